From an optimization exercise on the open Yosys and OpenROAD flow, aimed at small area, a short achievable clock period and few clock cycles per item; shortcuts taken in it are not production practice. At most, simulation tests tie the RTL to the original design; equivalence was not proved. The runs stand in the order in which they began. Some may have run side by side, so a run need not build on the results above it, and the first need not be the original design. Some runs may be left out. An edit can pass the tests and still lose a function that they never use. No functional check of the RTL was part of runs 3, 4, 10 and 11. Power is estimated from default activity; no workload was simulated.

==> flow/design.v <==
`default_nettype none
package rleb_pkg;
	localparam int SEG_ADDR_W = 25;
	localparam int CFG_IDX_W  = 3;
	localparam int CFG_DATA_W = 14;
	localparam logic [CFG_IDX_W-1:0] CFG_DEST_COL     = 3'd0;
	localparam logic [CFG_IDX_W-1:0] CFG_DEST_ROW     = 3'd1;
	localparam logic [CFG_IDX_W-1:0] CFG_LINE_PITCH   = 3'd2;
	localparam logic [CFG_IDX_W-1:0] CFG_IMAGE_WIDTH  = 3'd3;
	localparam logic [CFG_IDX_W-1:0] CFG_IMAGE_HEIGHT = 3'd4;
	localparam logic [11:0] RST_DEST_COL     = 12'd0;
	localparam logic [11:0] RST_DEST_ROW     = 12'd0;
	localparam logic [13:0] RST_LINE_PITCH   = 14'd640;
	localparam logic [12:0] RST_IMAGE_WIDTH  = 13'd640;
	localparam logic [12:0] RST_IMAGE_HEIGHT = 13'd480;
	localparam int MIN_WIDTH  = 8;
	localparam int MIN_HEIGHT = 1;
	typedef struct packed {
		logic [7:0] color;
		logic [7:0] count;
	} token_t;
	typedef struct packed {
		logic [11:0] dest_col;
		logic [11:0] dest_row;
		logic [13:0] line_pitch;
		logic [12:0] image_width;
		logic [12:0] image_height;
	} cfg_t;
endpackage
`default_nettype wire
`default_nettype none
module rleb_front (
	input  wire logic            in_valid,
	output logic                 in_ready,
	input  wire logic            is_run,
	input  wire logic [7:0]      pixel_color,
	input  wire logic [7:0]      run_length,
	input  wire logic            q_full,
	output logic                 push,
	output rleb_pkg::token_t     push_data
);
	logic [7:0] count;
	always_comb begin
		count = is_run ? run_length : 8'd1;
		in_ready = !q_full;
		push = in_valid && !q_full && (count != 8'd0);
		push_data.color = pixel_color;
		push_data.count = count;
	end
endmodule
`default_nettype wire
`default_nettype none
module rleb_queue (
	input  wire logic             clk,
	input  wire logic             arst_n,
	input  wire logic             push,
	input  wire rleb_pkg::token_t push_data,
	input  wire logic             pop,
	output logic                  full,
	output logic                  not_empty,
	output rleb_pkg::token_t      pop_data
);
	localparam int DEPTH = 2;
	localparam int PTR_W = $clog2(DEPTH);
	logic [15:0]      mem_q [0:DEPTH-1];
	logic [PTR_W-1:0] wr_ptr_q;
	logic [PTR_W-1:0] rd_ptr_q;
	logic [PTR_W:0]   count_q;
	assign full      = (count_q == (PTR_W+1)'(DEPTH));
	assign not_empty = (count_q != '0);
	assign pop_data  = rleb_pkg::token_t'(mem_q[rd_ptr_q]);
	always_ff @(posedge clk) begin
		if (push) begin
			mem_q[wr_ptr_q] <= push_data;
		end
	end
	always_ff @(posedge clk or negedge arst_n) begin
		if (!arst_n) begin
			wr_ptr_q <= '0;
			rd_ptr_q <= '0;
			count_q  <= '0;
		end else begin
			if (push) begin
				wr_ptr_q <= wr_ptr_q + 1'b1;
			end
			if (pop) begin
				rd_ptr_q <= rd_ptr_q + 1'b1;
			end
			case ({push, pop})
				2'b10:   count_q <= count_q + 1'b1;
				2'b01:   count_q <= count_q - 1'b1;
				default: count_q <= count_q;
			endcase
		end
	end
endmodule
`default_nettype wire
`default_nettype none
module rleb_back #(
	parameter int MAX_DIM   = 4096,
	parameter int ADDR_BITS = 25
) (
	input  wire logic                          clk,
	input  wire logic                          arst_n,
	input  wire rleb_pkg::cfg_t                cfg,
	input  wire logic                          q_not_empty,
	input  wire rleb_pkg::token_t              q_data,
	output logic                               pop,
	output logic                               out_valid,
	input  wire logic                          out_ready,
	output logic [rleb_pkg::SEG_ADDR_W-1:0]    seg_address,
	output logic [7:0]                         seg_length,
	output logic [7:0]                         seg_color,
	output logic                               image_done,
	output logic                               last
);
	localparam int WB  = $clog2(MAX_DIM + 1);
	localparam int PWB = 2 * WB;
	localparam int SAW = rleb_pkg::SEG_ADDR_W;
	typedef enum logic [1:0] {
		ST_IDLE,
		ST_START,
		ST_SEG
	} state_t;
	state_t           state_q;
	rleb_pkg::token_t tok_q;
	logic [7:0]       rem_q;
	logic [WB-1:0]    col_q;
	logic [ADDR_BITS-1:0] row_q;
	logic [PWB-1:0]   pw_q;
	logic [WB-1:0]        width_q;
	logic [PWB-1:0]       size_q;
	logic [ADDR_BITS-1:0] base_q;
	logic                 out_valid_q;
	logic [SAW-1:0]       addr_q;
	logic [7:0]           len_q;
	logic [7:0]           color_q;
	logic                 done_q;
	logic                 last_q;
	logic [31:0]          w32;
	logic [31:0]          h32;
	logic [WB-1:0]        width_d;
	logic [WB-1:0]        height_d;
	logic [25:0]          base_prod;
	logic [32:0]          base_sum;
	logic [WB-1:0]        room_row;
	logic [PWB-1:0]       room_img;
	logic [7:0]           seg_len;
	logic [WB-1:0]        new_col;
	logic [PWB-1:0]       new_pw;
	logic [7:0]           rem_new;
	logic                 row_wrap;
	logic                 done;
	logic                 seg_last;
	logic [ADDR_BITS-1:0] row_next;
	logic [ADDR_BITS-1:0] addr_now;
	logic [ADDR_BITS+SAW-1:0] addr_ext;
	logic                 out_free;
	logic                 fire;
	always_comb begin
		w32 = 32'(cfg.image_width);
		h32 = 32'(cfg.image_height);
		if (w32 < 32'(rleb_pkg::MIN_WIDTH)) begin
			w32 = 32'(rleb_pkg::MIN_WIDTH);
		end else if (w32 > 32'(MAX_DIM)) begin
			w32 = 32'(MAX_DIM);
		end
		if (h32 < 32'(rleb_pkg::MIN_HEIGHT)) begin
			h32 = 32'(rleb_pkg::MIN_HEIGHT);
		end else if (h32 > 32'(MAX_DIM)) begin
			h32 = 32'(MAX_DIM);
		end
		width_d   = WB'(w32);
		height_d  = WB'(h32);
		base_prod = 26'(cfg.dest_row) * 26'(cfg.line_pitch);
		base_sum  = 33'(base_prod) + 33'(cfg.dest_col);
	end
	always_ff @(posedge clk) begin
		width_q <= width_d;
		size_q  <= PWB'(width_d) * PWB'(height_d);
		base_q  <= base_sum[ADDR_BITS-1:0];
	end
	always_comb begin
		room_row = width_q - col_q;
		room_img = size_q - pw_q;
		seg_len  = rem_q;
		if (PWB'(room_row) < PWB'(seg_len)) begin
			seg_len = 8'(room_row);
		end
		if (room_img < PWB'(seg_len)) begin
			seg_len = 8'(room_img);
		end
		new_col  = col_q + WB'(seg_len);
		new_pw   = pw_q + PWB'(seg_len);
		rem_new  = rem_q - seg_len;
		row_wrap = (new_col >= width_q);
		done     = (new_pw >= size_q);
		seg_last = done || (rem_new == 8'd0);
		row_next = row_q + ADDR_BITS'(cfg.line_pitch);
		addr_now = row_q + ADDR_BITS'(col_q);
		addr_ext = {{SAW{1'b0}}, addr_now};
		out_free = !out_valid_q || out_ready;
		fire     = (state_q == ST_SEG) && out_free;
		pop      = q_not_empty && ((state_q == ST_IDLE) || (fire && seg_last));
	end
	always_ff @(posedge clk) begin
		if (pop) begin
			tok_q <= q_data;
		end
		if (fire) begin
			addr_q  <= addr_ext[SAW-1:0];
			len_q   <= seg_len;
			color_q <= tok_q.color;
			done_q  <= done;
			last_q  <= seg_last;
		end
	end
	always_ff @(posedge clk or negedge arst_n) begin
		if (!arst_n) begin
			state_q     <= ST_IDLE;
			rem_q       <= '0;
			col_q       <= '0;
			row_q       <= '0;
			pw_q        <= '0;
			out_valid_q <= 1'b0;
		end else begin
			if (fire) begin
				out_valid_q <= 1'b1;
			end else if (out_ready) begin
				out_valid_q <= 1'b0;
			end
			case (state_q)
				ST_IDLE: begin
					if (pop) begin
						rem_q   <= q_data.count;
						state_q <= ST_START;
					end
				end
				ST_START: begin
					if ((pw_q >= size_q) || (pw_q == '0)) begin
						col_q <= '0;
						row_q <= base_q;
						pw_q  <= '0;
					end else if (col_q >= width_q) begin
						col_q <= '0;
						row_q <= row_next;
					end
					state_q <= ST_SEG;
				end
				ST_SEG: begin
					if (fire) begin
						if (done) begin
							pw_q  <= '0;
							col_q <= '0;
						end else if (row_wrap) begin
							pw_q  <= new_pw;
							col_q <= '0;
						end else begin
							pw_q  <= new_pw;
							col_q <= new_col;
						end
						if (row_wrap) begin
							row_q <= row_next;
						end
						if (seg_last && pop) begin
							rem_q   <= q_data.count;
							state_q <= ST_START;
						end else if (seg_last) begin
							rem_q   <= rem_new;
							state_q <= ST_IDLE;
						end else begin
							rem_q <= rem_new;
						end
					end
				end
				default: state_q <= ST_IDLE;
			endcase
		end
	end
	assign out_valid   = out_valid_q;
	assign seg_address = addr_q;
	assign seg_length  = len_q;
	assign seg_color   = color_q;
	assign image_done  = done_q;
	assign last        = last_q;
endmodule
`default_nettype wire
`default_nettype none
module flagged_rle_pitched_blit #(
	parameter int MAX_DIM   = 4096,
	parameter int ADDR_BITS = 25
) (
	input  wire logic                                clk,
	input  wire logic                                arst_n,
	input  wire logic                                in_valid,
	output logic                                     in_ready,
	input  wire logic                                is_run,
	input  wire logic [7:0]                          pixel_color,
	input  wire logic [7:0]                          run_length,
	output logic                                     out_valid,
	input  wire logic                                out_ready,
	output logic [rleb_pkg::SEG_ADDR_W-1:0]          seg_address,
	output logic [7:0]                               seg_length,
	output logic [7:0]                               seg_color,
	output logic                                     image_done,
	output logic                                     last,
	input  wire logic                                cfg_valid,
	output logic                                     cfg_ready,
	input  wire logic [rleb_pkg::CFG_IDX_W-1:0]      cfg_index,
	input  wire logic [rleb_pkg::CFG_DATA_W-1:0]     cfg_data
);
	rleb_pkg::cfg_t   cfg_q;
	rleb_pkg::token_t push_data;
	rleb_pkg::token_t pop_data;
	logic             push;
	logic             pop;
	logic             q_full;
	logic             q_not_empty;
	assign cfg_ready = 1'b1;
	always_ff @(posedge clk or negedge arst_n) begin
		if (!arst_n) begin
			cfg_q.dest_col     <= rleb_pkg::RST_DEST_COL;
			cfg_q.dest_row     <= rleb_pkg::RST_DEST_ROW;
			cfg_q.line_pitch   <= rleb_pkg::RST_LINE_PITCH;
			cfg_q.image_width  <= rleb_pkg::RST_IMAGE_WIDTH;
			cfg_q.image_height <= rleb_pkg::RST_IMAGE_HEIGHT;
		end else if (cfg_valid) begin
			case (cfg_index)
				rleb_pkg::CFG_DEST_COL:     cfg_q.dest_col     <= cfg_data[11:0];
				rleb_pkg::CFG_DEST_ROW:     cfg_q.dest_row     <= cfg_data[11:0];
				rleb_pkg::CFG_LINE_PITCH:   cfg_q.line_pitch   <= cfg_data[13:0];
				rleb_pkg::CFG_IMAGE_WIDTH:  cfg_q.image_width  <= cfg_data[12:0];
				rleb_pkg::CFG_IMAGE_HEIGHT: cfg_q.image_height <= cfg_data[12:0];
				default: ;
			endcase
		end
	end
	rleb_front u_front (
		.in_valid    (in_valid),
		.in_ready    (in_ready),
		.is_run      (is_run),
		.pixel_color (pixel_color),
		.run_length  (run_length),
		.q_full      (q_full),
		.push        (push),
		.push_data   (push_data)
	);
	rleb_queue u_queue (
		.clk       (clk),
		.arst_n    (arst_n),
		.push      (push),
		.push_data (push_data),
		.pop       (pop),
		.full      (q_full),
		.not_empty (q_not_empty),
		.pop_data  (pop_data)
	);
	rleb_back #(
		.MAX_DIM   (MAX_DIM),
		.ADDR_BITS (ADDR_BITS)
	) u_back (
		.clk         (clk),
		.arst_n      (arst_n),
		.cfg         (cfg_q),
		.q_not_empty (q_not_empty),
		.q_data      (pop_data),
		.pop         (pop),
		.out_valid   (out_valid),
		.out_ready   (out_ready),
		.seg_address (seg_address),
		.seg_length  (seg_length),
		.seg_color   (seg_color),
		.image_done  (image_done),
		.last        (last)
	);
endmodule
`default_nettype wire
==> flow/run.sh <==
#!/bin/bash
# synth_recipe.tcl (not shown) runs the flow's synth.tcl, then flattens the netlist and writes it again
# the make line also repeats each setting of config.mk as NAME=value (left out here)
make -C /OpenROAD-flow-scripts/flow DESIGN_CONFIG=/design/flow/config.mk WORK_HOME=/design/flow/orfs CLKGATE_MAP_FILE= SYNTH_SCRIPT=/design/flow/synth_recipe.tcl finish
==> flow/config.mk <==
export PLATFORM = sky130hd
export DESIGN_NAME = flagged_rle_pitched_blit
export DESIGN_NICKNAME = flagged_rle_pitched_blit
export VERILOG_FILES = /design/flow/design.v
export SDC_FILE = /design/flow/constraint.sdc
export NUM_CORES = 4
export LEC_CHECK = 0
export CAP_MARGIN = 20
export CORE_MARGIN = 2
export CORE_UTILIZATION = 40
export SLEW_MARGIN = 20
==> flow/constraint.sdc <==
create_clock -name core_clock -period 13.0 [get_ports {clk}]
set_input_delay 2.6000 -clock core_clock [delete_from_list [all_inputs] [get_ports {clk}]]
set_output_delay 2.6000 -clock core_clock [all_outputs]
set_load 0.01 [all_outputs]
==> impl_metrics.py, run 1 <==
metrics = {
    "sta": {
        "drv_slew": 0,
        "min_period_over_period_pct": 92.3,
        "final-hold-violation-count": 0,
        "whs_ns": 0.428,
        "fin_ws_ns": 0.996,
        "setup_tns_ns": 0,
        "min_period_ns": 12.00,
        "worstMarginPinSlew_ns": 1.16,
        "rsz0062_at_grt": "no",
        "slew_headroom_pct": 22.3,
        "setup_viol": 0,
        "skew_ns": 0.0183,
        "max_freq_mhz": 83.3,
    },
    "detailed_routing": {
        "drt_iter0_markers": 1557,
        "routed_via_density": 5.23,
        "routed_wl_um": 69000,
        "drc": 0,
        "drt_first_pass_iters": 6,
        "via_count": 20497,
        "ant_nets": 0,
        "wl_per_cell_um": 17.6,
    },
    "critical_path": {
        "crit_type": "reg2reg",
        "r2r_setup_slack_ns": 1.0,
        "start_kind": "flop",
        "regToRegStartpoint": "u_back.col_q[0]",
        "worstPathArrival_ns": 12.48,
        "end_kind": "flop",
        "r2r-end": "u_queue.count_q[1]",
        "worstPathRequired_ns": 13.48,
        "cpMostUsedCell": "ha_1",
        "r2r_cells": 53,
        "max_stage_delay_ns": 0.44,
        "crit_slowest_cell": "dfrtp_1",
        "cp_max_fo": 14,
    },
    "clock_tree": {
        "cts_tree": "built",
        "cts_root_buf": "clkbuf_16",
        "clk_pin_slew_ns": 0.06,
        "clk-insertion-delay-late_ns": 0.56,
        "cts_buffer_depth": 3,
        "numCtsBuffers": 36,
        "post-cts-setup-buffers": 0,
        "htreeDepth": 2,
        "numClockSinks": 290,
    },
    "die": {
        "io_pins": 85,
        "die_w_um": 267,
        "dieHeight_um": 267,
        "core_sq_um": 68500,
        "die-area_sq_um": 71300,
        "rows": 96,
        "initial_core_util_pct": 40.4,
    },
    "yosys": {
        "syn_nets": 3559,
        "ys.flop_type": "dfrtp_1",
        "ys_warn_count": 4,
        "syn_area_sq_um": 27700,
        "synth_cell_types": 87,
        "syn-mean-instance-area_sq_um": 9.30,
        "ys_ff_latch": 290,
        "ys_seq_area_share_pct": 26.6,
        "synthCells": 2972,
        "ys_async_sr_fraction_pct": 49.3,
        "synth_edf_count": 83,
    },
    "final_layout": {
        "multi_input_area_sq_um": 18200,
        "drive_gt1_share_pct": 6.32,
        "num-nets-final": 3598,
        "fill_cells": 6612,
        "regArea_sq_um": 7360,
        "syn_to_final_growth_pct": 10.7,
        "design_area_sq_um": 30600,
        "diodes": 0,
    },
    "grt": {
        "first_global_vias": 20700,
        "overflow": 0,
        "grt_max_degree": 83,
        "antenna_found_initial": 1,
        "grt_use_total_pct": 20.0,
        "grt_first_pass_wirelength_um": 113000,
    },
    "placed_design": {
        "pre_cts_ws_ns": 0.698,
        "dp_hpwl_um": 54300,
        "placed_cell_area_sq_um": 29300,
        "io_buffers": 83,
        "gp_congestion": 0.889,
    },
    "hold_path": {
        "hold_class": "reg2reg",
        "hp-start": "u_back.tok_q[13]",
        "holdPathStages": 0,
        "min_to": "u_back.color_q[5]",
    },
    "flow_run": {
        "maxCapViolations": 0,
    },
    "run_status": {
        "status": "timing/DRC/antenna clean",
    },
}
-- area by class of cell --
class | count | area share (%)
clock buffer | 49 | 3.41
clock inverter | 17 | 0.695
inverter | 444 | 5.44
multi-input combinational | 2136 | 59.6
sequential | 290 | 24.1
tap | 882 | 3.61
timing repair buffer | 103 | 3.21
-- what timing repair did --
| item | in CTS | in global routing |
|---|---|---|
| hold buffers | 0 | 0 |
| setup endpoints to repair | 0 | 2 |
| gates resized for setup | 0 | 2 |
-- flip-flops by register name, indices dropped and copies added (netlist names), 8 cells and up --
| name | cells |
|---|---|
| u_back.row_q | 25 |
| u_back.col_q | 13 |
| u_back.color_q | 8 |
| u_back.pw_q | 26 |
| u_back.width_q | 13 |
| u_back.size_q | 26 |
| u_back.tok_q | 8 |
| u_back.base_q | 25 |
| cfg_q | 64 |
| u_back.addr_q | 25 |
| u_back.len_q | 8 |
| u_queue.mem_q | 32 |
| u_back.rem_q | 8 |
-- logic make-up (layout without fill, tap and decap cells) --
group           count (synthesis)  count (layout)  synth area share, %
mux                            91              91                 3.63
compound gates                484             484                 11.4
buf+inv                       546             613                 7.50
xor+xnor                      132             132                 4.18
simple gates                  880             880                 14.9
flops                         290             290                 26.6
other cells                     1               1               0.0136
fa+ha+maj                     548             548                 31.8
-- metal layers --
| layer | part of all wire (%) | routed length [um] | GRT usage, % |
|---|---|---|---|
| met5 | 0 | 0 | 0 |
| met4 | 2.1 | 1470 | 5.07 |
| met3 | 4.7 | 3220 | 2.43 |
| met2 | 45 | 31200 | 31.6 |
| met1 | 48 | 33200 | 28.9 |
-- metrics by stage --
stage	util, %	std cells
after detailed placement	42.9	3854
final	44.7	3921
after CTS	44.7	3920
after floorplan	-	2972
after global routing	44.7	3921
after global placement	42.8	3854
-- cell usage after synthesis (all sizes together) (8+ instances only) --
master / count / area share (%)
nand3: 42 / 0.76
mux2: 74 / 3.0
o211ai: 10 / 0.27
a31oi: 17 / 0.46
edfxtp: 83 / 9.0
inv: 437 / 5.9
nor2: 183 / 2.5
nand2: 365 / 5.0
and2: 79 / 1.8
a21boi: 10 / 0.29
o21ai: 121 / 2.2
fa: 258 / 19
clkbuf: 89 / 1.2
a21o: 45 / 1.2
o21bai: 19 / 0.52
dfrtp: 135 / 12
nand4: 28 / 0.63
xor2: 31 / 0.98
nor2b: 31 / 0.70
a211oi: 13 / 0.37
nand2b: 26 / 0.59
or2: 13 / 0.29
dfxtp: 64 / 4.6
nor3: 34 / 0.62
buf: 13 / 0.27
a21oi: 124 / 2.2
mux2i: 17 / 0.62
xnor2: 101 / 3.2
o2111ai: 8 / 0.25
and3: 23 / 0.52
or3: 12 / 0.29
nor4: 21 / 0.53
o21a: 34 / 0.92
ha: 290 / 13
o31a: 10 / 0.32
dfstp: 8 / 0.76
-- worst max-delay path: cells and delay by family (launching register included) --
kind / cells / cell delay, ns
buffers and inverters: 1 / 0.07
muxes: 1 / 0.14
xor gates and xnor gates: 3 / 0.58
DFF: 1 / 0.44
and+or+nand+nor: 16 / 3.54
AOI/OAI and AO/OA: 24 / 4.59
adders and majority gates: 8 / 2.56
-- placed cells by master, fill, tap and decap left out, drive strengths merged, types with 23 or more instances in the layout --
master and n:
nor2b 31, and3 23, clkbuf 49, inv 441, a21oi 124, nand2 365, dfrtp 135, o21a 34
xor2 31, fa 258, ha 290, edfxtp 83, dfxtp 64, mux2 74, nand2b 26, a21o 45
nor3 34, o21ai 121, clkdlybuf4s50 82, and2 79, xnor2 101, nand3 42, nand4 28, nor2 183
-- worst max-delay path by stage --
stage	from	endpoint	cells after the start
floorplan	u_back.col_q[0]	u_queue.count_q[1]	55
global placement	u_back.col_q[0]	u_queue.count_q[1]	53
detailed placement	u_back.col_q[0]	u_queue.count_q[1]	53
CTS	u_back.col_q[0]	u_queue.count_q[1]	53
global route	u_back.col_q[0]	u_queue.count_q[1]	55
finish	u_back.col_q[0]	u_queue.count_q[1]	53
Testbench counts, summed over its fixed seeds: cycles 13,174, items 5,611.
Power of run 1 is not shown: the default activity estimate is doubtful for this run.
==> inputs of run 2 (changes only) <==
==> flow/design.v (replaced) <==
`default_nettype none
package rleb_pkg;
	localparam int SEG_ADDR_W = 25;
	localparam int CFG_IDX_W  = 3;
	localparam int CFG_DATA_W = 14;
	localparam logic [CFG_IDX_W-1:0] CFG_DEST_COL     = 3'd0;
	localparam logic [CFG_IDX_W-1:0] CFG_DEST_ROW     = 3'd1;
	localparam logic [CFG_IDX_W-1:0] CFG_LINE_PITCH   = 3'd2;
	localparam logic [CFG_IDX_W-1:0] CFG_IMAGE_WIDTH  = 3'd3;
	localparam logic [CFG_IDX_W-1:0] CFG_IMAGE_HEIGHT = 3'd4;
endpackage
`default_nettype wire
`default_nettype none
module rleb_front (
	input  wire logic        clk,
	input  wire logic        arst_n,
	input  wire logic        cfg_valid,
	input  wire logic [2:0]  cfg_index,
	input  wire logic [13:0] cfg_data,
	output logic [11:0]      dcol,
	output logic [11:0]      drow,
	output logic [13:0]      pitch,
	output logic [12:0]      wc,
	output logic [12:0]      hc
);
	logic [12:0] w_in;
	logic [12:0] h_in;
	always_comb begin
		w_in = cfg_data[12:0];
		if (cfg_data[12:3] == '0) begin
			w_in = 13'd8;
		end else if (cfg_data[12] && (cfg_data[11:0] != '0)) begin
			w_in = 13'd4096;
		end
		h_in = cfg_data[12:0];
		if (cfg_data[12:0] == '0) begin
			h_in = 13'd1;
		end else if (cfg_data[12] && (cfg_data[11:0] != '0)) begin
			h_in = 13'd4096;
		end
	end
	always_ff @(posedge clk or negedge arst_n) begin
		if (!arst_n) begin
			dcol  <= 12'd0;
			drow  <= 12'd0;
			pitch <= 14'd640;
			wc    <= 13'd640;
			hc    <= 13'd480;
		end else if (cfg_valid) begin
			case (cfg_index)
				rleb_pkg::CFG_DEST_COL:     dcol  <= cfg_data[11:0];
				rleb_pkg::CFG_DEST_ROW:     drow  <= cfg_data[11:0];
				rleb_pkg::CFG_LINE_PITCH:   pitch <= cfg_data[13:0];
				rleb_pkg::CFG_IMAGE_WIDTH:  wc    <= w_in;
				rleb_pkg::CFG_IMAGE_HEIGHT: hc    <= h_in;
				default: ;
			endcase
		end
	end
endmodule
`default_nettype wire
`default_nettype none
module rleb_queue (
	input  wire logic        clk,
	input  wire logic        arst_n,
	input  wire logic        in_valid,
	output logic             in_ready,
	input  wire logic        is_run,
	input  wire logic [7:0]  pixel_color,
	input  wire logic [7:0]  run_length,
	input  wire logic        pop,
	output logic             head_valid,
	output logic             head_nz,
	output logic [7:0]       head_count,
	output logic [7:0]       head_color
);
	logic        v0_q, v1_q;
	logic        nz0_q, nz1_q;
	logic [7:0]  cnt0_q, cnt1_q;
	logic [7:0]  col0_q, col1_q;
	logic        rdy_q;
	logic [7:0]  in_cnt;
	logic        in_nz;
	logic        push;
	logic        v0_d, v1_d;
	always_comb begin
		in_cnt = is_run ? run_length : 8'd1;
		in_nz  = !is_run || (run_length != 8'd0);
		push   = in_valid && rdy_q;
		if (pop) begin
			v0_d = v1_q || push;
			v1_d = v1_q && push;
		end else begin
			v0_d = v0_q || push;
			v1_d = v1_q || (v0_q && push);
		end
	end
	always_ff @(posedge clk) begin
		if (pop || !v0_q) begin
			if (v1_q) begin
				cnt0_q <= cnt1_q;
				col0_q <= col1_q;
				nz0_q  <= nz1_q;
			end else begin
				cnt0_q <= in_cnt;
				col0_q <= pixel_color;
				nz0_q  <= in_nz;
			end
		end
		if (!v1_q || pop) begin
			cnt1_q <= in_cnt;
			col1_q <= pixel_color;
			nz1_q  <= in_nz;
		end
	end
	always_ff @(posedge clk or negedge arst_n) begin
		if (!arst_n) begin
			v0_q  <= 1'b0;
			v1_q  <= 1'b0;
			rdy_q <= 1'b1;
		end else begin
			v0_q  <= v0_d;
			v1_q  <= v1_d;
			rdy_q <= !(v0_d && v1_d);
		end
	end
	assign in_ready   = rdy_q;
	assign head_valid = v0_q;
	assign head_nz    = nz0_q;
	assign head_count = cnt0_q;
	assign head_color = col0_q;
endmodule
`default_nettype wire
`default_nettype none
module rleb_back (
	input  wire logic          clk,
	input  wire logic          arst_n,
	input  wire logic [11:0]   dcol,
	input  wire logic [11:0]   drow,
	input  wire logic [13:0]   pitch,
	input  wire logic [12:0]   wc,
	input  wire logic [12:0]   hc,
	input  wire logic          cfg_valid,
	input  wire logic [2:0]    cfg_index,
	input  wire logic          head_valid,
	input  wire logic          head_nz,
	input  wire logic [7:0]    head_count,
	input  wire logic [7:0]    head_color,
	output logic               pop,
	output logic               out_valid,
	input  wire logic          out_ready,
	output logic [24:0]        seg_address,
	output logic [7:0]         seg_length,
	output logic [7:0]         seg_color,
	output logic               image_done,
	output logic               last
);
	typedef enum logic [2:0] {
		SU_IDLE,
		SU_BASE,    
		SU_SMUL,    
		SU_SUB,     
		SU_ADDC,    
		SU_DIV,     
		SU_INC,     
		SU_LOAD     
	} su_t;
	logic [24:0] row_q;
	logic [12:0] col_q;
	logic [12:0] room_q;
	logic [12:0] rows_q;
	logic [12:0] endc_q;
	logic [7:0]  rem_q;
	logic        part_q;
	logic        ready_q;      
	logic        started_q;    
	logic [24:0] pw_q;
	logic        renorm_q;     
	logic        base_ok_q;    
	su_t         su_q;
	logic [3:0]  cnt_q;
	logic [29:0] r_q;
	logic        out_valid_q;
	logic        fire_q;
	logic [24:0] addr_q;
	logic [7:0]  len_q;
	logic [7:0]  color_q;
	logic        done_q;
	logic        last_q;
	logic wr_base, wr_dim, wr_any;
	always_comb begin
		wr_base = cfg_valid && (cfg_index <= 3'd2);
		wr_dim  = cfg_valid && ((cfg_index == 3'd3) || (cfg_index == 3'd4));
		wr_any  = wr_base || wr_dim;
	end
	logic [7:0]  n;
	logic        room_big;
	logic        lt, eq, fin, wrap, seg_done, seg_last;
	logic [7:0]  len;
	logic        rl1;
	logic        out_free;
	logic        go;
	logic        fire;
	logic        drop;
	always_comb begin
		n        = part_q ? rem_q : head_count;
		room_big = (room_q[12:8] != '0);
		lt       = room_big || (n < room_q[7:0]);
		eq       = !room_big && (n == room_q[7:0]);
		fin      = (rows_q == '0);
		rl1      = (rows_q == 13'd1);
		len      = lt ? n : room_q[7:0];
		seg_done = !lt && fin;
		seg_last = lt || eq || fin;
		wrap     = !lt && !fin;
		out_free = !out_valid_q || out_ready;
		go       = ready_q && !renorm_q && head_valid && (head_nz || part_q);
		fire     = go && out_free;
		drop     = head_valid && !head_nz && !part_q;
		pop      = drop || (fire && seg_last);
	end
	logic [30:0] sx, sy, sz;
	logic        scin;
	logic [30:0] ss, sc, st;
	logic [13:0] mcand;
	logic [1:0]  mbits;
	logic [12:0] lim;
	logic        col_ge_w;
	always_comb begin
		mcand    = (su_q == SU_BASE) ? pitch : {1'b0, wc};
		lim      = (r_q[12:0] == '0) ? r_q[25:13] : wc;
		col_ge_w = (col_q >= wc);
		sx   = {1'b0, r_q};
		sy   = '0;
		sz   = '0;
		scin = 1'b0;
		mbits = '0;
		case (su_q)
			SU_BASE, SU_SMUL: begin
				if (cnt_q == 4'd0) begin
					sx = (su_q == SU_BASE) ? {5'b0, dcol, 2'b0, drow}
					                       : {17'b0, 1'b0, hc};
				end
				mbits = sx[1:0];
				sy = mbits[0] ? {3'b0, mcand, 14'b0} : '0;
				sz = mbits[1] ? {2'b0, mcand, 15'b0} : '0;
			end
			SU_SUB: begin
				sy = ~{6'b0, pw_q};
			end
			SU_ADDC: begin
				sy = {18'b0, col_q};
			end
			SU_DIV: begin
				sx   = {r_q, 1'b0};
				sy   = ~{5'b0, wc, 13'b0};
				scin = 1'b1;
			end
			SU_INC: begin
				sy = 31'd1 << 13;
			end
			SU_LOAD: begin
				sx   = {18'b0, lim};
				sy   = ~{18'b0, col_q};
				scin = 1'b1;
			end
			default: ;
		endcase
		ss = sx ^ sy ^ sz;
		sc = {((sx[29:0] & sy[29:0]) | (sx[29:0] & sz[29:0]) | (sy[29:0] & sz[29:0])), 1'b0};
		st = ss + sc + {30'b0, scin};
	end
	always_ff @(posedge clk or negedge arst_n) begin
		if (!arst_n) begin
			su_q      <= SU_IDLE;
			cnt_q     <= '0;
			r_q       <= '0;
			base_ok_q <= 1'b1;
			renorm_q  <= 1'b0;
			ready_q   <= 1'b0;
			started_q <= 1'b0;
			part_q    <= 1'b0;
			pw_q      <= '0;
			out_valid_q <= 1'b0;
			fire_q    <= 1'b0;
		end else begin
			fire_q <= fire;
			if (fire) begin
				out_valid_q <= 1'b1;
			end else if (out_ready) begin
				out_valid_q <= 1'b0;
			end
			if (fire_q) begin
				pw_q <= done_q ? '0 : (pw_q + 25'(len_q));
			end
			case (su_q)
				SU_IDLE: begin
					cnt_q <= '0;
					if (renorm_q && head_valid && head_nz && !part_q) begin
						su_q <= SU_SMUL;
					end else if (!base_ok_q) begin
						su_q <= SU_BASE;
					end
				end
				SU_BASE: begin
					r_q   <= st[31-1:2] ;
					cnt_q <= cnt_q + 4'd1;
					if (cnt_q == 4'd5) begin
						su_q      <= SU_IDLE;
						base_ok_q <= 1'b1;
					end
				end
				SU_SMUL: begin
					r_q   <= st[31-1:2];
					cnt_q <= cnt_q + 4'd1;
					if (cnt_q == 4'd6) begin
						su_q <= SU_SUB;
					end
				end
				SU_SUB: begin
					r_q   <= st[29:0];
					cnt_q <= '0;
					if (st[30]) begin
						su_q      <= SU_IDLE;
						renorm_q  <= 1'b0;
						ready_q   <= 1'b0;
						started_q <= 1'b0;
						pw_q      <= '0;
					end else begin
						su_q <= SU_ADDC;
					end
				end
				SU_ADDC: begin
					r_q  <= st[29:0];
					su_q <= SU_DIV;
				end
				SU_DIV: begin
					r_q   <= st[30] ? {r_q[28:0], 1'b0} : {st[29:1], 1'b1};
					cnt_q <= cnt_q + 4'd1;
					if (cnt_q == 4'd12) begin
						su_q <= SU_INC;
					end
				end
				SU_INC: begin
					r_q  <= st[29:0];
					su_q <= SU_LOAD;
				end
				SU_LOAD: begin
					su_q     <= SU_IDLE;
					renorm_q <= 1'b0;
				end
				default: su_q <= SU_IDLE;
			endcase
			if (su_q == SU_SMUL) begin
				base_ok_q <= 1'b0;
			end
			if (wr_base) begin
				base_ok_q <= 1'b0;
				su_q      <= SU_BASE;
				cnt_q     <= '0;
			end
			if (wr_any && !started_q) begin
				ready_q <= 1'b0;
			end
			if (wr_dim && started_q) begin
				renorm_q <= 1'b1;
				if (su_q != SU_IDLE && su_q != SU_BASE) begin
					su_q <= SU_IDLE;
				end
			end
			if (!ready_q && !wr_any && base_ok_q && (su_q == SU_IDLE)) begin
				ready_q <= 1'b1;
			end
			if (fire) begin
				started_q <= !seg_done;
				if (seg_done) begin
					ready_q <= 1'b0;
				end
				part_q <= wrap && !eq;
			end
		end
	end
	always_ff @(posedge clk) begin
		if (!ready_q && base_ok_q && (su_q == SU_IDLE)) begin
			row_q  <= r_q[26:2];
			col_q  <= '0;
			room_q <= wc;
			rows_q <= hc - 13'd1;
			endc_q <= wc;
		end else if (su_q == SU_SUB) begin
			if (col_ge_w) begin
				col_q <= '0;
				row_q <= row_q + 25'(pitch);
			end
		end else if (su_q == SU_LOAD) begin
			rows_q <= r_q[12:0];
			endc_q <= r_q[25:13];
			room_q <= st[12:0];
		end else if (fire) begin
			rem_q <= n - room_q[7:0];
			if (lt) begin
				col_q  <= col_q + 13'(n);
				room_q <= room_q - 13'(n);
			end else begin
				col_q  <= '0;
				room_q <= rl1 ? endc_q : wc;
			end
			if (wrap) begin
				row_q  <= row_q + 25'(pitch);
				rows_q <= rows_q - 13'd1;
			end
		end
	end
	always_ff @(posedge clk) begin
		if (fire) begin
			addr_q  <= row_q + 25'(col_q);
			len_q   <= len;
			color_q <= head_color;
			done_q  <= seg_done;
			last_q  <= seg_last;
		end
	end
	assign out_valid   = out_valid_q;
	assign seg_address = addr_q;
	assign seg_length  = len_q;
	assign seg_color   = color_q;
	assign image_done  = done_q;
	assign last        = last_q;
endmodule
`default_nettype wire
`default_nettype none
module flagged_rle_pitched_blit #(
	parameter int MAX_DIM   = 4096,
	parameter int ADDR_BITS = 25
) (
	input  wire logic                                clk,
	input  wire logic                                arst_n,
	input  wire logic                                in_valid,
	output logic                                     in_ready,
	input  wire logic                                is_run,
	input  wire logic [7:0]                          pixel_color,
	input  wire logic [7:0]                          run_length,
	output logic                                     out_valid,
	input  wire logic                                out_ready,
	output logic [rleb_pkg::SEG_ADDR_W-1:0]          seg_address,
	output logic [7:0]                               seg_length,
	output logic [7:0]                               seg_color,
	output logic                                     image_done,
	output logic                                     last,
	input  wire logic                                cfg_valid,
	output logic                                     cfg_ready,
	input  wire logic [rleb_pkg::CFG_IDX_W-1:0]      cfg_index,
	input  wire logic [rleb_pkg::CFG_DATA_W-1:0]     cfg_data
);
	logic [11:0] dcol;
	logic [11:0] drow;
	logic [13:0] pitch;
	logic [12:0] wc;
	logic [12:0] hc;
	logic        pop;
	logic        head_valid;
	logic        head_nz;
	logic [7:0]  head_count;
	logic [7:0]  head_color;
	assign cfg_ready = 1'b1;
	rleb_front u_front (
		.clk       (clk),
		.arst_n    (arst_n),
		.cfg_valid (cfg_valid),
		.cfg_index (cfg_index),
		.cfg_data  (cfg_data),
		.dcol      (dcol),
		.drow      (drow),
		.pitch     (pitch),
		.wc        (wc),
		.hc        (hc)
	);
	rleb_queue u_queue (
		.clk         (clk),
		.arst_n      (arst_n),
		.in_valid    (in_valid),
		.in_ready    (in_ready),
		.is_run      (is_run),
		.pixel_color (pixel_color),
		.run_length  (run_length),
		.pop         (pop),
		.head_valid  (head_valid),
		.head_nz     (head_nz),
		.head_count  (head_count),
		.head_color  (head_color)
	);
	rleb_back u_back (
		.clk         (clk),
		.arst_n      (arst_n),
		.dcol        (dcol),
		.drow        (drow),
		.pitch       (pitch),
		.wc          (wc),
		.hc          (hc),
		.cfg_valid   (cfg_valid),
		.cfg_index   (cfg_index),
		.head_valid  (head_valid),
		.head_nz     (head_nz),
		.head_count  (head_count),
		.head_color  (head_color),
		.pop         (pop),
		.out_valid   (out_valid),
		.out_ready   (out_ready),
		.seg_address (seg_address),
		.seg_length  (seg_length),
		.seg_color   (seg_color),
		.image_done  (image_done),
		.last        (last)
	);
endmodule
`default_nettype wire
==> impl_metrics.py, run 2 <==
metrics = {
    "yosys": {
        "ys_async_sr_fraction_pct": 45.6,
        "yosysMostFrequentCell": "nand2_1",
        "ys.flop_type": "edfxtp_1",
        "synth_top_cell_by_area": "edfxtp_1",
        "syn-mean-instance-area_sq_um": 9.10,
        "ys_seq_area_share_pct": 38.2,
        "syn_area_sq_um": 21300,
        "synth_cell_types": 98,
        "synthTopCellsByCount": "nand2_1, nor2_1, o21ai_0",
        "synth_top_area_share_pct": 21.0,
        "ys_warn_count": 3,
        "synthCells": 2342,
        "synth_area_leaders": "edfxtp_1, dfrtp_1, ha_1",
        "ys_ff_latch": 298,
        "syn_nets": 2527,
        "synth_edf_count": 149,
    },
    "critical_path": {
        "crit_slowest_cell": "inv_1",
        "end_kind": "flop",
        "worstPathArrival_ns": 8.37,
        "max_stage_delay_ns": 0.93,
        "cp_max_fo": 89,
        "cpMostUsedCell": "nand2_1",
        "worstPathRequired_ns": 13.42,
        "crit_buf_inv": 4,
        "crit_type": "reg2reg",
        "critPathTopFamily": "simple AND/OR/NAND/NOR gates",
        "start_kind": "flop",
    },
    "grt": {
        "grt_max_degree": 90,
        "antenna_found_initial": 2,
        "overflow": 0,
        "first_global_vias": 17661,
        "grt_first_pass_wirelength_um": 115000,
        "grt_use_total_pct": 27.3,
    },
    "sta": {
        "slew_headroom_pct": 27.9,
        "max_freq_mhz": 126,
        "setup_viol": 0,
        "whs_ns": 0.419,
        "rsz0062_at_grt": "no",
        "worstMarginPinSlew_ns": 1.08,
        "setup_tns_ns": 0,
        "drv_slew": 0,
        "skew_ns": 0.0143,
        "min_period_ns": 7.95,
        "final-hold-violation-count": 0,
        "min_period_over_period_pct": 61.1,
    },
    "clock_tree": {
        "cts_tree": "built",
        "numCtsBuffers": 37,
        "cts_buffer_depth": 3,
        "htreeDepth": 2,
        "numClockSinks": 298,
        "post-cts-setup-buffers": 0,
        "cts_root_buf": "clkbuf_16",
        "clk_pin_slew_ns": 0.06,
        "holdBufCountCts": 0,
        "ctsResizeCount": 0,
        "clk-insertion-delay-late_ns": 0.57,
    },
    "final_layout": {
        "final_common_cell": "nand2_1",
        "largest_register_ffs": 30,
        "layout_common_cells": "nand2_1, nor2_1, o21ai_0, a21oi_1, edfxtp_1",
        "design_area_sq_um": 24000,
        "drive_gt1_share_pct": 8.78,
        "num-nets-final": 2550,
        "syn_to_final_growth_pct": 12.7,
        "fill_cells": 5030,
        "largest-register": "u_back.r_q",
    },
    "detailed_routing": {
        "wl_per_cell_um": 24.9,
        "drc": 0,
        "ant_nets": 0,
        "via_count": 18596,
        "routed_wl_um": 76800,
        "drt_first_pass_iters": 6,
        "routed_via_density": 6.03,
        "drt_iter0_markers": 1816,
    },
    "die": {
        "initial_core_util_pct": 40.5,
        "die_w_um": 235,
        "io_pins": 85,
        "dieHeight_um": 235,
        "rows": 84,
        "core_sq_um": 52700,
        "die-area_sq_um": 55200,
    },
    "placed_design": {
        "gp_congestion": 0.988,
        "placed_cell_area_sq_um": 22800,
        "dp_hpwl_um": 56400,
        "io_buffers": 83,
    },
    "flow_run": {
        "maxCapViolations": 0,
    },
    "hold_path": {
        "hold_class": "reg2reg",
    },
    "run_status": {
        "status": "timing/DRC/antenna clean",
    },
}
run 2: cell types whose count changed after synthesis, sizes merged, moves of 44 or more:
cell	change
fa	-237
ha	-165
edfxtp	+66
o21ai	+87
dfxtp	-51
and2	-63
mux2i	+44
inv	-315
nand2	-113
run 2: per-layer routing:
| layer | vias up | routed length [um] | track usage, % |
|---|---|---|---|
| met5 | - | 16 | 0 |
| met4 | 2 | 3860 | 13.2 |
| met3 | 160 | 5420 | 3.98 |
| met2 | 773 | 33300 | 40.8 |
| met1 | 9100 | 34200 | 38.5 |
| li1 | 8561 | - | - |
run 2: path summary, 6_finish.rpt:
path	start	to	slack (ns)	cells after the start
max in group asynchronous	arst_n	u_back.su_q[2]	9.53	2
hold reg to reg	u_queue.col0_q[1]	u_back.color_q[1]	0.42	0
setup reg to reg	u_back.su_q[0]	u_back.pw_q[19]	5.05	25
hold / removal	u_queue.col0_q[1]	u_back.color_q[1]	0.42	0
setup / recovery	u_back.su_q[0]	u_back.pw_q[19]	5.05	25
min in group asynchronous	arst_n	u_front.dcol[11]	2.11	1
run 2: cell type report:
class / instances / area (sq um) / area share (%)
Antenna cell: 1 / 2.50 / 0.0104
Clock buffer: 55 / 1130 / 4.70
Multi-Input combinational cell: 1787 / 12200 / 50.8
Tap cell: 688 / 861 / 3.58
Timing Repair Buffer: 117 / 1090 / 4.53
Clock inverter: 12 / 121 / 0.505
Inverter: 124 / 465 / 1.94
Sequential cell: 298 / 8150 / 33.9
run 2: worst reg2reg max path, cell delays in order, from the launching register on:
cell	delay, ns
dfrtp_2	0.38
buf_4	0.40
inv_1	0.94
nand2_1	0.36
nor2_1	0.49
o21ai_0	0.16
nand2_1	0.10
o221ai_1	0.13
buf_4	0.22
o22ai_1	0.17
a21oi_1	0.07
a21oi_1	0.38
ha_1	0.21
ha_1	0.20
inv_1	0.07
fa_1	0.40
nand2b_1	0.20
a21oi_2	0.22
o211ai_2	0.19
a2111oi_4	0.51
nor3_2	0.10
o21a_4	0.26
xnor2_4	0.68
nand2_1	0.30
nand2_1	0.55
nor2_1	0.12
run 2: cell families after synthesis:
group,count (synthesis),synth area share [%]
buffers and inverters,257,4.82
XOR/XNOR,119,5.01
other,1,0.0176
multiplexers,123,6.16
flip-flops,298,38.2
AND/OR/NAND/NOR,719,15.5
adder cells (fa/ha/maj),147,9.35
AO/OA/AOI/OAI,678,20.9
run 2: stage by stage:
step	setup slack, ns	instances	utilization (%)
6_report	5.05	3082	45.6
3_3_place_gp	5.52	3013	43.2
4_1_cts	5.35	3080	45.6
5_1_grt	4.67	3081	45.6
2_1_floorplan	7.05	2342	-
3_5_place_dp	5.35	3013	43.2
Testbench counts for the RTL of run 2, summed over its fixed seeds: cycles 8,143, items 5,611.
Power of run 2 is not shown: the default activity estimate is doubtful for this run.
==> inputs of run 3 (changes only) <==
--- a/flow/design.v
+++ b/flow/design.v
@@ -70,4 +70,6 @@
 	input  wire logic [7:0]  run_length,
 	input  wire logic        pop,
+	input  wire logic        upd,
+	input  wire logic [7:0]  upd_count,
 	output logic             head_valid,
 	output logic             head_nz,
@@ -83,4 +85,5 @@
 	logic        in_nz;
 	logic        push;
+	logic        v1e;
 	logic        v0_d, v1_d;
 	always_comb begin
@@ -88,18 +91,19 @@
 		in_nz  = !is_run || (run_length != 8'd0);
 		push   = in_valid && rdy_q;
+		v1e    = v1_q && nz1_q;
 		if (pop) begin
-			v0_d = v1_q || push;
-			v1_d = v1_q && push;
+			v0_d = v1e || push;
+			v1_d = v1e && push;
 		end else begin
 			v0_d = v0_q || push;
-			v1_d = v1_q || (v0_q && push);
+			v1_d = v1e || (v0_q && push);
 		end
 	end
 	always_ff @(posedge clk) begin
 		if (pop || !v0_q) begin
-			if (v1_q) begin
+			if (v1e) begin
 				cnt0_q <= cnt1_q;
 				col0_q <= col1_q;
-				nz0_q  <= nz1_q;
+				nz0_q  <= 1'b1;
 			end else begin
 				cnt0_q <= in_cnt;
@@ -107,6 +111,8 @@
 				nz0_q  <= in_nz;
 			end
+		end else if (upd) begin
+			cnt0_q <= upd_count;
 		end
-		if (!v1_q || pop) begin
+		if (!v1e || pop) begin
 			cnt1_q <= in_cnt;
 			col1_q <= pixel_color;
@@ -148,4 +154,6 @@
 	input  wire logic [7:0]    head_color,
 	output logic               pop,
+	output logic               upd,
+	output logic [7:0]         upd_count,
 	output logic               out_valid,
 	input  wire logic          out_ready,
@@ -156,12 +164,12 @@
 	output logic               last
 );
-	typedef enum logic [2:0] {
+	typedef enum logic [3:0] {
 		SU_IDLE,
 		SU_BASE,    
 		SU_SMUL,    
 		SU_SUB,     
-		SU_ADDC,    
+		SU_CHK,     
 		SU_DIV,     
-		SU_INC,     
+		SU_FIX,     
 		SU_LOAD     
 	} su_t;
@@ -170,7 +178,7 @@
 	logic [12:0] room_q;
 	logic [12:0] rows_q;
+	logic        fin_q;        
+	logic        rl1_q;        
 	logic [12:0] endc_q;
-	logic [7:0]  rem_q;
-	logic        part_q;
 	logic        ready_q;      
 	logic        started_q;    
@@ -181,4 +189,6 @@
 	logic [3:0]  cnt_q;
 	logic [29:0] r_q;
+	logic        neg_q;
+	logic        qz_q;
 	logic        out_valid_q;
 	logic        fire_q;
@@ -196,27 +206,28 @@
 	logic [7:0]  n;
 	logic        room_big;
-	logic        lt, eq, fin, wrap, seg_done, seg_last;
+	logic        lt, eq, wrap, seg_done, seg_last;
 	logic [7:0]  len;
-	logic        rl1;
 	logic        out_free;
 	logic        go;
 	logic        fire;
 	logic        drop;
+	logic        reload;
 	always_comb begin
-		n        = part_q ? rem_q : head_count;
+		n        = head_count;
 		room_big = (room_q[12:8] != '0);
 		lt       = room_big || (n < room_q[7:0]);
 		eq       = !room_big && (n == room_q[7:0]);
-		fin      = (rows_q == '0);
-		rl1      = (rows_q == 13'd1);
 		len      = lt ? n : room_q[7:0];
-		seg_done = !lt && fin;
-		seg_last = lt || eq || fin;
-		wrap     = !lt && !fin;
+		seg_done = !lt && fin_q;
+		seg_last = lt || eq || fin_q;
+		wrap     = !lt && !fin_q;
 		out_free = !out_valid_q || out_ready;
-		go       = ready_q && !renorm_q && head_valid && (head_nz || part_q);
+		go       = ready_q && !renorm_q && head_valid && head_nz;
 		fire     = go && out_free;
-		drop     = head_valid && !head_nz && !part_q;
+		drop     = head_valid && !head_nz;
 		pop      = drop || (fire && seg_last);
+		upd      = fire && !seg_last;
+		upd_count = n - room_q[7:0];
+		reload   = !ready_q && base_ok_q && (su_q == SU_IDLE);
 	end
 	logic [30:0] sx, sy, sz;
@@ -225,14 +236,12 @@
 	logic [13:0] mcand;
 	logic [1:0]  mbits;
-	logic [12:0] lim;
 	logic        col_ge_w;
 	always_comb begin
 		mcand    = (su_q == SU_BASE) ? pitch : {1'b0, wc};
-		lim      = (r_q[12:0] == '0) ? r_q[25:13] : wc;
 		col_ge_w = (col_q >= wc);
-		sx   = {1'b0, r_q};
-		sy   = '0;
-		sz   = '0;
-		scin = 1'b0;
+		sx    = {1'b0, r_q};
+		sy    = '0;
+		sz    = '0;
+		scin  = 1'b0;
 		mbits = '0;
 		case (su_q)
@@ -249,17 +258,22 @@
 				sy = ~{6'b0, pw_q};
 			end
-			SU_ADDC: begin
+			SU_CHK: begin
 				sy = {18'b0, col_q};
 			end
 			SU_DIV: begin
-				sx   = {r_q, 1'b0};
-				sy   = ~{5'b0, wc, 13'b0};
-				scin = 1'b1;
+				sx = {r_q, 1'b0};
+				if (neg_q) begin
+					sy = {5'b0, wc, 13'b0};
+				end else begin
+					sy   = ~{5'b0, wc, 13'b0};
+					scin = 1'b1;
+				end
 			end
-			SU_INC: begin
-				sy = 31'd1 << 13;
+			SU_FIX: begin
+				sy = neg_q ? {5'b0, wc, 13'b0} : '0;
+				sz = 31'd1 << 13;
 			end
 			SU_LOAD: begin
-				sx   = {18'b0, lim};
+				sx   = {18'b0, qz_q ? r_q[25:13] : wc};
 				sy   = ~{18'b0, col_q};
 				scin = 1'b1;
@@ -273,15 +287,11 @@
 	always_ff @(posedge clk or negedge arst_n) begin
 		if (!arst_n) begin
-			su_q      <= SU_IDLE;
-			cnt_q     <= '0;
-			r_q       <= '0;
-			base_ok_q <= 1'b1;
-			renorm_q  <= 1'b0;
-			ready_q   <= 1'b0;
-			started_q <= 1'b0;
-			part_q    <= 1'b0;
-			pw_q      <= '0;
+			su_q        <= SU_IDLE;
+			base_ok_q   <= 1'b0;
+			renorm_q    <= 1'b0;
+			ready_q     <= 1'b0;
+			started_q   <= 1'b0;
 			out_valid_q <= 1'b0;
-			fire_q    <= 1'b0;
+			fire_q      <= 1'b0;
 		end else begin
 			fire_q <= fire;
@@ -291,12 +301,9 @@
 				out_valid_q <= 1'b0;
 			end
-			if (fire_q) begin
-				pw_q <= done_q ? '0 : (pw_q + 25'(len_q));
-			end
 			case (su_q)
 				SU_IDLE: begin
-					cnt_q <= '0;
-					if (renorm_q && head_valid && head_nz && !part_q) begin
-						su_q <= SU_SMUL;
+					if (renorm_q && head_valid && head_nz) begin
+						su_q      <= SU_SMUL;
+						base_ok_q <= 1'b0;
 					end else if (!base_ok_q) begin
 						su_q <= SU_BASE;
@@ -304,6 +311,4 @@
 				end
 				SU_BASE: begin
-					r_q   <= st[31-1:2] ;
-					cnt_q <= cnt_q + 4'd1;
 					if (cnt_q == 4'd5) begin
 						su_q      <= SU_IDLE;
@@ -312,6 +317,4 @@
 				end
 				SU_SMUL: begin
-					r_q   <= st[31-1:2];
-					cnt_q <= cnt_q + 4'd1;
 					if (cnt_q == 4'd6) begin
 						su_q <= SU_SUB;
@@ -319,29 +322,22 @@
 				end
 				SU_SUB: begin
-					r_q   <= st[29:0];
-					cnt_q <= '0;
-					if (st[30]) begin
+					su_q <= SU_CHK;
+				end
+				SU_CHK: begin
+					if (neg_q) begin
 						su_q      <= SU_IDLE;
 						renorm_q  <= 1'b0;
 						ready_q   <= 1'b0;
 						started_q <= 1'b0;
-						pw_q      <= '0;
 					end else begin
-						su_q <= SU_ADDC;
+						su_q <= SU_DIV;
 					end
 				end
-				SU_ADDC: begin
-					r_q  <= st[29:0];
-					su_q <= SU_DIV;
-				end
 				SU_DIV: begin
-					r_q   <= st[30] ? {r_q[28:0], 1'b0} : {st[29:1], 1'b1};
-					cnt_q <= cnt_q + 4'd1;
 					if (cnt_q == 4'd12) begin
-						su_q <= SU_INC;
+						su_q <= SU_FIX;
 					end
 				end
-				SU_INC: begin
-					r_q  <= st[29:0];
+				SU_FIX: begin
 					su_q <= SU_LOAD;
 				end
@@ -352,11 +348,7 @@
 				default: su_q <= SU_IDLE;
 			endcase
-			if (su_q == SU_SMUL) begin
-				base_ok_q <= 1'b0;
-			end
 			if (wr_base) begin
 				base_ok_q <= 1'b0;
 				su_q      <= SU_BASE;
-				cnt_q     <= '0;
 			end
 			if (wr_any && !started_q) begin
@@ -365,9 +357,6 @@
 			if (wr_dim && started_q) begin
 				renorm_q <= 1'b1;
-				if (su_q != SU_IDLE && su_q != SU_BASE) begin
-					su_q <= SU_IDLE;
-				end
 			end
-			if (!ready_q && !wr_any && base_ok_q && (su_q == SU_IDLE)) begin
+			if (reload && !wr_any) begin
 				ready_q <= 1'b1;
 			end
@@ -377,14 +366,37 @@
 					ready_q <= 1'b0;
 				end
-				part_q <= wrap && !eq;
 			end
 		end
 	end
 	always_ff @(posedge clk) begin
-		if (!ready_q && base_ok_q && (su_q == SU_IDLE)) begin
+		if ((su_q == SU_IDLE) || (su_q == SU_CHK) || wr_base) begin
+			cnt_q <= '0;
+		end else begin
+			cnt_q <= cnt_q + 4'd1;
+		end
+		case (su_q)
+			SU_BASE, SU_SMUL: r_q <= st[30:2] ;
+			SU_SUB, SU_CHK, SU_FIX: r_q <= st[29:0];
+			SU_DIV: r_q <= {st[29:1], !st[30]};
+			default: ;
+		endcase
+		neg_q <= st[30];
+		qz_q  <= (r_q[12:0] == '0);
+	end
+	always_ff @(posedge clk) begin
+		if (reload || ((su_q == SU_CHK) && neg_q) || (fire_q && done_q)) begin
+			pw_q <= '0;
+		end else if (fire_q) begin
+			pw_q <= pw_q + 25'(len_q);
+		end
+	end
+	always_ff @(posedge clk) begin
+		if (reload) begin
 			row_q  <= r_q[26:2];
 			col_q  <= '0;
 			room_q <= wc;
 			rows_q <= hc - 13'd1;
+			fin_q  <= (hc == 13'd1);
+			rl1_q  <= (hc == 13'd2);
 			endc_q <= wc;
 		end else if (su_q == SU_SUB) begin
@@ -395,8 +407,9 @@
 		end else if (su_q == SU_LOAD) begin
 			rows_q <= r_q[12:0];
+			fin_q  <= (r_q[12:0] == 13'd0);
+			rl1_q  <= (r_q[12:0] == 13'd1);
 			endc_q <= r_q[25:13];
 			room_q <= st[12:0];
 		end else if (fire) begin
-			rem_q <= n - room_q[7:0];
 			if (lt) begin
 				col_q  <= col_q + 13'(n);
@@ -404,9 +417,11 @@
 			end else begin
 				col_q  <= '0;
-				room_q <= rl1 ? endc_q : wc;
+				room_q <= rl1_q ? endc_q : wc;
 			end
 			if (wrap) begin
 				row_q  <= row_q + 25'(pitch);
 				rows_q <= rows_q - 13'd1;
+				fin_q  <= rl1_q;
+				rl1_q  <= (rows_q == 13'd2);
 			end
 		end
@@ -463,4 +478,6 @@
 	logic [7:0]  head_count;
 	logic [7:0]  head_color;
+	logic        upd;
+	logic [7:0]  upd_count;
 	assign cfg_ready = 1'b1;
 	rleb_front u_front (
@@ -485,4 +502,6 @@
 		.run_length  (run_length),
 		.pop         (pop),
+		.upd         (upd),
+		.upd_count   (upd_count),
 		.head_valid  (head_valid),
 		.head_nz     (head_nz),
@@ -505,4 +524,6 @@
 		.head_color  (head_color),
 		.pop         (pop),
+		.upd         (upd),
+		.upd_count   (upd_count),
 		.out_valid   (out_valid),
 		.out_ready   (out_ready),
--- a/flow/config.mk
+++ b/flow/config.mk
@@ -9,3 +9,4 @@
 export CORE_MARGIN = 2
 export CORE_UTILIZATION = 40
+export SETUP_SLACK_MARGIN = 5
 export SLEW_MARGIN = 20
==> impl_metrics.py, run 3 <==
metrics = {
    "grt": {
        "first_global_vias": 16172,
        "grt.busiest_layer": "met2",
        "grt_use_total_pct": 25.5,
        "grt_use_met3_pct": 3.80,
        "grt_first_pass_wirelength_um": 97800,
        "grtUsageMet1_pct": 36.5,
        "use_met2_pct": 38.4,
        "grt_max_degree": 77,
        "antenna_found_initial": 0,
        "overflow": 0,
    },
    "detailed_routing": {
        "wl_per_cell_um": 22.6,
        "drt_first_pass_iters": 6,
        "drc": 0,
        "via_count": 16693,
        "ant_nets": 0,
        "routed_via_density": 5.83,
        "drt_iter0_markers": 1485,
        "routed_wl_um": 64800,
    },
    "flow_run": {
        "maxCapViolations": 0,
    },
    "sta": {
        "setup_tns_ns": 0,
        "min_period_ns": 6.47,
        "rsz0062_at_grt": "no",
        "min_period_over_period_pct": 49.8,
        "final-hold-violation-count": 0,
        "skew_ns": 0.0377,
        "setup_viol": 0,
        "worstMarginPinSlew_ns": 0.989,
        "max_freq_mhz": 154,
        "slew_headroom_pct": 33.8,
        "drv_slew": 0,
    },
    "run_status": {
        "status": "timing/DRC/antenna clean",
    },
    "final_layout": {
        "fill_cells": 4760,
        "diodes": 0,
        "regArea_sq_um": 7990,
        "layout_common_cells": "nand2_1, o21ai_0, nor2_1, edfxtp_1, a21oi_1",
        "largest-register": "u_back.r_q",
        "num-nets-final": 2369,
        "final_common_cell": "nand2_1",
        "multi_input_area_sq_um": 11000,
        "syn_to_final_growth_pct": 14.0,
        "drive_gt1_share_pct": 8.10,
        "largest_register_ffs": 30,
    },
    "die": {
        "rows": 81,
        "initial_core_util_pct": 40.4,
        "die_w_um": 226,
        "io_pins": 85,
        "die-area_sq_um": 51200,
        "core_sq_um": 48800,
        "dieHeight_um": 226,
    },
    "yosys": {
        "ys_seq_area_share_pct": 40.5,
        "synth_area_leaders": "edfxtp_1, ha_1, dfrtp_1",
        "synth_top_area_share_pct": 26.3,
        "synth_top_cell_by_area": "edfxtp_1",
        "syn-mean-instance-area_sq_um": 9.29,
        "synthCells": 2126,
        "syn_nets": 2326,
        "ys_warn_count": 3,
        "yosysMostFrequentCell": "nand2_1",
        "synth_cell_types": 85,
        "ys.flop_type": "edfxtp_1",
        "syn_area_sq_um": 19700,
        "synth_edf_count": 173,
        "ys_ff_latch": 293,
        "ys_async_sr_fraction_pct": 25.9,
        "synthTopCellsByCount": "nand2_1, nor2_1, o21ai_0",
    },
    "critical_path": {
        "crit_slowest_cell": "dfrtp_1",
        "crit_type": "reg2reg",
        "end_kind": "flop",
        "cp_max_fo": 25,
        "crit_buf_inv": 5,
        "max_stage_delay_ns": 0.79,
        "worstPathArrival_ns": 6.79,
        "worstPathRequired_ns": 13.31,
        "crit_chain": "clkinv_1 -> nor3_2 -> buf_4 -> nand2_1 -> o221ai_1 -> buf_4 -> a31oi_1 -> ha_1 -> ha_1 -> inv_1 -> fa_1 -> nand2b_1 -> a21o_1 -> a211oi_2 -> a21boi_2 -> o311ai_0 -> a31oi_1 -> xnor2_1 -> inv_1 -> o221ai_1",
        "start_kind": "flop",
        "critPathTopFamily": "compound AO/OA/AOI/OAI gates",
    },
    "clock_tree": {
        "cts_root_buf": "clkbuf_16",
        "cts_buffer_depth": 3,
        "clk_pin_slew_ns": 0.06,
        "numCtsBuffers": 37,
        "post-cts-setup-buffers": 0,
        "clk-insertion-delay-late_ns": 0.59,
        "cts_tree": "built",
        "numClockSinks": 293,
        "htreeDepth": 2,
        "ctsResizeCount": 0,
        "holdBufCountCts": 0,
    },
    "placed_design": {
        "gp_congestion": 1.00,
        "io_buffers": 83,
        "dp_hpwl_um": 48600,
    },
    "hold_path": {
        "hold_class": "reg2reg",
    },
}
## run 3: cell type report
class                   instances  share of cell area [%]
clock buffers                  53                    4.80
clock inverters                15                   0.828
inverters                      90                    1.51
multi-input cells            1635                    49.0
flip-flops and latches        293                    35.5
well taps                     664                    3.69
repair buffers                112                    4.66
## run 3: layer usage
metal / vias up / share of wire (%)
li1: 7788 / -
met1: 8168 / 45
met2: 606 / 43
met3: 131 / 7.4
met4: 0 / 4.0
met5: - / 0
## run 3: worst paths after layout
check | end | startpoint | cells past startpoint | slack [ns]
hold reg to reg | u_back.color_q[3] | u_queue.col0_q[3] | 0 | 0.42
setup / recovery | u_back.r_q[0] | u_back.su_q[0] | 20 | 6.53
max in group asynchronous | u_queue.v0_q | arst_n | 1 | 10.40
hold / removal | u_back.color_q[3] | u_queue.col0_q[3] | 0 | 0.42
setup reg to reg | u_back.r_q[0] | u_back.su_q[0] | 20 | 6.53
min in group asynchronous | u_front.dcol[4] | arst_n | 1 | 2.08
## run 3: logic make-up after synthesis
| logic type | synth area share (%) |
|---|---|
| simple gates | 15.8 |
| compound gates | 18.6 |
| flops | 40.5 |
| buf+inv | 3.93 |
| fa+ha+maj | 11.1 |
| xor+xnor | 5.90 |
| mux | 4.16 |
| other cells | 0.0190 |
## run 3: stage by stage
step | utilization [%] | setup slack [ns] | instance area, sq um | instances | hold WS [ns]
finish | 46.1 | 6.53 | 22500 | 2862 | 0.422
global route | 46.1 | 6.11 | 22500 | 2862 | 0.428
CTS | 46.0 | 6.67 | 22500 | 2862 | 0.420
detailed placement | 43.4 | 6.68 | 21200 | 2794 | 0.406
global placement | 43.4 | 6.89 | 21200 | 2794 | 0.404
floorplan | - | 7.27 | 19700 | 2126 | 0.400
Power of run 3 is not shown: the default activity estimate is doubtful for this run.
==> inputs of run 4 (changes only) <==
--- a/flow/design.v
+++ b/flow/design.v
@@ -170,7 +170,9 @@
 		SU_SUB,     
 		SU_CHK,     
-		SU_DIV,     
-		SU_FIX,     
-		SU_LOAD     
+		SU_ROOM,    
+		SU_CMP,     
+		SU_SETR,    
+		SU_WAIT,    
+		SU_DEC      
 	} su_t;
 	logic [24:0] row_q;
@@ -180,5 +182,4 @@
 	logic        fin_q;        
 	logic        rl1_q;        
-	logic [12:0] endc_q;
 	logic        ready_q;      
 	logic        started_q;    
@@ -186,9 +187,10 @@
 	logic        renorm_q;     
 	logic        base_ok_q;    
+	logic        irr_q;        
+	logic        cmpok_q;      
 	su_t         su_q;
 	logic [3:0]  cnt_q;
 	logic [29:0] r_q;
 	logic        neg_q;
-	logic        qz_q;
 	logic        out_valid_q;
 	logic        fire_q;
@@ -223,5 +225,5 @@
 		wrap     = !lt && !fin_q;
 		out_free = !out_valid_q || out_ready;
-		go       = ready_q && !renorm_q && head_valid && head_nz;
+		go       = ready_q && !renorm_q && head_valid && head_nz && (!irr_q || cmpok_q);
 		fire     = go && out_free;
 		drop     = head_valid && !head_nz;
@@ -237,7 +239,9 @@
 	logic [1:0]  mbits;
 	logic        col_ge_w;
+	logic [24:0] row_pp;
 	always_comb begin
 		mcand    = (su_q == SU_BASE) ? pitch : {1'b0, wc};
 		col_ge_w = (col_q >= wc);
+		row_pp   = row_q + 25'(pitch);
 		sx    = {1'b0, r_q};
 		sy    = '0;
@@ -258,23 +262,18 @@
 				sy = ~{6'b0, pw_q};
 			end
-			SU_CHK: begin
-				sy = {18'b0, col_q};
+			SU_ROOM: begin
+				sx   = {18'b0, wc};
+				sy   = ~{18'b0, col_q};
+				scin = 1'b1;
 			end
-			SU_DIV: begin
-				sx = {r_q, 1'b0};
-				if (neg_q) begin
-					sy = {5'b0, wc, 13'b0};
-				end else begin
-					sy   = ~{5'b0, wc, 13'b0};
-					scin = 1'b1;
-				end
-			end
-			SU_FIX: begin
-				sy = neg_q ? {5'b0, wc, 13'b0} : '0;
-				sz = 31'd1 << 13;
+			SU_CMP: begin
+				sy   = ~{18'b0, room_q};
+				scin = 1'b1;
 			end
-			SU_LOAD: begin
-				sx   = {18'b0, qz_q ? r_q[25:13] : wc};
-				sy   = ~{18'b0, col_q};
+			SU_SETR: begin
+				scin = 1'b1;
+			end
+			SU_DEC: begin
+				sy   = ~{23'b0, len_q};
 				scin = 1'b1;
 			end
@@ -290,4 +289,6 @@
 			base_ok_q   <= 1'b0;
 			renorm_q    <= 1'b0;
+			irr_q       <= 1'b0;
+			cmpok_q     <= 1'b0;
 			ready_q     <= 1'b0;
 			started_q   <= 1'b0;
@@ -331,18 +332,32 @@
 						started_q <= 1'b0;
 					end else begin
-						su_q <= SU_DIV;
+						su_q <= SU_ROOM;
 					end
 				end
-				SU_DIV: begin
-					if (cnt_q == 4'd12) begin
-						su_q <= SU_FIX;
-					end
+				SU_ROOM: begin
+					su_q     <= SU_CMP;
+					renorm_q <= 1'b0;
+					irr_q    <= 1'b1;
 				end
-				SU_FIX: begin
-					su_q <= SU_LOAD;
+				SU_CMP: begin
+					su_q <= SU_SETR;
 				end
-				SU_LOAD: begin
-					su_q     <= SU_IDLE;
-					renorm_q <= 1'b0;
+				SU_SETR: begin
+					su_q    <= SU_WAIT;
+					cmpok_q <= 1'b1;
+				end
+				SU_WAIT: begin
+					if (fire) begin
+						cmpok_q <= 1'b0;
+						if (seg_done) begin
+							su_q  <= SU_IDLE;
+							irr_q <= 1'b0;
+						end else begin
+							su_q <= SU_DEC;
+						end
+					end
+				end
+				SU_DEC: begin
+					su_q <= SU_CMP;
 				end
 				default: su_q <= SU_IDLE;
@@ -350,5 +365,7 @@
 			if (wr_base) begin
 				base_ok_q <= 1'b0;
-				su_q      <= SU_BASE;
+				if (!irr_q) begin
+					su_q <= SU_BASE;
+				end
 			end
 			if (wr_any && !started_q) begin
@@ -357,4 +374,7 @@
 			if (wr_dim && started_q) begin
 				renorm_q <= 1'b1;
+				irr_q    <= 1'b0;
+				cmpok_q  <= 1'b0;
+				su_q     <= SU_IDLE;
 			end
 			if (reload && !wr_any) begin
@@ -370,5 +390,5 @@
 	end
 	always_ff @(posedge clk) begin
-		if ((su_q == SU_IDLE) || (su_q == SU_CHK) || wr_base) begin
+		if ((su_q == SU_IDLE) || wr_base) begin
 			cnt_q <= '0;
 		end else begin
@@ -377,10 +397,8 @@
 		case (su_q)
 			SU_BASE, SU_SMUL: r_q <= st[30:2] ;
-			SU_SUB, SU_CHK, SU_FIX: r_q <= st[29:0];
-			SU_DIV: r_q <= {st[29:1], !st[30]};
+			SU_SUB, SU_DEC: r_q <= st[29:0];
 			default: ;
 		endcase
 		neg_q <= st[30];
-		qz_q  <= (r_q[12:0] == '0);
 	end
 	always_ff @(posedge clk) begin
@@ -399,16 +417,16 @@
 			fin_q  <= (hc == 13'd1);
 			rl1_q  <= (hc == 13'd2);
-			endc_q <= wc;
-		end else if (su_q == SU_SUB) begin
+		end else if ((su_q == SU_CHK) && !neg_q) begin
 			if (col_ge_w) begin
 				col_q <= '0;
-				row_q <= row_q + 25'(pitch);
+				row_q <= row_pp;
 			end
-		end else if (su_q == SU_LOAD) begin
-			rows_q <= r_q[12:0];
-			fin_q  <= (r_q[12:0] == 13'd0);
-			rl1_q  <= (r_q[12:0] == 13'd1);
-			endc_q <= r_q[25:13];
+		end else if (su_q == SU_ROOM) begin
 			room_q <= st[12:0];
+		end else if (su_q == SU_SETR) begin
+			fin_q <= neg_q;
+			if (neg_q) begin
+				room_q <= st[12:0];
+			end
 		end else if (fire) begin
 			if (lt) begin
@@ -417,8 +435,8 @@
 			end else begin
 				col_q  <= '0;
-				room_q <= rl1_q ? endc_q : wc;
+				room_q <= wc;
 			end
 			if (wrap) begin
-				row_q  <= row_q + 25'(pitch);
+				row_q  <= row_pp;
 				rows_q <= rows_q - 13'd1;
 				fin_q  <= rl1_q;
==> flow/flow/run.sh (new file) <==
#!/bin/bash
# Standard layout (standard.sh), with ORFS timing repair aimed at a
# setup slack of SETUP_SLACK_MARGIN ns against the 13 ns clock, so that the
# repair works toward a shorter period than the constraint alone asks for.
# Each tool's full output goes to standard.log in this folder.
export SETUP_SLACK_MARGIN=9
bash standard.sh > standard.log 2>&1
==> flow/standard.sh (new file) <==
#!/bin/bash
# synth_recipe.tcl (not shown) runs the flow's synth.tcl, then flattens the netlist and writes it again
# the make line also repeats each setting of config.mk as NAME=value (left out here)
make -C /OpenROAD-flow-scripts/flow DESIGN_CONFIG=/design/flow/config.mk WORK_HOME=/design/flow/orfs CLKGATE_MAP_FILE= SYNTH_SCRIPT=/design/flow/synth_recipe.tcl "${@:-finish}"
--- a/flow/config.mk
+++ b/flow/config.mk
@@ -9,4 +9,3 @@
 export CORE_MARGIN = 2
 export CORE_UTILIZATION = 40
-export SETUP_SLACK_MARGIN = 5
 export SLEW_MARGIN = 20
removed: flow/run.sh
==> impl_metrics.py, run 4 <==
metrics = {
    "final_layout": {
        "largest-register": "u_back.r_q",
        "regArea_sq_um": 7660,
        "multi_input_area_sq_um": 11000,
        "largest_register_ffs": 30,
        "diodes": 0,
        "syn_to_final_growth_pct": 24.2,
        "final_util_pct": 50.2,
        "final_common_cell": "nand2_1",
        "layout_common_cells": "nand2_1, edfxtp_1, nor2_1, a21oi_1, ha_1",
        "num-nets-final": 2226,
        "fill_cells": 4152,
        "drive_gt1_share_pct": 19.2,
    },
    "sta": {
        "setup_viol": 0,
        "final-hold-violation-count": 0,
        "min_period_over_period_pct": 33.8,
        "worstMarginPinSlew_ns": 1.08,
        "min_period_ns": 4.40,
        "drv_slew": 0,
        "max_freq_mhz": 227,
        "whs_ns": 0.418,
        "rsz0062_at_grt": "yes",
        "setup_tns_ns": 0,
        "slew_headroom_pct": 27.8,
        "skew_ns": 0.0407,
    },
    "grt": {
        "first_global_vias": 15003,
        "grt_first_pass_wirelength_um": 90700,
        "grt_max_degree": 74,
        "antenna_found_initial": 1,
        "overflow": 0,
        "grt_use_total_pct": 25.3,
    },
    "hold_path": {
        "hold_class": "reg2reg",
        "hp-start": "u_queue.col0_q[5]",
        "holdPathStages": 0,
        "min_to": "u_back.color_q[5]",
    },
    "yosys": {
        "ys_ff_latch": 282,
        "yosysMostFrequentCell": "nand2_1",
        "syn-mean-instance-area_sq_um": 9.69,
        "ys_warn_count": 3,
        "ys_seq_area_share_pct": 41.9,
        "synth_top_cell_by_area": "edfxtp_1",
        "synth_cell_types": 93,
        "syn_area_sq_um": 18300,
        "ys.flop_type": "edfxtp_1",
        "synth_top_area_share_pct": 26.3,
        "ys_async_sr_fraction_pct": 28.0,
        "synth_edf_count": 160,
        "synth_area_leaders": "edfxtp_1, dfrtp_1, ha_1",
        "syn_nets": 2069,
        "synthTopCellsByCount": "nand2_1, nor2_1, edfxtp_1",
        "synthCells": 1884,
    },
    "detailed_routing": {
        "drc": 0,
        "dr_wl_met2_um": 28200,
        "drt_first_pass_iters": 5,
        "top_layer": "met5",
        "ant_nets": 0,
        "via_count": 15577,
        "routed-wl-met3_um": 4200,
        "drt_iter0_markers": 1630,
        "wl_met1_um": 25700,
        "routed_via_density": 5.84,
        "wl_per_cell_um": 22.7,
        "routed_wl_um": 60500,
    },
    "critical_path": {
        "cp_max_fo": 5,
        "crit_type": "reg2reg",
        "r2r_cells": 18,
        "start_kind": "flop",
        "r2r_setup_slack_ns": 8.60,
        "r2r-end": "u_back.r_q[24]",
        "end_kind": "flop",
        "worstPathRequired_ns": 13.28,
        "regToRegStartpoint": "u_back.su_q[1]",
        "worstPathArrival_ns": 4.67,
    },
    "die": {
        "io_pins": 85,
        "die-area_sq_um": 47400,
        "initial_core_util_pct": 40.4,
        "rows": 78,
        "dieHeight_um": 218,
        "die_w_um": 218,
        "core_sq_um": 45200,
    },
    "clock_tree": {
        "cts_buffer_depth": 3,
        "holdBufCountCts": 0,
        "clk_pin_slew_ns": 0.06,
        "numCtsBuffers": 34,
        "clk-insertion-delay-late_ns": 0.56,
        "cts_root_buf": "clkbuf_16",
        "numClockSinks": 282,
        "htreeDepth": 2,
        "cts_tree": "built",
    },
    "placed_design": {
        "io_buffers": 83,
        "gp_congestion": 0.956,
        "dp_hpwl_um": 42300,
    },
    "flow_run": {
        "maxCapViolations": 0,
    },
    "run_status": {
        "status": "timing/DRC/antenna clean",
    },
}
==> run 4: cell count changes after synthesis, moves of 15 or more <==
cell / change
o21ai_0: -72
nand3_1: +17
nand2_1: -60
clkbuf_1: -27
nor2b_1: -15
a21oi_1: -33
==> run 4: per-layer routing <==
metal	vias up	global-route usage, %
met5	-	0
met4	2	9.68
met3	136	3.81
met2	616	41.3
met1	7649	34.0
li1	7174	-
==> run 4: cells by family (layout without fill, tap and decap cells) <==
kind of cell             count (synthesis)  count (layout)  synth area share (%)
AO/OA/AOI/OAI                          470             473                  17.1
multiplexers                            75              75                  4.43
XOR/XNOR                               129             129                  6.19
flip-flops                             282             282                  41.9
buffers and inverters                  158             335                  3.62
adder cells (fa/ha/maj)                148             148                  11.0
AND/OR/NAND/NOR                        621             624                  15.7
other                                    1               1                0.0205
==> run 4: final cells by class <==
class / instances / share of cell area (%)
multi-input cells: 1450 / 48.6
flip-flops and latches: 282 / 33.8
repair buffers: 191 / 7.86
clock buffers: 53 / 4.61
well taps: 600 / 3.31
inverters: 80 / 1.40
clock inverters: 9 / 0.408
repair inverters: 2 / 0.0772
==> run 4: how the worst max path moves through the flow <==
stage / cells after the start / endpoint / startpoint / slack (ns)
after floorplan: 19 / u_back.r_q[25] / u_back.su_q[1] / 8.96
after global placement: 15 / u_back.r_q[28] / u_back.su_q[2] / 7.57
after detailed placement: 15 / u_back.r_q[28] / u_back.su_q[2] / 7.41
after CTS: 19 / u_back.r_q[24] / u_back.su_q[1] / 8.64
after global routing: 18 / u_back.r_q[22] / u_back.su_q[1] / 8.46
final: 18 / u_back.r_q[24] / u_back.su_q[1] / 8.60
==> run 4: timing repair <==
| action | in CTS | in global routing |
|---|---|---|
| pin swaps | 45 | 38 |
| setup buffers | 68 | 24 |
| endpoints found under the setup margin | 224 | 93 |
| cloned | 10 | 0 |
| resized for setup | 189 | 65 |
==> run 4: critical path, stage by stage (launching register included) <==
cell and delay [ns]:
dfrtp_2 0.42, nand2b_4 0.16, nor3_4 0.25, buf_12 0.17, nand2_8 0.06, o221ai_4 0.24
buf_6 0.16, o221ai_4 0.10, fa_1 0.57, ha_4 0.23, a21o_4 0.20, or2_4 0.26
a2111oi_4 0.40, buf_4 0.19, o211a_1 0.18, o21ai_1 0.07, a21oi_1 0.17, xor2_1 0.23
o21ai_1 0.08
==> run 4: through the flow <==
step | std cells | setup WS (ns) | area [sq um]
floorplan | 1884 | 8.96 | 18600
global placement | 2503 | 7.57 | 19900
detailed placement | 2503 | 7.41 | 19900
CTS | 2643 | 8.64 | 22300
global route | 2667 | 8.46 | 22700
finish | 2667 | 8.60 | 22700
Power of run 4 is not shown: the default activity estimate is doubtful for this run.
==> inputs of run 5 (changes only) <==
--- a/flow/design.v
+++ b/flow/design.v
@@ -20,4 +20,6 @@
 	output logic [11:0]      dcol,
 	output logic [11:0]      drow,
+	output logic [11:0]      dcol_n,
+	output logic [11:0]      drow_n,
 	output logic [13:0]      pitch,
 	output logic [12:0]      wc,
@@ -39,4 +41,6 @@
 			h_in = 13'd4096;
 		end
+		dcol_n = (cfg_valid && (cfg_index == rleb_pkg::CFG_DEST_COL)) ? cfg_data[11:0] : dcol;
+		drow_n = (cfg_valid && (cfg_index == rleb_pkg::CFG_DEST_ROW)) ? cfg_data[11:0] : drow;
 	end
 	always_ff @(posedge clk or negedge arst_n) begin
@@ -47,13 +51,15 @@
 			wc    <= 13'd640;
 			hc    <= 13'd480;
-		end else if (cfg_valid) begin
-			case (cfg_index)
-				rleb_pkg::CFG_DEST_COL:     dcol  <= cfg_data[11:0];
-				rleb_pkg::CFG_DEST_ROW:     drow  <= cfg_data[11:0];
-				rleb_pkg::CFG_LINE_PITCH:   pitch <= cfg_data[13:0];
-				rleb_pkg::CFG_IMAGE_WIDTH:  wc    <= w_in;
-				rleb_pkg::CFG_IMAGE_HEIGHT: hc    <= h_in;
-				default: ;
-			endcase
+		end else begin
+			dcol <= dcol_n;
+			drow <= drow_n;
+			if (cfg_valid) begin
+				case (cfg_index)
+					rleb_pkg::CFG_LINE_PITCH:   pitch <= cfg_data[13:0];
+					rleb_pkg::CFG_IMAGE_WIDTH:  wc    <= w_in;
+					rleb_pkg::CFG_IMAGE_HEIGHT: hc    <= h_in;
+					default: ;
+				endcase
+			end
 		end
 	end
@@ -142,6 +148,6 @@
 	input  wire logic          clk,
 	input  wire logic          arst_n,
-	input  wire logic [11:0]   dcol,
-	input  wire logic [11:0]   drow,
+	input  wire logic [11:0]   dcol_n,
+	input  wire logic [11:0]   drow_n,
 	input  wire logic [13:0]   pitch,
 	input  wire logic [12:0]   wc,
@@ -164,16 +170,15 @@
 	output logic               last
 );
-	typedef enum logic [3:0] {
-		SU_IDLE,
-		SU_BASE,    
-		SU_SMUL,    
-		SU_SUB,     
-		SU_CHK,     
-		SU_ROOM,    
-		SU_CMP,     
-		SU_SETR,    
-		SU_WAIT,    
-		SU_DEC      
-	} su_t;
+	localparam int S_IDLE = 0;    
+	localparam int S_BASE = 1;    
+	localparam int S_SMUL = 2;    
+	localparam int S_SUB  = 3;    
+	localparam int S_CHK  = 4;    
+	localparam int S_ROOM = 5;    
+	localparam int S_CMP  = 6;    
+	localparam int S_SETR = 7;    
+	localparam int S_WAIT = 8;    
+	localparam int S_DEC  = 9;    
+	localparam int NS     = 10;
 	logic [24:0] row_q;
 	logic [12:0] col_q;
@@ -189,6 +194,7 @@
 	logic        irr_q;        
 	logic        cmpok_q;      
-	su_t         su_q;
-	logic [3:0]  cnt_q;
+	logic [NS-1:0] su_q;
+	logic [NS-1:0] su_d;
+	logic [2:0]  cnt_q;
 	logic [29:0] r_q;
 	logic        neg_q;
@@ -215,4 +221,6 @@
 	logic        drop;
 	logic        reload;
+	logic [24:0] row_pp;
+	logic        col_ge_w;
 	always_comb begin
 		n        = head_count;
@@ -231,60 +239,81 @@
 		upd      = fire && !seg_last;
 		upd_count = n - room_q[7:0];
-		reload   = !ready_q && base_ok_q && (su_q == SU_IDLE);
+		reload   = !ready_q && base_ok_q && su_q[S_IDLE];
+		row_pp   = row_q + 25'(pitch);
+		col_ge_w = (col_q >= wc);
 	end
+	logic        mul;
+	logic [13:0] pp0, pp1;
 	logic [30:0] sx, sy, sz;
 	logic        scin;
 	logic [30:0] ss, sc, st;
-	logic [13:0] mcand;
-	logic [1:0]  mbits;
-	logic        col_ge_w;
-	logic [24:0] row_pp;
 	always_comb begin
-		mcand    = (su_q == SU_BASE) ? pitch : {1'b0, wc};
-		col_ge_w = (col_q >= wc);
-		row_pp   = row_q + 25'(pitch);
-		sx    = {1'b0, r_q};
-		sy    = '0;
-		sz    = '0;
-		scin  = 1'b0;
-		mbits = '0;
-		case (su_q)
-			SU_BASE, SU_SMUL: begin
-				if (cnt_q == 4'd0) begin
-					sx = (su_q == SU_BASE) ? {5'b0, dcol, 2'b0, drow}
-					                       : {17'b0, 1'b0, hc};
-				end
-				mbits = sx[1:0];
-				sy = mbits[0] ? {3'b0, mcand, 14'b0} : '0;
-				sz = mbits[1] ? {2'b0, mcand, 15'b0} : '0;
-			end
-			SU_SUB: begin
-				sy = ~{6'b0, pw_q};
-			end
-			SU_ROOM: begin
-				sx   = {18'b0, wc};
-				sy   = ~{18'b0, col_q};
-				scin = 1'b1;
-			end
-			SU_CMP: begin
-				sy   = ~{18'b0, room_q};
-				scin = 1'b1;
-			end
-			SU_SETR: begin
-				scin = 1'b1;
-			end
-			SU_DEC: begin
-				sy   = ~{23'b0, len_q};
-				scin = 1'b1;
-			end
-			default: ;
-		endcase
+		mul   = su_q[S_BASE] || su_q[S_SMUL];
+		pp0   = ({14{su_q[S_BASE] && r_q[0]}} & pitch) | ({14{su_q[S_SMUL] && r_q[0]}} & {1'b0, wc});
+		pp1   = ({14{su_q[S_BASE] && r_q[1]}} & pitch) | ({14{su_q[S_SMUL] && r_q[1]}} & {1'b0, wc});
+		sx = su_q[S_ROOM] ? {18'b0, wc} : {1'b0, r_q};
+		sy = {3'b0, pp0, 14'b0}
+		   | ({31{su_q[S_SUB]}}      & ~{6'b0, pw_q})
+		   | ({31{su_q[S_ROOM]}}     & ~{18'b0, col_q})
+		   | ({31{su_q[S_CMP]}}      & ~{18'b0, room_q})
+		   | ({31{su_q[S_DEC]}}      & ~{23'b0, len_q});
+		sz = {2'b0, pp1, 15'b0};
+		scin = su_q[S_ROOM] || su_q[S_CMP] || su_q[S_SETR] || su_q[S_DEC];
 		ss = sx ^ sy ^ sz;
 		sc = {((sx[29:0] & sy[29:0]) | (sx[29:0] & sz[29:0]) | (sy[29:0] & sz[29:0])), 1'b0};
 		st = ss + sc + {30'b0, scin};
 	end
+	logic smul_go;
+	logic base_go;
+	always_comb begin
+		smul_go = su_q[S_IDLE] && renorm_q && head_valid && head_nz && !wr_any;
+		base_go = (wr_base && !irr_q) || (su_q[S_IDLE] && !base_ok_q && !smul_go);
+		su_d = '0;
+		if (su_q[S_IDLE]) begin
+			su_d[S_IDLE] = 1'b1;
+		end
+		if (su_q[S_BASE]) begin
+			if (cnt_q == 3'd5) su_d[S_IDLE] = 1'b1;
+			else su_d[S_BASE] = 1'b1;
+		end
+		if (su_q[S_SMUL]) begin
+			if (cnt_q == 3'd6) su_d[S_SUB] = 1'b1;
+			else su_d[S_SMUL] = 1'b1;
+		end
+		if (su_q[S_SUB]) begin
+			su_d[S_CHK] = 1'b1;
+		end
+		if (su_q[S_CHK]) begin
+			if (neg_q) su_d[S_IDLE] = 1'b1;
+			else su_d[S_ROOM] = 1'b1;
+		end
+		if (su_q[S_ROOM] || su_q[S_DEC]) begin
+			su_d[S_CMP] = 1'b1;
+		end
+		if (su_q[S_CMP]) begin
+			su_d[S_SETR] = 1'b1;
+		end
+		if (su_q[S_SETR]) begin
+			su_d[S_WAIT] = 1'b1;
+		end
+		if (su_q[S_WAIT]) begin
+			if (fire && seg_done) su_d[S_IDLE] = 1'b1;
+			else if (fire) su_d[S_DEC] = 1'b1;
+			else su_d[S_WAIT] = 1'b1;
+		end
+		if (wr_dim && started_q) begin
+			su_d = '0;
+			su_d[S_IDLE] = 1'b1;
+		end else if (smul_go) begin
+			su_d = '0;
+			su_d[S_SMUL] = 1'b1;
+		end else if (base_go) begin
+			su_d = '0;
+			su_d[S_BASE] = 1'b1;
+		end
+	end
 	always_ff @(posedge clk or negedge arst_n) begin
 		if (!arst_n) begin
-			su_q        <= SU_IDLE;
+			su_q        <= NS'(1) << S_IDLE;
 			base_ok_q   <= 1'b0;
 			renorm_q    <= 1'b0;
@@ -296,4 +325,5 @@
 			fire_q      <= 1'b0;
 		end else begin
+			su_q   <= su_d;
 			fire_q <= fire;
 			if (fire) begin
@@ -302,69 +332,26 @@
 				out_valid_q <= 1'b0;
 			end
-			case (su_q)
-				SU_IDLE: begin
-					if (renorm_q && head_valid && head_nz) begin
-						su_q      <= SU_SMUL;
-						base_ok_q <= 1'b0;
-					end else if (!base_ok_q) begin
-						su_q <= SU_BASE;
-					end
-				end
-				SU_BASE: begin
-					if (cnt_q == 4'd5) begin
-						su_q      <= SU_IDLE;
-						base_ok_q <= 1'b1;
-					end
-				end
-				SU_SMUL: begin
-					if (cnt_q == 4'd6) begin
-						su_q <= SU_SUB;
-					end
-				end
-				SU_SUB: begin
-					su_q <= SU_CHK;
-				end
-				SU_CHK: begin
-					if (neg_q) begin
-						su_q      <= SU_IDLE;
-						renorm_q  <= 1'b0;
-						ready_q   <= 1'b0;
-						started_q <= 1'b0;
-					end else begin
-						su_q <= SU_ROOM;
-					end
-				end
-				SU_ROOM: begin
-					su_q     <= SU_CMP;
-					renorm_q <= 1'b0;
-					irr_q    <= 1'b1;
-				end
-				SU_CMP: begin
-					su_q <= SU_SETR;
-				end
-				SU_SETR: begin
-					su_q    <= SU_WAIT;
-					cmpok_q <= 1'b1;
-				end
-				SU_WAIT: begin
-					if (fire) begin
-						cmpok_q <= 1'b0;
-						if (seg_done) begin
-							su_q  <= SU_IDLE;
-							irr_q <= 1'b0;
-						end else begin
-							su_q <= SU_DEC;
-						end
-					end
-				end
-				SU_DEC: begin
-					su_q <= SU_CMP;
-				end
-				default: su_q <= SU_IDLE;
-			endcase
-			if (wr_base) begin
+			if (su_q[S_BASE] && (cnt_q == 3'd5)) begin
+				base_ok_q <= 1'b1;
+			end
+			if (smul_go || wr_base) begin
 				base_ok_q <= 1'b0;
-				if (!irr_q) begin
-					su_q <= SU_BASE;
+			end
+			if (su_q[S_CHK] && neg_q) begin
+				renorm_q  <= 1'b0;
+				ready_q   <= 1'b0;
+				started_q <= 1'b0;
+			end
+			if (su_q[S_ROOM]) begin
+				renorm_q <= 1'b0;
+				irr_q    <= 1'b1;
+			end
+			if (su_q[S_SETR]) begin
+				cmpok_q <= 1'b1;
+			end
+			if (fire) begin
+				cmpok_q <= 1'b0;
+				if (seg_done) begin
+					irr_q <= 1'b0;
 				end
 			end
@@ -376,5 +363,4 @@
 				irr_q    <= 1'b0;
 				cmpok_q  <= 1'b0;
-				su_q     <= SU_IDLE;
 			end
 			if (reload && !wr_any) begin
@@ -390,18 +376,20 @@
 	end
 	always_ff @(posedge clk) begin
-		if ((su_q == SU_IDLE) || wr_base) begin
-			cnt_q <= '0;
-		end else begin
-			cnt_q <= cnt_q + 4'd1;
+		if (su_d[S_BASE] || su_d[S_SMUL]) begin
+			cnt_q <= su_q[S_IDLE] ? 3'd0 : (base_go ? 3'd0 : cnt_q + 3'd1);
+		end
+		if (base_go) begin
+			r_q <= {4'b0, dcol_n, 2'b0, drow_n};
+		end else if (smul_go) begin
+			r_q <= {17'b0, hc};
+		end else if (mul) begin
+			r_q <= st[30:2];
+		end else if (su_q[S_SUB] || su_q[S_DEC]) begin
+			r_q <= st[29:0];
 		end
-		case (su_q)
-			SU_BASE, SU_SMUL: r_q <= st[30:2] ;
-			SU_SUB, SU_DEC: r_q <= st[29:0];
-			default: ;
-		endcase
 		neg_q <= st[30];
 	end
 	always_ff @(posedge clk) begin
-		if (reload || ((su_q == SU_CHK) && neg_q) || (fire_q && done_q)) begin
+		if (reload || (su_q[S_CHK] && neg_q) || (fire_q && done_q)) begin
 			pw_q <= '0;
 		end else if (fire_q) begin
@@ -417,12 +405,12 @@
 			fin_q  <= (hc == 13'd1);
 			rl1_q  <= (hc == 13'd2);
-		end else if ((su_q == SU_CHK) && !neg_q) begin
+		end else if (su_q[S_CHK] && !neg_q) begin
 			if (col_ge_w) begin
 				col_q <= '0;
 				row_q <= row_pp;
 			end
-		end else if (su_q == SU_ROOM) begin
+		end else if (su_q[S_ROOM]) begin
 			room_q <= st[12:0];
-		end else if (su_q == SU_SETR) begin
+		end else if (su_q[S_SETR]) begin
 			fin_q <= neg_q;
 			if (neg_q) begin
@@ -488,4 +476,6 @@
 	logic [11:0] dcol;
 	logic [11:0] drow;
+	logic [11:0] dcol_n;
+	logic [11:0] drow_n;
 	logic [13:0] pitch;
 	logic [12:0] wc;
@@ -507,4 +497,6 @@
 		.dcol      (dcol),
 		.drow      (drow),
+		.dcol_n    (dcol_n),
+		.drow_n    (drow_n),
 		.pitch     (pitch),
 		.wc        (wc),
@@ -530,6 +522,6 @@
 		.clk         (clk),
 		.arst_n      (arst_n),
-		.dcol        (dcol),
-		.drow        (drow),
+		.dcol_n      (dcol_n),
+		.drow_n      (drow_n),
 		.pitch       (pitch),
 		.wc          (wc),
--- a/flow/flow/run.sh
+++ b/flow/flow/run.sh
@@ -4,4 +4,4 @@
 # repair works toward a shorter period than the constraint alone asks for.
 # Each tool's full output goes to standard.log in this folder.
-export SETUP_SLACK_MARGIN=9
+export SETUP_SLACK_MARGIN=9.4
 bash standard.sh > standard.log 2>&1
--- a/flow/config.mk
+++ b/flow/config.mk
@@ -8,4 +8,4 @@
 export CAP_MARGIN = 20
 export CORE_MARGIN = 2
-export CORE_UTILIZATION = 40
+export CORE_UTILIZATION = 55
 export SLEW_MARGIN = 20
==> impl_metrics.py, run 5 <==
metrics = {
    "run_status": {
        "status": "timing/DRC/antenna clean",
    },
    "die": {
        "core_sq_um": 33300,
        "dieHeight_um": 187,
        "rows": 67,
        "io_pins": 85,
        "initial_core_util_pct": 55.6,
        "die-area_sq_um": 35100,
        "die_w_um": 187,
    },
    "clock_tree": {
        "cts_tree": "built",
        "holdBufCountCts": 0,
        "htreeDepth": 2,
        "numCtsBuffers": 35,
        "numClockSinks": 287,
        "clk_pin_slew_ns": 0.06,
        "cts_root_buf": "clkbuf_16",
        "clk-insertion-delay-late_ns": 0.53,
        "cts_buffer_depth": 3,
    },
    "yosys": {
        "synthTopCellsByCount": "nand2_1, edfxtp_1, nor2_1",
        "ys_seq_area_share_pct": 41.9,
        "yosysMostFrequentCell": "nand2_1",
        "synth_top_area_share_pct": 25.5,
        "ys_ff_latch": 287,
        "synthCells": 1901,
        "ys_warn_count": 3,
        "ys.flop_type": "edfxtp_1",
        "synth_area_leaders": "edfxtp_1, dfrtp_1, ha_1",
        "synth_edf_count": 157,
        "syn_area_sq_um": 18500,
        "synth_cell_types": 94,
        "ys_async_sr_fraction_pct": 29.6,
        "syn_nets": 2085,
        "syn-mean-instance-area_sq_um": 9.73,
        "synth_top_cell_by_area": "edfxtp_1",
    },
    "sta": {
        "max_freq_mhz": 255,
        "min_period_over_period_pct": 30.1,
        "setup_viol": 0,
        "whs_ns": 0.418,
        "rsz0062_at_grt": "yes",
        "setup_tns_ns": 0,
        "final-hold-violation-count": 0,
        "drv_slew": 0,
        "skew_ns": 0.0268,
        "slew_headroom_pct": 39.3,
        "worstMarginPinSlew_ns": 0.909,
        "min_period_ns": 3.92,
    },
    "hold_path": {
        "min_to": "u_back.color_q[0]",
        "hp-start": "u_queue.col0_q[0]",
        "hold_class": "reg2reg",
        "holdPathStages": 0,
    },
    "critical_path": {
        "regToRegStartpoint": "u_back.su_q[5]",
        "crit_buf_inv": 4,
        "worstPathArrival_ns": 4.34,
        "r2r_cells": 17,
        "startpoint": "u_back.su_q[5]",
        "cp_max_fo": 5,
        "max_stage_delay_ns": 0.42,
        "worstPathRequired_ns": 13.42,
        "crit_type": "reg2reg",
        "crit_chain": "buf_12 -> clkinvlp_4 -> buf_12 -> buf_16 -> o22ai_1 -> a211o_1 -> ha_4 -> ha_4 -> a21oi_1 -> o21ai_2 -> a31oi_2 -> a21oi_2 -> o31a_1 -> a41o_1 -> xor2_1 -> mux2_1 -> a22o_1",
        "r2r-end": "u_back.r_q[27]",
        "crit_slowest_cell": "dfrtp_2",
        "end_kind": "flop",
        "start_kind": "flop",
        "critPathTopFamily": "compound AO/OA/AOI/OAI gates",
        "r2r_setup_slack_ns": 9.08,
    },
    "detailed_routing": {
        "wl_per_cell_um": 23.6,
        "routed_wl_um": 61300,
        "routed_via_density": 6.24,
        "ant_nets": 0,
        "drt_iter0_markers": 1609,
        "drt_first_pass_iters": 6,
        "drc": 0,
        "via_count": 16232,
    },
    "final_layout": {
        "largest-register": "u_back.r_q",
        "largest_register_ffs": 30,
        "layout_common_cells": "nand2_1, edfxtp_1, nor2_1, buf_4, ha_1",
        "syn_to_final_growth_pct": 31.1,
        "num-nets-final": 2310,
        "final_common_cell": "nand2_1",
        "fill_cells": 2388,
        "drive_gt1_share_pct": 28.3,
        "diodes": 0,
    },
    "flow_run": {
        "maxCapViolations": 0,
    },
    "placed_design": {
        "dp_hpwl_um": 40300,
        "io_buffers": 83,
        "gp_congestion": 0.936,
    },
    "power": {
        "ir_worst_vdd_uv": 137,
        "power.leakage_uw": 0.0100,
        "power.density_nw_per_um2": 221,
    },
    "grt": {
        "grt_use_total_pct": 34.0,
        "grt_first_pass_wirelength_um": 91700,
        "antenna_found_initial": 0,
        "overflow": 0,
        "grt_max_degree": 60,
        "first_global_vias": 15583,
    },
}
[run 5: cell types whose count changed after synthesis, sizes merged, moves of 19 or more]
cell	delta
o22ai	+19
o221ai	-25
nand3	-19
nor2b	+27
a21oi	-22
[run 5: how the worst max path moves through the flow]
stage,endpoint,slack (ns),cells after the start
final,u_back.r_q[27],9.08,17
after CTS,u_back.r_q[28],9.15,19
after floorplan,u_back.row_q[0],8.62,8
after detailed placement,u_back.r_q[0],7.27,8
after global placement,u_back.r_q[0],7.30,8
after global routing,u_back.r_q[27],9.01,17
[run 5: per-stage QoR]
step / power [uW] / cell area, sq um / utilization (%) / instances / setup slack [ns]
finish: 5350 / 24200 / 72.8 / 2601 / 9.08
global route: 5610 / 24200 / 72.8 / 2601 / 9.01
floorplan: 2940 / 18800 / - / 1901 / 8.62
detailed placement: 3500 / 19900 / 59.8 / 2367 / 7.27
global placement: 3470 / 19900 / 59.8 / 2367 / 7.30
CTS: 4980 / 23400 / 70.2 / 2562 / 9.15
[run 5: power breakdown]
group / internal, uW / leakage, uW / total [uW] / switching [uW]
Sequential: 1250 / 0.00286 / 1480 / 232
Clock: 605 / 0.000588 / 1010 / 401
Combinational: 1290 / 0.00658 / 2870 / 1570
[run 5: cell families after synthesis]
family	share of synthesized area [%]
mux	5.08
xor+xnor	6.11
simple gates	15.6
compound gates	16.9
flops	41.9
buf+inv	3.63
fa+ha+maj	10.8
other cells	0.0203
[run 5: area by class of cell]
type	instances	area [sq um]	area share [%]
multi-input cells	1447	11800	48.7
clock inverters	20	200	0.826
inverters	92	384	1.59
well taps	448	561	2.31
repair buffers	260	2500	10.3
flip-flops and latches	287	7760	32.0
clock buffers	44	992	4.09
repair inverters	3	40.0	0.165
[run 5: layer usage]
metal	wire length, um	global-route usage, %	vias up
li1	-	-	7344
met1	25500	47.9	7879
met2	27600	53.6	832
met3	5480	4.58	177
met4	2740	13.1	0
met5	0	0	-
[run 5: repair_timing]
action / CTS / global route
setup endpoints to repair: 297 / 194
pin swaps: 97 / 84
gates resized for setup: 508 / 120
setup buffers: 115 / 37
cloned: 16 / 2
hold endpoints to repair: 0 / 0
Testbench counts for the RTL of run 5, summed over its fixed seeds: cycles 8,170, items 5,611.
==> inputs of run 6 (changes only) <==
--- a/flow/flow/run.sh
+++ b/flow/flow/run.sh
@@ -4,4 +4,4 @@
 # repair works toward a shorter period than the constraint alone asks for.
 # Each tool's full output goes to standard.log in this folder.
-export SETUP_SLACK_MARGIN=9.4
+export SETUP_SLACK_MARGIN=9
 bash standard.sh > standard.log 2>&1
--- a/flow/config.mk
+++ b/flow/config.mk
@@ -8,4 +8,4 @@
 export CAP_MARGIN = 20
 export CORE_MARGIN = 2
-export CORE_UTILIZATION = 55
+export CORE_UTILIZATION = 40
 export SLEW_MARGIN = 20
==> impl_metrics.py, run 6 <==
metrics = {
    "run_status": {
        "status": "timing/DRC/antenna clean",
    },
    "final_layout": {
        "diodes": 0,
        "multi_input_area_sq_um": 10700,
        "regArea_sq_um": 7760,
        "syn_to_final_growth_pct": 20.1,
        "largest-register": "u_back.r_q",
        "drive_gt1_share_pct": 15.9,
        "largest_register_ffs": 30,
        "final_common_cell": "nand2_1",
        "num-nets-final": 2207,
        "final_util_pct": 48.8,
        "design_area_sq_um": 22200,
        "layout_common_cells": "nand2_1, edfxtp_1, nor2_1, ha_1, a21oi_1",
        "fill_cells": 4249,
    },
    "critical_path": {
        "regToRegStartpoint": "u_back.su_q[3]",
        "startpoint": "u_back.su_q[3]",
        "worstPathArrival_ns": 4.41,
        "cp_max_fo": 7,
        "r2r-end": "u_back.r_q[27]",
        "r2r_setup_slack_ns": 9.03,
        "r2r_cells": 14,
        "cp-endpoint": "u_back.r_q[27]",
        "crit_type": "reg2reg",
        "end_kind": "flop",
        "start_kind": "flop",
        "worstPathRequired_ns": 13.44,
    },
    "clock_tree": {
        "clk_pin_slew_ns": 0.06,
        "htreeDepth": 2,
        "cts_buffer_depth": 3,
        "numCtsBuffers": 36,
        "numClockSinks": 287,
        "clk-insertion-delay-late_ns": 0.56,
        "cts_root_buf": "clkbuf_16",
        "cts_tree": "built",
    },
    "placed_design": {
        "pre_cts_ws_ns": 7.18,
        "placed_cell_area_sq_um": 20000,
        "io_buffers": 83,
        "gp_congestion": 0.914,
        "dp_hpwl_um": 41100,
    },
    "die": {
        "io_pins": 85,
        "dieHeight_um": 219,
        "die-area_sq_um": 48000,
        "rows": 78,
        "initial_core_util_pct": 40.7,
        "die_w_um": 219,
        "core_sq_um": 45500,
    },
    "grt": {
        "grt_first_pass_wirelength_um": 87100,
        "first_global_vias": 14511,
        "grt_use_total_pct": 24.0,
        "antenna_found_initial": 1,
        "overflow": 0,
        "grt_max_degree": 54,
    },
    "detailed_routing": {
        "ant_nets": 0,
        "via_count": 15127,
        "routed_via_density": 5.71,
        "drc": 0,
        "routed_wl_um": 57200,
        "drt_first_pass_iters": 8,
        "wl_per_cell_um": 21.6,
        "drt_iter0_markers": 1098,
    },
    "yosys": {
        "synth_cell_types": 94,
        "ys_warn_count": 3,
        "ys_seq_area_share_pct": 41.9,
        "syn_nets": 2085,
        "synth_top_cell_by_area": "edfxtp_1",
        "synth_edf_count": 157,
        "synthCells": 1901,
        "yosysMostFrequentCell": "nand2_1",
        "ys_async_sr_fraction_pct": 29.6,
        "ys.flop_type": "edfxtp_1",
        "syn-mean-instance-area_sq_um": 9.73,
        "syn_area_sq_um": 18500,
        "synth_top_area_share_pct": 25.5,
        "ys_ff_latch": 287,
        "synth_area_leaders": "edfxtp_1, dfrtp_1, ha_1",
        "synthTopCellsByCount": "nand2_1, edfxtp_1, nor2_1",
    },
    "sta": {
        "min_period_ns": 3.97,
        "min_period_over_period_pct": 30.5,
        "setup_tns_ns": 0,
        "final-hold-violation-count": 0,
        "rsz0062_at_grt": "yes",
        "drv_slew": 0,
        "skew_ns": 0.0240,
        "setup_viol": 0,
        "worstMarginPinSlew_ns": 0.912,
        "fin_ws_ns": 9.03,
        "max_freq_mhz": 252,
        "slew_headroom_pct": 39.1,
    },
    "power": {
        "power.density_nw_per_um2": 213,
        "ir_worst_vdd_uv": 99.9,
        "power.leakage_uw": 0.00919,
    },
    "flow_run": {
        "maxCapViolations": 0,
    },
    "hold_path": {
        "hold_class": "reg2reg",
    },
}
run 6: cell counts after synthesis:
Identical to the previous run, type by type.
run 6: worst min path at each step:
stage / from / endpoint / depth (start not counted)
2_1_floorplan: u_queue.col0_q[0] / u_back.color_q[0] / 0
3_3_place_gp: u_queue.col0_q[1] / u_back.color_q[1] / 0
3_5_place_dp: u_queue.col0_q[3] / u_back.color_q[3] / 0
4_1_cts: u_queue.col0_q[2] / u_back.color_q[2] / 0
5_1_grt: u_queue.col0_q[6] / u_back.color_q[6] / 0
6_report: u_queue.col0_q[2] / u_back.color_q[2] / 0
run 6: routing by layer:
metal  GRT usage [%]  share of wire (%)  up-vias
met1            33.2                 44     7387
met3            3.60                7.2       97
met5               0                  0        -
met2            37.9                 46      521
li1                -                  -     7122
met4            9.14                3.0        0
run 6: cells by family (layout without fill, tap and decap cells):
kind of cell,after synthesis,after routing,share of synthesized area [%]
flops,287,287,41.9
simple gates,603,603,15.6
other cells,1,1,0.0203
fa+ha+maj,147,147,10.8
xor+xnor,129,129,6.11
compound gates,473,476,16.9
buf+inv,174,320,3.63
mux,87,87,5.08
run 6: layout make-up:
cell class / instances / share of cell area [%]
well taps: 600 / 3.38
clock inverters: 15 / 0.631
repair buffers: 161 / 6.46
clock buffers: 50 / 4.57
flip-flops and latches: 287 / 34.9
repair inverters: 2 / 0.146
inverters: 92 / 1.71
multi-input cells: 1443 / 48.2
run 6: power breakdown:
group,switching (uW),total (uW),internal [uW]
clock network,400,988,589
registers,231,1480,1250
logic,1310,2250,939
run 6: worst max-delay path, cell delays in order (launching register included):
cell	delay, ns
dfrtp_2	0.44
buf_4	0.19
a22oi_1	0.33
o221ai_1	0.23
ha_1	0.35
ha_1	0.31
a211oi_2	0.32
o211ai_2	0.19
nand4_4	0.18
a21oi_4	0.07
o31a_1	0.30
a41o_1	0.26
xor2_1	0.17
mux2_1	0.31
a22o_1	0.18
run 6: repair_timing:
action	4_1_cts	5_1_grt
gates cloned	7	0
hold buffers	0	0
gates resized for setup	138	61
pin swaps	18	24
endpoints found under the setup margin	233	102
setup buffers	35	22
run 6: stage by stage:
stage	power, uW	std cells	hold WS (ns)
floorplan	2910	1901	0.400
global placement	3460	2521	0.402
detailed placement	3490	2521	0.406
CTS	4600	2628	0.420
global route	5000	2650	0.422
finish	4720	2650	0.417
==> inputs of run 7 (changes only) <==
--- a/flow/config.mk
+++ b/flow/config.mk
@@ -6,4 +6,5 @@
 export NUM_CORES = 4
 export LEC_CHECK = 0
+export ABC_AREA = 1
 export CAP_MARGIN = 20
 export CORE_MARGIN = 2
==> impl_metrics.py, run 7 <==
metrics = {
    "run_status": {
        "status": "timing/DRC/antenna clean",
    },
    "critical_path": {
        "worstPathArrival_ns": 4.48,
        "end_kind": "flop",
        "cp_max_fo": 11,
        "r2r-end": "u_back.room_q[11]",
        "worstPathRequired_ns": 13.47,
        "r2r_cells": 14,
        "start_kind": "input pin",
        "crit_type": "in2reg",
        "regToRegStartpoint": "u_back.su_q[9]",
        "cp-endpoint": "u_front.hc[6]",
        "startpoint": "cfg_data[6]",
        "r2r_setup_slack_ns": 9.16,
    },
    "yosys": {
        "synthTopCellsByCount": "nand2_1, inv_1, o21ai_0",
        "syn_nets": 2741,
        "synth_edf_count": 157,
        "ys.flop_type": "edfxtp_1",
        "ys_warn_count": 3,
        "synth_top_area_share_pct": 23.8,
        "yosysMostFrequentCell": "nand2_1",
        "ys_ff_latch": 287,
        "ys_seq_area_share_pct": 39.1,
        "synth_top_cell_by_area": "edfxtp_1",
        "syn-mean-instance-area_sq_um": 7.76,
        "ys_async_sr_fraction_pct": 29.6,
        "synth_area_leaders": "edfxtp_1, nand2_1, dfrtp_1",
        "synthCells": 2557,
        "synth_cell_types": 66,
        "syn_area_sq_um": 19800,
    },
    "sta": {
        "worstMarginPinSlew_ns": 0.927,
        "max_freq_mhz": 249,
        "slew_headroom_pct": 38.0,
        "final-hold-violation-count": 0,
        "fin_ws_ns": 8.98,
        "min_period_over_period_pct": 30.9,
        "drv_slew": 0,
        "min_period_ns": 4.02,
        "setup_viol": 0,
        "skew_ns": 0.0245,
        "rsz0062_at_grt": "no",
        "setup_tns_ns": 0,
    },
    "clock_tree": {
        "cts_root_buf": "clkbuf_16",
        "holdBufCountCts": 0,
        "htreeDepth": 2,
        "numClockSinks": 287,
        "cts_buffer_depth": 3,
        "numCtsBuffers": 37,
        "clk-insertion-delay-late_ns": 0.57,
        "clk_pin_slew_ns": 0.06,
        "cts_tree": "built",
    },
    "grt": {
        "grt_use_total_pct": 27.1,
        "grt_max_degree": 65,
        "overflow": 0,
        "first_global_vias": 17310,
        "grt_first_pass_wirelength_um": 104000,
        "antenna_found_initial": 3,
    },
    "detailed_routing": {
        "routed_via_density": 5.48,
        "routed_wl_um": 69200,
        "via_count": 18227,
        "ant_nets": 0,
        "drt_iter0_markers": 1665,
        "drc": 0,
        "wl_per_cell_um": 20.8,
        "drt_first_pass_iters": 7,
    },
    "power": {
        "power.leakage_uw": 0.0105,
        "power.density_nw_per_um2": 195,
        "seq_power_share_pct": 32.0,
        "ir_worst_vdd_uv": 104,
        "p_sw_share_pct": 43.7,
        "clockPowerShare_pct": 23.6,
        "p_comb_share_pct": 44.4,
        "internal_power_uw": 2510,
        "p_sw_uw": 1950,
    },
    "final_layout": {
        "final_common_cell": "nand2_1",
        "layout_common_cells": "nand2_1, inv_1, nor2_1, o21ai_0, nand3_1",
        "diodes": 0,
        "num-nets-final": 2820,
        "largest-register": "u_back.r_q",
        "drive_gt1_share_pct": 7.85,
        "syn_to_final_growth_pct": 15.1,
        "largest_register_ffs": 30,
    },
    "placed_design": {
        "gp_congestion": 1.03,
        "io_buffers": 83,
        "pre_cts_ws_ns": 7.24,
        "dp_hpwl_um": 53500,
    },
    "flow_run": {
        "maxCapViolations": 0,
    },
    "hold_path": {
        "holdPathStages": 0,
        "hold_class": "reg2reg",
    },
    "die": {
        "dieHeight_um": 227,
        "die-area_sq_um": 51400,
        "initial_core_util_pct": 40.5,
        "io_pins": 85,
        "core_sq_um": 49000,
        "rows": 81,
        "die_w_um": 227,
    },
}
-- run 7: cell count changes after synthesis, sizes merged, moves of 34 or more --
cell    before  now
inv         89  328
nand3       33  188
o21ai      121  233
nor2b       44    0
xnor2       76   22
nand2      201  649
a21o        40    3
a21oi      114  168
clkbuf      68   34
nor2       151  209
mux2        54    1
-- run 7: critical path, cell delays in order --
cell	delay [ns]
clkdlybuf4s50_1	0.52
inv_1	0.35
nand3_1	0.14
nand3b_1	0.26
nand2_4	0.16
nand2_1	0.22
o21ai_0	0.23
-- run 7: worst min path at each step --
stage	startpoint	to
2_1_floorplan	u_queue.col0_q[0]	u_back.color_q[0]
3_3_place_gp	u_queue.col0_q[5]	u_back.color_q[5]
3_5_place_dp	u_queue.col0_q[7]	u_back.color_q[7]
4_1_cts	u_queue.col0_q[2]	u_back.color_q[2]
5_1_grt	u_queue.col0_q[7]	u_back.color_q[7]
6_report	u_queue.col0_q[2]	u_back.color_q[2]
-- run 7: metal layers --
| layer | routed length [um] | GRT usage (%) | up-vias |
|---|---|---|---|
| li1 | - | - | 8715 |
| met1 | 29900 | 36.4 | 8649 |
| met2 | 31600 | 43.5 | 718 |
| met3 | 5180 | 4.79 | 143 |
| met4 | 2510 | 9.80 | 2 |
| met5 | 12 | 0 | - |
-- run 7: kinds of logic after synthesis --
group                      count (synthesis)  synth area share (%)
AOI/OAI and AO/OA                        503                  14.4
DFF                                      287                  39.1
and+or+nand+nor                         1136                  24.7
other                                      1                0.0189
xor gates and xnor gates                  82                  3.62
buffers and inverters                    401                  8.14
muxes                                      2                 0.107
adders and majority gates                145                  9.94
-- run 7: power groups by stage --
stage               Sequential [uW]  Combinational (uW)  Clock (uW)
CTS                            1420                1930        1070
finish                         1430                1980        1050
floorplan                      1330                1370           0
global route                   1440                2190        1100
detailed placement             1440                1880           0
global placement               1430                1850           0
-- run 7: layout make-up --
cell class	instances	area, sq um
fill	4857	26100
multi-input combinational	1873	10800
sequential	287	7760
inverter	331	1270
clock buffer	49	1030
timing repair buffer	104	960
tap	664	831
clock inverter	18	190
timing repair inverter	2	17.5
-- run 7: through the flow --
step	total power [uW]	cell area, sq um	instances	hold slack [ns]	util, %
6_report	4460	22800	3328	0.414	46.7
4_1_cts	4410	22700	3325	0.417	46.4
2_1_floorplan	2700	19900	2557	0.400	-
5_1_grt	4730	22800	3328	0.429	46.7
3_5_place_dp	3310	21200	3243	0.405	43.4
3_3_place_gp	3280	21200	3243	0.401	43.4
-- run 7: repair_timing --
item,CTS,global route
pin swaps,6,1
endpoints found under the setup margin,199,94
setup buffers,11,1
gates cloned,4,2
resized for setup,91,34
==> inputs of run 8 (changes only) <==
==> flow/flow/run.sh (replaced) <==
#!/bin/bash
# Standard layout (standard.sh) with two changes to how it is made:
# - ORFS timing repair aims at a setup slack of SETUP_SLACK_MARGIN ns against
#   the 13 ns clock, so it works toward a shorter period;
# - every input and output port still gets its own buffer, but a plain buf_2
#   rather than the delay cell buffer_ports picks by default, so that the
#   repair (which keeps cell footprints) can size port buffers for speed.
# Each tool's full output goes to standard.log in this folder.
export SETUP_SLACK_MARGIN=9
export BUFFER_PORTS_ARGS="-buffer_cell sky130_fd_sc_hd__buf_2"
bash standard.sh > standard.log 2>&1
--- a/flow/config.mk
+++ b/flow/config.mk
@@ -6,5 +6,4 @@
 export NUM_CORES = 4
 export LEC_CHECK = 0
-export ABC_AREA = 1
 export CAP_MARGIN = 20
 export CORE_MARGIN = 2
==> impl_metrics.py, run 8 <==
metrics = {
    "grt": {
        "overflow": 0,
        "antenna_found_initial": 0,
        "grt_use_total_pct": 23.6,
        "grt_max_degree": 80,
        "first_global_vias": 14648,
        "grt_first_pass_wirelength_um": 86400,
    },
    "yosys": {
        "synth_edf_count": 157,
        "ys.flop_type": "edfxtp_1",
        "synth_top_cell_by_area": "edfxtp_1",
        "ys_warn_count": 3,
        "synth_area_leaders": "edfxtp_1, dfrtp_1, ha_1",
        "synth_top_area_share_pct": 25.5,
        "yosysMostFrequentCell": "nand2_1",
        "synthTopCellsByCount": "nand2_1, edfxtp_1, nor2_1",
        "synthCells": 1901,
        "ys_seq_area_share_pct": 41.9,
        "syn_nets": 2085,
        "synth_cell_types": 94,
        "ys_ff_latch": 287,
        "syn_area_sq_um": 18500,
        "syn-mean-instance-area_sq_um": 9.73,
        "ys_async_sr_fraction_pct": 29.6,
    },
    "final_layout": {
        "largest_register_ffs": 30,
        "diodes": 0,
        "num-nets-final": 2179,
        "layout_common_cells": "nand2_1, edfxtp_1, nor2_1, ha_1",
        "largest-register": "u_back.r_q",
        "final_common_cell": "nand2_1",
        "syn_to_final_growth_pct": 16.0,
        "drive_gt1_share_pct": 17.8,
    },
    "detailed_routing": {
        "wl_per_cell_um": 21.4,
        "ant_nets": 0,
        "via_count": 14933,
        "routed_wl_um": 56200,
        "drt_first_pass_iters": 6,
        "drt_iter0_markers": 1311,
        "routed_via_density": 5.70,
        "drc": 0,
    },
    "clock_tree": {
        "numCtsBuffers": 35,
        "clk_pin_slew_ns": 0.05,
        "cts_buffer_depth": 3,
        "cts_tree": "built",
        "clk-insertion-delay-late_ns": 0.56,
        "cts_root_buf": "clkbuf_16",
        "numClockSinks": 287,
        "htreeDepth": 2,
    },
    "power": {
        "power.leakage_uw": 0.00892,
        "ir_worst_vdd_uv": 85.3,
        "power.density_nw_per_um2": 216,
    },
    "sta": {
        "min_period_over_period_pct": 30.5,
        "setup_viol": 0,
        "final-hold-violation-count": 0,
        "drv_slew": 0,
        "fin_ws_ns": 9.04,
        "setup_tns_ns": 0,
        "skew_ns": 0.0367,
        "min_period_ns": 3.96,
        "rsz0062_at_grt": "yes",
        "slew_headroom_pct": 41.1,
        "max_freq_mhz": 252,
        "worstMarginPinSlew_ns": 0.882,
    },
    "critical_path": {
        "worstPathRequired_ns": 13.30,
        "startpoint": "cfg_index[0]",
        "end_kind": "flop",
        "r2r_cells": 15,
        "cp_max_fo": 9,
        "crit_type": "in2reg",
        "r2r_setup_slack_ns": 9.06,
        "start_kind": "input pin",
        "r2r-end": "u_back.r_q[27]",
        "regToRegStartpoint": "u_back.su_q[5]",
        "worstPathArrival_ns": 4.26,
    },
    "die": {
        "io_pins": 85,
        "die-area_sq_um": 48000,
        "core_sq_um": 45500,
        "initial_core_util_pct": 40.7,
        "die_w_um": 219,
        "rows": 78,
        "dieHeight_um": 219,
    },
    "run_status": {
        "status": "timing/DRC/antenna clean",
    },
    "placed_design": {
        "pre_cts_ws_ns": 7.71,
        "io_buffers": 83,
        "gp_congestion": 0.892,
        "dp_hpwl_um": 41100,
    },
    "hold_path": {
        "hold_class": "reg2reg",
        "min_to": "u_back.color_q[7]",
        "holdPathStages": 0,
        "hp-start": "u_queue.col0_q[7]",
    },
    "flow_run": {
        "maxCapViolations": 0,
    },
}
run 8: cell types whose count changed after synthesis, moves of 44 or more:
cell / previous run / this run
xnor2_1: 22 / 76
nand2_1: 637 / 201
inv_1: 320 / 89
nand3_1: 182 / 33
nor2_1: 197 / 151
nor2b_1: 0 / 44
o21ai_0: 203 / 110
mux2_2: 1 / 53
a21oi_1: 164 / 112
run 8: cells by family after synthesis:
group,count (synthesis),synth area share (%)
AOI/OAI and AO/OA,473,16.9
xor gates and xnor gates,129,6.11
adders and majority gates,147,10.8
buffers and inverters,174,3.63
DFF,287,41.9
muxes,87,5.08
other,1,0.0203
and+or+nand+nor,603,15.6
run 8: layout make-up:
class	count	area [sq um]
clock buffers	51	1020
clock inverters	13	105
fillers	4288	24000
inverters	92	377
multi-input cells	1444	10500
flip-flops and latches	287	7770
well taps	600	751
repair buffers	135	928
run 8: what timing repair did:
action                                  in CTS  in global routing
gates resized for setup                     36                 54
setup buffers                               13                 21
gates cloned                                 3                  2
hold buffers                                 0                  0
endpoints found under the setup margin     109                 85
pin swaps                                   10                 19
run 8: power breakdown:
group | switching [uW] | leakage [uW] | total [uW] | internal [uW]
Combinational | 1260 | 0.00551 | 2170 | 911
Clock | 395 | 0.000554 | 962 | 566
Sequential | 246 | 0.00285 | 1500 | 1250
Total | 1900 | 0.00892 | 4630 | 2730
run 8: per-stage QoR:
step / cell area [sq um] / hold WS, ns / power [uW] / util, % / cells
after detailed placement: 19600 / 0.405 / 3470 / 43.1 / 2519
after CTS: 21000 / 0.415 / 4510 / 46.2 / 2599
after floorplan: 18700 / 0.400 / 2910 / - / 1901
final: 21400 / 0.414 / 4630 / 47.2 / 2622
after global routing: 21400 / 0.421 / 4930 / 47.2 / 2622
after global placement: 19600 / 0.404 / 3430 / 43.1 / 2519
run 8: worst max-delay path by stage:
stage | to | depth (start not counted)
final | u_back.r_q[24] | 9
after global routing | u_back.r_q[28] | 16
after CTS | u_back.r_q[24] | 10
after detailed placement | u_back.r_q[3] | 8
after global placement | u_back.r_q[1] | 8
after floorplan | u_back.row_q[0] | 8
run 8: critical path, cell delays in order:
cell	delay [ns]
buf_4	0.15
o21ai_2	0.10
nand2_1	0.09
and4_4	0.20
o32a_4	0.42
nand2_8	0.11
nor2_4	0.05
a32o_1	0.27
a221o_1	0.26
run 8: per-layer routing:
layer	part of all wire (%)	GRT usage [%]	up-vias
met3	8.0	5.16	126
met4	3.7	9.17	0
met1	43	31.9	7157
met2	45	37.0	570
met5	0	0	-
li1	-	-	7080
==> inputs of run 9 (changes only) <==
==> flow/flow/run.sh (replaced) <==
#!/bin/bash
# Standard layout (standard.sh) with three changes to how it is made:
# - ORFS timing repair aims at a setup slack of SETUP_SLACK_MARGIN ns against
#   the 13 ns clock, so it works toward a shorter period;
# - every input and output port still gets its own buffer, but a plain buf_2
#   rather than the delay cell buffer_ports picks by default, so that the
#   repair (which keeps cell footprints) can size port buffers for speed;
# - clock tree synthesis builds from clkbuf_4/clkbuf_8 and adds no dummy loads.
# Each tool's full output goes to standard.log in this folder.
export SETUP_SLACK_MARGIN=9
export BUFFER_PORTS_ARGS="-buffer_cell sky130_fd_sc_hd__buf_2"
export CTS_ARGS="-sink_clustering_enable -repair_clock_nets -dont_use_dummy_load -buf_list {sky130_fd_sc_hd__clkbuf_4 sky130_fd_sc_hd__clkbuf_8}"
bash standard.sh > standard.log 2>&1
==> impl_metrics.py, run 9 <==
metrics = {
    "detailed_routing": {
        "routed_wl_um": 55800,
        "routed_via_density": 5.70,
        "wl_per_cell_um": 21.4,
        "drc": 0,
        "drt_iter0_markers": 1299,
        "ant_nets": 0,
        "drt_first_pass_iters": 5,
        "via_count": 14876,
    },
    "hold_path": {
        "hold_class": "reg2reg",
        "holdPathStages": 0,
    },
    "yosys": {
        "synth_top_cell_by_area": "edfxtp_1",
        "synthTopCellsByCount": "nand2_1, edfxtp_1, nor2_1",
        "ys_async_sr_fraction_pct": 29.6,
        "syn_area_sq_um": 18500,
        "synth_top_area_share_pct": 25.5,
        "synth_area_leaders": "edfxtp_1, dfrtp_1, ha_1",
        "synth_fa_ha_area_share_pct": 10.8,
        "synth-compound-area-share_pct": 16.9,
        "ys_seq_area_share_pct": 41.9,
        "synth_cell_types": 94,
        "ys_ff_latch": 287,
        "ys_warn_count": 3,
        "synth_comb_area_leader": "compound AO/OA/AOI/OAI gates",
        "syn_nets": 2085,
        "synthMuxAreaShare_pct": 5.08,
        "synthCells": 1901,
        "synth_edf_count": 157,
        "yosys.area_share.simple_pct": 15.6,
        "yosysMostFrequentCell": "nand2_1",
        "ys.flop_type": "edfxtp_1",
        "syn-mean-instance-area_sq_um": 9.73,
        "synth_xor_area_share_pct": 6.11,
    },
    "clock_tree": {
        "cts_tree": "built",
        "numCtsBuffers": 52,
        "htreeDepth": 2,
        "holdBufCountCts": 0,
        "clk_pin_slew_ns": 0.05,
        "numClockSinks": 287,
        "clk-insertion-delay-late_ns": 0.65,
        "cts_root_buf": "clkbuf_8",
        "cts_buffer_depth": 3,
    },
    "sta": {
        "setup_tns_ns": 0,
        "min_period_ns": 3.98,
        "max_freq_mhz": 252,
        "min_period_over_period_pct": 30.6,
        "setup_viol": 0,
        "drv_slew": 0,
        "worstMarginPinSlew_ns": 0.874,
        "rsz0062_at_grt": "yes",
        "skew_ns": 0.0627,
        "slew_headroom_pct": 41.6,
        "final-hold-violation-count": 0,
    },
    "power": {
        "p_sw_share_pct": 42.5,
        "power.leakage_uw": 0.00873,
        "ir_worst_vdd_uv": 85.2,
        "p_comb_share_pct": 49.4,
        "clockPowerShare_pct": 16.0,
        "internal_power_uw": 2510,
        "power.density_nw_per_um2": 207,
        "seq_power_share_pct": 34.6,
        "power_uw": 4350,
        "p_sw_uw": 1850,
    },
    "run_status": {
        "status": "timing/DRC/antenna clean",
    },
    "die": {
        "core_sq_um": 45500,
        "rows": 78,
        "dieHeight_um": 219,
        "io_pins": 85,
        "die_w_um": 219,
        "initial_core_util_pct": 40.7,
        "die-area_sq_um": 48000,
    },
    "flow_run": {
        "maxCapViolations": 0,
    },
    "grt": {
        "grt_max_degree": 80,
        "grt_first_pass_wirelength_um": 85900,
        "grt_use_total_pct": 23.5,
        "antenna_found_initial": 0,
        "first_global_vias": 14575,
        "overflow": 0,
    },
    "critical_path": {
        "crit_type": "in2reg",
        "worstPathArrival_ns": 4.37,
        "cp_max_fo": 12,
        "worstPathRequired_ns": 13.39,
        "r2r_cells": 15,
        "start_kind": "input pin",
        "end_kind": "flop",
    },
    "final_layout": {
        "largest-register": "u_back.r_q",
        "num-nets-final": 2195,
        "layout.cells.non_filler": 2609,
        "syn_to_final_growth_pct": 13.7,
        "layout_common_cells": "nand2_1, edfxtp_1, nor2_1, ha_1",
        "largest_register_ffs": 30,
        "diodes": 0,
        "final_common_cell": "nand2_1",
        "drive_gt1_share_pct": 17.9,
    },
    "placed_design": {
        "gp_congestion": 0.892,
        "io_buffers": 83,
        "dp_hpwl_um": 41100,
        "dp_cells": 2519,
    },
}
==> run 9: cell counts after synthesis <==
No cell type changed its count.
==> run 9: power groups by stage <==
stage	logic, uW	clock network, uW	registers [uW]
after detailed placement	1970	0	1500
after CTS	2020	718	1490
after global routing	2380	754	1520
after global placement	1930	0	1500
final	2150	698	1510
after floorplan	1550	0	1360
==> run 9: path summary, 6_finish.rpt <==
| kind | from | end | slack (ns) |
|---|---|---|---|
| min | u_queue.col0_q[6] | u_back.color_q[6] | 0.41 |
| min reg2reg | u_queue.col0_q[6] | u_back.color_q[6] | 0.41 |
| max in group asynchronous | arst_n | u_back.su_q[1] | 10.19 |
| max reg2reg | u_back.su_q[5] | u_back.r_q[27] | 9.08 |
| min in group asynchronous | arst_n | u_front.dcol[10] | 1.76 |
| max | cfg_index[1] | u_back.r_q[24] | 9.02 |
==> run 9: critical path, cell delays in order <==
cell and delay [ns]:
buf_2 0.17, o21ai_1 0.13, nand2_1 0.10, and4_4 0.23, o32a_4 0.44, nand2_8 0.13, nor2_4 0.07, a32o_1 0.24
a221o_1 0.26
==> run 9: logic make-up after synthesis <==
family                     Yosys count
and+or+nand+nor                    603
buffers and inverters              174
other                                1
muxes                               87
DFF                                287
adders and majority gates          147
AOI/OAI and AO/OA                  473
xor gates and xnor gates           129
==> run 9: metal layers <==
layer | up-vias | routed length [um] | track usage [%]
met2 | 559 | 25000 | 36.3
met3 | 127 | 4700 | 5.65
met1 | 7109 | 24000 | 32.0
met5 | - | 0 | 0
li1 | 7081 | - | -
met4 | 0 | 2160 | 8.87
==> run 9: repair_timing <==
action | CTS | global route
cloned | 2 | 3
pin swaps | 8 | 18
setup endpoints to repair | 81 | 84
setup buffers | 8 | 25
gates resized for setup | 31 | 53
==> run 9: cell type report <==
cell class                 instances  area (sq um)
fill                            4340         24500
multi-input combinational       1443         10500
sequential                       287          7770
timing repair buffer             135           928
tap                              600           751
clock buffer                      52           716
inverter                          92           374
==> run 9: stage by stage <==
stage | util [%] | hold WS (ns) | setup WS [ns] | cell area [sq um]
after floorplan | - | 0.400 | 8.62 | 18700
after global placement | 43.1 | 0.404 | 7.81 | 19600
after detailed placement | 43.1 | 0.405 | 7.71 | 19600
after CTS | 45.1 | 0.416 | 9.00 | 20500
after global routing | 46.2 | 0.423 | 8.93 | 21000
final | 46.2 | 0.414 | 9.02 | 21000
==> inputs of run 10 (changes only) <==
--- a/flow/design.v
+++ b/flow/design.v
@@ -180,5 +180,7 @@
 	localparam int S_WAIT = 8;    
 	localparam int S_DEC  = 9;    
-	localparam int NS     = 10;
+	localparam int S_SUB2 = 10;   
+	localparam int S_CMP2 = 11;   
+	localparam int NS     = 12;
 	logic [24:0] row_q;
 	logic [12:0] col_q;
@@ -248,4 +250,11 @@
 	logic        scin;
 	logic [30:0] ss, sc, st;
+	logic [14:0] slo;
+	logic        c14_q;
+	logic        sel_pw_q;     
+	logic        sel_room_q;
+	logic        sel_col_q;
+	logic        cin_q;
+	logic        chi_q;
 	always_comb begin
 		mul   = su_q[S_BASE] || su_q[S_SMUL];
@@ -254,13 +263,14 @@
 		sx = su_q[S_ROOM] ? {18'b0, wc} : {1'b0, r_q};
 		sy = {3'b0, pp0, 14'b0}
-		   | ({31{su_q[S_SUB]}}      & ~{6'b0, pw_q})
-		   | ({31{su_q[S_ROOM]}}     & ~{18'b0, col_q})
-		   | ({31{su_q[S_CMP]}}      & ~{18'b0, room_q})
-		   | ({31{su_q[S_DEC]}}      & ~{23'b0, len_q});
-		sz = {2'b0, pp1, 15'b0};
-		scin = su_q[S_ROOM] || su_q[S_CMP] || su_q[S_SETR] || su_q[S_DEC];
+		   | ({31{sel_pw_q}}   & ~{6'b0, pw_q})
+		   | ({31{sel_col_q}}  & ~{18'b0, col_q});
+		sz = {2'b0, pp1, 15'b0}
+		   | ({31{sel_room_q}} & ~{18'b0, room_q});
+		scin = cin_q;
 		ss = sx ^ sy ^ sz;
 		sc = {((sx[29:0] & sy[29:0]) | (sx[29:0] & sz[29:0]) | (sy[29:0] & sz[29:0])), 1'b0};
-		st = ss + sc + {30'b0, scin};
+		slo = {1'b0, ss[13:0]} + {1'b0, sc[13:0]} + {14'b0, scin};
+		st[13:0]  = slo[13:0];
+		st[30:14] = ss[30:14] + sc[30:14] + {16'b0, c14_q && chi_q};
 	end
 	logic smul_go;
@@ -282,4 +292,7 @@
 		end
 		if (su_q[S_SUB]) begin
+			su_d[S_SUB2] = 1'b1;
+		end
+		if (su_q[S_SUB2]) begin
 			su_d[S_CHK] = 1'b1;
 		end
@@ -292,4 +305,7 @@
 		end
 		if (su_q[S_CMP]) begin
+			su_d[S_CMP2] = 1'b1;
+		end
+		if (su_q[S_CMP2]) begin
 			su_d[S_SETR] = 1'b1;
 		end
@@ -385,8 +401,12 @@
 		end else if (mul) begin
 			r_q <= st[30:2];
-		end else if (su_q[S_SUB] || su_q[S_DEC]) begin
-			r_q <= st[29:0];
 		end
 		neg_q <= st[30];
+		c14_q <= slo[14];
+		sel_pw_q   <= su_d[S_SUB] || su_d[S_SUB2] || su_d[S_CMP] || su_d[S_CMP2] || su_d[S_SETR];
+		sel_room_q <= su_d[S_CMP] || su_d[S_CMP2];
+		sel_col_q  <= su_d[S_ROOM];
+		cin_q      <= su_d[S_ROOM] || su_d[S_CMP] || su_d[S_CMP2] || su_d[S_SETR];
+		chi_q      <= su_d[S_SUB2] || su_d[S_CMP2];
 	end
 	always_ff @(posedge clk) begin
==> impl_metrics.py, run 10 <==
metrics = {
    "yosys": {
        "synth_top_cell_by_area": "edfxtp_1",
        "synthCells": 1917,
        "synth_area_leaders": "edfxtp_1, dfrtp_1, ha_1",
        "synth_edf_count": 157,
        "syn_nets": 2102,
        "ys_ff_latch": 294,
        "ys.flop_type": "edfxtp_1",
        "syn-mean-instance-area_sq_um": 9.74,
        "synth_cell_types": 81,
        "ys_async_sr_fraction_pct": 29.6,
        "syn_area_sq_um": 18700,
        "yosysMostFrequentCell": "nand2_1",
        "ys_warn_count": 3,
        "synth_top_area_share_pct": 25.2,
        "synthTopCellsByCount": "nand2_1, edfxtp_1, nor2_1",
        "ys_seq_area_share_pct": 42.3,
    },
    "final_layout": {
        "num-nets-final": 2187,
        "layout_common_cells": "nand2_1, edfxtp_1, nor2_1, a21oi_1, inv_1",
        "syn_to_final_growth_pct": 10.9,
        "multi_input_area_sq_um": 10200,
        "regArea_sq_um": 7910,
        "largest-register": "u_back.r_q",
        "largest_register_ffs": 29,
        "layout.cells.non_filler": 2607,
        "fill_cells": 4427,
        "diodes": 0,
        "final_common_cell": "nand2_1",
        "drive_gt1_share_pct": 13.6,
        "design_area_sq_um": 20700,
        "final_util_pct": 44.7,
    },
    "sta": {
        "drv_slew": 0,
        "skew_ns": 0.0325,
        "max_freq_mhz": 254,
        "worstMarginPinSlew_ns": 0.938,
        "final-hold-violation-count": 0,
        "min_period_over_period_pct": 30.3,
        "setup_tns_ns": 0,
        "rsz0062_at_grt": "yes",
        "slew_headroom_pct": 36.9,
        "min_period_ns": 3.94,
        "setup_viol": 0,
        "fin_ws_ns": 9.06,
    },
    "clock_tree": {
        "htreeDepth": 2,
        "cts_buffer_depth": 3,
        "numCtsBuffers": 53,
        "numClockSinks": 294,
        "clk-insertion-delay-late_ns": 0.63,
        "clk_pin_slew_ns": 0.06,
        "cts_tree": "built",
        "cts_root_buf": "clkbuf_8",
    },
    "placed_design": {
        "dp_hpwl_um": 41900,
        "placed_cell_area_sq_um": 19800,
        "dp_cells": 2540,
        "io_buffers": 83,
        "pre_cts_ws_ns": 8.08,
        "gp_congestion": 0.918,
    },
    "detailed_routing": {
        "drc": 0,
        "wl_per_cell_um": 21.5,
        "drt_iter0_markers": 1316,
        "routed_via_density": 5.79,
        "routed_wl_um": 56100,
        "drt_first_pass_iters": 6,
        "via_count": 15104,
        "ant_nets": 0,
    },
    "die": {
        "initial_core_util_pct": 40.3,
        "die_w_um": 220,
        "die-area_sq_um": 48400,
        "rows": 79,
        "io_pins": 85,
        "core_sq_um": 46400,
        "dieHeight_um": 220,
    },
    "power": {
        "power.density_nw_per_um2": 184,
        "power.leakage_uw": 0.00868,
        "clockPowerShare_pct": 18.9,
        "p_sw_share_pct": 41.0,
        "seq_power_share_pct": 38.0,
        "ir_worst_vdd_uv": 72.4,
        "p_sw_uw": 1560,
        "internal_power_uw": 2250,
        "p_comb_share_pct": 43.1,
    },
    "critical_path": {
        "worstPathRequired_ns": 13.36,
        "crit_type": "in2reg",
        "crit_slowest_cell": "a221o_1",
        "end_kind": "flop",
        "critPathTopFamily": "compound AO/OA/AOI/OAI gates",
        "crit_chain": "buf_2 -> o21ai_1 -> a21oi_2 -> buf_4 -> o21ai_4 -> buf_6 -> nor3_4 -> a221o_1",
        "max_stage_delay_ns": 0.35,
        "cp_max_fo": 24,
        "crit_buf_inv": 3,
        "start_kind": "input pin",
        "worstPathArrival_ns": 4.30,
    },
    "run_status": {
        "status": "timing/DRC/antenna clean",
    },
    "grt": {
        "grt_use_total_pct": 23.4,
        "overflow": 0,
        "first_global_vias": 14544,
        "grt_first_pass_wirelength_um": 86400,
        "grt_max_degree": 64,
        "antenna_found_initial": 0,
    },
    "hold_path": {
        "hold_class": "reg2reg",
    },
    "flow_run": {
        "maxCapViolations": 0,
    },
}
[run 10: logic make-up (layout without fill, tap and decap cells)]
kind of cell               Yosys count  count (layout)  synth area share, %
adders and majority gates          148             148                 11.4
AOI/OAI and AO/OA                  477             477                 17.0
muxes                               81              81                 4.61
and+or+nand+nor                    622             622                 16.0
buffers and inverters              199             282                 4.07
other                                1               1               0.0201
DFF                                294             294                 42.3
xor gates and xnor gates            95              95                 4.46
[run 10: layout make-up]
type,instances,area share (%)
multi-input combinational,1424,49.3
sequential,294,38.2
inverter,117,2.17
timing repair buffer,111,3.13
tap,607,3.67
timing repair inverter,1,0.0242
clock buffer,53,3.52
[run 10: power by group through the flow]
stage          clock network, uW  logic (uW)  registers, uW
3_5_place_dp                   0        1580           1470
3_3_place_gp                   0        1550           1470
2_1_floorplan                  0        1210           1350
6_report                     719        1640           1450
4_1_cts                      742        1600           1450
5_1_grt                      775        1840           1460
[run 10: metrics by stage]
step / hold slack, ns / total power (uW)
2_1_floorplan: 0.400 / 2560
3_3_place_gp: 0.403 / 3010
3_5_place_dp: 0.405 / 3050
4_1_cts: 0.419 / 3800
5_1_grt: 0.425 / 4070
6_report: 0.417 / 3810
[run 10: final timing paths]
kind	start	to	slack (ns)	cells after the start
min in group asynchronous	arst_n	u_front.pitch[0]	1.90	1
worst min-delay path	u_queue.col0_q[0]	u_back.color_q[0]	0.42	0
worst max-delay path	cfg_index[1]	u_back.r_q[9]	9.06	8
worst min register to register	u_queue.col0_q[0]	u_back.color_q[0]	0.42	0
worst max register to register	u_back.su_q[5]	u_back.r_q[10]	9.14	14
max in group asynchronous	arst_n	u_back.su_q[5]	9.84	2
[run 10: repair_timing]
item,in CTS,in global routing
setup buffers,4,9
setup endpoints to repair,83,30
cloned,0,1
hold buffers,0,0
endpoints found under the hold margin,0,0
gates resized for setup,15,9
[run 10: metal layers]
layer | track usage (%) | vias up | part of all wire, %
met1 | 33.0 | 7345 | 45
met3 | 4.31 | 108 | 7.4
met4 | 6.76 | 0 | 2.7
li1 | - | 7068 | -
met2 | 36.7 | 583 | 45
met5 | 0 | - | 0
==> inputs of run 11 (changes only) <==
--- a/flow/flow/run.sh
+++ b/flow/flow/run.sh
@@ -8,5 +8,5 @@
 # - clock tree synthesis builds from clkbuf_4/clkbuf_8 and adds no dummy loads.
 # Each tool's full output goes to standard.log in this folder.
-export SETUP_SLACK_MARGIN=9
+export SETUP_SLACK_MARGIN=9.3
 export BUFFER_PORTS_ARGS="-buffer_cell sky130_fd_sc_hd__buf_2"
 export CTS_ARGS="-sink_clustering_enable -repair_clock_nets -dont_use_dummy_load -buf_list {sky130_fd_sc_hd__clkbuf_4 sky130_fd_sc_hd__clkbuf_8}"
==> impl_metrics.py, run 11 <==
metrics = {
    "sta": {
        "whs_ns": 0.417,
        "setup_tns_ns": 0,
        "worstMarginPinSlew_ns": 0.940,
        "min_period_over_period_pct": 29.8,
        "slew_headroom_pct": 37.1,
        "final-hold-violation-count": 0,
        "min_period_ns": 3.88,
        "rsz0062_at_grt": "yes",
        "setup_viol": 0,
        "drv_slew": 0,
        "skew_ns": 0.0626,
        "max_freq_mhz": 258,
    },
    "grt": {
        "grt_use_total_pct": 23.6,
        "antenna_found_initial": 0,
        "overflow": 0,
        "grt_first_pass_wirelength_um": 86500,
        "first_global_vias": 14655,
        "grt_max_degree": 65,
    },
    "power": {
        "internal_power_uw": 2370,
        "power.density_nw_per_um2": 184,
        "seq_power_share_pct": 36.4,
        "clockPowerShare_pct": 17.6,
        "ir_worst_vdd_uv": 72.9,
        "p_sw_share_pct": 41.0,
        "p_sw_uw": 1640,
        "p_comb_share_pct": 46.0,
        "power.leakage_uw": 0.00912,
        "power_uw": 4010,
    },
    "critical_path": {
        "r2r_setup_slack_ns": 9.28,
        "critPathTopFamily": "flip-flops",
        "end_kind": "output pin",
        "worstPathArrival_ns": 1.28,
        "crit_type": "reg2out",
        "cp_max_fo": 2,
        "worstPathRequired_ns": 10.40,
        "crit_chain": "buf_6",
        "crit_buf_inv": 1,
        "r2r_cells": 13,
        "regToRegStartpoint": "u_back.su_q[1]",
        "crit_slowest_cell": "dfstp_2",
        "start_kind": "flop",
        "r2r-end": "u_back.r_q[24]",
        "max_stage_delay_ns": 0.54,
    },
    "clock_tree": {
        "clk_pin_slew_ns": 0.06,
        "cts_root_buf": "clkbuf_8",
        "cts_buffer_depth": 3,
        "cts_tree": "built",
        "numCtsBuffers": 52,
        "htreeDepth": 2,
        "clk-insertion-delay-late_ns": 0.64,
        "numClockSinks": 294,
    },
    "die": {
        "initial_core_util_pct": 40.3,
        "io_pins": 85,
        "rows": 79,
        "dieHeight_um": 220,
        "die-area_sq_um": 48400,
        "core_sq_um": 46400,
        "die_w_um": 220,
    },
    "yosys": {
        "ys.flop_type": "edfxtp_1",
        "syn-mean-instance-area_sq_um": 9.74,
        "syn_nets": 2102,
        "ys_warn_count": 3,
        "synth_edf_count": 157,
        "synth_top_cell_by_area": "edfxtp_1",
        "synth_cell_types": 81,
        "synth_area_leaders": "edfxtp_1, dfrtp_1, ha_1",
        "ys_seq_area_share_pct": 42.3,
        "ys_async_sr_fraction_pct": 29.6,
        "synthCells": 1917,
        "ys_ff_latch": 294,
        "synth_top_area_share_pct": 25.2,
        "yosysMostFrequentCell": "nand2_1",
        "syn_area_sq_um": 18700,
        "synthTopCellsByCount": "nand2_1, edfxtp_1, nor2_1",
    },
    "detailed_routing": {
        "drt_iter0_markers": 1272,
        "ant_nets": 0,
        "via_count": 15395,
        "routed_via_density": 5.78,
        "drc": 0,
        "wl_per_cell_um": 21.8,
        "routed_wl_um": 58100,
        "drt_first_pass_iters": 5,
    },
    "flow_run": {
        "maxCapViolations": 0,
    },
    "final_layout": {
        "largest-register": "u_back.r_q",
        "design_area_sq_um": 21800,
        "drive_gt1_share_pct": 18.1,
        "syn_to_final_growth_pct": 16.5,
        "fill_cells": 4346,
        "layout_common_cells": "nand2_1, edfxtp_1, nor2_1, inv_1, a21oi_1",
        "num-nets-final": 2242,
        "final_common_cell": "nand2_1",
        "diodes": 0,
        "largest_register_ffs": 29,
    },
    "hold_path": {
        "min_to": "u_back.color_q[7]",
        "hp-start": "u_queue.col0_q[7]",
        "hold_class": "reg2reg",
        "holdPathStages": 0,
    },
    "placed_design": {
        "gp_congestion": 0.925,
        "io_buffers": 83,
        "placed_cell_area_sq_um": 19900,
        "dp_hpwl_um": 41900,
    },
    "run_status": {
        "status": "timing/DRC/antenna clean",
    },
}
## run 11: through the flow
step,utilization (%),setup WS [ns],instances
5_1_grt,46.9,9.07,2662
4_1_cts,45.8,9.07,2628
2_1_floorplan,-,8.69,1917
3_5_place_dp,43.0,8.19,2537
6_report,46.9,9.12,2662
3_3_place_gp,43.0,8.22,2537
## run 11: repair_timing
action | 4_1_cts | 5_1_grt
pin swaps | 13 | 30
setup buffers | 37 | 32
hold buffers | 0 | 0
gates cloned | 2 | 2
endpoints found under the setup margin | 146 | 137
resized for setup | 44 | 53
## run 11: worst max-delay path by stage
stage / slack [ns] / endpoint / cells after the start / start
6_report: 9.12 / in_ready / 1 / u_queue.rdy_q
5_1_grt: 9.07 / in_ready / 1 / u_queue.rdy_q
4_1_cts: 9.07 / in_ready / 1 / u_queue.rdy_q
3_5_place_dp: 8.19 / u_back.r_q[28] / 9 / cfg_index[1]
3_3_place_gp: 8.22 / u_back.r_q[28] / 9 / cfg_index[1]
2_1_floorplan: 8.69 / u_back.row_q[0] / 5 / out_ready
## run 11: metal layers
metal | vias to the layer above | global-route usage (%) | share of wire (%)
li1 | 7191 | - | -
met4 | 0 | 8.23 | 3.6
met3 | 130 | 3.31 | 6.8
met5 | - | 0 | 0
met1 | 7486 | 32.5 | 43
met2 | 588 | 38.1 | 46
## run 11: cell families (layout without fill, tap and decap cells)
group	count (synthesis)	in the layout	synth area share, %
xor gates and xnor gates	95	95	4.46
AOI/OAI and AO/OA	477	479	17.0
DFF	294	294	42.3
adders and majority gates	148	148	11.4
and+or+nand+nor	622	622	16.0
other	1	1	0.0201
muxes	81	81	4.61
buffers and inverters	199	335	4.07
## run 11: power groups by stage
stage	Clock [uW]	Combinational, uW	Sequential (uW)
floorplan	0	1260	1350
global placement	0	1580	1480
detailed placement	0	1610	1480
CTS	722	1720	1450
global route	761	2030	1470
finish	707	1850	1460
## run 11: area by class of cell
| class | count | area, sq um | area share, % |
|---|---|---|---|
| multi-input combinational | 1426 | 10600 | 48.9 |
| timing repair buffer | 166 | 1280 | 5.88 |
| clock buffer | 52 | 716 | 3.29 |
| inverter | 117 | 454 | 2.09 |
| sequential | 294 | 7920 | 36.4 |
| tap | 607 | 759 | 3.49 |
==> inputs of run 12 (changes only) <==
--- a/flow/design.v
+++ b/flow/design.v
@@ -199,5 +199,5 @@
 	logic [NS-1:0] su_d;
 	logic [2:0]  cnt_q;
-	logic [29:0] r_q;
+	logic [27:0] r_q;
 	logic        neg_q;
 	logic        out_valid_q;
@@ -261,5 +261,5 @@
 		pp0   = ({14{su_q[S_BASE] && r_q[0]}} & pitch) | ({14{su_q[S_SMUL] && r_q[0]}} & {1'b0, wc});
 		pp1   = ({14{su_q[S_BASE] && r_q[1]}} & pitch) | ({14{su_q[S_SMUL] && r_q[1]}} & {1'b0, wc});
-		sx = su_q[S_ROOM] ? {18'b0, wc} : {1'b0, r_q};
+		sx = su_q[S_ROOM] ? {18'b0, wc} : {3'b0, r_q};
 		sy = {3'b0, pp0, 14'b0}
 		   | ({31{sel_pw_q}}   & ~{6'b0, pw_q})
@@ -396,9 +396,9 @@
 		end
 		if (base_go) begin
-			r_q <= {4'b0, dcol_n, 2'b0, drow_n};
+			r_q <= {2'b0, dcol_n, 2'b0, drow_n};
 		end else if (smul_go) begin
-			r_q <= {17'b0, hc};
+			r_q <= {15'b0, hc};
 		end else if (mul) begin
-			r_q <= st[30:2];
+			r_q <= st[29:2];
 		end
 		neg_q <= st[30];
@@ -422,5 +422,5 @@
 			col_q  <= '0;
 			room_q <= wc;
-			rows_q <= hc - 13'd1;
+			rows_q <= hc;
 			fin_q  <= (hc == 13'd1);
 			rl1_q  <= (hc == 13'd2);
@@ -449,5 +449,5 @@
 				rows_q <= rows_q - 13'd1;
 				fin_q  <= rl1_q;
-				rl1_q  <= (rows_q == 13'd2);
+				rl1_q  <= (rows_q == 13'd3);
 			end
 		end
--- a/flow/flow/run.sh
+++ b/flow/flow/run.sh
@@ -8,5 +8,5 @@
 # - clock tree synthesis builds from clkbuf_4/clkbuf_8 and adds no dummy loads.
 # Each tool's full output goes to standard.log in this folder.
-export SETUP_SLACK_MARGIN=9.3
+export SETUP_SLACK_MARGIN=8.8
 export BUFFER_PORTS_ARGS="-buffer_cell sky130_fd_sc_hd__buf_2"
 export CTS_ARGS="-sink_clustering_enable -repair_clock_nets -dont_use_dummy_load -buf_list {sky130_fd_sc_hd__clkbuf_4 sky130_fd_sc_hd__clkbuf_8}"
==> impl_metrics.py, run 12 <==
metrics = {
    "critical_path": {
        "startpoint": "cfg_index[2]",
        "regToRegStartpoint": "u_back.r_q[1]",
        "start_kind": "input pin",
        "r2r_setup_slack_ns": 8.95,
        "cp_max_fo": 36,
        "end_kind": "flop",
        "cp-endpoint": "u_back.cnt_q[1]",
        "r2r-end": "u_back.room_q[11]",
        "crit_type": "in2reg",
        "worstPathArrival_ns": 4.46,
        "max_stage_delay_ns": 0.57,
        "worstPathRequired_ns": 13.31,
        "r2r_cells": 11,
        "crit_chain": "buf_2 -> nand2b_1 -> or3b_2 -> o21ai_2 -> buf_8 -> a21oi_1 -> nor3_1 -> or2_2",
        "crit_slowest_cell": "or3b_2",
    },
    "yosys": {
        "ys_warn_count": 3,
        "synthCells": 1825,
        "ys_ff_latch": 293,
        "yosysMostFrequentCell": "nand2_1",
        "syn-mean-instance-area_sq_um": 10.0,
        "synth_top_area_share_pct": 25.8,
        "synth_cell_types": 96,
        "synthTopCellsByCount": "nand2_1, edfxtp_1, nor2_1",
        "synth_top_cell_by_area": "edfxtp_1",
        "ys_async_sr_fraction_pct": 29.7,
        "ys.flop_type": "edfxtp_1",
        "synth_area_leaders": "edfxtp_1, dfrtp_1, ha_1",
        "synth_edf_count": 157,
        "syn_nets": 2009,
        "syn_area_sq_um": 18300,
        "ys_seq_area_share_pct": 43.1,
    },
    "die": {
        "core_sq_um": 45300,
        "die-area_sq_um": 47400,
        "io_pins": 85,
        "initial_core_util_pct": 40.4,
        "rows": 78,
        "die_w_um": 218,
        "dieHeight_um": 218,
    },
    "final_layout": {
        "diodes": 0,
        "layout_common_cells": "nand2_1, edfxtp_1, nor2_1, ha_1, inv_1",
        "final_util_pct": 44.7,
        "syn_to_final_growth_pct": 10.7,
        "layout.cells.non_filler": 2511,
        "largest_register_ffs": 28,
        "largest-register": "u_back.r_q",
        "drive_gt1_share_pct": 13.4,
        "num-nets-final": 2097,
        "final_common_cell": "nand2_1",
    },
    "sta": {
        "fin_ws_ns": 8.85,
        "final-hold-violation-count": 0,
        "min_period_ns": 4.15,
        "min_period_over_period_pct": 31.9,
        "skew_ns": 0.0714,
        "setup_viol": 0,
        "max_freq_mhz": 241,
        "worstMarginPinSlew_ns": 1.09,
        "setup_tns_ns": 0,
        "rsz0062_at_grt": "yes",
        "drv_slew": 0,
        "slew_headroom_pct": 27.6,
    },
    "detailed_routing": {
        "wl_met1_um": 23700,
        "routed_via_density": 5.69,
        "via_count": 14285,
        "drt_first_pass_iters": 5,
        "top_layer": "met4",
        "wl_per_cell_um": 21.0,
        "ant_nets": 0,
        "routed-wl-met3_um": 3860,
        "dr_wl_met2_um": 23400,
        "routed_wl_um": 52800,
        "drt_iter0_markers": 1271,
        "drc": 0,
    },
    "power": {
        "p_sw_share_pct": 40.9,
        "ir_worst_vdd_uv": 107,
        "seq_power_share_pct": 38.0,
        "p_sw_uw": 1600,
        "p_comb_share_pct": 44.1,
        "power.density_nw_per_um2": 193,
        "internal_power_uw": 2310,
        "clockPowerShare_pct": 17.9,
        "power_uw": 3910,
        "power.leakage_uw": 0.00823,
    },
    "placed_design": {
        "io_buffers": 83,
        "pre_cts_ws_ns": 8.00,
        "dp_hpwl_um": 39900,
        "gp_congestion": 0.873,
        "dp_cells": 2449,
    },
    "clock_tree": {
        "cts_buffer_depth": 3,
        "clk-insertion-delay-late_ns": 0.65,
        "htreeDepth": 2,
        "cts_tree": "built",
        "numClockSinks": 293,
        "numCtsBuffers": 53,
        "cts_root_buf": "clkbuf_8",
        "clk_pin_slew_ns": 0.06,
    },
    "run_status": {
        "status": "timing/DRC/antenna clean",
    },
    "grt": {
        "first_global_vias": 14082,
        "overflow": 0,
        "grt_max_degree": 62,
        "grt_first_pass_wirelength_um": 81600,
        "antenna_found_initial": 0,
        "grt_use_total_pct": 22.5,
    },
    "flow_run": {
        "maxCapViolations": 0,
    },
    "hold_path": {
        "hold_class": "reg2reg",
    },
}
run 12: cell types whose count changed in the layout (fill, tap and decap cells not counted), sizes merged, moves of 9 or more:
cell,delta
a211oi,+9
a21o,-9
a21oi,-21
a22oi,-14
a31oi,-12
and3,-16
buf,-59
nand2,-16
nor2,-11
o21ai,+16
o31ai,+13
run 12: per-layer routing:
layer	vias to the layer above	track usage, %
met3	106	4.45
li1	6748	-
met2	454	34.9
met1	6977	31.2
met5	-	0
met4	0	8.64
run 12: how the worst min path moves through the flow:
stage               depth (start not counted)                 to  slack (ns)               from
finish                                      0  u_back.color_q[4]        0.41  u_queue.col0_q[4]
global route                                0  u_back.color_q[4]        0.42  u_queue.col0_q[4]
global placement                            0  u_back.color_q[3]        0.40  u_queue.col0_q[3]
CTS                                         0  u_back.color_q[4]        0.42  u_queue.col0_q[4]
detailed placement                          0  u_back.color_q[2]        0.41  u_queue.col0_q[2]
floorplan                                   0  u_back.color_q[0]        0.40  u_queue.col0_q[0]
run 12: logic make-up after synthesis:
family                     count (synthesis)  share of synthesized area, %
buffers and inverters                    181                          3.79
AOI/OAI and AO/OA                        458                          17.0
and+or+nand+nor                          559                          14.8
xor gates and xnor gates                 110                          5.27
muxes                                     76                          4.44
adders and majority gates                147                          11.6
DFF                                      293                          43.1
other                                      1                        0.0205
run 12: power by group through the flow:
stage / Clock [uW] / Sequential (uW) / Combinational [uW]
after CTS: 723 / 1490 / 1670
after floorplan: 0 / 1360 / 1270
after global routing: 758 / 1500 / 1910
after detailed placement: 0 / 1500 / 1650
after global placement: 0 / 1500 / 1620
final: 700 / 1490 / 1720
run 12: stage by stage:
step | cell area [sq um] | hold slack, ns
after floorplan | 18300 | 0.400
after global placement | 19300 | 0.403
after detailed placement | 19300 | 0.407
after CTS | 20100 | 0.415
after global routing | 20200 | 0.424
final | 20200 | 0.412
run 12: final cells by class:
cell class	count	area (sq um)
fill	4370	25000
multi-input combinational	1353	9840
sequential	293	7890
tap	600	751
clock buffer	53	729
timing repair buffer	101	593
inverter	111	433
run 12: critical path: cells and delay by family:
kind            cells  cell delay [ns]
buf+inv             2             0.38
simple gates        4             1.30
compound gates      2             0.18
run 12: what timing repair did:
item / CTS / global route
pin swaps: 0 / 3
cloned: 1 / 1
setup buffers: 0 / 7
setup endpoints to repair: 41 / 71
gates resized for setup: 8 / 14
hold buffers: 0 / 0
Testbench counts for the RTL of run 12, summed over its fixed seeds: cycles 8,178, items 5,611.
==> inputs of run 13 (changes only) <==
--- a/flow/flow/run.sh
+++ b/flow/flow/run.sh
@@ -8,5 +8,5 @@
 # - clock tree synthesis builds from clkbuf_4/clkbuf_8 and adds no dummy loads.
 # Each tool's full output goes to standard.log in this folder.
-export SETUP_SLACK_MARGIN=8.8
+export SETUP_SLACK_MARGIN=9
 export BUFFER_PORTS_ARGS="-buffer_cell sky130_fd_sc_hd__buf_2"
 export CTS_ARGS="-sink_clustering_enable -repair_clock_nets -dont_use_dummy_load -buf_list {sky130_fd_sc_hd__clkbuf_4 sky130_fd_sc_hd__clkbuf_8}"
==> impl_metrics.py, run 13 <==
metrics = {
    "die": {
        "die_w_um": 218,
        "io_pins": 85,
        "dieHeight_um": 218,
        "die-area_sq_um": 47400,
        "core_sq_um": 45300,
        "initial_core_util_pct": 40.4,
        "rows": 78,
    },
    "yosys": {
        "synthTopCellsByCount": "nand2_1, edfxtp_1, nor2_1",
        "synth_cell_types": 96,
        "syn_nets": 2009,
        "synth_comb_area_leader": "compound AO/OA/AOI/OAI gates",
        "synth_area_leaders": "edfxtp_1, dfrtp_1, ha_1",
        "syn_area_sq_um": 18300,
        "ys_seq_area_share_pct": 43.1,
        "ys_warn_count": 3,
        "yosysMostFrequentCell": "nand2_1",
        "synth_top_cell_by_area": "edfxtp_1",
        "synth-compound-area-share_pct": 17.0,
        "yosys.area_share.simple_pct": 14.8,
        "synth_fa_ha_area_share_pct": 11.6,
        "syn-mean-instance-area_sq_um": 10.0,
        "synth_top_area_share_pct": 25.8,
        "synthMuxAreaShare_pct": 4.44,
        "synth_edf_count": 157,
        "ys_async_sr_fraction_pct": 29.7,
        "synthCells": 1825,
        "ys_ff_latch": 293,
        "ys.flop_type": "edfxtp_1",
        "synth_xor_area_share_pct": 5.27,
    },
    "placed_design": {
        "gp_congestion": 0.886,
        "dp_cells": 2451,
        "pre_cts_ws_ns": 8.02,
        "io_buffers": 83,
        "dp_hpwl_um": 39900,
    },
    "detailed_routing": {
        "dr_wl_met2_um": 24100,
        "routed-wl-met3_um": 3390,
        "via_count": 14365,
        "drc": 0,
        "routed_via_density": 5.68,
        "ant_nets": 0,
        "top_layer": "met4",
        "drt_iter0_markers": 1242,
        "wl_met1_um": 24900,
        "wl_per_cell_um": 21.3,
        "routed_wl_um": 53900,
        "drt_first_pass_iters": 7,
    },
    "critical_path": {
        "crit_slowest_cell": "dfrtp_4",
        "crit_chain": "buf_4 -> a22o_1 -> a221o_1 -> fa_1 -> ha_1 -> and3_1 -> a221oi_2 -> o21ai_0 -> a211oi_1 -> xor2_1 -> o31ai_1",
        "cp_max_fo": 10,
        "max_stage_delay_ns": 0.55,
        "worstPathRequired_ns": 13.35,
        "start_kind": "flop",
        "regToRegStartpoint": "u_back.su_q[1]",
        "crit_type": "reg2reg",
        "worstPathArrival_ns": 4.32,
        "end_kind": "flop",
        "startpoint": "u_back.su_q[1]",
    },
    "grt": {
        "grt_max_degree": 77,
        "antenna_found_initial": 0,
        "grt_first_pass_wirelength_um": 83000,
        "first_global_vias": 14128,
        "overflow": 0,
        "grt_use_total_pct": 22.9,
    },
    "power": {
        "internal_power_uw": 2320,
        "p_sw_share_pct": 41.2,
        "clockPowerShare_pct": 17.5,
        "power.leakage_uw": 0.00839,
        "p_comb_share_pct": 45.4,
        "ir_worst_vdd_uv": 78.4,
        "p_sw_uw": 1630,
        "seq_power_share_pct": 37.1,
        "power.density_nw_per_um2": 192,
    },
    "final_layout": {
        "drive_gt1_share_pct": 15.3,
        "syn_to_final_growth_pct": 12.4,
        "layout.cells.non_filler": 2530,
        "largest_register_ffs": 28,
        "fill_cells": 4339,
        "final_common_cell": "nand2_1",
        "layout_common_cells": "nand2_1, edfxtp_1, nor2_1, ha_1, inv_1",
        "num-nets-final": 2116,
        "largest-register": "u_back.r_q",
        "diodes": 0,
    },
    "clock_tree": {
        "cts_buffer_depth": 3,
        "clk-insertion-delay-late_ns": 0.63,
        "numClockSinks": 293,
        "clk_pin_slew_ns": 0.06,
        "cts_tree": "built",
        "cts_root_buf": "clkbuf_8",
        "numCtsBuffers": 51,
        "htreeDepth": 2,
        "holdBufCountCts": 0,
    },
    "sta": {
        "drv_slew": 0,
        "min_period_over_period_pct": 30.5,
        "setup_viol": 0,
        "whs_ns": 0.410,
        "min_period_ns": 3.97,
        "setup_tns_ns": 0,
        "final-hold-violation-count": 0,
        "rsz0062_at_grt": "yes",
        "skew_ns": 0.0663,
        "slew_headroom_pct": 29.6,
        "worstMarginPinSlew_ns": 1.05,
        "max_freq_mhz": 252,
        "fin_ws_ns": 9.03,
    },
    "hold_path": {
        "hp-start": "u_queue.col0_q[2]",
        "hold_class": "reg2reg",
    },
    "run_status": {
        "status": "timing/DRC/antenna clean",
    },
    "flow_run": {
        "maxCapViolations": 0,
    },
}
==> run 13: cell counts after synthesis <==
No cell type changed its count.
==> run 13: metal layers <==
layer	track usage [%]	up-vias
met5	0	-
met4	7.01	0
met3	3.96	102
met2	36.1	443
met1	32.3	7041
li1	-	6779
==> run 13: cell families (layout without fill, tap and decap cells) <==
| logic type | Yosys count | after routing |
|---|---|---|
| DFF | 293 | 293 |
| muxes | 76 | 76 |
| buffers and inverters | 181 | 284 |
| xor gates and xnor gates | 110 | 110 |
| AOI/OAI and AO/OA | 458 | 459 |
| adders and majority gates | 147 | 147 |
| and+or+nand+nor | 559 | 560 |
| other | 1 | 1 |
==> run 13: path summary, 6_finish.rpt <==
| path | slack (ns) | to | depth (start not counted) |
|---|---|---|---|
| worst max-delay path | 9.03 | u_back.r_q[25] | 11 |
| worst min-delay path | 0.41 | u_back.color_q[2] | 0 |
| worst max register to register | 9.03 | u_back.r_q[25] | 11 |
| worst min register to register | 0.41 | u_back.color_q[2] | 0 |
| max in group asynchronous | 9.78 | u_back.su_q[1] | 2 |
| min in group asynchronous | 1.86 | u_front.pitch[8] | 1 |
==> run 13: final cells by class <==
class | count | area (sq um) | share of cell area, %
inverter | 111 | 444 | 2.16
timing repair buffer | 122 | 768 | 3.74
sequential | 293 | 7900 | 38.4
clock buffer | 51 | 702 | 3.42
tap | 600 | 751 | 3.66
multi-input combinational | 1353 | 9980 | 48.6
==> run 13: through the flow <==
stage	power, uW	util, %	instance area (sq um)
after floorplan	2630	-	18400
after global placement	3130	42.9	19400
after detailed placement	3150	42.9	19400
after CTS	3890	44.7	20200
after global routing	4220	45.4	20500
final	3950	45.4	20500
==> run 13: power by group through the flow <==
stage | Clock [uW] | Combinational, uW | Sequential (uW)
after CTS | 711 | 1700 | 1480
after global routing | 748 | 1990 | 1480
after global placement | 0 | 1630 | 1500
after floorplan | 0 | 1270 | 1360
final | 693 | 1790 | 1470
after detailed placement | 0 | 1660 | 1500
==> run 13: critical path: cells and delay by family (launching register included) <==
family	cells	cell delay [ns]
AO/OA/AOI/OAI	6	1.59
adder cells (fa/ha/maj)	2	0.84
flip-flops	1	0.55
XOR/XNOR	1	0.32
AND/OR/NAND/NOR	1	0.20
buffers and inverters	1	0.17
==> run 13: what timing repair did <==
item / CTS / global route
gates resized for setup: 22 / 23
pin swaps: 4 / 7
gates cloned: 2 / 0
setup buffers: 2 / 24
setup endpoints to repair: 107 / 56
==> inputs of run 14 (changes only) <==
--- a/flow/config.mk
+++ b/flow/config.mk
@@ -8,4 +8,4 @@
 export CAP_MARGIN = 20
 export CORE_MARGIN = 2
-export CORE_UTILIZATION = 40
+export CORE_UTILIZATION = 60
 export SLEW_MARGIN = 20
==> impl_metrics.py, run 14 <==
metrics = {
    "run_status": {
        "status": "timing/DRC/antenna clean",
    },
    "yosys": {
        "synthCells": 1825,
        "synth_top_area_share_pct": 25.8,
        "ys_seq_area_share_pct": 43.1,
        "synth_edf_count": 157,
        "ys_async_sr_fraction_pct": 29.7,
        "yosysMostFrequentCell": "nand2_1",
        "synthTopCellsByCount": "nand2_1, edfxtp_1, nor2_1",
        "syn_area_sq_um": 18300,
        "synth_cell_types": 96,
        "synth_area_leaders": "edfxtp_1, dfrtp_1, ha_1",
        "syn_nets": 2009,
        "synth_top_cell_by_area": "edfxtp_1",
        "ys_ff_latch": 293,
        "ys_warn_count": 3,
        "syn-mean-instance-area_sq_um": 10.0,
        "ys.flop_type": "edfxtp_1",
    },
    "power": {
        "power.density_nw_per_um2": 196,
        "ir_worst_vdd_uv": 139,
        "power_uw": 3940,
        "seq_power_share_pct": 37.5,
        "p_sw_uw": 1640,
        "clockPowerShare_pct": 17.6,
        "p_comb_share_pct": 44.9,
        "internal_power_uw": 2310,
        "p_sw_share_pct": 41.5,
        "power.leakage_uw": 0.00828,
    },
    "detailed_routing": {
        "top_layer": "met5",
        "wl_met1_um": 23000,
        "routed-wl-met3_um": 4860,
        "drt_iter0_markers": 1326,
        "drc": 0,
        "ant_nets": 0,
        "wl_per_cell_um": 22.9,
        "dr_wl_met2_um": 23100,
        "routed_wl_um": 52700,
        "drt_first_pass_iters": 5,
        "routed_via_density": 6.30,
        "via_count": 14518,
    },
    "placed_design": {
        "dp_hpwl_um": 39000,
        "gp_congestion": 0.921,
        "io_buffers": 83,
    },
    "grt": {
        "first_global_vias": 13928,
        "grt_first_pass_wirelength_um": 79800,
        "overflow": 0,
        "grt_use_total_pct": 33.6,
        "grt_max_degree": 78,
        "antenna_found_initial": 0,
    },
    "hold_path": {
        "min_to": "u_back.color_q[5]",
        "hold_class": "reg2reg",
        "holdPathStages": 0,
        "hp-start": "u_queue.col0_q[5]",
    },
    "critical_path": {
        "worstPathRequired_ns": 13.43,
        "worstPathArrival_ns": 4.42,
        "max_stage_delay_ns": 0.52,
        "crit_type": "in2reg",
        "start_kind": "input pin",
        "r2r_cells": 11,
        "r2r_setup_slack_ns": 9.15,
        "regToRegStartpoint": "u_back.su_q[1]",
        "cp_max_fo": 22,
        "crit_slowest_cell": "or3_1",
        "r2r-end": "u_back.r_q[27]",
        "end_kind": "flop",
        "crit_chain": "buf_2 -> o21ai_0 -> a21oi_1 -> buf_4 -> o21ai_2 -> or3_1 -> a31oi_1",
    },
    "final_layout": {
        "diodes": 0,
        "num-nets-final": 2100,
        "drive_gt1_share_pct": 14.5,
        "largest-register": "u_back.r_q",
        "final_common_cell": "nand2_1",
        "largest_register_ffs": 28,
        "layout_common_cells": "nand2_1, edfxtp_1, nor2_1, ha_1, inv_1",
        "fill_cells": 2416,
        "final_util_pct": 67.4,
        "syn_to_final_growth_pct": 9.82,
    },
    "sta": {
        "skew_ns": 0.0511,
        "rsz0062_at_grt": "yes",
        "drv_slew": 0,
        "min_period_over_period_pct": 30.7,
        "final-hold-violation-count": 0,
        "setup_viol": 0,
        "min_period_ns": 3.99,
        "slew_headroom_pct": 28.7,
        "whs_ns": 0.407,
        "worstMarginPinSlew_ns": 1.07,
        "max_freq_mhz": 251,
        "setup_tns_ns": 0,
    },
    "die": {
        "initial_core_util_pct": 61.3,
        "dieHeight_um": 179,
        "io_pins": 85,
        "core_sq_um": 29800,
        "die_w_um": 179,
        "die-area_sq_um": 31900,
        "rows": 63,
    },
    "clock_tree": {
        "cts_tree": "built",
        "htreeDepth": 2,
        "cts_buffer_depth": 3,
        "clk-insertion-delay-late_ns": 0.61,
        "numClockSinks": 293,
        "numCtsBuffers": 51,
        "holdBufCountCts": 0,
        "clk_pin_slew_ns": 0.06,
        "cts_root_buf": "clkbuf_8",
    },
    "flow_run": {
        "maxCapViolations": 0,
    },
}
[run 14: cell counts after synthesis]
No cell type changed its count.
[run 14: what timing repair did]
item                                   in CTS  in global routing
resized for setup                          16                 15
endpoints found under the hold margin       0                  0
pin swaps                                   1                  2
setup buffers                               0                 13
cloned                                      1                  0
setup endpoints to repair                 111                 42
[run 14: stage by stage]
| step | instances | cell area, sq um | worst slack, ns |
|---|---|---|---|
| 2_1_floorplan | 1825 | 18400 | 8.88 |
| 3_3_place_gp | 2239 | 19100 | 8.11 |
| 3_5_place_dp | 2239 | 19100 | 8.02 |
| 4_1_cts | 2291 | 19900 | 9.01 |
| 5_1_grt | 2304 | 20100 | 8.99 |
| 6_report | 2304 | 20100 | 9.01 |
[run 14: per-layer routing]
layer | GRT usage [%] | up-vias
met5 | 2.88 | -
met4 | 10.8 | 2
met3 | 7.69 | 123
met2 | 50.5 | 649
met1 | 47.8 | 7006
li1 | - | 6738
[run 14: area by class of cell]
cell class	count	area (sq um)	area share [%]
repair buffers	107	613	3.05
flip-flops and latches	293	7890	39.3
inverters	111	437	2.18
clock buffers	51	702	3.50
well taps	390	488	2.43
multi-input cells	1352	9940	49.5
[run 14: kinds of logic (layout without fill, tap and decap cells)]
logic type                 after synthesis  in the layout  share of synthesized area (%)
AOI/OAI and AO/OA                      458            459                           17.0
xor gates and xnor gates               110            110                           5.27
adders and majority gates              147            147                           11.6
buffers and inverters                  181            269                           3.79
DFF                                    293            293                           43.1
muxes                                   76             76                           4.44
other                                    1              1                         0.0205
and+or+nand+nor                        559            559                           14.8
[run 14: critical path: cells and delay by family]
kind                   cells  cell delay (ns)
buffers and inverters      2             0.45
AOI/OAI and AO/OA          4             0.85
and+or+nand+nor            1             0.52
[run 14: worst max-delay path by stage]
stage,start,to,depth (start not counted)
floorplan,out_ready,u_back.col_q[11],8
finish,cfg_index[1],u_back.sel_pw_q,7
detailed placement,out_ready,u_queue.rdy_q,7
CTS,u_back.su_q[1],u_back.r_q[27],12
global placement,out_ready,u_queue.rdy_q,7
global route,u_back.su_q[2],u_back.r_q[22],14
[run 14: power groups by stage]
stage	Combinational, uW	Sequential (uW)	Clock [uW]
floorplan	1270	1360	0
global placement	1630	1490	0
detailed placement	1660	1490	0
CTS	1680	1480	702
global route	1950	1490	735
finish	1770	1480	696
==> inputs of run 15 (changes only) <==
==> flow/flow/run.sh (replaced) <==
#!/bin/bash
# Standard layout (standard.sh) with three changes to how it is made:
# - ORFS timing repair aims at a setup slack of SETUP_SLACK_MARGIN ns against
#   the 13 ns clock, so it works toward a shorter period;
# - every input and output port still gets its own buffer, but a plain buf_2
#   rather than the delay cell buffer_ports picks by default, so that the
#   repair (which keeps cell footprints) can size port buffers for speed;
# - clock tree synthesis builds from clkbuf_8/clkbuf_16 with up to 30
#   flip-flops per leaf buffer, and adds no dummy loads.
# Each tool's full output goes to standard.log in this folder.
export SETUP_SLACK_MARGIN=9
export BUFFER_PORTS_ARGS="-buffer_cell sky130_fd_sc_hd__buf_2"
export CTS_ARGS="-sink_clustering_enable -repair_clock_nets -dont_use_dummy_load -sink_buffer_max_cap_derate 0.001 -sink_clustering_size 30 -sink_clustering_max_diameter 200 -buf_list {sky130_fd_sc_hd__clkbuf_8 sky130_fd_sc_hd__clkbuf_16}"
bash standard.sh > standard.log 2>&1
--- a/flow/config.mk
+++ b/flow/config.mk
@@ -8,4 +8,4 @@
 export CAP_MARGIN = 20
 export CORE_MARGIN = 2
-export CORE_UTILIZATION = 60
+export CORE_UTILIZATION = 40
 export SLEW_MARGIN = 20
==> impl_metrics.py, run 15 <==
metrics = {
    "sta": {
        "skew_ns": 0.0740,
        "final-hold-violation-count": 0,
        "setup_tns_ns": 0,
        "drv_slew": 0,
        "min_period_ns": 3.99,
        "max_freq_mhz": 250,
        "setup_viol": 0,
        "rsz0062_at_grt": "yes",
        "worstMarginPinSlew_ns": 1.07,
        "min_period_over_period_pct": 30.7,
        "slew_headroom_pct": 28.6,
    },
    "clock_tree": {
        "cts_buffer_depth": 3,
        "cts_tree": "built",
        "cts_root_buf": "clkbuf_16",
        "clk_pin_slew_ns": 0.11,
        "numCtsBuffers": 13,
        "htreeDepth": 1,
        "numClockSinks": 293,
        "clk-insertion-delay-late_ns": 0.53,
    },
    "yosys": {
        "ys_warn_count": 3,
        "ys_ff_latch": 293,
        "synth_area_leaders": "edfxtp_1, dfrtp_1, ha_1",
        "synth_top_cell_by_area": "edfxtp_1",
        "yosysMostFrequentCell": "nand2_1",
        "syn-mean-instance-area_sq_um": 10.0,
        "synth_cell_types": 96,
        "synthTopCellsByCount": "nand2_1, edfxtp_1, nor2_1",
        "synthCells": 1825,
        "ys_async_sr_fraction_pct": 29.7,
        "synth_top_area_share_pct": 25.8,
        "syn_nets": 2009,
        "ys.flop_type": "edfxtp_1",
        "synth_edf_count": 157,
        "syn_area_sq_um": 18300,
        "ys_seq_area_share_pct": 43.1,
    },
    "placed_design": {
        "placed_cell_area_sq_um": 19400,
        "io_buffers": 83,
        "dp_cells": 2451,
        "gp_congestion": 0.886,
        "dp_hpwl_um": 39900,
    },
    "power": {
        "power.leakage_uw": 0.00819,
        "power.density_nw_per_um2": 185,
        "ir_worst_vdd_uv": 87.2,
    },
    "final_layout": {
        "layout.cells.non_filler": 2493,
        "layout_common_cells": "nand2_1, edfxtp_1, nor2_1, ha_1, inv_1",
        "largest_register_ffs": 28,
        "regArea_sq_um": 7900,
        "largest-register": "u_back.r_q",
        "drive_gt1_share_pct": 13.8,
        "multi_input_area_sq_um": 10000,
        "diodes": 0,
        "design_area_sq_um": 20200,
        "final_common_cell": "nand2_1",
        "num-nets-final": 2079,
        "syn_to_final_growth_pct": 10.5,
        "fill_cells": 4348,
    },
    "detailed_routing": {
        "routed_wl_um": 52900,
        "ant_nets": 0,
        "wl_per_cell_um": 21.2,
        "drt_first_pass_iters": 8,
        "via_count": 14186,
        "drc": 0,
        "routed_via_density": 5.69,
        "drt_iter0_markers": 1255,
    },
    "die": {
        "core_sq_um": 45300,
        "dieHeight_um": 218,
        "rows": 78,
        "die_w_um": 218,
        "die-area_sq_um": 47400,
        "io_pins": 85,
        "initial_core_util_pct": 40.4,
    },
    "critical_path": {
        "worstPathRequired_ns": 13.19,
        "crit_type": "in2reg",
        "cp_max_fo": 22,
        "worstPathArrival_ns": 4.18,
        "end_kind": "flop",
        "start_kind": "input pin",
    },
    "grt": {
        "first_global_vias": 13817,
        "antenna_found_initial": 0,
        "overflow": 0,
        "grt_first_pass_wirelength_um": 81500,
        "grt_use_total_pct": 22.2,
        "grt_max_degree": 77,
    },
    "flow_run": {
        "maxCapViolations": 0,
    },
    "run_status": {
        "status": "timing/DRC/antenna clean",
    },
    "hold_path": {
        "hold_class": "reg2reg",
    },
}
## run 15: final cells by class
cell class | count | area share, %
multi-input combinational | 1352 | 49.5
sequential | 293 | 39.1
timing repair buffer | 124 | 3.85
tap | 600 | 3.72
inverter | 111 | 2.25
clock buffer | 13 | 1.61
## run 15: final timing paths
kind	from	end	slack, ns	cells after the start
min	u_queue.col0_q[2]	u_back.color_q[2]	0.40	0
min reg2reg	u_queue.col0_q[2]	u_back.color_q[2]	0.40	0
max reg2reg	u_back.su_q[1]	u_back.r_q[25]	9.09	12
max in group asynchronous	arst_n	u_back.su_q[1]	9.69	2
max	cfg_index[1]	u_back.cnt_q[1]	9.01	8
min in group asynchronous	arst_n	u_front.pitch[13]	1.95	1
## run 15: kinds of logic after synthesis
family                   synth area share (%)
AND/OR/NAND/NOR                          14.8
AO/OA/AOI/OAI                            17.0
flip-flops                               43.1
buffers and inverters                    3.79
adder cells (fa/ha/maj)                  11.6
XOR/XNOR                                 5.27
multiplexers                             4.44
other                                  0.0205
## run 15: where the power goes
group / internal [uW] / leakage [uW] / switching, uW
clock: 182 / 0.000160 / 284
sequential: 1250 / 0.00292 / 210
combinational: 736 / 0.00511 / 1080
total: 2170 / 0.00819 / 1570
## run 15: worst max-delay path, stage by stage
cell and delay (ns):
buf_2 0.18, o21ai_0 0.15, a21oi_1 0.20, buf_6 0.23, o21a_4 0.26, nand3_1 0.10, a21oi_1 0.25, or2_4 0.19
## run 15: timing repair
action | 4_1_cts | 5_1_grt
gates cloned | 1 | 0
endpoints found under the setup margin | 139 | 84
pin swaps | 1 | 10
setup buffers | 12 | 16
hold buffers | 0 | 0
resized for setup | 21 | 30
## run 15: through the flow
stage                     total power [uW]  worst slack [ns]  utilization, %  hold WS, ns
after floorplan                       2630              8.88               -        0.400
after global placement                3130              8.13            42.9        0.401
after global routing                  3990              8.92            44.6        0.418
final                                 3740              9.01            44.6        0.403
after detailed placement              3150              8.02            42.9        0.405
after CTS                             3670              8.94            44.0        0.408
## run 15: metal layers
| metal | routed length (um) | share of wire (%) | up-vias | track usage [%] |
|---|---|---|---|---|
| met5 | 0 | 0 | - | 0 |
| met4 | 1080 | 2.0 | 0 | 4.54 |
| met3 | 2990 | 5.7 | 72 | 2.36 |
| met2 | 24200 | 46 | 395 | 36.2 |
| met1 | 24600 | 46 | 7027 | 32.1 |
| li1 | - | - | 6692 | - |
==> inputs of run 16 (changes only) <==
==> flow/flow/run.sh (replaced) <==
#!/bin/bash
# Standard layout (standard.sh) with three changes to how it is made:
# - ORFS timing repair aims at a setup slack of SETUP_SLACK_MARGIN ns against
#   the 13 ns clock, so it works toward a shorter period;
# - every input and output port still gets its own buffer, but a plain buf_2
#   rather than the delay cell buffer_ports picks by default, so that the
#   repair (which keeps cell footprints) can size port buffers for speed;
# - clock tree synthesis builds from clkbuf_8/clkbuf_16 with up to 24
#   flip-flops per leaf buffer, and adds no dummy loads.
# Each tool's full output goes to standard.log in this folder.
export SETUP_SLACK_MARGIN=9
export BUFFER_PORTS_ARGS="-buffer_cell sky130_fd_sc_hd__buf_2"
export CTS_ARGS="-sink_clustering_enable -repair_clock_nets -dont_use_dummy_load -sink_buffer_max_cap_derate 0.001 -sink_clustering_size 24 -sink_clustering_max_diameter 120 -buf_list {sky130_fd_sc_hd__clkbuf_8 sky130_fd_sc_hd__clkbuf_16}"
bash standard.sh > standard.log 2>&1
==> impl_metrics.py, run 16 <==
metrics = {
    "run_status": {
        "status": "timing/DRC/antenna clean",
    },
    "clock_tree": {
        "cts_buffer_depth": 3,
        "holdBufCountCts": 0,
        "clk_pin_slew_ns": 0.11,
        "cts_root_buf": "clkbuf_16",
        "htreeDepth": 1,
        "numCtsBuffers": 16,
        "clk-insertion-delay-late_ns": 0.54,
        "numClockSinks": 293,
        "cts_tree": "built",
    },
    "final_layout": {
        "num-nets-final": 2083,
        "drive_gt1_share_pct": 13.9,
        "regArea_sq_um": 7900,
        "syn_to_final_growth_pct": 10.9,
        "largest_register_ffs": 28,
        "layout_common_cells": "nand2_1, edfxtp_1, nor2_1, ha_1, inv_1",
        "diodes": 0,
        "multi_input_area_sq_um": 9990,
        "design_area_sq_um": 20300,
        "largest-register": "u_back.r_q",
        "fill_cells": 4343,
        "final_common_cell": "nand2_1",
        "final_util_pct": 44.8,
    },
    "sta": {
        "min_period_over_period_pct": 30.1,
        "min_period_ns": 3.91,
        "final-hold-violation-count": 0,
        "skew_ns": 0.0856,
        "fin_ws_ns": 9.09,
        "setup_tns_ns": 0,
        "slew_headroom_pct": 28.2,
        "whs_ns": 0.425,
        "setup_viol": 0,
        "max_freq_mhz": 256,
        "drv_slew": 0,
        "rsz0062_at_grt": "yes",
        "worstMarginPinSlew_ns": 1.08,
    },
    "yosys": {
        "ys_async_sr_fraction_pct": 29.7,
        "synth_top_area_share_pct": 25.8,
        "synth_area_leaders": "edfxtp_1, dfrtp_1, ha_1",
        "ys.flop_type": "edfxtp_1",
        "syn_nets": 2009,
        "ys_seq_area_share_pct": 43.1,
        "synth_cell_types": 96,
        "synthTopCellsByCount": "nand2_1, edfxtp_1, nor2_1",
        "synth_top_cell_by_area": "edfxtp_1",
        "ys_ff_latch": 293,
        "yosysMostFrequentCell": "nand2_1",
        "synth_edf_count": 157,
        "syn-mean-instance-area_sq_um": 10.0,
        "ys_warn_count": 3,
        "synthCells": 1825,
        "syn_area_sq_um": 18300,
    },
    "critical_path": {
        "crit_type": "in2reg",
        "start_kind": "input pin",
        "cp_max_fo": 48,
        "worstPathArrival_ns": 4.38,
        "worstPathRequired_ns": 13.46,
        "end_kind": "flop",
    },
    "detailed_routing": {
        "drc": 0,
        "drt_iter0_markers": 1299,
        "via_count": 14172,
        "drt_first_pass_iters": 5,
        "ant_nets": 0,
        "routed_wl_um": 53400,
        "routed_via_density": 5.68,
        "wl_per_cell_um": 21.4,
    },
    "grt": {
        "grt_max_degree": 77,
        "overflow": 0,
        "grt_first_pass_wirelength_um": 82000,
        "antenna_found_initial": 0,
        "first_global_vias": 13849,
        "grt_use_total_pct": 22.4,
    },
    "placed_design": {
        "dp_hpwl_um": 39900,
        "placed_cell_area_sq_um": 19400,
        "gp_congestion": 0.886,
        "io_buffers": 83,
        "pre_cts_ws_ns": 8.02,
    },
    "die": {
        "io_pins": 85,
        "die_w_um": 218,
        "core_sq_um": 45300,
        "initial_core_util_pct": 40.4,
        "rows": 78,
        "dieHeight_um": 218,
        "die-area_sq_um": 47400,
    },
    "hold_path": {
        "hold_class": "reg2reg",
    },
    "power": {
        "ir_worst_vdd_uv": 92.3,
        "power.leakage_uw": 0.00822,
        "power.density_nw_per_um2": 188,
    },
    "flow_run": {
        "maxCapViolations": 0,
    },
}
[run 16: cell counts after synthesis]
Identical to the previous run, type by type.
[run 16: layer usage]
| layer | GRT usage [%] | vias to the layer above | wire length (um) |
|---|---|---|---|
| met4 | 5.40 | 0 | 1210 |
| met3 | 2.65 | 84 | 3520 |
| met5 | 0 | - | 0 |
| li1 | - | 6702 | - |
| met2 | 35.9 | 454 | 24200 |
| met1 | 32.3 | 6932 | 24600 |
[run 16: worst max-delay path, cell delays in order]
cell and delay (ns):
buf_2 0.09, nand2b_4 0.11, nand2b_2 0.21, inv_16 0.26, a21oi_4 0.14, or3_4 0.38
or4_1 0.47, o31ai_1 0.07
[run 16: power breakdown]
| part | internal (uW) | total, uW | switching [uW] |
|---|---|---|---|
| clock network | 221 | 524 | 302 |
| registers | 1250 | 1460 | 210 |
| logic | 737 | 1820 | 1080 |
| total | 2210 | 3800 | 1590 |
[run 16: timing repair]
item / 4_1_cts / 5_1_grt
endpoints found under the setup margin: 140 / 78
setup buffers: 5 / 23
resized for setup: 21 / 23
pin swaps: 4 / 7
cloned: 2 / 0
[run 16: kinds of logic after synthesis]
logic type / count (synthesis) / share of synthesized area, %
muxes: 76 / 4.44
DFF: 293 / 43.1
adders and majority gates: 147 / 11.6
other: 1 / 0.0205
buffers and inverters: 181 / 3.79
xor gates and xnor gates: 110 / 5.27
and+or+nand+nor: 559 / 14.8
AOI/OAI and AO/OA: 458 / 17.0
[run 16: final timing paths]
kind                                         from           endpoint  slack, ns  cells past startpoint
worst max-delay path                    out_ready   u_back.col_q[11]       9.09                      8
worst min-delay path            u_queue.col0_q[2]  u_back.color_q[2]       0.43                      0
worst max register to register   u_back.sel_col_q  u_back.room_q[11]       9.10                     13
worst min register to register  u_queue.col0_q[2]  u_back.color_q[2]       0.43                      0
max in group asynchronous                  arst_n     u_back.su_q[2]       9.68                      2
min in group asynchronous                  arst_n  u_front.pitch[13]       1.94                      1
[run 16: area by class of cell]
cell class | count | area share [%]
clock buffers | 16 | 1.98
inverters | 111 | 2.19
flip-flops and latches | 293 | 39.0
repair buffers | 124 | 3.88
well taps | 600 | 3.70
multi-input cells | 1353 | 49.3
[run 16: per-stage QoR]
| stage | power (uW) | std cells |
|---|---|---|
| 3_3_place_gp | 3130 | 2451 |
| 4_1_cts | 3720 | 2474 |
| 6_report | 3800 | 2497 |
| 3_5_place_dp | 3150 | 2451 |
| 5_1_grt | 4050 | 2497 |
| 2_1_floorplan | 2630 | 1825 |
==> inputs of run 17 (changes only) <==
==> flow/flow/run.sh (replaced) <==
#!/bin/bash
# Standard layout (standard.sh) with three changes to how it is made:
# - ORFS timing repair aims at a setup slack of SETUP_SLACK_MARGIN ns against
#   the 13 ns clock, so it works toward a shorter period;
# - every input and output port still gets its own buffer, but a plain buf_1
#   rather than the delay cell buffer_ports picks by default, so that the
#   repair (which keeps cell footprints) can size port buffers for speed;
# - clock tree synthesis builds from clkbuf_8/clkbuf_16 with up to 24
#   flip-flops per leaf buffer, and adds no dummy loads.
# Each tool's full output goes to standard.log in this folder.
export SETUP_SLACK_MARGIN=9
export BUFFER_PORTS_ARGS="-buffer_cell sky130_fd_sc_hd__buf_1"
export CTS_ARGS="-sink_clustering_enable -repair_clock_nets -dont_use_dummy_load -sink_buffer_max_cap_derate 0.001 -sink_clustering_size 24 -sink_clustering_max_diameter 120 -buf_list {sky130_fd_sc_hd__clkbuf_8 sky130_fd_sc_hd__clkbuf_16}"
bash standard.sh > standard.log 2>&1
==> impl_metrics.py, run 17 <==
metrics = {
    "sta": {
        "final-hold-violation-count": 0,
        "rsz0062_at_grt": "yes",
        "drv_slew": 0,
        "min_period_over_period_pct": 29.9,
        "whs_ns": 0.425,
        "max_freq_mhz": 257,
        "min_period_ns": 3.89,
        "skew_ns": 0.0513,
        "worstMarginPinSlew_ns": 1.08,
        "slew_headroom_pct": 27.9,
        "setup_tns_ns": 0,
        "setup_viol": 0,
    },
    "die": {
        "die_w_um": 218,
        "io_pins": 85,
        "core_sq_um": 45300,
        "rows": 78,
        "die-area_sq_um": 47400,
        "dieHeight_um": 218,
        "initial_core_util_pct": 40.4,
    },
    "detailed_routing": {
        "drc": 0,
        "routed_via_density": 5.72,
        "routed_wl_um": 53400,
        "via_count": 14248,
        "drt_first_pass_iters": 5,
        "wl_per_cell_um": 21.4,
        "drt_iter0_markers": 1218,
        "ant_nets": 0,
    },
    "yosys": {
        "synth_cell_types": 96,
        "syn_nets": 2009,
        "ys_async_sr_fraction_pct": 29.7,
        "synth_top_area_share_pct": 25.8,
        "syn-mean-instance-area_sq_um": 10.0,
        "synth_area_leaders": "edfxtp_1, dfrtp_1, ha_1",
        "synthCells": 1825,
        "synth_edf_count": 157,
        "ys.flop_type": "edfxtp_1",
        "ys_ff_latch": 293,
        "synthMuxAreaShare_pct": 4.44,
        "ys_warn_count": 3,
        "synth_fa_ha_area_share_pct": 11.6,
        "synth-compound-area-share_pct": 17.0,
        "ys_seq_area_share_pct": 43.1,
        "syn_area_sq_um": 18300,
        "synth_top_cell_by_area": "edfxtp_1",
        "synth_xor_area_share_pct": 5.27,
        "yosysMostFrequentCell": "nand2_1",
        "yosys.area_share.simple_pct": 14.8,
        "synthTopCellsByCount": "nand2_1, edfxtp_1, nor2_1",
        "synth_comb_area_leader": "compound AO/OA/AOI/OAI gates",
    },
    "clock_tree": {
        "clk_pin_slew_ns": 0.11,
        "cts_buffer_depth": 3,
        "clk-insertion-delay-late_ns": 0.54,
        "cts_root_buf": "clkbuf_16",
        "numCtsBuffers": 16,
        "htreeDepth": 1,
        "cts_tree": "built",
        "numClockSinks": 293,
    },
    "final_layout": {
        "largest-register": "u_back.r_q",
        "layout_common_cells": "nand2_1, edfxtp_1, nor2_1, ha_1, inv_1",
        "largest_register_ffs": 28,
        "diodes": 0,
        "final_util_pct": 44.6,
        "layout.cells.non_filler": 2493,
        "num-nets-final": 2079,
        "final_common_cell": "nand2_1",
        "drive_gt1_share_pct": 9.67,
        "syn_to_final_growth_pct": 10.4,
    },
    "placed_design": {
        "dp_hpwl_um": 39400,
        "io_buffers": 83,
        "dp_cells": 2455,
        "gp_congestion": 0.936,
    },
    "grt": {
        "grt_first_pass_wirelength_um": 82100,
        "grt.busiest_layer": "met2",
        "overflow": 0,
        "grtUsageMet1_pct": 32.4,
        "grt_use_total_pct": 22.5,
        "grt_max_degree": 76,
        "antenna_found_initial": 1,
        "first_global_vias": 13933,
        "use_met2_pct": 35.5,
        "grt_use_met3_pct": 3.07,
    },
    "power": {
        "p_sw_share_pct": 41.9,
        "ir_worst_vdd_uv": 95.6,
        "seq_power_share_pct": 38.5,
        "power.leakage_uw": 0.00802,
        "p_sw_uw": 1590,
        "power.density_nw_per_um2": 188,
        "power_uw": 3800,
        "internal_power_uw": 2210,
        "clockPowerShare_pct": 13.8,
        "p_comb_share_pct": 47.7,
    },
    "critical_path": {
        "cp_max_fo": 8,
        "worstPathArrival_ns": 4.35,
        "start_kind": "input pin",
        "crit_type": "in2reg",
        "worstPathRequired_ns": 13.45,
        "end_kind": "flop",
    },
    "flow_run": {
        "maxCapViolations": 0,
    },
    "hold_path": {
        "hold_class": "reg2reg",
    },
    "run_status": {
        "status": "timing/DRC/antenna clean",
    },
}
run 17: kinds of logic after synthesis:
| logic type | Yosys count |
|---|---|
| simple gates | 559 |
| xor+xnor | 110 |
| buf+inv | 181 |
| fa+ha+maj | 147 |
| compound gates | 458 |
| flops | 293 |
| other cells | 1 |
| mux | 76 |
run 17: worst paths after layout:
check,cells past startpoint,slack (ns),from,end
max,8,9.11,cfg_data[7],u_front.wc[1]
min,0,0.42,u_queue.col0_q[3],u_back.color_q[3]
max reg2reg,14,9.14,u_back.su_q[2],u_back.r_q[26]
min reg2reg,0,0.42,u_queue.col0_q[3],u_back.color_q[3]
max in group asynchronous,2,9.67,arst_n,u_back.su_q[1]
min in group asynchronous,1,2.01,arst_n,u_front.dcol[7]
run 17: critical path, stage by stage:
cell	delay [ns]
buf_1	0.07
buf_4	0.18
nor4_4	0.29
nand3_1	0.13
or4_4	0.48
a211oi_4	0.30
buf_12	0.16
a22o_1	0.12
run 17: routing by layer:
layer | vias up | part of all wire (%)
met1 | 6976 | 46
li1 | 6703 | -
met5 | - | 0
met3 | 87 | 6.7
met2 | 482 | 45
met4 | 0 | 2.7
run 17: metrics by stage:
stage | setup slack [ns] | area, sq um
2_1_floorplan | 8.88 | 18400
3_3_place_gp | 8.12 | 19400
3_5_place_dp | 8.06 | 19400
4_1_cts | 8.96 | 20000
5_1_grt | 8.99 | 20200
6_report | 9.11 | 20200
run 17: power groups by stage:
| stage | Sequential [uW] | Combinational, uW | Clock (uW) |
|---|---|---|---|
| 6_report | 1460 | 1810 | 526 |
| 5_1_grt | 1470 | 2010 | 565 |
| 4_1_cts | 1470 | 1730 | 542 |
| 3_5_place_dp | 1500 | 1650 | 0 |
| 3_3_place_gp | 1490 | 1620 | 0 |
| 2_1_floorplan | 1360 | 1270 | 0 |
run 17: layout make-up:
class / instances / area (sq um)
Clock buffer: 16 / 400
Multi-Input combinational cell: 1353 / 10000
Sequential cell: 293 / 7900
Timing Repair Buffer: 119 / 662
Inverter: 111 / 440
Fill cell: 4287 / 25100
Timing Repair inverter: 1 / 8.76
Tap cell: 600 / 751
run 17: what timing repair did:
action                     CTS  global route
resized for setup           28            26
setup endpoints to repair  149           117
pin swaps                    3             3
setup buffers               11             7
gates cloned                 3             1
hold buffers                 0             0
==> inputs of run 18 (changes only) <==
--- a/flow/config.mk
+++ b/flow/config.mk
@@ -10,2 +10,3 @@
 export CORE_UTILIZATION = 40
 export SLEW_MARGIN = 20
+export TNS_END_PERCENT = 0
==> impl_metrics.py, run 18 <==
metrics = {
    "grt": {
        "grt_max_degree": 76,
        "grt_first_pass_wirelength_um": 80900,
        "use_met2_pct": 34.9,
        "overflow": 0,
        "grtUsageMet1_pct": 32.1,
        "grt_use_met3_pct": 3.40,
        "grt_use_total_pct": 22.3,
        "first_global_vias": 13621,
        "antenna_found_initial": 1,
        "grt.busiest_layer": "met2",
    },
    "final_layout": {
        "fill_cells": 4331,
        "drive_gt1_share_pct": 8.79,
        "multi_input_area_sq_um": 9900,
        "diodes": 0,
        "layout_common_cells": "nand2_1, edfxtp_1, nor2_1, ha_1, inv_1",
        "syn_to_final_growth_pct": 9.49,
        "final_common_cell": "nand2_1",
        "largest-register": "u_back.r_q",
        "num-nets-final": 2074,
        "regArea_sq_um": 7900,
        "largest_register_ffs": 28,
        "layout.cells.non_filler": 2488,
    },
    "yosys": {
        "ys_seq_area_share_pct": 43.1,
        "synth_edf_count": 157,
        "yosysMostFrequentCell": "nand2_1",
        "ys_async_sr_fraction_pct": 29.7,
        "synth_area_leaders": "edfxtp_1, dfrtp_1, ha_1",
        "syn-mean-instance-area_sq_um": 10.0,
        "synth_top_cell_by_area": "edfxtp_1",
        "synth_cell_types": 96,
        "ys_ff_latch": 293,
        "synthTopCellsByCount": "nand2_1, edfxtp_1, nor2_1",
        "ys_warn_count": 3,
        "syn_nets": 2009,
        "ys.flop_type": "edfxtp_1",
        "synth_top_area_share_pct": 25.8,
        "synthCells": 1825,
        "syn_area_sq_um": 18300,
    },
    "power": {
        "internal_power_uw": 2180,
        "seq_power_share_pct": 39.7,
        "p_sw_uw": 1570,
        "power.density_nw_per_um2": 187,
        "clockPowerShare_pct": 14.0,
        "ir_worst_vdd_uv": 87.4,
        "p_sw_share_pct": 41.8,
        "power_uw": 3740,
        "p_comb_share_pct": 46.4,
        "power.leakage_uw": 0.00792,
    },
    "detailed_routing": {
        "routed_via_density": 5.69,
        "drt_first_pass_iters": 6,
        "drt_iter0_markers": 1315,
        "drc": 0,
        "wl_per_cell_um": 21.3,
        "ant_nets": 0,
        "routed_wl_um": 53100,
        "via_count": 14161,
    },
    "die": {
        "die_w_um": 218,
        "io_pins": 85,
        "die-area_sq_um": 47400,
        "rows": 78,
        "initial_core_util_pct": 40.4,
        "core_sq_um": 45300,
        "dieHeight_um": 218,
    },
    "clock_tree": {
        "cts_buffer_depth": 3,
        "numClockSinks": 293,
        "holdBufCountCts": 0,
        "htreeDepth": 1,
        "cts_root_buf": "clkbuf_16",
        "cts_tree": "built",
        "clk-insertion-delay-late_ns": 0.54,
        "numCtsBuffers": 16,
        "clk_pin_slew_ns": 0.10,
    },
    "critical_path": {
        "r2r_cells": 14,
        "start_kind": "input pin",
        "cp_max_fo": 6,
        "worstPathArrival_ns": 4.55,
        "crit_type": "in2reg",
        "end_kind": "flop",
        "worstPathRequired_ns": 13.47,
    },
    "hold_path": {
        "holdPathStages": 1,
        "hold_class": "reg2reg",
    },
    "sta": {
        "slew_headroom_pct": 27.5,
        "max_freq_mhz": 245,
        "final-hold-violation-count": 0,
        "setup_viol": 0,
        "min_period_ns": 4.08,
        "setup_tns_ns": 0,
        "rsz0062_at_grt": "yes",
        "worstMarginPinSlew_ns": 1.09,
        "skew_ns": 0.0519,
        "drv_slew": 0,
        "min_period_over_period_pct": 31.4,
    },
    "flow_run": {
        "maxCapViolations": 0,
    },
    "run_status": {
        "status": "timing/DRC/antenna clean",
    },
    "placed_design": {
        "dp_cells": 2453,
        "io_buffers": 83,
        "dp_hpwl_um": 40200,
        "gp_congestion": 0.892,
    },
}
==> run 18: metal layers <==
metal	part of all wire (%)	wire length, um
met3	7.1	3770
met4	2.9	1520
met1	45	24100
met5	0	0
met2	45	23700
==> run 18: cell families after synthesis <==
group                    synth area share [%]
buffers and inverters                    3.79
adder cells (fa/ha/maj)                  11.6
AO/OA/AOI/OAI                            17.0
XOR/XNOR                                 5.27
AND/OR/NAND/NOR                          14.8
other                                  0.0205
flip-flops                               43.1
multiplexers                             4.44
==> run 18: worst paths after layout <==
kind,from,to,slack [ns]
min reg2reg,u_back.su_q[11],u_back.su_q[7],0.43
max reg2reg,u_back.su_q[1],u_back.r_q[24],9.08
max in group asynchronous,arst_n,u_back.su_q[1],9.68
min in group asynchronous,arst_n,u_front.pitch[8],2.04
max,cfg_data[6],u_front.hc[8],8.92
min,u_back.su_q[11],u_back.su_q[7],0.43
==> run 18: power groups by stage <==
| stage | sequential [uW] | clock, uW | combinational, uW |
|---|---|---|---|
| 2_1_floorplan | 1360 | 0 | 1270 |
| 3_3_place_gp | 1500 | 0 | 1630 |
| 3_5_place_dp | 1500 | 0 | 1650 |
| 4_1_cts | 1480 | 538 | 1690 |
| 5_1_grt | 1500 | 564 | 1930 |
| 6_report | 1480 | 522 | 1730 |
==> run 18: area by class of cell <==
cell class / instances / area share (%)
tap: 600 / 3.75
inverter: 111 / 2.18
multi-input combinational: 1352 / 49.5
sequential: 293 / 39.4
clock buffer: 16 / 2.00
timing repair inverter: 1 / 0.0438
timing repair buffer: 115 / 3.08
==> run 18: critical path, stage by stage <==
cell,delay (ns)
buf_1,0.24
nor4_2,0.41
nand3_1,0.15
or4_4,0.48
xnor2_1,0.16
nor2_2,0.31
a22o_1,0.19
==> run 18: metrics by stage <==
stage	setup WS [ns]	area (sq um)	util [%]	hold WS [ns]
floorplan	8.82	18400	-	0.400
global placement	8.02	19300	42.5	0.401
detailed placement	7.89	19300	42.6	0.405
CTS	8.88	19800	43.8	0.427
global route	8.88	20000	44.2	0.432
finish	8.92	20000	44.2	0.429
==> run 18: timing repair <==
item / in CTS / in global routing
setup buffers: 1 / 16
gates resized for setup: 25 / 17
gates cloned: 2 / 0
setup endpoints to repair: 153 / 105
pin swaps: 1 / 4

## separate check: timing with driven ports
No port has a modelled driver above. Below, the same layouts with a new extraction and two added sets of constraints. Step 1 (the two cells are an assumption about what drives the block):
set clk [get_ports {clk}]
set_driving_cell -lib_cell sky130_fd_sc_hd__clkbuf_16 $clk
set_driving_cell -lib_cell sky130_fd_sc_hd__buf_2 [delete_from_list [all_inputs] $clk]
Step 2 times the ports against the registers' clock, not the clock port: input delays grow and output delays shrink by t, the midpoint of the rising clock arrivals with the driver on. Three values: ideal, step 1, step 2; two values: the first two.
run	t (ns)	setup slack, ns	worst hold slack (ns)	worst setup path after step 2	worst slew at a driven data input, ns
run 1	0.607	0.996 / 0.996 / 0.996	0.428 / 0.428 / 0.428	register to register	0.04
run 2	0.619	5.053 / 5.053 / 5.053	0.419 / 0.419 / 0.419	register to register	0.07
run 3	0.632	6.525 / 6.525 / 6.525	0.422 / 0.422 / 0.422	register to register	0.05
run 4	0.599	8.604 / 8.604 / 8.502	0.418 / 0.418 / 0.418	input to register	0.06
run 5	0.575	9.083 / 9.083 / 8.545	0.418 / 0.418 / 0.418	input to register	0.07
run 6	0.601	9.031 / 8.999 / 8.466	0.417 / 0.417 / 0.417	input to register	0.05
run 7	0.615	8.985 / 8.987 / 8.404	0.414 / 0.414 / 0.414	input to register	0.06
run 8	0.599	9.040 / 9.057 / 8.467	0.414 / 0.414 / 0.414	input to register	0.05
run 9	0.666	9.025 / 9.020 / 8.377	0.414 / 0.414 / 0.414	input to register	0.04
run 10	0.673	9.063 / 9.057 / 8.418	0.417 / 0.417 / 0.417	input to register	0.04
run 11	0.664	9.120 / 9.066 / 8.529	0.417 / 0.417 / 0.417	input to register	0.07
run 12	0.662	8.853 / 8.883 / 8.221	0.412 / 0.412 / 0.412	input to register	0.04
run 13	0.655	9.032 / 9.008 / 8.483	0.410 / 0.410 / 0.410	input to register	0.04
run 14	0.633	9.008 / 9.035 / 8.401	0.407 / 0.407 / 0.407	input to register	0.04
run 15	0.549	9.007 / 9.029 / 8.480	0.403 / 0.403 / 0.403	input to register	0.04
run 16	0.559	9.089 / 9.096 / 8.565	0.425 / 0.425 / 0.425	input to register	0.04
run 17	0.571	9.108 / 9.097 / 8.578	0.425 / 0.425 / 0.425	input to register	0.04
run 18	0.569	8.918 / 8.952 / 8.383	0.429 / 0.429 / 0.429	input to register	0.04
After both steps setup and hold are still met in every run listed. For run 9, which loses most, drivers alone change the setup slack by -0.005 ns; drivers and shift together by -0.648 ns.
